Background: an optimization exercise with open tools, aiming at small area. Do not read the settings as production practice.
Where RTL was checked, it was by simulation tests only, not by an equivalence proof against the original.
The runs stand in the order in which they began. Some may have run side by side, so a run need not build on the results above it, and the first need not be the original design.
Not every run is shown, and edits may drop behaviour that the tests do not exercise.
The RTL of runs 3 to 7 and 9 to 13 was laid out without a check of its function.
No activity file was given, so power comes from the tool's default toggle rates.

File: flow/config.mk
export PLATFORM = sky130hd
export DESIGN_NAME = i2c_mem
export DESIGN_NICKNAME = i2c_mem
export VERILOG_FILES = /design/flow/design.v
export SDC_FILE = /design/flow/constraint.sdc
export NUM_CORES = 4
export LEC_CHECK = 0
export CAP_MARGIN = 20
export CORE_AREA = 10 10 290 290
export DIE_AREA = 0 0 300 300
export SLEW_MARGIN = 20
File: flow/constraint.sdc
create_clock -name core_clock -period 6.0 [get_ports {wr_clk}]
set_input_delay 1.2000 -clock core_clock [delete_from_list [all_inputs] [get_ports {wr_clk}]]
set_output_delay 1.2000 -clock core_clock [all_outputs]
set_load 0.01 [all_outputs]
File: flow/design.v
package i2c_mem_pkg;
  localparam int DATA_W = 8;
  localparam int ADDR_W = 6;
  localparam int REGS_PER_BANK = 8;
  localparam int NUM_BANKS     = 4;
  localparam int NUM_REGS      = NUM_BANKS * REGS_PER_BANK;
  localparam int STATUS_BASE = 32;
  localparam int NUM_STATUS  = 2;
  typedef logic [DATA_W-1:0] data_t;
  typedef logic [ADDR_W-1:0] addr_t;
endpackage
`timescale 1ns/1ns
module i2c_mem_reg_bank #(
  parameter int BANK_ID = 0
) (
  input  logic                                                    wr_clk,
  input  logic                                                    rst,
  input  logic                                                    wr_en,
  input  i2c_mem_pkg::addr_t                                      wr_addr,
  input  i2c_mem_pkg::addr_t                                      rd_addr,
  input  i2c_mem_pkg::data_t                                      wr_data,
  input  logic [i2c_mem_pkg::REGS_PER_BANK*i2c_mem_pkg::DATA_W-1:0] rf_init,
  input  logic [i2c_mem_pkg::REGS_PER_BANK*i2c_mem_pkg::DATA_W-1:0] rf_laen,
  output logic [i2c_mem_pkg::REGS_PER_BANK*i2c_mem_pkg::DATA_W-1:0] rf_data,
  output i2c_mem_pkg::data_t                                      bank_rd_data
);
  localparam int NUM_R = i2c_mem_pkg::REGS_PER_BANK;
  localparam int DW    = i2c_mem_pkg::DATA_W;
  localparam int IDX_W = $clog2(NUM_R);
  localparam int SEL_W = i2c_mem_pkg::ADDR_W - IDX_W;
  logic                 bank_hit;
  logic [IDX_W-1:0]     wr_idx;
  logic [IDX_W-1:0]     rd_idx;
  logic [NUM_R-1:0]     reg_wr;
  logic [NUM_R*DW-1:0]  wr_val;
  assign bank_hit = (wr_addr < i2c_mem_pkg::addr_t'(i2c_mem_pkg::NUM_REGS)) &&
                    (wr_addr[i2c_mem_pkg::ADDR_W-1:IDX_W] == SEL_W'(BANK_ID));
  assign wr_idx = wr_addr[IDX_W-1:0];
  assign rd_idx = rd_addr[IDX_W-1:0];
  always_comb
  begin
    for (int r = 0; r < NUM_R; r++)
    begin
      reg_wr[r]        = wr_en && bank_hit && (wr_idx == IDX_W'(r));
      wr_val[r*DW +: DW] = reg_wr[r] ? wr_data : rf_data[r*DW +: DW];
    end
  end
  always_ff @(posedge wr_clk)
  begin
    for (int r = 0; r < NUM_R; r++)
    begin
      if (rst)
        rf_data[r*DW +: DW] <= rf_init[r*DW +: DW];
      else
        rf_data[r*DW +: DW] <= (rf_init[r*DW +: DW] & rf_laen[r*DW +: DW]) |
                               (wr_val[r*DW +: DW] & ~rf_laen[r*DW +: DW]);
    end
  end
  assign bank_rd_data = rf_data[rd_idx*DW +: DW];
endmodule
`timescale 1ns/1ns
module i2c_mem_rd_mux #(
  parameter int NUM_BANKS = i2c_mem_pkg::NUM_BANKS
) (
  input  i2c_mem_pkg::addr_t                                         rd_addr,
  input  logic [NUM_BANKS*i2c_mem_pkg::DATA_W-1:0]                   bank_rd_data,
  input  logic [i2c_mem_pkg::NUM_STATUS*i2c_mem_pkg::DATA_W-1:0]     status,
  output i2c_mem_pkg::data_t                                         rd_data
);
  localparam int DW         = i2c_mem_pkg::DATA_W;
  localparam int IDX_W      = $clog2(i2c_mem_pkg::REGS_PER_BANK);
  localparam int BANK_IDX_W = (NUM_BANKS > 1) ? $clog2(NUM_BANKS) : 1;
  localparam int ST_IDX_W   = (i2c_mem_pkg::NUM_STATUS > 1) ?
                              $clog2(i2c_mem_pkg::NUM_STATUS) : 1;
  localparam int BANK_END   = NUM_BANKS * i2c_mem_pkg::REGS_PER_BANK;
  localparam int STATUS_END = i2c_mem_pkg::STATUS_BASE + i2c_mem_pkg::NUM_STATUS;
  logic                    in_bank;
  logic                    in_status;
  logic [BANK_IDX_W-1:0]   bank_sel;
  i2c_mem_pkg::addr_t      st_off;
  assign in_bank   = rd_addr < i2c_mem_pkg::addr_t'(BANK_END);
  assign in_status = (rd_addr >= i2c_mem_pkg::addr_t'(i2c_mem_pkg::STATUS_BASE)) &&
                     (rd_addr <  i2c_mem_pkg::addr_t'(STATUS_END));
  assign bank_sel = rd_addr[IDX_W +: BANK_IDX_W];
  assign st_off   = rd_addr - i2c_mem_pkg::addr_t'(i2c_mem_pkg::STATUS_BASE);
  always_comb
  begin
    if (in_bank)
      rd_data = bank_rd_data[bank_sel*DW +: DW];
    else if (in_status)
      rd_data = status[st_off[ST_IDX_W-1:0]*DW +: DW];
    else
      rd_data = '0;
  end
endmodule
`timescale 1ns/1ns
module i2c_mem #(
  parameter int NUM_BANKS = i2c_mem_pkg::NUM_BANKS
) (
  input  logic                                                                     wr_clk,
  input  logic                                                                     rst,
  input  logic                                                                     wr_en,
  input  logic [i2c_mem_pkg::ADDR_W-1:0]                                           wr_addr,
  input  logic [i2c_mem_pkg::ADDR_W-1:0]                                           rd_addr,
  input  logic [i2c_mem_pkg::DATA_W-1:0]                                           wr_data,
  input  logic [(i2c_mem_pkg::NUM_REGS+i2c_mem_pkg::NUM_STATUS)*i2c_mem_pkg::DATA_W-1:0] rf_init,
  input  logic [i2c_mem_pkg::NUM_REGS*i2c_mem_pkg::DATA_W-1:0]                     rf_laen,
  output logic [i2c_mem_pkg::DATA_W-1:0]                                           rd_data,
  output logic [i2c_mem_pkg::NUM_REGS*i2c_mem_pkg::DATA_W-1:0]                     rf_data
);
  localparam int RPB = i2c_mem_pkg::REGS_PER_BANK;
  localparam int DW  = i2c_mem_pkg::DATA_W;
  localparam int BW  = RPB * DW;
  logic [NUM_BANKS*DW-1:0]              bank_rd;
  logic [i2c_mem_pkg::NUM_STATUS*DW-1:0] status_init;
  assign status_init = rf_init[i2c_mem_pkg::STATUS_BASE*DW +: i2c_mem_pkg::NUM_STATUS*DW];
  for (genvar g = 0; g < NUM_BANKS; g++)
  begin : g_bank
    i2c_mem_reg_bank #(
      .BANK_ID (g)
    ) i_bank (
      .wr_clk       (wr_clk),
      .rst          (rst),
      .wr_en        (wr_en),
      .wr_addr      (wr_addr),
      .rd_addr      (rd_addr),
      .wr_data      (wr_data),
      .rf_init      (rf_init[g*BW +: BW]),
      .rf_laen      (rf_laen[g*BW +: BW]),
      .rf_data      (rf_data[g*BW +: BW]),
      .bank_rd_data (bank_rd[g*DW +: DW])
    );
  end
  for (genvar g = NUM_BANKS; g < i2c_mem_pkg::NUM_BANKS; g++)
  begin : g_absent
    assign rf_data[g*BW +: BW] = '0;
  end
  i2c_mem_rd_mux #(
    .NUM_BANKS (NUM_BANKS)
  ) i_rd_mux (
    .rd_addr      (rd_addr),
    .bank_rd_data (bank_rd),
    .status       (status_init),
    .rd_data      (rd_data)
  );
endmodule
File: flow/run.sh
#!/bin/bash
# synth_recipe.tcl (not shown) runs the flow's synth.tcl, then flattens the netlist and writes it again
# the make line also repeats each setting of config.mk as NAME=value (left out here)
make -C /OpenROAD-flow-scripts/flow DESIGN_CONFIG=/design/flow/config.mk WORK_HOME=/design/flow/orfs CLKGATE_MAP_FILE= SYNTH_SCRIPT=/design/flow/synth_recipe.tcl finish
==> impl_metrics.json, run 1 <==
{
  "critPathArrivalTime_ns": 4.01,
  "status": "finished clean",
  "die-height_um": 300,
  "grt_overflow": 0,
  "h-tree-depth": 2,
  "cts_max_path_buffers": 3,
  "portBuffers": 814,
  "ys_seq_area_share_pct": 47.3,
  "final_nets": 3203,
  "clk_pin_slew_ns": 0.06,
  "totalWireLength_mm": 107,
  "grt_antenna_before_repair": 10,
  "synthFlopType": "edfxtp_1",
  "grt_max_degree": 158,
  "cts_setup_buffers": 0,
  "slew_violations": 0,
  "setup_violations": 0,
  "critPathMaxFanout": 20,
  "max-slew-margin-rel_pct": 39.8,
  "hpwl_mm": 87.1,
  "cts.sinks": 256,
  "wl_per_cell_um": 28.8,
  "die_width_um": 300,
  "dr.pass1.iters": 5,
  "vias": 18000,
  "whs_path_depth": 3,
  "grt_pass1_wl_mm": 143,
  "synth_cells": 1929,
  "timing.final.crit_share_pct": 86.9,
  "cts-root-buf": "clkbuf_16",
  "ios": 815,
  "synthTopCellsByCount": "546 x nand2_1, 512 x o21ai_0, 260 x nor2_1, 256 x edfxtp_1, 83 x clkbuf_1",
  "syn-cell-area_sq_um": 16300,
  "yosys_warnings": 5,
  "synthMostInstantiatedCell": "nand2_1",
  "vias_per_cell": 4.85,
  "cp_data_required_time_ns": 4.80,
  "finalHoldViolCount": 0,
  "synth_edf_count": 256,
  "synth_seq_cells": 256,
  "grt_setup_unrepaired": "no",
  "critical_path_class": "in -> out",
  "cellPowerDensity_nw_per_um2": 226,
  "hp-class": "in -> reg",
  "postCtsResizedCells": 0,
  "place_congestion": 0.868,
  "grt_pass1_vias": 17500,
  "die_area_sq_um": 90000,
  "worst_pin_slew_ns": 0.904,
  "cts_buffers": 34,
  "cts_tree": "done",
  "grtUsageTotal_pct": 22.6,
  "maxCapViolations": 0,
  "end_kind": "primary output",
  "synth_top_area_share_pct": 47.3,
  "cp-start-kind": "input port",
  "dpl_cell_area_sq_um": 25200,
  "tns_ns": 0,
  "hp-start": "rf_init[172]",
  "ir_drop_v": 0.000136,
  "p_leak_nw": 9.36,
  "core_sq_um": 77600,
  "avgSynthCellArea_sq_um": 8.43,
  "yosys-top-cells-area": "edfxtp_1 47%, o21ai_0 16%, nand2_1 13%, nor2_1 6.0%, mux2i_1 4.9%",
  "finalInstanceArea_sq_um": 26200,
  "drtAntennaViolNets": 0,
  "max_freq_ghz": 0.192,
  "hold_buffers": 0,
  "drcViolationCount": 0,
  "initial_core_util_pct": 21.0,
  "core.rowCount": 102,
  "synth_area_leader_cell": "edfxtp_1",
  "fin_crit_ns": 5.21,
  "drive_gt1_share_pct": 4.30,
  "synth.distinct_cells": 30,
  "drtIter0Drc": 1234,
  "areaGrowthSynthToFinish_pct": 61.4,
  "synth-async-reset-ratio_pct": 0
}
## logic make-up after synthesis
group	synth area share, %
AOI/OAI and AO/OA	19.1
and+or+nand+nor	19.3
buffers and inverters	4.05
DFF	47.3
muxes	10.2
## report_power, final
| part | leakage, nW | switching, mW | total, mW | internal (mW) |
|---|---|---|---|---|
| sequential | 2.66 | 0.283 | 2.48 | 2.19 |
| combinational | 6.20 | 0.686 | 1.51 | 0.826 |
| clock | 0.504 | 0.840 | 1.96 | 1.12 |
| total | 9.36 | 1.81 | 5.94 | 4.14 |
## layout by cell type (no fill, tap or decap), drive strengths merged, types with 2 or more instances in the layout
cell type / n
edfxtp: 256
clkinv: 12
nor2: 260
mux4: 32
and3: 2
mux2: 8
nor2b: 3
mux2i: 80
o21ai: 512
a311o: 8
nand2: 546
a21oi: 24
a22o: 8
diode: 3
a22oi: 16
buf: 32
and3b: 3
o22ai: 8
nor3b: 4
clkbuf: 46
clkdlybuf4s50: 802
a221oi: 8
## final cells by class
type	instances	area, sq um
tap	1040	1300
timing repair buffer	834	8290
fill	8056	51400
clock buffer	46	960
multi-input combinational	1526	7940
antenna	3	7.51
clock inverter	12	55.1
sequential	256	7690
## worst max-delay path, stage by stage
cell	delay (ns)
buf_2	0.40
buf_4	0.36
nor2b_2	0.21
a22oi_1	0.26
a21oi_1	0.10
a311o_1	0.41
o22ai_1	0.31
clkdlybuf4s50_1	0.73
## through the flow
step	cells	power, mW	utilization (%)	hold slack, ns	setup WS, ns
5_1_grt	3715	6.17	33.8	1.34	0.667
3_3_place_gp	3656	4.04	32.5	1.88	0.737
4_1_cts	3714	6.02	33.8	1.30	0.744
3_5_place_dp	3656	4.04	32.5	1.88	0.757
2_1_floorplan	1929	2.85	-	1.41	2.11
6_report	3717	5.94	33.8	1.34	0.787
## routing by layer
metal | vias up | part of all wire, % | global-route usage, %
met3 | 123 | 8.0 | 6.33
li1 | 8280 | - | -
met5 | - | 0.072 | 0
met4 | 12 | 2.3 | 5.44
met1 | 8768 | 39 | 26.0
met2 | 832 | 51 | 40.8
## how the worst max path moves through the flow
stage               start          to  slack [ns]  depth (start not counted)
2_1_floorplan  rd_addr[1]  rd_data[5]        2.11                          6
3_3_place_gp   rd_addr[2]  rd_data[0]        0.74                          5
3_5_place_dp   rd_addr[2]  rd_data[0]        0.76                          5
6_report       rd_addr[1]  rd_data[3]        0.79                          8
4_1_cts        rd_addr[2]  rd_data[0]        0.74                          5
5_1_grt        rd_addr[2]  rd_data[0]        0.67                          5
==> run 2, diff against run 1 <==
==> flow/design.v (replaced) <==
package i2c_mem_pkg;
  localparam int DATA_W = 8;
  localparam int ADDR_W = 6;
  localparam int REGS_PER_BANK = 8;
  localparam int NUM_BANKS     = 4;
  localparam int NUM_REGS      = NUM_BANKS * REGS_PER_BANK;
  localparam int STATUS_BASE = 32;
  localparam int NUM_STATUS  = 2;
  typedef logic [DATA_W-1:0] data_t;
  typedef logic [ADDR_W-1:0] addr_t;
endpackage
`timescale 1ns/1ns
module i2c_mem_bit_nxt (
  input  logic go,
  input  logic hold,
  input  logic wd,
  input  logic q,
  input  logic init,
  input  logic laen,
  input  logic rst,
  output logic nxt
);
  logic wr_n;     
  logic init_n;   
  assign wr_n   = ~((go & wd) | (hold & q));
  assign init_n = ~(init & (laen | rst));
  assign nxt    = ~(init_n & (laen | wr_n));
endmodule
module i2c_mem_reg_bank (
  input  logic                                                    rst,
  input  logic [i2c_mem_pkg::REGS_PER_BANK-1:0]                   wr_go,
  input  logic [i2c_mem_pkg::REGS_PER_BANK-1:0]                   wr_hold,
  input  i2c_mem_pkg::data_t                                      wr_data,
  input  logic [i2c_mem_pkg::REGS_PER_BANK*i2c_mem_pkg::DATA_W-1:0] rf_init,
  input  logic [i2c_mem_pkg::REGS_PER_BANK*i2c_mem_pkg::DATA_W-1:0] rf_laen,
  input  logic [i2c_mem_pkg::REGS_PER_BANK*i2c_mem_pkg::DATA_W-1:0] rf_data,
  output logic [i2c_mem_pkg::REGS_PER_BANK*i2c_mem_pkg::DATA_W-1:0] rf_next
);
  localparam int NUM_R = i2c_mem_pkg::REGS_PER_BANK;
  localparam int DW    = i2c_mem_pkg::DATA_W;
  for (genvar r = 0; r < NUM_R; r++)
  begin : g_reg
    for (genvar b = 0; b < DW; b++)
    begin : g_bit
      i2c_mem_bit_nxt i_nxt (
        .go   (wr_go[r]),
        .hold (wr_hold[r]),
        .wd   (wr_data[b]),
        .q    (rf_data[r*DW+b]),
        .init (rf_init[r*DW+b]),
        .laen (rf_laen[r*DW+b]),
        .rst  (rst),
        .nxt  (rf_next[r*DW+b])
      );
    end
  end
endmodule
`timescale 1ns/1ns
module i2c_mem_rd_ao3 (
  input  logic [2:0] sel,
  input  logic [2:0] dat,
  output logic       y_n
);
  assign y_n = ~(|(sel & dat));
endmodule
module i2c_mem_rd_mux (
  input  i2c_mem_pkg::addr_t                                         rd_addr,
  input  logic [i2c_mem_pkg::NUM_REGS*i2c_mem_pkg::DATA_W-1:0]       regs,
  input  logic [i2c_mem_pkg::NUM_STATUS*i2c_mem_pkg::DATA_W-1:0]     status,
  output i2c_mem_pkg::data_t                                         rd_data
);
  localparam int DW  = i2c_mem_pkg::DATA_W;
  localparam int NR  = i2c_mem_pkg::NUM_REGS;
  localparam int NS  = i2c_mem_pkg::NUM_STATUS;
  localparam int NE  = NR + NS;
  localparam int NG  = (NE + 2) / 3;
  logic [3*NG*DW-1:0] src;
  logic [3*NG-1:0]    sel;
  logic [NG*DW-1:0]   grp_n;
  assign src = {{(3*NG-NE)*DW{1'b0}}, status, regs};
  always_comb
  begin
    sel = '0;
    for (int k = 0; k < NE; k++)
    begin
      if (k < NR)
        sel[k] = (rd_addr == i2c_mem_pkg::addr_t'(k));
      else
        sel[k] = (rd_addr == i2c_mem_pkg::addr_t'(i2c_mem_pkg::STATUS_BASE + k - NR));
    end
  end
  for (genvar b = 0; b < DW; b++)
  begin : g_bit
    for (genvar g = 0; g < NG; g++)
    begin : g_grp
      i2c_mem_rd_ao3 i_ao3 (
        .sel ({sel[3*g+2], sel[3*g+1], sel[3*g]}),
        .dat ({src[(3*g+2)*DW+b], src[(3*g+1)*DW+b], src[(3*g)*DW+b]}),
        .y_n (grp_n[b*NG+g])
      );
    end
    assign rd_data[b] = ~(&grp_n[b*NG +: NG]);
  end
endmodule
`timescale 1ns/1ns
module i2c_mem (
  input  logic                                                                     wr_clk,
  input  logic                                                                     rst,
  input  logic                                                                     wr_en,
  input  logic [i2c_mem_pkg::ADDR_W-1:0]                                           wr_addr,
  input  logic [i2c_mem_pkg::ADDR_W-1:0]                                           rd_addr,
  input  logic [i2c_mem_pkg::DATA_W-1:0]                                           wr_data,
  input  logic [(i2c_mem_pkg::NUM_REGS+i2c_mem_pkg::NUM_STATUS)*i2c_mem_pkg::DATA_W-1:0] rf_init,
  input  logic [i2c_mem_pkg::NUM_REGS*i2c_mem_pkg::DATA_W-1:0]                     rf_laen,
  output logic [i2c_mem_pkg::DATA_W-1:0]                                           rd_data,
  output logic [i2c_mem_pkg::NUM_REGS*i2c_mem_pkg::DATA_W-1:0]                     rf_data
);
  localparam int RPB = i2c_mem_pkg::REGS_PER_BANK;
  localparam int DW  = i2c_mem_pkg::DATA_W;
  localparam int BW  = RPB * DW;
  localparam int NB  = i2c_mem_pkg::NUM_BANKS;
  localparam int NR  = i2c_mem_pkg::NUM_REGS;
  logic [NR-1:0]    wr_hit;
  logic [NR-1:0]    wr_go;
  logic [NR-1:0]    wr_hold;
  logic [NR*DW-1:0] rf_next;
  always_comb
  begin
    for (int r = 0; r < NR; r++)
    begin
      wr_hit[r]  = wr_en && (wr_addr == i2c_mem_pkg::addr_t'(r));
      wr_go[r]   = wr_hit[r] & ~rst;
      wr_hold[r] = ~wr_hit[r] & ~rst;
    end
  end
  for (genvar g = 0; g < NB; g++)
  begin : g_bank
    i2c_mem_reg_bank i_bank (
      .rst      (rst),
      .wr_go    (wr_go[g*RPB +: RPB]),
      .wr_hold  (wr_hold[g*RPB +: RPB]),
      .wr_data  (wr_data),
      .rf_init  (rf_init[g*BW +: BW]),
      .rf_laen  (rf_laen[g*BW +: BW]),
      .rf_data  (rf_data[g*BW +: BW]),
      .rf_next  (rf_next[g*BW +: BW])
    );
  end
  always_ff @(posedge wr_clk)
    rf_data <= rf_next;
  i2c_mem_rd_mux i_rd_mux (
    .rd_addr (rd_addr),
    .regs    (rf_data),
    .status  (rf_init[i2c_mem_pkg::STATUS_BASE*DW +: i2c_mem_pkg::NUM_STATUS*DW]),
    .rd_data (rd_data)
  );
endmodule
--- a/flow/config.mk
+++ b/flow/config.mk
@@ -10,2 +10,3 @@
 export DIE_AREA = 0 0 300 300
 export SLEW_MARGIN = 20
+export SYNTH_HIERARCHICAL = 1
==> run 2 against run 1 <==
Critical endpoint is now rd_data[5]. Via count fell by 6.6%. Non-clock buffer count up 14. Sequential power down 13%. Clock power rose by 15%. Still clean on timing, DRC and antenna. Global-route usage rose by 0.55 points. Total power is 4.4% lower. Worst hold slack worse by 0.74 ns. Maximum frequency is 5.8% lower. Sequential share of layout area shrank 6.7 points. Worst setup slack worse by 0.32 ns. Critical path depth is 1 lower.
==> impl_metrics.json, run 2 <==
{
  "die-height_um": 300,
  "yosys_warnings": 8,
  "hold_buffers": 0,
  "power_frac_comb_pct": 22.4,
  "synth_seq_cells": 256,
  "core.rowCount": 102,
  "sw_frac_of_total_pct": 30.1,
  "grt_max_degree": 95,
  "fillCellCount": 8355,
  "syn-cell-area_sq_um": 11800,
  "p_switching_mw": 1.71,
  "tns_ns": 0,
  "seqPwrFrac_pct": 38.0,
  "final_cell_mix": "800 x clkdlybuf4s50_1, 256 x a22oi_1, 256 x o21ai_0, 256 x o21ai_1, 256 x dfxtp_1",
  "critical_path_class": "in -> out",
  "ys_seq_area_share_pct": 43.4,
  "grtUsageTotal_pct": 23.1,
  "finalHoldViolCount": 0,
  "ir_drop_v": 0.000161,
  "critPathMaxFanout": 10,
  "synth_cells": 1326,
  "maxCapViolations": 0,
  "grt_setup_unrepaired": "no",
  "drtAntennaViolNets": 0,
  "die_area_sq_um": 90000,
  "areaGrowthSynthToFinish_pct": 92.3,
  "setup_violations": 0,
  "max_freq_ghz": 0.181,
  "cp-start-kind": "input port",
  "drtIter0Drc": 1948,
  "ff2ff_path_depth": 2,
  "cts_buffers": 34,
  "hp-start": "rf_data[241]",
  "place_congestion": 0.858,
  "synthFlopType": "dfxtp_1",
  "internal_power_mw": 3.97,
  "totalWireLength_mm": 111,
  "postCtsResizedCells": 0,
  "grt_pass1_wl_mm": 146,
  "r2r_start": "rf_data[134]",
  "skew_ns": 0,
  "slowest_stage": "or4b_1",
  "clock_latency_ns": 0.55,
  "slowest_delay_ns": 0.70,
  "p_leak_nw": 7.81,
  "path_cells": "clkdlybuf4s50_1, or4b_1, nor2_1, a222oi_1, nand4_1, or3_1, clkdlybuf4s50_1",
  "clk_pin_slew_ns": 0.06,
  "worst_pin_slew_ns": 1.23,
  "grt_antenna_before_repair": 15,
  "cts_tree": "done",
  "die_width_um": 300,
  "status": "finished clean",
  "critPathArrivalTime_ns": 4.33,
  "largest_reg_flops": 256,
  "hp-class": "reg -> reg",
  "slew_violations": 0,
  "fin_crit_ns": 5.53,
  "drcViolationCount": 0,
  "grt_overflow": 0,
  "largest_register": "rf_data",
  "core_sq_um": 77600,
  "initial_core_util_pct": 15.2,
  "final_nets": 2766,
  "synth_edf_count": 0,
  "crit_path_frequent_cell": "clkdlybuf4s50_1",
  "cts_setup_buffers": 0,
  "cts-root-buf": "clkbuf_16",
  "rrSetupSlack_ns": 4.85,
  "final_common_cell": "clkdlybuf4s50_1",
  "cellPowerDensity_nw_per_um2": 250,
  "synth_top_area_share_pct": 43.4,
  "p_clk_share_pct": 39.6,
  "placedCellCount": 3219,
  "r2r-end": "rf_data[134]",
  "wl_per_cell_um": 33.9,
  "avgSynthCellArea_sq_um": 8.90,
  "end_kind": "primary output",
  "drive_gt1_share_pct": 5.05,
  "grt_pass1_vias": 16300,
  "h-tree-depth": 2,
  "fin_cells": 3285,
  "synthTopCellsByCount": "256 x a22oi_1, 256 x dfxtp_1, 256 x o21ai_0, 256 x o21ai_1, 96 x a222oi_1",
  "whs_path_depth": 2,
  "max-slew-margin-rel_pct": 18.2,
  "cts_max_path_buffers": 3,
  "ios": 815,
  "cts.sinks": 256,
  "hpwl_mm": 92.8,
  "whs_endpoint": "rf_data[241]",
  "reg_top3": "rf_data: 256 flops",
  "cp_data_required_time_ns": 4.80,
  "portBuffers": 814,
  "synth_area_leader_cell": "dfxtp_1",
  "timing.final.crit_share_pct": 92.2,
  "dr.pass1.iters": 10,
  "yosys-top-cells-area": "dfxtp_1 43%, a22oi_1 16%, o21ai_0 11%, o21ai_1 11%, a222oi_1 8.1%",
  "vias_per_cell": 5.12,
  "synth-async-reset-ratio_pct": 0,
  "synth.distinct_cells": 33,
  "vias": 16800
}
[run 2: changes by cell type in the layout (fill, tap and decap cells not counted), moves of 205 or more]
cell      previous run  this run
nand2_1            546         1
dfxtp_1              0       256
edfxtp_1           256         0
o21ai_0            512       256
o21ai_1              0       256
a22oi_1             16       256
nor2_1             259        54
[run 2: how the worst max path moves through the flow]
stage,from,slack (ns),end
2_1_floorplan,rd_addr[4],2.06,rd_data[0]
3_5_place_dp,rd_addr[1],0.38,rd_data[1]
5_1_grt,rd_addr[0],0.26,rd_data[1]
3_3_place_gp,rd_addr[0],0.50,rd_data[1]
4_1_cts,rd_addr[1],0.36,rd_data[1]
6_report,rd_addr[0],0.47,rd_data[5]
[run 2: critical path, delay by kind of cell]
| family | cells | cell delay [ns] |
|---|---|---|
| buffers and inverters | 2 | 1.18 |
| AND/OR/NAND/NOR | 4 | 1.72 |
| AO/OA/AOI/OAI | 1 | 0.23 |
[run 2: metal layers]
layer  vias to the layer above  share of wire, %  GRT usage, %  wire, um
li1                       7391                 -             -         -
met1                      8339                42          28.7     46300
met2                       941                48          39.4     53100
met3                       136               8.3          5.99      9260
met4                        18               2.4          5.80      2670
met5                         -              0.10             0       116
[run 2: kinds of logic (layout without fill, tap and decap cells)]
family | after synthesis | in the layout | synth area share (%)
DFF | 256 | 256 | 43.4
AOI/OAI and AO/OA | 896 | 896 | 47.5
and+or+nand+nor | 147 | 147 | 7.99
other | 1 | 38 | 0.0318
buffers and inverters | 26 | 908 | 1.07
[run 2: Yosys stat by module, one instance, submodules excluded, a selection]
| module | cells inside | times used | area, sq um |
|---|---|---|---|
| i2c_mem | 379 | 1 | 5900 |
| i2c_mem_bit_nxt | 3 | 256 | 17.5 |
| i2c_mem_rd_ao3 | 1 | 96 | 10.0 |
| i2c_mem_rd_mux | 83 | 1 | 460 |
[run 2: layout make-up]
cell class | count | area (sq um) | area share, %
clock buffers | 51 | 1040 | 4.57
flip-flops and latches | 256 | 5120 | 22.6
repair buffers | 848 | 8370 | 36.9
diodes | 6 | 15.0 | 0.0661
well taps | 1040 | 1300 | 5.73
clock inverters | 9 | 175 | 0.772
multi-input cells | 1075 | 6680 | 29.4
[run 2: power by group through the flow]
stage                     Clock (mW)  Combinational (mW)  Sequential [mW]
final                           2.25                1.27             2.16
after global routing            2.36                1.35             2.17
after CTS                       2.29                1.28             2.16
after detailed placement           0                1.27             2.20
after global placement             0                1.27             2.22
after floorplan                    0               0.258             2.06
[run 2: through the flow]
| stage | hold WS [ns] | cell area [sq um] | worst slack, ns | util [%] | power, mW |
|---|---|---|---|---|---|
| after floorplan | 0.579 | 11900 | 2.06 | - | 2.32 |
| after global placement | 0.583 | 21500 | 0.504 | 27.7 | 3.48 |
| after detailed placement | 0.579 | 21500 | 0.379 | 27.7 | 3.47 |
| after CTS | 0.596 | 22700 | 0.365 | 29.2 | 5.74 |
| after global routing | 0.620 | 22700 | 0.265 | 29.3 | 5.88 |
| final | 0.597 | 22700 | 0.466 | 29.3 | 5.68 |
==> run 3, diff against run 2 <==
--- a/flow/design.v
+++ b/flow/design.v
@@ -74,9 +74,11 @@
   localparam int NS  = i2c_mem_pkg::NUM_STATUS;
   localparam int NE  = NR + NS;
-  localparam int NG  = (NE + 2) / 3;
-  logic [3*NG*DW-1:0] src;
-  logic [3*NG-1:0]    sel;
-  logic [NG*DW-1:0]   grp_n;
-  assign src = {{(3*NG-NE)*DW{1'b0}}, status, regs};
+  localparam int NG  = NE / 3;            
+  localparam int NL  = NE - 3 * NG;        
+  localparam int NT  = NG + NL;            
+  logic [NE*DW-1:0] src;
+  logic [NE-1:0]    sel;
+  logic [NT*DW-1:0] grp_n;
+  assign src = {status, regs};
   always_comb
   begin
@@ -97,11 +99,32 @@
         .sel ({sel[3*g+2], sel[3*g+1], sel[3*g]}),
         .dat ({src[(3*g+2)*DW+b], src[(3*g+1)*DW+b], src[(3*g)*DW+b]}),
-        .y_n (grp_n[b*NG+g])
+        .y_n (grp_n[b*NT+g])
       );
     end
-    assign rd_data[b] = ~(&grp_n[b*NG +: NG]);
+    for (genvar l = 0; l < NL; l++)
+    begin : g_left
+      assign grp_n[b*NT+NG+l] = ~(sel[3*NG+l] & src[(3*NG+l)*DW+b]);
+    end
+    assign rd_data[b] = ~(&grp_n[b*NT +: NT]);
   end
 endmodule
 `timescale 1ns/1ns
+module i2c_mem_nor2 (
+  input  logic a,
+  input  logic b,
+  output logic y
+);
+  assign y = ~(a | b);
+endmodule
+module i2c_mem_wr_sel (
+  input  logic bank_n,
+  input  logic idx_n,
+  input  logic rst,
+  output logic go,
+  output logic hold
+);
+  i2c_mem_nor2 i_go   (.a(bank_n), .b(idx_n), .y(go));
+  i2c_mem_nor2 i_hold (.a(go),     .b(rst),   .y(hold));
+endmodule
 module i2c_mem (
   input  logic                                                                     wr_clk,
@@ -121,5 +144,6 @@
   localparam int NB  = i2c_mem_pkg::NUM_BANKS;
   localparam int NR  = i2c_mem_pkg::NUM_REGS;
-  logic [NR-1:0]    wr_hit;
+  logic [NB-1:0]    bank_n;    
+  logic [RPB-1:0]   idx_n;     
   logic [NR-1:0]    wr_go;
   logic [NR-1:0]    wr_hold;
@@ -127,10 +151,18 @@
   always_comb
   begin
-    for (int r = 0; r < NR; r++)
-    begin
-      wr_hit[r]  = wr_en && (wr_addr == i2c_mem_pkg::addr_t'(r));
-      wr_go[r]   = wr_hit[r] & ~rst;
-      wr_hold[r] = ~wr_hit[r] & ~rst;
-    end
+    for (int g = 0; g < NB; g++)
+      bank_n[g] = ~(wr_en & ~rst & (wr_addr[i2c_mem_pkg::ADDR_W-1:3] == 3'(g)));
+    for (int r = 0; r < RPB; r++)
+      idx_n[r] = ~(wr_addr[2:0] == 3'(r));
+  end
+  for (genvar r = 0; r < NR; r++)
+  begin : g_wr
+    i2c_mem_wr_sel i_sel (
+      .bank_n (bank_n[r / RPB]),
+      .idx_n  (idx_n[r % RPB]),
+      .rst    (rst),
+      .go     (wr_go[r]),
+      .hold   (wr_hold[r])
+    );
   end
   for (genvar g = 0; g < NB; g++)
==> flow/flow/run.sh (new file) <==
#!/bin/bash
# Standard ORFS layout, with the port buffers made from the smallest buffer cell.
# Each ORFS step keeps its own log under orfs/logs/; make's output goes to flow.log.
set -o pipefail
bash standard.sh 'BUFFER_PORTS_ARGS=-buffer_cell sky130_fd_sc_hd__buf_1' finish > flow.log 2>&1
==> flow/standard.sh (new file) <==
#!/bin/bash
# synth_recipe.tcl (not shown) runs the flow's synth.tcl, then flattens the netlist and writes it again
# the make line also repeats each setting of config.mk as NAME=value (left out here)
make -C /OpenROAD-flow-scripts/flow DESIGN_CONFIG=/design/flow/config.mk WORK_HOME=/design/flow/orfs CLKGATE_MAP_FILE= SYNTH_SCRIPT=/design/flow/synth_recipe.tcl "${@:-finish}"
removed: flow/run.sh
==> run 3 against run 2 <==
Still clean on timing, DRC and antenna. Global-route usage is 0.33 points higher. Clock power is 5% higher. Sequential cell count is the same. Critical path depth rose by 1. Worst hold slack better by 0.0035 ns. Die area unchanged. Area after synthesis decreased by 4.1%. Register-to-register slack got worse by 0.07 ns. Worst setup slack better by 0.69 ns. Critical endpoint is now rd_data[2]. Largest power group unchanged. Highest routed layer unchanged.
==> impl_metrics.json, run 3 <==
{
  "status": "finished clean",
  "yosys.area_share.simple_pct": 6.41,
  "areaGrowthSynthToFinish_pct": 52.3,
  "grtUsageTotal_pct": 23.5,
  "avgSynthCellArea_sq_um": 8.86,
  "syn-cell-area_sq_um": 11300,
  "p_leak_nw": 5.55,
  "grt_antenna_before_repair": 45,
  "ir_drop_v": 0.000193,
  "cts_max_path_buffers": 3,
  "clock_latency_ns": 0.54,
  "placedCellCount": 3164,
  "ios": 815,
  "slowest_stage": "a2111o_1",
  "cts-root-buf": "clkbuf_16",
  "yosys_warnings": 8,
  "cp_data_required_time_ns": 4.80,
  "fin_crit_ns": 4.85,
  "critPathMaxFanout": 8,
  "largest_reg_flops": 256,
  "postCtsResizedCells": 0,
  "die_width_um": 300,
  "totalWireLength_mm": 112,
  "dr.pass1.iters": 8,
  "cp-start-kind": "input port",
  "cts_tree": "done",
  "synth_comb_area_leader": "compound AO/OA/AOI/OAI gates",
  "grt_setup_unrepaired": "no",
  "place_congestion": 0.900,
  "die-height_um": 300,
  "grt_pass1_vias": 16200,
  "core.rowCount": 102,
  "dpl_cell_area_sq_um": 15900,
  "final_cell_mix": "805 x buf_1, 256 x a22oi_1, 256 x o21ai_0, 256 x o21ai_1, 256 x dfxtp_1",
  "largest_register": "rf_data",
  "worst_pin_slew_ns": 1.22,
  "yosys-top-cells-area": "dfxtp_1 45%, a22oi_1 17%, o21ai_0 11%, o21ai_1 11%, a222oi_1 7.8%",
  "grt_overflow": 0,
  "path_cells": "buf_1, nor2_1, nand2_1, nor2_1, a222oi_1, nand4_1, a2111o_1, buf_1",
  "synth_xor_area_share_pct": 0,
  "vias": 16400,
  "drcViolationCount": 0,
  "synth.mux.area_fraction_pct": 0,
  "cts_setup_buffers": 0,
  "cellPowerDensity_nw_per_um2": 309,
  "reg_top3": "rf_data: 256 flops",
  "wl_per_cell_um": 34.6,
  "synth_top_area_share_pct": 45.3,
  "grt_max_degree": 69,
  "synth.distinct_cells": 24,
  "grt_pass1_wl_mm": 147,
  "drtIter0Drc": 1855,
  "fin_cells": 3240,
  "setup_violations": 0,
  "portBuffers": 814,
  "tns_ns": 0,
  "end_kind": "primary output",
  "h-tree-depth": 2,
  "synthFlopType": "dfxtp_1",
  "p_total_mw": 5.32,
  "vias_per_cell": 5.05,
  "slowest_delay_ns": 0.56,
  "cts_buffers": 35,
  "hp-class": "reg -> reg",
  "finalInstanceArea_sq_um": 17200,
  "slew_violations": 0,
  "synth_fa_ha_area_share_pct": 0,
  "final_nets": 2713,
  "ys_seq_area_share_pct": 45.3,
  "hold_buffers": 0,
  "cts.sinks": 256,
  "maxCapViolations": 0,
  "synth-async-reset-ratio_pct": 0,
  "drtAntennaViolNets": 0,
  "critPathArrivalTime_ns": 3.65,
  "timing.final.crit_share_pct": 80.8,
  "die_area_sq_um": 90000,
  "fillCellCount": 8917,
  "final_common_cell": "buf_1",
  "max-slew-margin-rel_pct": 18.4,
  "finalCoreUtilization_pct": 22.2,
  "synth_cells": 1278,
  "synth_edf_count": 0,
  "synth_area_leader_cell": "dfxtp_1",
  "synth_seq_cells": 256,
  "clk_pin_slew_ns": 0.05,
  "finalHoldViolCount": 0,
  "critical_path_class": "in -> out",
  "initial_core_util_pct": 14.6,
  "max_freq_ghz": 0.206,
  "hpwl_mm": 92.9,
  "drive_gt1_share_pct": 4.89,
  "core_sq_um": 77600,
  "synth_compound_area_share_pct": 48.2,
  "synthTopCellsByCount": "256 x a22oi_1, 256 x dfxtp_1, 256 x o21ai_0, 256 x o21ai_1, 99 x nor2_1",
  "skew_ns": 0
}
[run 3: cell count changes after synthesis, sizes merged, moves of 5 or more]
| cell | previous run | this run |
|---|---|---|
| nand4bb | 10 | 0 |
| buf | 8 | 0 |
| nor2 | 64 | 99 |
| nand4b | 5 | 0 |
| nand4 | 25 | 16 |
| nand3 | 0 | 11 |
| nand2 | 1 | 9 |
| or4b | 9 | 2 |
| clkbuf | 18 | 3 |
| a222oi | 96 | 88 |
| nor4bb | 6 | 0 |
| a2111o | 0 | 8 |
| or3 | 8 | 1 |
| a21oi | 32 | 0 |
[run 3: cells by family after synthesis]
kind of cell	after synthesis
simple gates	155
buf+inv	3
flops	256
compound gates	864
[run 3: power by group]
group,leakage (nW),internal (mW),switching [mW]
clock,0.611,1.45,0.907
combinational,2.78,0.278,0.533
sequential,2.16,1.85,0.299
[run 3: per-module statistics from Yosys (local to each module, per instance), excerpt]
module,cells,cell area (sq um)
i2c_mem,271,5230
i2c_mem_rd_mux,87,482
i2c_mem_bit_nxt,3,17.5
i2c_mem_rd_ao3,1,10.0
i2c_mem_nor2,1,3.75
[run 3: final timing paths]
check,startpoint,to,slack (ns),cells after the start
worst max register to register,rf_data[106],rf_data[106],4.78,2
worst min-delay path,rf_data[198],rf_data[198],0.60,2
worst min register to register,rf_data[198],rf_data[198],0.60,2
worst max-delay path,rd_addr[1],rd_data[2],1.15,8
[run 3: layout make-up]
type                    count  area [sq um]  share of cell area [%]
well taps                1040          1300                    7.55
diodes                     13          32.5                   0.189
multi-input cells        1019          6180                    35.9
clock inverters            14           239                    1.39
flip-flops and latches    256          5120                    29.7
clock buffers              48          1020                    5.90
repair buffers            850          3340                    19.4
[run 3: per-stage QoR]
step / setup WS, ns / hold WS [ns]
after floorplan: 2.17 / 0.579
after global placement: 1.17 / 0.562
after detailed placement: 1.13 / 0.577
after CTS: 1.13 / 0.589
after global routing: 0.943 / 0.615
final: 1.15 / 0.600
[run 3: worst max-delay path, delay by kind of cell]
| family | cells | cell delay, ns |
|---|---|---|
| buf+inv | 2 | 0.51 |
| compound gates | 2 | 0.96 |
| simple gates | 4 | 0.97 |
[run 3: metal layers]
metal | global-route usage, % | routed length, um | vias up
met5 | 0 | 214 | -
met4 | 5.83 | 3050 | 34
met3 | 6.73 | 9380 | 179
met2 | 40.2 | 53500 | 990
met1 | 28.5 | 45900 | 8002
li1 | - | - | 7148
==> run 4, diff against run 3 <==
==> flow/flow/run.sh (replaced) <==
#!/bin/bash
# Standard ORFS layout, with the port buffers made from the smallest buffer cell
# and a clock tree of small clock buffers without dummy loads.
# Each ORFS step keeps its own log under orfs/logs/; make's output goes to flow.log.
set -o pipefail
bash standard.sh \
  'BUFFER_PORTS_ARGS=-buffer_cell sky130_fd_sc_hd__buf_1' \
  'CTS_ARGS=-sink_clustering_enable -repair_clock_nets -dont_use_dummy_load -buf_list {sky130_fd_sc_hd__clkbuf_4 sky130_fd_sc_hd__clkbuf_8} -root_buf sky130_fd_sc_hd__clkbuf_8 -sink_clustering_size 20' \
  finish > flow.log 2>&1
==> run 4 against run 3 <==
Design area is 3.1% lower. Clock skew stayed put. Sequential power hardly changed. First-iteration DRC count is 3.8% lower. Global-route usage hardly changed. Critical path depth is 1 lower. Worst hold slack worse by 0.00088 ns. Synthesized cell count stayed put. Worst setup slack worse by 0.055 ns. Area after synthesis stayed put. Utilization is 0.68 points lower.
==> impl_metrics.json, run 4 <==
{
  "status": "finished clean",
  "ys_seq_area_share_pct": 45.3,
  "core_sq_um": 77600,
  "cts_buffers": 52,
  "slew_violations": 0,
  "drtAntennaViolNets": 0,
  "max-slew-margin-rel_pct": 19.5,
  "setup_violations": 0,
  "ff_latch_area_sq_um": 5120,
  "synth_edf_count": 0,
  "finalHoldViolCount": 0,
  "max_freq_ghz": 0.204,
  "hpwl_mm": 92.9,
  "reg_top3": "rf_data: 256 flops",
  "final_cell_mix": "805 x buf_1, 256 x a22oi_1, 256 x o21ai_0, 256 x o21ai_1, 256 x dfxtp_1",
  "critPathArrivalTime_ns": 3.70,
  "slowest_stage": "a2111o_1",
  "core.rowCount": 102,
  "syn-cell-area_sq_um": 11300,
  "drtIter0Drc": 1784,
  "cellPowerDensity_nw_per_um2": 270,
  "fillCellCount": 8985,
  "grt_pass1_vias": 16300,
  "maxCapViolations": 0,
  "clk_pin_slew_ns": 0.05,
  "synth_cells": 1278,
  "yosys.area_share.simple_pct": 6.41,
  "dp_slack_ns": 1.13,
  "synth_area_leader_cell": "dfxtp_1",
  "grt_overflow": 0,
  "synthFlopType": "dfxtp_1",
  "dr.pass1.iters": 9,
  "critical_path_class": "in -> out",
  "p_leak_nw": 5.31,
  "synth-async-reset-ratio_pct": 0,
  "h-tree-depth": 2,
  "yosys_warnings": 8,
  "critPathMaxFanout": 8,
  "vias": 16400,
  "crit_buf_inv": 2,
  "final_common_cell": "buf_1",
  "vias_per_cell": 5.06,
  "die_width_um": 300,
  "synth_seq_cells": 256,
  "die-height_um": 300,
  "cp_data_required_time_ns": 4.80,
  "grt_max_degree": 69,
  "cts_setup_buffers": 0,
  "cts_max_path_buffers": 3,
  "end_kind": "primary output",
  "drcViolationCount": 0,
  "avgSynthCellArea_sq_um": 8.86,
  "synth_xor_area_share_pct": 0,
  "tns_ns": 0,
  "cp-start-kind": "input port",
  "synth_top_area_share_pct": 45.3,
  "ir_drop_v": 0.000137,
  "crit_path_frequent_cell": "buf_1",
  "totalWireLength_mm": 112,
  "postCtsResizedCells": 0,
  "synth.distinct_cells": 24,
  "initial_core_util_pct": 14.6,
  "largest_register": "rf_data",
  "die_area_sq_um": 90000,
  "hold_buffers": 0,
  "synth_comb_area_leader": "compound AO/OA/AOI/OAI gates",
  "synthTopCellsByCount": "256 x a22oi_1, 256 x dfxtp_1, 256 x o21ai_0, 256 x o21ai_1, 99 x nor2_1",
  "cts-root-buf": "clkbuf_8",
  "worst_pin_slew_ns": 1.20,
  "timing.final.crit_share_pct": 81.7,
  "cp_top_family": "simple AND/OR/NAND/NOR gates",
  "wl_per_cell_um": 34.6,
  "synth_compound_area_share_pct": 48.2,
  "fin_crit_ns": 4.90,
  "grt_setup_unrepaired": "no",
  "largest_reg_flops": 256,
  "slowest_delay_ns": 0.57,
  "synth.mux.area_fraction_pct": 0,
  "grt_pass1_wl_mm": 146,
  "yosys-top-cells-area": "dfxtp_1 45%, a22oi_1 17%, o21ai_0 11%, o21ai_1 11%, a222oi_1 7.8%",
  "fin_ws_ns": 1.10,
  "portBuffers": 814,
  "grt_antenna_before_repair": 47,
  "skew_ns": 0,
  "cts_tree": "done",
  "synth_fa_ha_area_share_pct": 0,
  "multi_input_area_sq_um": 6180,
  "areaGrowthSynthToFinish_pct": 47.6,
  "final_nets": 2730,
  "path_cells": "buf_1, nand2b_1, nor2_1, a222oi_1, nand4_1, a2111o_1, buf_1",
  "place_congestion": 0.900,
  "drive_gt1_share_pct": 4.73,
  "ios": 815,
  "clock_latency_ns": 0.65,
  "grtUsageTotal_pct": 23.4,
  "hp-class": "reg -> reg",
  "cts.sinks": 256
}
-- run 4: worst paths after layout --
path / cells after the start / start / slack (ns) / end
worst min-delay path: 2 / rf_data[174] / 0.60 / rf_data[174]
worst max register to register: 2 / rf_data[106] / 4.82 / rf_data[106]
worst max-delay path: 7 / rd_addr[3] / 1.10 / rd_data[2]
worst min register to register: 2 / rf_data[174] / 0.60 / rf_data[174]
-- run 4: cell families after synthesis --
family                 count (synthesis)
AOI/OAI and AO/OA                    864
DFF                                  256
and+or+nand+nor                      155
buffers and inverters                  3
-- run 4: layout make-up --
class                   instances  area share [%]
flip-flops and latches        256            30.7
diodes                         17           0.255
clock buffers                  52            4.28
repair buffers                850            20.0
well taps                    1040            7.79
multi-input cells            1019            37.0
-- run 4: per-layer routing --
layer / wire, um / GRT usage, %
met1: 45400 / 28.4
met2: 53500 / 40.0
met3: 9780 / 6.80
met4: 3040 / 6.36
met5: 230 / 0
-- run 4: modules after synthesis (local to each module, per instance), excerpt --
module / cells inside / cell area [sq um] / copies in the design / flops+latches
i2c_mem_nor2: 1 / 3.75 / 64 / 0
i2c_mem_rd_ao3: 1 / 10.0 / 88 / 0
i2c_mem_bit_nxt: 3 / 17.5 / 256 / 0
i2c_mem: 271 / 5230 / 1 / 256
i2c_mem_rd_mux: 87 / 482 / 1 / 0
-- run 4: per-stage QoR --
stage	area (sq um)	std cells	utilization [%]	total power [mW]	hold WS (ns)
floorplan	11300	1278	-	2.29	0.579
global placement	15900	3164	20.5	3.01	0.562
detailed placement	15900	3164	20.5	3.01	0.577
CTS	16700	3216	21.5	4.56	0.590
global route	16700	3227	21.5	4.69	0.613
finish	16700	3234	21.5	4.51	0.599
-- run 4: power breakdown --
part           internal (mW)  leakage, nW  switching, mW
Combinational          0.278         2.78          0.536
Sequential              1.86         2.16          0.298
Clock                  0.755        0.374          0.786
-- run 4: tightest hold or removal path, delay by kind of cell (launching register included) --
kind	cells	cell delay, ns
flip-flops	1	0.34
AO/OA/AOI/OAI	2	0.21
==> run 5, diff against run 4 <==
==> flow/flow/run.sh (replaced) <==
#!/bin/bash
# Standard ORFS layout, with the port buffers made from the smallest buffer cell
# and a clock tree of small clock buffers without dummy loads.
# Each ORFS step keeps its own log under orfs/logs/; make's output goes to flow.log.
set -o pipefail
bash standard.sh \
  'BUFFER_PORTS_ARGS=-buffer_cell sky130_fd_sc_hd__buf_1' \
  'CTS_ARGS=-sink_clustering_enable -repair_clock_nets -dont_use_dummy_load -buf_list {sky130_fd_sc_hd__clkbuf_2 sky130_fd_sc_hd__clkbuf_4} -root_buf sky130_fd_sc_hd__clkbuf_4 -sink_clustering_size 12' \
  finish > flow.log 2>&1
==> run 5 against run 4 <==
Still clean. Via count up 1.4%. Die area did not move. Count of clock-buffer cells in the layout increased by 28. Design area fell by 0.66%. First-iteration DRC count fell by 4.5%. Worst setup slack gained 0.078 ns. Clock power is 9% lower. Maximum frequency up 1.6%. Area after synthesis stayed put. Clock skew is the same. Worst hold slack got worse by 0.043 ns. Largest cell class unchanged.
==> impl_metrics.json, run 5 <==
{
  "synthTopCellsByCount": "256 x a22oi_1, 256 x dfxtp_1, 256 x o21ai_0, 256 x o21ai_1, 99 x nor2_1",
  "fin_crit_ns": 4.82,
  "cp_top_family": "simple AND/OR/NAND/NOR gates",
  "cp_data_required_time_ns": 4.80,
  "cts_setup_buffers": 0,
  "yosys_warnings": 8,
  "largest_reg_flops": 256,
  "rrSetupSlack_ns": 4.81,
  "worst_pin_slew_ns": 1.23,
  "finalCoreUtilization_pct": 21.4,
  "yosys-top-cells-area": "dfxtp_1 45%, a22oi_1 17%, o21ai_0 11%, o21ai_1 11%, a222oi_1 7.8%",
  "path_cells": "buf_1, nor2_1, nand2_1, nor2_1, a222oi_1, nand4_1, a2111o_1, buf_1",
  "wl_per_cell_um": 34.4,
  "p_total_mw": 4.37,
  "die-height_um": 300,
  "finalHoldViolCount": 0,
  "drtIter0Drc": 1704,
  "ir_drop_v": 0.000116,
  "status": "finished clean",
  "vias_per_cell": 5.08,
  "synth_top_area_share_pct": 45.3,
  "synth-async-reset-ratio_pct": 0,
  "critPathArrivalTime_ns": 3.62,
  "final_common_cell": "buf_1",
  "slowest_delay_ns": 0.55,
  "slew_violations": 0,
  "cts_max_path_buffers": 3,
  "core_sq_um": 77600,
  "largest_register": "rf_data",
  "r2r-end": "rf_data[106]",
  "initial_core_util_pct": 14.6,
  "cellPowerDensity_nw_per_um2": 263,
  "synth.distinct_cells": 24,
  "dr.pass1.iters": 12,
  "setup_violations": 0,
  "die_width_um": 300,
  "drcViolationCount": 0,
  "final_nets": 2758,
  "grt_pass1_vias": 16500,
  "grt_overflow": 0,
  "portBuffers": 814,
  "fin_cells": 3264,
  "p_leak_nw": 5.30,
  "vias": 16600,
  "r2r_start": "rf_data[106]",
  "synth_seq_cells": 256,
  "areaGrowthSynthToFinish_pct": 46.6,
  "finalInstanceArea_sq_um": 16600,
  "grtUsageTotal_pct": 23.6,
  "cts_tree": "done",
  "grt_setup_unrepaired": "no",
  "fillCellCount": 9006,
  "final_cell_mix": "805 x buf_1, 256 x a22oi_1, 256 x o21ai_0, 256 x o21ai_1, 256 x dfxtp_1",
  "critPathMaxFanout": 8,
  "cts-root-buf": "clkbuf_4",
  "drtAntennaViolNets": 0,
  "cts_buffers": 80,
  "syn-cell-area_sq_um": 11300,
  "grt_max_degree": 69,
  "core.rowCount": 102,
  "totalWireLength_mm": 112,
  "timing.final.crit_share_pct": 80.4,
  "max-slew-margin-rel_pct": 17.6,
  "end_kind": "primary output",
  "drive_gt1_share_pct": 5.94,
  "hpwl_mm": 92.9,
  "clock_latency_ns": 0.82,
  "tns_ns": 0,
  "fin_ws_ns": 1.18,
  "hp-class": "in -> reg",
  "synth_edf_count": 0,
  "synth_area_leader_cell": "dfxtp_1",
  "slowest_stage": "a2111o_1",
  "h-tree-depth": 3,
  "postCtsResizedCells": 0,
  "clk_pin_slew_ns": 0.06,
  "cp-startpoint": "rd_addr[1]",
  "hold_buffers": 0,
  "synthFlopType": "dfxtp_1",
  "grt_pass1_wl_mm": 147,
  "maxCapViolations": 0,
  "place_congestion": 0.900,
  "placedCellCount": 3164,
  "cp.depth": 8,
  "ios": 815,
  "critical_path_class": "in -> out",
  "ys_seq_area_share_pct": 45.3,
  "crit_buf_inv": 2,
  "max_freq_ghz": 0.207,
  "dp_slack_ns": 1.13,
  "reg_top3": "rf_data: 256 flops",
  "ff2ff_path_depth": 2,
  "cts.sinks": 256,
  "dpl_cell_area_sq_um": 15900,
  "synth_cells": 1278,
  "grt_antenna_before_repair": 49,
  "die_area_sq_um": 90000,
  "skew_ns": 0,
  "hold_ws_ns": 0.556,
  "avgSynthCellArea_sq_um": 8.86,
  "cp-start-kind": "input port",
  "crit_end": "rd_data[2]"
}
-- run 5: cell counts after synthesis --
No cell type changed its count.
-- run 5: kinds of logic after synthesis --
group / count (synthesis) / share of synthesized area, %
AO/OA/AOI/OAI: 864 / 48.2
buffers and inverters: 3 / 0.0995
flip-flops: 256 / 45.3
AND/OR/NAND/NOR: 155 / 6.41
-- run 5: worst min-delay path by stage --
| stage | slack, ns | start | cells past startpoint | end |
|---|---|---|---|---|
| final | 0.56 | rf_laen[142] | 2 | rf_data[142] |
| after global routing | 0.47 | rf_laen[97] | 2 | rf_data[97] |
| after CTS | 0.43 | rf_laen[43] | 2 | rf_data[43] |
| after detailed placement | 0.58 | rf_data[78] | 2 | rf_data[78] |
| after global placement | 0.56 | rf_data[82] | 2 | rf_data[82] |
| after floorplan | 0.58 | rf_data[0] | 2 | rf_data[0] |
-- run 5: worst register-to-register path: stages, from the launching register on --
cell	delay [ns]
dfxtp_1	0.63
a22oi_1	0.28
o21ai_1	0.21
-- run 5: Yosys stat by module (local to each module, per instance), a selection --
module / cells / flip-flops and latches
i2c_mem_rd_mux: 87 / 0
i2c_mem_bit_nxt: 3 / 0
i2c_mem_rd_ao3: 1 / 0
i2c_mem: 271 / 256
i2c_mem_nor2: 1 / 0
-- run 5: layout make-up --
type / instances / area (sq um) / share of cell area [%]
clock buffers: 80 / 601 / 3.62
repair buffers: 850 / 3340 / 20.1
flip-flops and latches: 256 / 5120 / 30.9
well taps: 1040 / 1300 / 7.84
multi-input cells: 1019 / 6180 / 37.2
diodes: 19 / 47.5 / 0.287
-- run 5: report_power, final --
part | total [mW] | switching [mW] | internal [mW]
Clock | 1.40 | 0.801 | 0.599
Combinational | 0.812 | 0.535 | 0.277
Sequential | 2.15 | 0.298 | 1.86
-- run 5: routing by layer --
layer | GRT usage, % | wire, um
met3 | 7.24 | 9780
met1 | 28.5 | 45900
met5 | 0 | 231
met2 | 40.2 | 53500
met4 | 6.38 | 2990
==> run 6, diff against run 5 <==
--- a/flow/config.mk
+++ b/flow/config.mk
@@ -7,6 +7,6 @@
 export LEC_CHECK = 0
 export CAP_MARGIN = 20
-export CORE_AREA = 10 10 290 290
-export DIE_AREA = 0 0 300 300
+export CORE_AREA = 4 4 166 166
+export DIE_AREA = 0 0 170 170
 export SLEW_MARGIN = 20
 export SYNTH_HIERARCHICAL = 1
==> run 6 against run 5 <==
The flow now stops in I/O pin placement. Area after synthesis unchanged. Synthesized cell count unchanged.
==> impl_metrics.json, run 6 <==
{
  "synthFlopType": "dfxtp_1",
  "ys_seq_area_share_pct": 45.3,
  "haltStage": "I/O pin placement",
  "synth_top_area_share_pct": 45.3,
  "tool.error": "[ERROR PPL-0024] Number of IO pins (815) exceeds maximum number of available positions (608). Increase the die perimeter from 680.00um to 1108.40um.",
  "core.rowCount": 59,
  "yosys-top-cells-area": "dfxtp_1 45%, a22oi_1 17%, o21ai_0 11%, o21ai_1 11%, a222oi_1 7.8%",
  "synth_area_leader_cell": "dfxtp_1",
  "synth_cells": 1278,
  "synth_seq_cells": 256,
  "syn-cell-area_sq_um": 11300,
  "avgSynthCellArea_sq_um": 8.86,
  "synthTopCellsByCount": "256 x a22oi_1, 256 x dfxtp_1, 256 x o21ai_0, 256 x o21ai_1, 99 x nor2_1",
  "status": "did not finish",
  "die_width_um": 170,
  "yosys_warnings": 8,
  "synth_edf_count": 0,
  "die-height_um": 170,
  "synth.distinct_cells": 24,
  "initial_core_util_pct": 43.7,
  "synth-async-reset-ratio_pct": 0
}
[run 6: cell counts after synthesis]
Identical to the previous run, type by type.
[run 6: cell families after synthesis]
group / synth area share, %
DFF: 45.3
AOI/OAI and AO/OA: 48.2
buffers and inverters: 0.0995
and+or+nand+nor: 6.41
[run 6: Yosys stat by module (local to each module, per instance), excerpt]
module | flip-flops and latches | copies in the design | cells
i2c_mem | 256 | 1 | 271
i2c_mem_bit_nxt | 0 | 256 | 3
i2c_mem_nor2 | 0 | 64 | 1
i2c_mem_rd_ao3 | 0 | 88 | 1
i2c_mem_rd_mux | 0 | 1 | 87
==> run 7, diff against run 6 <==
--- a/flow/config.mk
+++ b/flow/config.mk
@@ -7,6 +7,6 @@
 export LEC_CHECK = 0
 export CAP_MARGIN = 20
-export CORE_AREA = 4 4 166 166
-export DIE_AREA = 0 0 170 170
+export CORE_AREA = 4 4 146 146
+export DIE_AREA = 0 0 150 150
 export SLEW_MARGIN = 20
 export SYNTH_HIERARCHICAL = 1
==> run 7 against run 6 <==
The run again fails in I/O pin placement. Synthesized cell count did not move. Area after synthesis did not move.
==> impl_metrics.json, run 7 <==
{
  "status": "did not finish",
  "haltStage": "I/O pin placement",
  "tool.error": "[ERROR PPL-0024] Number of IO pins (815) exceeds maximum number of available positions (534). Increase the die perimeter from 600.00um to 1108.40um.",
  "ys_seq_area_share_pct": 45.3,
  "synth_top_area_share_pct": 45.3,
  "synth_comb_area_leader": "compound AO/OA/AOI/OAI gates",
  "yosys-top-cells-area": "dfxtp_1 45%, a22oi_1 17%, o21ai_0 11%, o21ai_1 11%, a222oi_1 7.8%",
  "synthTopCellsByCount": "256 x a22oi_1, 256 x dfxtp_1, 256 x o21ai_0, 256 x o21ai_1, 99 x nor2_1",
  "synth.mux.area_fraction_pct": 0,
  "die_width_um": 150,
  "syn-cell-area_sq_um": 11300,
  "core.rowCount": 51,
  "synth_area_leader_cell": "dfxtp_1",
  "synth_xor_area_share_pct": 0,
  "die-height_um": 150,
  "initial_core_util_pct": 57.6,
  "yosys.area_share.simple_pct": 6.41,
  "avgSynthCellArea_sq_um": 8.86,
  "synth_fa_ha_area_share_pct": 0,
  "synth_cells": 1278,
  "synth_seq_cells": 256,
  "synthFlopType": "dfxtp_1",
  "synth-async-reset-ratio_pct": 0,
  "synth.distinct_cells": 24,
  "synth_edf_count": 0,
  "yosys_warnings": 8,
  "synth_compound_area_share_pct": 48.2
}
[run 7: cell families after synthesis]
| group | after synthesis |
|---|---|
| compound gates | 864 |
| flops | 256 |
| simple gates | 155 |
| buf+inv | 3 |
[run 7: per-module statistics from Yosys (local to each module, per instance), excerpt]
| module | times used | cells inside | area, sq um |
|---|---|---|---|
| i2c_mem_rd_mux | 1 | 87 | 482 |
| i2c_mem | 1 | 271 | 5230 |
| i2c_mem_bit_nxt | 256 | 3 | 17.5 |
| i2c_mem_nor2 | 64 | 1 | 3.75 |
| i2c_mem_rd_ao3 | 88 | 1 | 10.0 |
==> run 8, diff against run 7 <==
--- a/flow/design.v
+++ b/flow/design.v
@@ -28,5 +28,5 @@
 endmodule
 module i2c_mem_reg_bank (
-  input  logic                                                    rst,
+  input  logic [i2c_mem_pkg::REGS_PER_BANK-1:0]                   rst_r,
   input  logic [i2c_mem_pkg::REGS_PER_BANK-1:0]                   wr_go,
   input  logic [i2c_mem_pkg::REGS_PER_BANK-1:0]                   wr_hold,
@@ -50,5 +50,5 @@
         .init (rf_init[r*DW+b]),
         .laen (rf_laen[r*DW+b]),
-        .rst  (rst),
+        .rst  (rst_r[r]),
         .nxt  (rf_next[r*DW+b])
       );
@@ -122,8 +122,10 @@
   input  logic rst,
   output logic go,
-  output logic hold
+  output logic hold,
+  output logic rst_r
 );
   i2c_mem_nor2 i_go   (.a(bank_n), .b(idx_n), .y(go));
   i2c_mem_nor2 i_hold (.a(go),     .b(rst),   .y(hold));
+  i2c_mem_nor2 i_rst  (.a(go),     .b(hold),  .y(rst_r));
 endmodule
 module i2c_mem (
@@ -148,4 +150,5 @@
   logic [NR-1:0]    wr_go;
   logic [NR-1:0]    wr_hold;
+  logic [NR-1:0]    rst_r;
   logic [NR*DW-1:0] rf_next;
   always_comb
@@ -163,5 +166,6 @@
       .rst    (rst),
       .go     (wr_go[r]),
-      .hold   (wr_hold[r])
+      .hold   (wr_hold[r]),
+      .rst_r  (rst_r[r])
     );
   end
@@ -169,5 +173,5 @@
   begin : g_bank
     i2c_mem_reg_bank i_bank (
-      .rst      (rst),
+      .rst_r    (rst_r[g*RPB +: RPB]),
       .wr_go    (wr_go[g*RPB +: RPB]),
       .wr_hold  (wr_hold[g*RPB +: RPB]),
==> flow/flow/run.sh (replaced) <==
#!/bin/bash
# Standard ORFS layout with three changes to how the layout is made:
#  - pins may sit on neighbouring tracks, so that the 815 ports fit a small die;
#  - the port buffers are the smallest buffer cell;
#  - the clock tree uses clkbuf_8 for clusters of up to 16 registers and no dummy loads.
# Each ORFS step keeps its own log under orfs/logs/; make's output goes to flow.log.
set -o pipefail
bash standard.sh \
  'PLACE_PINS_ARGS=-min_distance 1 -min_distance_in_tracks' \
  'BUFFER_PORTS_ARGS=-buffer_cell sky130_fd_sc_hd__buf_1' \
  'CTS_ARGS=-sink_clustering_enable -repair_clock_nets -dont_use_dummy_load -buf_list {sky130_fd_sc_hd__clkbuf_8} -root_buf sky130_fd_sc_hd__clkbuf_8 -sink_clustering_size 16 -sink_clustering_max_diameter 100' \
  finish > flow.log 2>&1
--- a/flow/config.mk
+++ b/flow/config.mk
@@ -7,6 +7,6 @@
 export LEC_CHECK = 0
 export CAP_MARGIN = 20
-export CORE_AREA = 4 4 146 146
-export DIE_AREA = 0 0 150 150
+export CORE_AREA = 4 4 236 236
+export DIE_AREA = 0 0 240 240
 export SLEW_MARGIN = 20
 export SYNTH_HIERARCHICAL = 1
==> run 8 against run 7 <==
Now clean on timing, DRC and antenna. Synthesized cell count increased by 2.5%. Area after synthesis increased by 1.1%.
==> impl_metrics.json, run 8 <==
{
  "die_width_um": 240,
  "p_leak_nw": 5.03,
  "synth_cells": 1310,
  "critical_path_class": "in -> out",
  "ys_seq_area_share_pct": 44.8,
  "r2r_start": "rf_data[34]",
  "wl_per_cell_um": 29.7,
  "place_congestion": 1.02,
  "cts_tree": "done",
  "cts.sinks": 256,
  "critPathArrivalTime_ns": 3.45,
  "timing.final.crit_share_pct": 77.5,
  "max-slew-margin-rel_pct": 35.8,
  "ir_drop_v": 0.000112,
  "synth_edf_count": 0,
  "grt_pass1_wl_mm": 116,
  "fin_cells": 2875,
  "avgSynthCellArea_sq_um": 8.73,
  "yosys_warnings": 8,
  "grt_max_degree": 34,
  "synth_seq_cells": 256,
  "largest_reg_flops": 256,
  "hpwl_mm": 68.9,
  "grt_pass1_vias": 16200,
  "worst_pin_slew_ns": 0.956,
  "cts_setup_buffers": 0,
  "skew_ns": 0,
  "placedCellCount": 2825,
  "core_sq_um": 53000,
  "grt_setup_unrepaired": "no",
  "drive_gt1_share_pct": 2.36,
  "cts-root-buf": "clkbuf_8",
  "h-tree-depth": 1,
  "cellPowerDensity_nw_per_um2": 240,
  "drtIter0Drc": 1883,
  "initial_core_util_pct": 21.6,
  "rrSetupSlack_ns": 4.99,
  "die-height_um": 240,
  "grt_overflow": 0,
  "slew_violations": 0,
  "drtAntennaViolNets": 0,
  "reg_top3": "rf_data: 256 flops",
  "final_cell_mix": "805 x buf_1, 256 x a22oi_1, 256 x o21ai_0, 256 x o21ai_1, 256 x dfxtp_1",
  "cp-start-kind": "input port",
  "drcViolationCount": 0,
  "vias_per_cell": 5.89,
  "cts_buffers": 20,
  "die_area_sq_um": 57600,
  "largest_register": "rf_data",
  "finalCoreUtilization_pct": 29.9,
  "clk_pin_slew_ns": 0.11,
  "final_common_cell": "buf_1",
  "core.rowCount": 84,
  "clock_latency_ns": 0.59,
  "syn-cell-area_sq_um": 11400,
  "synthTopCellsByCount": "256 x a22oi_1, 256 x dfxtp_1, 256 x o21ai_0, 256 x o21ai_1, 131 x nor2_1",
  "ios": 815,
  "synthFlopType": "dfxtp_1",
  "postCtsResizedCells": 0,
  "synth_top_area_share_pct": 44.8,
  "synth-async-reset-ratio_pct": 0,
  "status": "finished clean",
  "synth_area_leader_cell": "dfxtp_1",
  "final_nets": 2710,
  "vias": 16900,
  "fillCellCount": 5886,
  "grt_antenna_before_repair": 26,
  "hp-class": "reg -> reg",
  "cp_data_required_time_ns": 4.80,
  "end_kind": "primary output",
  "grtUsageTotal_pct": 27.4,
  "areaGrowthSynthToFinish_pct": 38.4,
  "synth.distinct_cells": 24,
  "maxCapViolations": 0,
  "multi_input_area_sq_um": 6300,
  "totalWireLength_mm": 85.5,
  "yosys-top-cells-area": "dfxtp_1 45%, a22oi_1 17%, o21ai_0 11%, o21ai_1 11%, a222oi_1 7.7%",
  "ff_latch_area_sq_um": 5120,
  "max_freq_ghz": 0.215,
  "fin_crit_ns": 4.65,
  "setup_violations": 0,
  "finalHoldViolCount": 0,
  "hp-start": "rf_data[228]",
  "cts_max_path_buffers": 3,
  "critPathMaxFanout": 8,
  "hold_buffers": 0,
  "dr.pass1.iters": 12,
  "tns_ns": 0,
  "portBuffers": 814,
  "cp-startpoint": "rd_addr[3]"
}
==> run 8: cells by family after synthesis <==
group / after synthesis / share of synthesized area, %
AOI/OAI and AO/OA: 864 / 47.7
buffers and inverters: 3 / 0.0985
DFF: 256 / 44.8
and+or+nand+nor: 187 / 7.40
==> run 8: per-stage QoR <==
step	setup WS [ns]	instance area (sq um)	total power, mW	hold WS (ns)
after floorplan	2.17	11400	2.32	0.579
after global placement	1.32	15500	2.92	0.570
after detailed placement	1.36	15500	2.91	0.559
after CTS	1.36	15700	3.80	0.586
after global routing	1.23	15800	3.95	0.605
final	1.35	15800	3.80	0.585
==> run 8: final timing paths <==
path,end,depth (start not counted)
hold reg to reg,rf_data[228],2
hold / removal,rf_data[228],2
setup reg to reg,rf_data[34],2
setup / recovery,rd_data[0],7
==> run 8: layout make-up <==
type,instances,area share (%)
timing repair buffer,830,20.1
antenna,30,0.474
clock buffer,20,1.74
multi-input combinational,1051,39.8
sequential,256,32.4
tap,688,5.44
==> run 8: Yosys stat by module, one instance, submodules excluded, a selection <==
module           cells inside  times used  flops+latches  cell area [sq um]
i2c_mem                   271           1            256               5230
i2c_mem_rd_mux             87           1              0                482
i2c_mem_bit_nxt             3         256              0               17.5
i2c_mem_rd_ao3              1          88              0               10.0
i2c_mem_nor2                1          96              0               3.75
==> run 8: per-layer routing <==
metal	routed length, um	track usage [%]	share of wire, %
met5	0	0	0
met4	6450	16.9	7.5
met3	9600	6.72	11
met2	36900	43.0	43
met1	32600	33.8	38
==> run 8: worst max-delay path, stage by stage <==
cell      delay, ns
buf_1          0.17
nand2b_1       0.37
nor2_1         0.25
a222oi_1       0.53
nand4_1        0.31
a2111o_1       0.42
buf_1          0.19
==> run 8: report_power, final <==
part | switching (mW) | leakage (nW) | internal (mW)
Sequential | 0.249 | 2.16 | 1.85
Combinational | 0.520 | 2.72 | 0.279
Clock | 0.595 | 0.144 | 0.300
==> run 9, diff against run 8 <==
--- a/flow/design.v
+++ b/flow/design.v
@@ -81,13 +81,21 @@
   logic [NT*DW-1:0] grp_n;
   assign src = {status, regs};
-  always_comb
-  begin
-    sel = '0;
-    for (int k = 0; k < NE; k++)
-    begin
-      if (k < NR)
-        sel[k] = (rd_addr == i2c_mem_pkg::addr_t'(k));
-      else
-        sel[k] = (rd_addr == i2c_mem_pkg::addr_t'(i2c_mem_pkg::STATUS_BASE + k - NR));
+  logic [7:0] lo_n;
+  logic [4:0] hi_n;    
+  i2c_mem_dec3n #(.N(8)) i_lo_dec (.a(rd_addr[2:0]), .y_n(lo_n));
+  i2c_mem_dec3n #(.N(5)) i_hi_dec (.a(rd_addr[5:3]), .y_n(hi_n));
+  for (genvar k = 0; k < NE; k++)
+  begin : g_sel
+    if (k < NR)
+    begin : g_reg
+      i2c_mem_nor2 i_sel (.a(hi_n[k / 8]), .b(lo_n[k % 8]), .y(sel[k]));
+    end
+    else
+    begin : g_status
+      i2c_mem_nor2 i_sel (
+        .a (hi_n[i2c_mem_pkg::STATUS_BASE / 8]),
+        .b (lo_n[(i2c_mem_pkg::STATUS_BASE + k - NR) % 8]),
+        .y (sel[k])
+      );
     end
   end
@@ -116,4 +124,48 @@
 );
   assign y = ~(a | b);
+endmodule
+module i2c_mem_inv (
+  input  logic a,
+  output logic y
+);
+  assign y = ~a;
+endmodule
+module i2c_mem_nand3 (
+  input  logic a,
+  input  logic b,
+  input  logic c,
+  output logic y
+);
+  assign y = ~(a & b & c);
+endmodule
+module i2c_mem_nand4 (
+  input  logic a,
+  input  logic b,
+  input  logic c,
+  input  logic d,
+  output logic y
+);
+  assign y = ~(a & b & c & d);
+endmodule
+module i2c_mem_dec3n #(
+  parameter int N = 8
+) (
+  input  logic [2:0]   a,
+  output logic [N-1:0] y_n
+);
+  logic [2:0] a_n;
+  for (genvar b = 0; b < 3; b++)
+  begin : g_inv
+    i2c_mem_inv i_inv (.a(a[b]), .y(a_n[b]));
+  end
+  for (genvar i = 0; i < N; i++)
+  begin : g_out
+    i2c_mem_nand3 i_nand (
+      .a (i[0] ? a[0] : a_n[0]),
+      .b (i[1] ? a[1] : a_n[1]),
+      .c (i[2] ? a[2] : a_n[2]),
+      .y (y_n[i])
+    );
+  end
 endmodule
 module i2c_mem_wr_sel (
@@ -152,11 +204,20 @@
   logic [NR-1:0]    rst_r;
   logic [NR*DW-1:0] rf_next;
-  always_comb
-  begin
-    for (int g = 0; g < NB; g++)
-      bank_n[g] = ~(wr_en & ~rst & (wr_addr[i2c_mem_pkg::ADDR_W-1:3] == 3'(g)));
-    for (int r = 0; r < RPB; r++)
-      idx_n[r] = ~(wr_addr[2:0] == 3'(r));
-  end
+  logic       wr_low;      
+  logic [1:0] wa_n;        
+  i2c_mem_nor2 i_wr_low (.a(rst), .b(wr_addr[5]), .y(wr_low));
+  i2c_mem_inv  i_wa3_n  (.a(wr_addr[3]), .y(wa_n[0]));
+  i2c_mem_inv  i_wa4_n  (.a(wr_addr[4]), .y(wa_n[1]));
+  for (genvar g = 0; g < NB; g++)
+  begin : g_bank_dec
+    i2c_mem_nand4 i_bank_n (
+      .a (wr_en),
+      .b (wr_low),
+      .c (g[0] ? wr_addr[3] : wa_n[0]),
+      .d (g[1] ? wr_addr[4] : wa_n[1]),
+      .y (bank_n[g])
+    );
+  end
+  i2c_mem_dec3n #(.N(RPB)) i_idx_dec (.a(wr_addr[2:0]), .y_n(idx_n));
   for (genvar r = 0; r < NR; r++)
   begin : g_wr
==> run 9 against run 8 <==
Still clean. Sequential share of layout area is 0.067 points higher. Combinational power hardly changed. First-iteration DRC count is 20% higher. Sequential cell count stayed put. Register-to-register slack better by 0.06 ns. Cell count is 0.17% higher. Highest routed layer is now met5.
==> impl_metrics.json, run 9 <==
{
  "cts_tree": "done",
  "die-height_um": 240,
  "critical_path_class": "in -> out",
  "grt_overflow": 0,
  "drcViolationCount": 0,
  "largest_reg_flops": 256,
  "cts_setup_buffers": 0,
  "p_total_mw": 3.84,
  "die_area_sq_um": 57600,
  "final_common_cell": "buf_1",
  "synth.mux.area_fraction_pct": 0,
  "synth_cells": 1312,
  "grt_antenna_before_repair": 29,
  "p_leak_nw": 5.05,
  "placedCellCount": 2830,
  "synth.distinct_cells": 11,
  "ys_seq_area_share_pct": 45.0,
  "place_congestion": 1.08,
  "synth-async-reset-ratio_pct": 0,
  "cts-root-buf": "clkbuf_8",
  "synthFlopType": "dfxtp_1",
  "avgSynthCellArea_sq_um": 8.68,
  "hold_ws_ns": 0.605,
  "cp.depth": 8,
  "core_sq_um": 53000,
  "yosys.area_share.simple_pct": 6.69,
  "reg_top3": "rf_data: 256 flops",
  "wl_per_cell_um": 30.6,
  "cts_max_path_buffers": 3,
  "drtAntennaViolNets": 0,
  "grt_pass1_vias": 16200,
  "fin_ws_ns": 1.40,
  "hold_buffers": 0,
  "maxCapViolations": 0,
  "worst_pin_slew_ns": 0.820,
  "vias": 17100,
  "timing.final.crit_share_pct": 76.7,
  "tns_ns": 0,
  "synth_comb_area_leader": "compound AO/OA/AOI/OAI gates",
  "grtUsageTotal_pct": 28.4,
  "h-tree-depth": 1,
  "grt_max_degree": 33,
  "portBuffers": 814,
  "clock_latency_ns": 0.60,
  "hp-class": "reg -> reg",
  "max-slew-margin-rel_pct": 45.1,
  "fin_cells": 2880,
  "largest_register": "rf_data",
  "critPathArrivalTime_ns": 3.40,
  "cp_data_required_time_ns": 4.80,
  "synth_top_area_share_pct": 45.0,
  "core.rowCount": 84,
  "dpl_cell_area_sq_um": 15400,
  "skew_ns": 0,
  "yosys_warnings": 7,
  "synth_fa_ha_area_share_pct": 0,
  "hpwl_mm": 71.0,
  "critPathMaxFanout": 8,
  "die_width_um": 240,
  "final_cell_mix": "805 x buf_1, 256 x a22oi_1, 256 x o21ai_0, 256 x o21ai_1, 256 x dfxtp_1",
  "drive_gt1_share_pct": 2.13,
  "crit_buf_inv": 3,
  "cp-start-kind": "input port",
  "slowest_delay_ns": 0.50,
  "areaGrowthSynthToFinish_pct": 38.6,
  "synth_seq_cells": 256,
  "end_kind": "primary output",
  "clk_pin_slew_ns": 0.11,
  "postCtsResizedCells": 0,
  "cts_buffers": 20,
  "fillCellCount": 5900,
  "synth_edf_count": 0,
  "drtIter0Drc": 2264,
  "setup_violations": 0,
  "syn-cell-area_sq_um": 11400,
  "slowest_stage": "a222oi_1",
  "yosys-top-cells-area": "dfxtp_1 45%, a22oi_1 17%, o21ai_0 11%, o21ai_1 11%, a222oi_1 7.7%",
  "ir_drop_v": 0.000140,
  "finalHoldViolCount": 0,
  "cellPowerDensity_nw_per_um2": 243,
  "cp_top_family": "compound AO/OA/AOI/OAI gates",
  "dp_slack_ns": 1.49,
  "totalWireLength_mm": 88.3,
  "synth_compound_area_share_pct": 47.9,
  "path_cells": "buf_1, inv_1, nand3_1, nor2_1, a222oi_1, nand3_1, a2111o_1, buf_1",
  "fin_crit_ns": 4.60,
  "max_freq_ghz": 0.217,
  "status": "finished clean",
  "grt_setup_unrepaired": "no",
  "synth_area_leader_cell": "dfxtp_1",
  "finalInstanceArea_sq_um": 15800,
  "final_nets": 2715,
  "whs_path_depth": 2,
  "grt_pass1_wl_mm": 119,
  "slew_violations": 0,
  "vias_per_cell": 5.93,
  "ios": 815,
  "synth_xor_area_share_pct": 0,
  "cts.sinks": 256,
  "ff2ff_path_depth": 2,
  "dr.pass1.iters": 10,
  "initial_core_util_pct": 21.5,
  "synthTopCellsByCount": "256 x a22oi_1, 256 x dfxtp_1, 256 x o21ai_0, 256 x o21ai_1, 131 x nor2_1",
  "finalCoreUtilization_pct": 29.8
}
-- run 9: metal layers --
metal,up-vias,global-route usage [%],routed length [um]
met4,10,17.4,6630
met5,-,0,61
met3,331,7.44,9740
li1,7193,-,-
met2,1525,43.1,37300
met1,8028,36.1,34500
-- run 9: path summary, 6_finish.rpt --
kind                                   start           end  slack [ns]
worst max-delay path              rd_addr[0]    rd_data[7]        1.40
worst min-delay path             rf_data[10]   rf_data[10]        0.60
worst max register to register  rf_data[216]  rf_data[216]        5.05
worst min register to register   rf_data[10]   rf_data[10]        0.60
-- run 9: cell families after synthesis --
| group | after synthesis |
|---|---|
| compound gates | 864 |
| simple gates | 180 |
| buf+inv | 12 |
| flops | 256 |
-- run 9: area by class of cell --
class	count	area [sq um]	area share, %
flip-flops and latches	256	5120	32.5
multi-input cells	1044	6220	39.4
diodes	30	75.1	0.475
clock buffers	20	275	1.74
inverters	11	41.3	0.261
repair buffers	831	3200	20.2
well taps	688	861	5.45
-- run 9: worst reg2reg max path: stages, from the launching register on --
cell and delay (ns):
dfxtp_1 0.57, a22oi_1 0.13, o21ai_1 0.18
-- run 9: where the power goes --
| part | internal (mW) | leakage, nW | switching (mW) |
|---|---|---|---|
| logic | 0.276 | 2.75 | 0.523 |
| clock network | 0.300 | 0.144 | 0.622 |
| registers | 1.85 | 2.16 | 0.270 |
| total | 2.43 | 5.05 | 1.42 |
-- run 9: modules after synthesis, one instance, submodules excluded, excerpt --
| module | flip-flops and latches | cells | copies in the design |
|---|---|---|---|
| i2c_mem_nand4 | 0 | 1 | 4 |
| i2c_mem_inv | 0 | 1 | 11 |
| i2c_mem_bit_nxt | 0 | 3 | 256 |
| i2c_mem | 256 | 256 | 1 |
| i2c_mem_nor2 | 0 | 1 | 131 |
| i2c_mem_nand3 | 0 | 1 | 21 |
| i2c_mem_rd_mux | 0 | 33 | 1 |
| i2c_mem_rd_ao3 | 0 | 1 | 88 |
==> run 10, diff against run 9 <==
==> flow/flow/run.sh (replaced) <==
#!/bin/bash
# Standard ORFS layout with three changes to how the layout is made:
#  - pins may sit on neighbouring tracks, so that the 815 ports fit a small die;
#  - the port buffers are the smallest buffer cell;
#  - the clock tree uses clkbuf_8 for clusters of up to 14 registers and no dummy loads.
# Each ORFS step keeps its own log under orfs/logs/; make's output goes to flow.log.
set -o pipefail
bash standard.sh \
  'PLACE_PINS_ARGS=-min_distance 1 -min_distance_in_tracks' \
  'BUFFER_PORTS_ARGS=-buffer_cell sky130_fd_sc_hd__buf_1' \
  'CTS_ARGS=-sink_clustering_enable -repair_clock_nets -dont_use_dummy_load -buf_list {sky130_fd_sc_hd__clkbuf_8} -root_buf sky130_fd_sc_hd__clkbuf_8 -sink_clustering_size 14 -sink_clustering_max_diameter 80' \
  finish > flow.log 2>&1
--- a/flow/config.mk
+++ b/flow/config.mk
@@ -6,7 +6,7 @@
 export NUM_CORES = 4
 export LEC_CHECK = 0
-export CAP_MARGIN = 20
+export CAP_MARGIN = 0
 export CORE_AREA = 4 4 236 236
 export DIE_AREA = 0 0 240 240
-export SLEW_MARGIN = 20
+export SLEW_MARGIN = 0
 export SYNTH_HIERARCHICAL = 1
==> run 10 against run 9 <==
Cell count grew 0.10%. Clock skew is the same. Combinational power is essentially flat. Critical path depth is the same. Sequential share of layout area shrank 0.080 points. Sequential cell count is the same. Die area is the same. Register-to-register slack is essentially flat. Clock power grew 5.2%. Maximum frequency shrank 0.33%. Via count grew 0.43%. Utilization grew 0.073 points. Critical endpoint is now rd_data[5]. Largest cell class unchanged.
==> impl_metrics.json, run 10 <==
{
  "synth_area_leader_cell": "dfxtp_1",
  "cellPowerDensity_nw_per_um2": 246,
  "critPathMaxFanout": 8,
  "die-height_um": 240,
  "clock_latency_ns": 0.60,
  "synth_cells": 1312,
  "largest_reg_flops": 256,
  "postCtsResizedCells": 0,
  "max_freq_ghz": 0.216,
  "cts-root-buf": "clkbuf_8",
  "status": "finished clean",
  "cts_tree": "done",
  "rrSetupSlack_ns": 5.06,
  "hp-class": "reg -> reg",
  "cts.sinks": 256,
  "grt_pass1_wl_mm": 119,
  "setup_violations": 0,
  "largest_register": "rf_data",
  "cp-start-kind": "input port",
  "tns_ns": 0,
  "grt_antenna_before_repair": 30,
  "skew_ns": 0,
  "r2r-end": "rf_data[216]",
  "grtUsageTotal_pct": 28.3,
  "synthTopCellsByCount": "256 x a22oi_1, 256 x dfxtp_1, 256 x o21ai_0, 256 x o21ai_1, 131 x nor2_1",
  "initial_core_util_pct": 21.5,
  "vias": 17200,
  "wl_per_cell_um": 30.6,
  "areaGrowthSynthToFinish_pct": 38.9,
  "synth_edf_count": 0,
  "yosys_warnings": 7,
  "cp_data_required_time_ns": 4.80,
  "reg_top3": "rf_data: 256 flops",
  "cts_max_path_buffers": 3,
  "finalHoldViolCount": 0,
  "worst_pin_slew_ns": 1.28,
  "grt_max_degree": 33,
  "max-slew-margin-rel_pct": 14.8,
  "whs_path_depth": 2,
  "ir_drop_v": 0.000147,
  "synth_seq_cells": 256,
  "drtIter0Drc": 2242,
  "critPathArrivalTime_ns": 3.42,
  "hold_buffers": 0,
  "hold_ws_ns": 0.594,
  "slew_violations": 0,
  "synth_top_area_share_pct": 45.0,
  "core.rowCount": 84,
  "grt_overflow": 0,
  "critical_path_class": "in -> out",
  "final_nets": 2718,
  "synth.distinct_cells": 11,
  "maxCapViolations": 0,
  "avgSynthCellArea_sq_um": 8.68,
  "syn-cell-area_sq_um": 11400,
  "portBuffers": 814,
  "ys_seq_area_share_pct": 45.0,
  "drive_gt1_share_pct": 2.26,
  "end_kind": "primary output",
  "dr.pass1.iters": 9,
  "grt_setup_unrepaired": "no",
  "ios": 815,
  "clk_pin_slew_ns": 0.09,
  "cts_setup_buffers": 0,
  "final_cell_mix": "805 x buf_1, 256 x a22oi_1, 256 x o21ai_0, 256 x o21ai_1, 256 x dfxtp_1",
  "die_area_sq_um": 57600,
  "totalWireLength_mm": 88.1,
  "whs_endpoint": "rf_data[32]",
  "core_sq_um": 53000,
  "grt_pass1_vias": 16200,
  "ff2ff_path_depth": 2,
  "drtAntennaViolNets": 0,
  "vias_per_cell": 5.95,
  "final_common_cell": "buf_1",
  "die_width_um": 240,
  "r2r_start": "rf_data[216]",
  "p_leak_nw": 5.07,
  "cts_buffers": 23,
  "fin_ws_ns": 1.38,
  "timing.final.crit_share_pct": 77.0,
  "fillCellCount": 5944,
  "fin_cells": 2883,
  "yosys-top-cells-area": "dfxtp_1 45%, a22oi_1 17%, o21ai_0 11%, o21ai_1 11%, a222oi_1 7.7%",
  "dp_slack_ns": 1.45,
  "synth-async-reset-ratio_pct": 0,
  "h-tree-depth": 1,
  "drcViolationCount": 0,
  "hp-start": "rf_data[32]",
  "synthFlopType": "dfxtp_1",
  "place_congestion": 1.08,
  "fin_crit_ns": 4.62,
  "hpwl_mm": 71.0,
  "placedCellCount": 2830
}
==> run 10: cell counts after synthesis <==
Identical to the previous run, type by type.
==> run 10: logic make-up (layout without fill, tap and decap cells) <==
kind of cell	count (synthesis)	count (layout)	synth area share, %
other	0	30	0
AO/OA/AOI/OAI	864	864	47.9
AND/OR/NAND/NOR	180	180	6.69
buffers and inverters	12	865	0.461
flip-flops	256	256	45.0
==> run 10: Yosys stat by module (local to each module, per instance), excerpt <==
module,times used,flops+latches,cell area (sq um),cells
i2c_mem_inv,11,0,3.75,1
i2c_mem_nand4,4,0,6.26,1
i2c_mem_nand3,21,0,5.00,1
i2c_mem_nor2,131,0,3.75,1
i2c_mem_rd_mux,1,0,241,33
i2c_mem_bit_nxt,256,0,17.5,3
i2c_mem_rd_ao3,88,0,10.0,1
i2c_mem,1,256,5120,256
==> run 10: area by class of cell <==
cell class              instances  area (sq um)  area share, %
repair buffers                831          3190           20.2
inverters                      11          41.3          0.261
clock buffers                  23           317           2.00
well taps                     688           861           5.44
flip-flops and latches        256          5120           32.4
multi-input cells            1044          6220           39.3
diodes                         30          75.1          0.474
==> run 10: power by group <==
part / internal, mW / switching [mW] / leakage, nW
sequential: 1.85 / 0.268 / 2.16
clock: 0.342 / 0.628 / 0.166
combinational: 0.276 / 0.525 / 2.75
total: 2.47 / 1.42 / 5.07
==> run 10: critical path, cell delays in order <==
cell,delay (ns)
buf_1,0.18
inv_1,0.12
nand3_1,0.23
nor2_1,0.22
a222oi_1,0.50
nand3_1,0.28
a2111o_1,0.49
buf_1,0.18
==> run 10: how the worst max path moves through the flow <==
| stage | startpoint | endpoint | cells after the start |
|---|---|---|---|
| after floorplan | rd_addr[5] | rd_data[1] | 6 |
| after detailed placement | rd_addr[0] | rd_data[1] | 8 |
| after global routing | rd_addr[0] | rd_data[1] | 8 |
| after global placement | rd_addr[0] | rd_data[1] | 8 |
| after CTS | rd_addr[0] | rd_data[1] | 8 |
| final | rd_addr[0] | rd_data[5] | 8 |
==> run 10: layer usage <==
| layer | GRT usage [%] | part of all wire, % | up-vias | routed length (um) |
|---|---|---|---|---|
| li1 | - | - | 7202 | - |
| met1 | 36.1 | 39 | 8055 | 34500 |
| met2 | 43.0 | 42 | 1546 | 37000 |
| met3 | 6.69 | 11 | 350 | 9470 |
| met4 | 18.0 | 8.1 | 8 | 7150 |
| met5 | 0 | 0.051 | - | 45 |
==> run 10: stage by stage <==
step | utilization [%] | area (sq um) | power, mW
2_1_floorplan | - | 11400 | 2.32
3_3_place_gp | 29.1 | 15400 | 2.94
3_5_place_dp | 29.1 | 15400 | 2.93
4_1_cts | 29.7 | 15800 | 3.89
5_1_grt | 29.9 | 15800 | 4.03
6_report | 29.9 | 15800 | 3.89
==> run 11, diff against run 10 <==
--- a/flow/config.mk
+++ b/flow/config.mk
@@ -7,6 +7,6 @@
 export LEC_CHECK = 0
 export CAP_MARGIN = 0
-export CORE_AREA = 4 4 236 236
-export DIE_AREA = 0 0 240 240
+export CORE_AREA = 4 4 216 216
+export DIE_AREA = 0 0 220 220
 export SLEW_MARGIN = 0
 export SYNTH_HIERARCHICAL = 1
==> run 11 against run 10 <==
Worst setup slack got worse by 0.033 ns. Largest cell class unchanged. Clock skew unchanged. Die area decreased by 16%. Sequential power hardly changed. Via count is 0.98% higher. Worst hold slack worse by 0.0068 ns. Non-clock buffer count is 3 lower. Sequential share of layout area is 0.17 points higher.
==> impl_metrics.json, run 11 <==
{
  "status": "finished clean",
  "tns_ns": 0,
  "place_congestion": 1.08,
  "synth.distinct_cells": 11,
  "portBuffers": 814,
  "synth_top_area_share_pct": 45.0,
  "maxCapViolations": 0,
  "wl_per_cell_um": 31.1,
  "whs_path_depth": 2,
  "final_common_cell": "buf_1",
  "synthTopCellsByCount": "256 x a22oi_1, 256 x dfxtp_1, 256 x o21ai_0, 256 x o21ai_1, 131 x nor2_1",
  "grt_antenna_before_repair": 42,
  "grt_pass1_wl_mm": 115,
  "synth_edf_count": 0,
  "drtIter0Drc": 2478,
  "hpwl_mm": 68.2,
  "clock_latency_ns": 0.57,
  "timing.final.crit_share_pct": 77.5,
  "postCtsResizedCells": 0,
  "setup_violations": 0,
  "max_freq_ghz": 0.215,
  "worst_pin_slew_ns": 1.28,
  "ff2ff_path_depth": 2,
  "areaGrowthSynthToFinish_pct": 38.2,
  "cp_data_required_time_ns": 4.80,
  "p_leak_nw": 5.07,
  "cts_buffers": 25,
  "slowest_delay_ns": 0.53,
  "synth-async-reset-ratio_pct": 0,
  "finalHoldViolCount": 0,
  "critPathMaxFanout": 8,
  "die_area_sq_um": 48400,
  "slew_violations": 0,
  "ys_seq_area_share_pct": 45.0,
  "clk_pin_slew_ns": 0.10,
  "synth_area_leader_cell": "dfxtp_1",
  "drive_gt1_share_pct": 2.22,
  "drtAntennaViolNets": 0,
  "synthFlopType": "dfxtp_1",
  "fillCellCount": 4942,
  "ff_latch_area_sq_um": 5120,
  "path_cells": "buf_1, inv_1, nand3_1, nor2_1, a222oi_1, nand4_1, a2111o_1, buf_1",
  "critical_path_class": "in -> out",
  "totalWireLength_mm": 87.2,
  "cts.sinks": 256,
  "syn-cell-area_sq_um": 11400,
  "vias_per_cell": 6.19,
  "critPathArrivalTime_ns": 3.45,
  "p_total_mw": 3.91,
  "reg_top3": "rf_data: 256 flops",
  "multi_input_area_sq_um": 6220,
  "core_sq_um": 44300,
  "die-height_um": 220,
  "yosys-top-cells-area": "dfxtp_1 45%, a22oi_1 17%, o21ai_0 11%, o21ai_1 11%, a222oi_1 7.7%",
  "max-slew-margin-rel_pct": 14.9,
  "skew_ns": 0,
  "avgSynthCellArea_sq_um": 8.68,
  "final_cell_mix": "805 x buf_1, 256 x a22oi_1, 256 x o21ai_0, 256 x o21ai_1, 256 x dfxtp_1",
  "drcViolationCount": 0,
  "fin_crit_ns": 4.65,
  "largest_reg_flops": 256,
  "cts-root-buf": "clkbuf_8",
  "cts_max_path_buffers": 3,
  "slowest_stage": "a222oi_1",
  "rrSetupSlack_ns": 5.00,
  "grt_pass1_vias": 16200,
  "cellPowerDensity_nw_per_um2": 248,
  "ir_drop_v": 0.000125,
  "final_nets": 2717,
  "initial_core_util_pct": 25.7,
  "synth_seq_cells": 256,
  "core.rowCount": 77,
  "largest_register": "rf_data",
  "grt_setup_unrepaired": "no",
  "end_kind": "primary output",
  "cts_setup_buffers": 0,
  "grtUsageTotal_pct": 32.9,
  "hp-class": "reg -> reg",
  "grt_max_degree": 33,
  "hold_buffers": 0,
  "h-tree-depth": 1,
  "dr.pass1.iters": 9,
  "cts_tree": "done",
  "synth_cells": 1312,
  "grt_overflow": 0,
  "vias": 17300,
  "die_width_um": 220,
  "crit_path_frequent_cell": "buf_1",
  "cp-start-kind": "input port",
  "yosys_warnings": 7,
  "ios": 815
}
[run 11: changes by cell type in the layout (fill, tap and decap cells not counted), sizes merged]
cell / previous run / this run
buf: 822 / 819
clkbuf: 32 / 34
diode: 30 / 43
[run 11: path summary, 6_finish.rpt]
path,startpoint,to
max,rd_addr[0],rd_data[4]
min,rf_data[234],rf_data[234]
max reg2reg,rf_data[216],rf_data[216]
min reg2reg,rf_data[234],rf_data[234]
[run 11: layout make-up]
class                      count  area share, %
tap                          592           4.70
clock buffer                  25           2.18
timing repair buffer         828           20.1
sequential                   256           32.5
inverter                      11          0.262
antenna                       43          0.683
multi-input combinational   1044           39.5
[run 11: cell families after synthesis]
family | share of synthesized area (%)
compound gates | 47.9
buf+inv | 0.461
flops | 45.0
simple gates | 6.69
[run 11: power by group]
group / internal, mW / switching [mW] / total (mW)
clock network: 0.370 / 0.630 / 1.00
logic: 0.274 / 0.518 / 0.792
registers: 1.85 / 0.260 / 2.11
total: 2.50 / 1.41 / 3.91
[run 11: critical path, delay by kind of cell]
| family | cells | cell delay (ns) |
|---|---|---|
| AO/OA/AOI/OAI | 2 | 0.97 |
| AND/OR/NAND/NOR | 3 | 0.70 |
| buffers and inverters | 3 | 0.57 |
[run 11: per-module statistics from Yosys (local to each module, per instance), excerpt]
module | times used | cells | flops+latches | area (sq um)
i2c_mem_rd_mux | 1 | 33 | 0 | 241
i2c_mem_nand3 | 21 | 1 | 0 | 5.00
i2c_mem | 1 | 256 | 256 | 5120
i2c_mem_rd_ao3 | 88 | 1 | 0 | 10.0
i2c_mem_inv | 11 | 1 | 0 | 3.75
i2c_mem_nor2 | 131 | 1 | 0 | 3.75
i2c_mem_nand4 | 4 | 1 | 0 | 6.26
i2c_mem_bit_nxt | 256 | 3 | 0 | 17.5
[run 11: metrics by stage]
step	instance area (sq um)	setup WS [ns]	hold slack, ns	utilization, %	instances
floorplan	11400	2.33	0.579	-	1312
global placement	15300	1.65	0.555	34.5	2731
detailed placement	15300	1.48	0.558	34.5	2731
CTS	15600	1.48	0.570	35.3	2756
global route	15700	1.30	0.609	35.5	2795
finish	15700	1.35	0.587	35.5	2799
[run 11: per-layer routing]
layer	routed length, um	track usage, %	vias up
li1	-	-	7226
met1	31000	37.3	8226
met2	40000	53.3	1434
met3	7990	6.83	437
met4	8190	26.4	6
met5	41	0	-
==> run 12, diff against run 11 <==
--- a/flow/flow/run.sh
+++ b/flow/flow/run.sh
@@ -3,4 +3,5 @@
 #  - pins may sit on neighbouring tracks, so that the 815 ports fit a small die;
 #  - the port buffers are the smallest buffer cell;
+#  - antennas are repaired after detailed routing only, not after global routing;
 #  - the clock tree uses clkbuf_8 for clusters of up to 14 registers and no dummy loads.
 # Each ORFS step keeps its own log under orfs/logs/; make's output goes to flow.log.
@@ -10,3 +11,4 @@
   'BUFFER_PORTS_ARGS=-buffer_cell sky130_fd_sc_hd__buf_1' \
   'CTS_ARGS=-sink_clustering_enable -repair_clock_nets -dont_use_dummy_load -buf_list {sky130_fd_sc_hd__clkbuf_8} -root_buf sky130_fd_sc_hd__clkbuf_8 -sink_clustering_size 14 -sink_clustering_max_diameter 80' \
+  'SKIP_ANTENNA_REPAIR=1' \
   finish > flow.log 2>&1
--- a/flow/config.mk
+++ b/flow/config.mk
@@ -7,6 +7,7 @@
 export LEC_CHECK = 0
 export CAP_MARGIN = 0
-export CORE_AREA = 4 4 216 216
-export DIE_AREA = 0 0 220 220
+export CORE_AREA = 4 4 236 236
+export DIE_AREA = 0 0 240 240
+export GPL_TIMING_DRIVEN = 0
 export SLEW_MARGIN = 0
 export SYNTH_HIERARCHICAL = 1
==> run 12 against run 11 <==
Still clean on timing, DRC and antenna. Sequential cell count stayed put. Total power is 2.1% lower. Register-to-register slack better by 0.09 ns. Clock skew did not move. Critical path depth is the same. Global-route usage down 6.2 points. Critical path type unchanged. Critical endpoint is now rd_data[0]. Largest power group unchanged.
==> impl_metrics.json, run 12 <==
{
  "cp-start-kind": "input port",
  "cts_max_path_buffers": 3,
  "drtAntennaViolNets": 0,
  "wl_per_cell_um": 29.0,
  "cts_buffers": 23,
  "timing.final.crit_share_pct": 85.9,
  "initial_core_util_pct": 21.5,
  "setup_violations": 0,
  "hpwl_mm": 68.1,
  "synth_edf_count": 0,
  "drtIter0Drc": 1894,
  "cp_data_required_time_ns": 4.80,
  "hold_buffers": 0,
  "tns_ns": 0,
  "synthTopCellsByCount": "256 x a22oi_1, 256 x dfxtp_1, 256 x o21ai_0, 256 x o21ai_1, 131 x nor2_1",
  "cellPowerDensity_nw_per_um2": 240,
  "grt_overflow": 0,
  "ios": 815,
  "finalHoldViolCount": 0,
  "grt_max_degree": 24,
  "core_sq_um": 53000,
  "largest_register": "rf_data",
  "synth_compound_area_share_pct": 47.9,
  "synth_area_leader_cell": "dfxtp_1",
  "skew_ns": 0,
  "vias_per_cell": 5.82,
  "drcViolationCount": 0,
  "max-slew-margin-rel_pct": 33.6,
  "hold_ws_ns": 0.573,
  "p_leak_nw": 5.08,
  "place_congestion": 1.03,
  "grtUsageTotal_pct": 26.6,
  "portBuffers": 814,
  "synth.distinct_cells": 11,
  "die_area_sq_um": 57600,
  "largest_reg_flops": 256,
  "fin_ws_ns": 0.846,
  "core.rowCount": 84,
  "fillCellCount": 5851,
  "die_width_um": 240,
  "finalInstanceArea_sq_um": 15900,
  "yosys.area_share.simple_pct": 6.69,
  "clk_pin_slew_ns": 0.09,
  "yosys_warnings": 7,
  "synth_xor_area_share_pct": 0,
  "synth_fa_ha_area_share_pct": 0,
  "max_freq_ghz": 0.194,
  "final_common_cell": "buf_1",
  "cts_tree": "done",
  "cts_setup_buffers": 0,
  "final_cell_mix": "805 x buf_1, 256 x a22oi_1, 256 x o21ai_0, 256 x o21ai_1, 256 x dfxtp_1",
  "totalWireLength_mm": 83.4,
  "grt_pass1_wl_mm": 113,
  "synth_top_area_share_pct": 45.0,
  "synth-async-reset-ratio_pct": 0,
  "ys_seq_area_share_pct": 45.0,
  "postCtsResizedCells": 0,
  "synth_comb_area_leader": "compound AO/OA/AOI/OAI gates",
  "maxCapViolations": 0,
  "synth_seq_cells": 256,
  "dr.pass1.iters": 9,
  "grt_setup_unrepaired": "no",
  "cts.sinks": 256,
  "final_nets": 2711,
  "synth.mux.area_fraction_pct": 0,
  "synthFlopType": "dfxtp_1",
  "die-height_um": 240,
  "end_kind": "primary output",
  "critPathMaxFanout": 8,
  "finalCoreUtilization_pct": 30.0,
  "avgSynthCellArea_sq_um": 8.68,
  "slew_violations": 0,
  "ir_drop_v": 0.000124,
  "cts-root-buf": "clkbuf_8",
  "dpl_cell_area_sq_um": 15500,
  "h-tree-depth": 1,
  "synth_cells": 1312,
  "worst_pin_slew_ns": 0.997,
  "critical_path_class": "in -> out",
  "drive_gt1_share_pct": 1.95,
  "grt_pass1_vias": 16100,
  "areaGrowthSynthToFinish_pct": 39.5,
  "critPathArrivalTime_ns": 3.95,
  "status": "finished clean",
  "yosys-top-cells-area": "dfxtp_1 45%, a22oi_1 17%, o21ai_0 11%, o21ai_1 11%, a222oi_1 7.7%",
  "syn-cell-area_sq_um": 11400,
  "hp-class": "reg -> reg",
  "clock_latency_ns": 0.60,
  "dp_slack_ns": 0.867,
  "reg_top3": "rf_data: 256 flops",
  "fin_crit_ns": 5.15,
  "vias": 16700
}
==> run 12: cell counts after synthesis <==
No cell type changed its count.
==> run 12: metal layers <==
metal | GRT usage [%] | vias to the layer above | part of all wire (%)
met2 | 41.4 | 1366 | 44
met1 | 33.8 | 7856 | 39
met3 | 6.27 | 294 | 10
met4 | 15.4 | 0 | 6.5
met5 | 0 | - | 0
li1 | - | 7180 | -
==> run 12: modules after synthesis, one instance, submodules excluded, excerpt <==
module	copies in the design	cells inside
i2c_mem_rd_mux	1	33
i2c_mem_inv	11	1
i2c_mem	1	256
i2c_mem_rd_ao3	88	1
i2c_mem_bit_nxt	256	3
i2c_mem_nand3	21	1
i2c_mem_nand4	4	1
i2c_mem_nor2	131	1
==> run 12: path summary, 6_finish.rpt <==
path / end / from / depth (start not counted) / slack (ns)
max: rd_data[0] / rd_addr[0] / 8 / 0.85
min: rf_data[108] / rf_data[108] / 2 / 0.57
max reg2reg: rf_data[31] / rf_data[31] / 2 / 5.09
min reg2reg: rf_data[108] / rf_data[108] / 2 / 0.57
==> run 12: final cells by class <==
| type | instances | area, sq um | area share, % |
|---|---|---|---|
| Antenna cell | 24 | 60.1 | 0.378 |
| Buffer | 1 | 11.3 | 0.0708 |
| Clock buffer | 23 | 317 | 1.99 |
| Inverter | 11 | 41.3 | 0.260 |
| Multi-Input combinational cell | 1044 | 6220 | 39.1 |
| Sequential cell | 256 | 5120 | 32.2 |
| Tap cell | 688 | 861 | 5.42 |
| Timing Repair Buffer | 823 | 3260 | 20.5 |
==> run 12: cell families after synthesis <==
| group | after synthesis |
|---|---|
| AOI/OAI and AO/OA | 864 |
| DFF | 256 |
| and+or+nand+nor | 180 |
| buffers and inverters | 12 |
==> run 12: report_power, final <==
part | internal, mW | switching (mW)
combinational | 0.285 | 0.543
sequential | 1.85 | 0.186
clock | 0.342 | 0.613
==> run 12: critical path: stages <==
cell and delay, ns:
buf_1 0.19, inv_1 0.12, nand3_1 0.41, nor2_1 0.30, a222oi_1 0.95, nand4_1 0.16, a2111o_1 0.43, buf_1 0.18
==> run 12: through the flow <==
step	instances	total power, mW
6_report	2870	3.82
5_1_grt	2846	3.97
4_1_cts	2846	3.83
3_5_place_dp	2823	2.88
3_3_place_gp	2814	2.86
2_1_floorplan	1312	2.32
==> run 13, diff against run 12 <==
==> flow/flow/run.sh (replaced) <==
#!/bin/bash
# Standard ORFS layout with three changes to how the layout is made:
#  - pins may sit on neighbouring tracks, so that the 815 ports fit a small die;
#  - the port buffers are the smallest buffer cell;
#  - the clock tree uses clkbuf_8 for clusters of up to 14 registers and no dummy loads.
# Each ORFS step keeps its own log under orfs/logs/; make's output goes to flow.log.
set -o pipefail
bash standard.sh \
  'PLACE_PINS_ARGS=-min_distance 1 -min_distance_in_tracks' \
  'BUFFER_PORTS_ARGS=-buffer_cell sky130_fd_sc_hd__buf_1' \
  'CTS_ARGS=-sink_clustering_enable -repair_clock_nets -dont_use_dummy_load -buf_list {sky130_fd_sc_hd__clkbuf_8} -root_buf sky130_fd_sc_hd__clkbuf_8 -sink_clustering_size 14 -sink_clustering_max_diameter 80' \
  finish > flow.log 2>&1
==> run 13 against run 12 <==
Die area unchanged. Utilization about the same. Synthesized cell count unchanged. Routed wire length about the same. Sequential power about the same. Total power about the same. Highest routed layer is now met5. Non-clock buffer count unchanged. Count of clock-buffer cells in the layout unchanged. Clock power about the same. Combinational power about the same. Cell count about the same. Area after synthesis unchanged.
==> impl_metrics.json, run 13 <==
{
  "status": "finished clean",
  "portBuffers": 814,
  "path_cells": "buf_1, inv_1, nand3_1, nor2_1, a222oi_1, nand4_1, a2111o_1, buf_1",
  "slowest_delay_ns": 0.92,
  "vias": 16600,
  "skew_ns": 0,
  "place_congestion": 1.03,
  "wl_per_cell_um": 29.1,
  "synth_edf_count": 0,
  "areaGrowthSynthToFinish_pct": 39.4,
  "critPathMaxFanout": 8,
  "worst_pin_slew_ns": 0.990,
  "grtUsageTotal_pct": 26.6,
  "slew_violations": 0,
  "clock_latency_ns": 0.60,
  "grt_max_degree": 24,
  "hold_buffers": 0,
  "grt_overflow": 0,
  "synth.distinct_cells": 11,
  "yosys-top-cells-area": "dfxtp_1 45%, a22oi_1 17%, o21ai_0 11%, o21ai_1 11%, a222oi_1 7.7%",
  "final_nets": 2711,
  "max_freq_ghz": 0.196,
  "grt_antenna_before_repair": 22,
  "cts_setup_buffers": 0,
  "slowest_stage": "a222oi_1",
  "drcViolationCount": 0,
  "grt_setup_unrepaired": "no",
  "ir_drop_v": 0.000125,
  "core_sq_um": 53000,
  "totalWireLength_mm": 83.3,
  "final_common_cell": "buf_1",
  "finalHoldViolCount": 0,
  "postCtsResizedCells": 0,
  "ys_seq_area_share_pct": 45.0,
  "critical_path_class": "in -> out",
  "die_area_sq_um": 57600,
  "core.rowCount": 84,
  "drtAntennaViolNets": 0,
  "cts_max_path_buffers": 3,
  "reg_top3": "rf_data: 256 flops",
  "end_kind": "primary output",
  "synth_cells": 1312,
  "cp-start-kind": "input port",
  "timing.final.crit_share_pct": 84.9,
  "dp_slack_ns": 0.867,
  "die-height_um": 240,
  "cellPowerDensity_nw_per_um2": 241,
  "synth_area_leader_cell": "dfxtp_1",
  "synthTopCellsByCount": "256 x a22oi_1, 256 x dfxtp_1, 256 x o21ai_0, 256 x o21ai_1, 131 x nor2_1",
  "critPathArrivalTime_ns": 3.90,
  "die_width_um": 240,
  "p_leak_nw": 5.08,
  "ios": 815,
  "avgSynthCellArea_sq_um": 8.68,
  "fin_crit_ns": 5.10,
  "tns_ns": 0,
  "setup_violations": 0,
  "syn-cell-area_sq_um": 11400,
  "hp-class": "reg -> reg",
  "cp_data_required_time_ns": 4.80,
  "fin_ws_ns": 0.903,
  "maxCapViolations": 0,
  "cts_tree": "done",
  "grt_pass1_vias": 16100,
  "final_cell_mix": "805 x buf_1, 256 x a22oi_1, 256 x o21ai_0, 256 x o21ai_1, 256 x dfxtp_1",
  "crit_path_frequent_cell": "buf_1",
  "p_total_mw": 3.82,
  "synth-async-reset-ratio_pct": 0,
  "initial_core_util_pct": 21.5,
  "h-tree-depth": 1,
  "yosys_warnings": 7,
  "cts.sinks": 256,
  "cts-root-buf": "clkbuf_8",
  "drtIter0Drc": 1846,
  "synth_top_area_share_pct": 45.0,
  "grt_pass1_wl_mm": 113,
  "dr.pass1.iters": 13,
  "hpwl_mm": 68.1,
  "largest_reg_flops": 256,
  "clk_pin_slew_ns": 0.09,
  "vias_per_cell": 5.80,
  "largest_register": "rf_data",
  "synth_seq_cells": 256,
  "max-slew-margin-rel_pct": 33.8,
  "cts_buffers": 23,
  "synthFlopType": "dfxtp_1",
  "drive_gt1_share_pct": 1.95
}
run 13: cell counts after synthesis:
Identical to the previous run, type by type.
run 13: final timing paths:
kind / start / to / slack [ns] / cells past startpoint
worst min register to register: rf_data[108] / rf_data[108] / 0.57 / 2
worst max register to register: rf_data[31] / rf_data[31] / 5.09 / 2
worst max-delay path: rd_addr[0] / rd_data[0] / 0.90 / 8
worst min-delay path: rf_data[108] / rf_data[108] / 0.57 / 2
run 13: power breakdown:
| group | internal (mW) | switching (mW) |
|---|---|---|
| logic | 0.285 | 0.542 |
| registers | 1.85 | 0.186 |
| clock network | 0.342 | 0.613 |
| total | 2.48 | 1.34 |
run 13: per-module statistics from Yosys, one instance, submodules excluded, excerpt:
module           flip-flops and latches  times used  cells inside  cell area, sq um
i2c_mem                             256           1           256              5120
i2c_mem_nand4                         0           4             1              6.26
i2c_mem_bit_nxt                       0         256             3              17.5
i2c_mem_rd_ao3                        0          88             1              10.0
i2c_mem_inv                           0          11             1              3.75
i2c_mem_rd_mux                        0           1            33               241
run 13: final cells by class:
type | instances | area [sq um]
multi-input cells | 1044 | 6220
clock buffers | 23 | 317
plain buffers | 1 | 11.3
well taps | 688 | 861
diodes | 22 | 55.1
inverters | 11 | 41.3
fillers | 5861 | 37100
flip-flops and latches | 256 | 5120
repair buffers | 823 | 3260
run 13: critical path, delay by kind of cell:
kind / cells / cell delay [ns]
AO/OA/AOI/OAI: 2 / 1.35
AND/OR/NAND/NOR: 3 / 0.86
buffers and inverters: 3 / 0.48
run 13: metal layers:
layer  up-vias  wire (um)  track usage [%]
li1       7182          -                -
met1      7763      32400             33.8
met2      1380      36000             41.4
met3       315       8840             6.27
met4         6       6110             15.4
met5         -         32                0
run 13: logic make-up (layout without fill, tap and decap cells):
kind of cell	Yosys count	count (layout)	synth area share, %
other	0	22	0
buffers and inverters	12	858	0.461
AND/OR/NAND/NOR	180	180	6.69
flip-flops	256	256	45.0
AO/OA/AOI/OAI	864	864	47.9
run 13: per-stage QoR:
stage	utilization, %	cells	cell area, sq um	hold slack [ns]
2_1_floorplan	-	1312	11400	0.579
4_1_cts	29.9	2846	15800	0.571
6_report	30.0	2868	15900	0.573
3_5_place_dp	29.3	2823	15500	0.546
5_1_grt	30.0	2865	15900	0.598
3_3_place_gp	28.9	2814	15300	0.536
==> run 14, diff against run 13 <==
--- a/flow/design.v
+++ b/flow/design.v
@@ -174,10 +174,8 @@
   input  logic rst,
   output logic go,
-  output logic hold,
-  output logic rst_r
+  output logic hold
 );
   i2c_mem_nor2 i_go   (.a(bank_n), .b(idx_n), .y(go));
   i2c_mem_nor2 i_hold (.a(go),     .b(rst),   .y(hold));
-  i2c_mem_nor2 i_rst  (.a(go),     .b(hold),  .y(rst_r));
 endmodule
 module i2c_mem (
@@ -227,7 +225,11 @@
       .rst    (rst),
       .go     (wr_go[r]),
-      .hold   (wr_hold[r]),
-      .rst_r  (rst_r[r])
-    );
+      .hold   (wr_hold[r])
+    );
+  end
+  for (genvar r = 0; r < NR; r += 2)
+  begin : g_rst
+    i2c_mem_nor2 i_rst (.a(wr_go[r]), .b(wr_hold[r]), .y(rst_r[r]));
+    assign rst_r[r+1] = rst_r[r];
   end
   for (genvar g = 0; g < NB; g++)
--- a/flow/config.mk
+++ b/flow/config.mk
@@ -6,8 +6,7 @@
 export NUM_CORES = 4
 export LEC_CHECK = 0
-export CAP_MARGIN = 0
+export CAP_MARGIN = 20
 export CORE_AREA = 4 4 236 236
 export DIE_AREA = 0 0 240 240
-export GPL_TIMING_DRIVEN = 0
-export SLEW_MARGIN = 0
+export SLEW_MARGIN = 20
 export SYNTH_HIERARCHICAL = 1
==> run 14 against run 13 <==
Still clean on timing, DRC and antenna. Maximum frequency grew 2.4%. Routed wire length up 0.72%. Sequential cell count unchanged. Critical endpoint is now rd_data[5].
==> impl_metrics.json, run 14 <==
{
  "final_common_cell": "buf_1",
  "fin_crit_ns": 4.98,
  "largest_register": "rf_data",
  "final_nets": 2708,
  "cp-start-kind": "input port",
  "p_total_mw": 3.87,
  "die-height_um": 240,
  "vias": 16800,
  "drtAntennaViolNets": 0,
  "slowest_stage": "a222oi_1",
  "synth_fa_ha_area_share_pct": 0,
  "cts_max_path_buffers": 3,
  "timing.final.crit_share_pct": 83.0,
  "path_cells": "buf_1, inv_1, nand3_1, nor2_1, a222oi_1, nand4_1, a2111o_1, buf_1",
  "hpwl_mm": 67.0,
  "drcViolationCount": 0,
  "fin_cells": 2867,
  "drtIter0Drc": 2067,
  "critPathArrivalTime_ns": 3.78,
  "cellPowerDensity_nw_per_um2": 245,
  "die_area_sq_um": 57600,
  "status": "finished clean",
  "synth.distinct_cells": 11,
  "yosys-top-cells-area": "dfxtp_1 45%, a22oi_1 17%, o21ai_0 11%, o21ai_1 11%, a222oi_1 7.8%",
  "portBuffers": 814,
  "drive_gt1_share_pct": 2.55,
  "yosys_warnings": 7,
  "synthTopCellsByCount": "256 x a22oi_1, 256 x dfxtp_1, 256 x o21ai_0, 256 x o21ai_1, 115 x nor2_1",
  "p_leak_nw": 5.07,
  "max_freq_ghz": 0.201,
  "worst_pin_slew_ns": 1.03,
  "ys_seq_area_share_pct": 45.2,
  "largest_reg_flops": 256,
  "cts_setup_buffers": 0,
  "slew_violations": 0,
  "synth_xor_area_share_pct": 0,
  "grtUsageTotal_pct": 26.9,
  "synth_area_leader_cell": "dfxtp_1",
  "synthFlopType": "dfxtp_1",
  "finalInstanceArea_sq_um": 15800,
  "synth_comb_area_leader": "compound AO/OA/AOI/OAI gates",
  "clock_latency_ns": 0.59,
  "yosys.area_share.simple_pct": 6.19,
  "grt_overflow": 0,
  "dpl_cell_area_sq_um": 15400,
  "grt_setup_unrepaired": "no",
  "cp_top_family": "compound AO/OA/AOI/OAI gates",
  "skew_ns": 0,
  "postCtsResizedCells": 0,
  "rrSetupSlack_ns": 5.00,
  "die_width_um": 240,
  "slowest_delay_ns": 0.61,
  "critical_path_class": "in -> out",
  "totalWireLength_mm": 83.9,
  "max-slew-margin-rel_pct": 31.1,
  "dr.pass1.iters": 7,
  "ios": 815,
  "synth_seq_cells": 256,
  "grt_max_degree": 33,
  "synth_edf_count": 0,
  "syn-cell-area_sq_um": 11300,
  "clk_pin_slew_ns": 0.10,
  "cts.sinks": 256,
  "cts_tree": "done",
  "maxCapViolations": 0,
  "grt_pass1_wl_mm": 114,
  "finalHoldViolCount": 0,
  "vias_per_cell": 5.86,
  "tns_ns": 0,
  "reg_top3": "rf_data: 256 flops",
  "cts-root-buf": "clkbuf_8",
  "synth_top_area_share_pct": 45.2,
  "core.rowCount": 84,
  "core_sq_um": 53000,
  "cts_buffers": 25,
  "grt_antenna_before_repair": 25,
  "crit_buf_inv": 3,
  "grt_pass1_vias": 16200,
  "hold_buffers": 0,
  "crit_path_frequent_cell": "buf_1",
  "synth_cells": 1296,
  "cp_data_required_time_ns": 4.80,
  "final_cell_mix": "805 x buf_1, 256 x a22oi_1, 256 x o21ai_0, 256 x o21ai_1, 256 x dfxtp_1",
  "synth.mux.area_fraction_pct": 0,
  "avgSynthCellArea_sq_um": 8.75,
  "critPathMaxFanout": 8,
  "placedCellCount": 2817,
  "initial_core_util_pct": 21.4,
  "ir_drop_v": 0.000138,
  "h-tree-depth": 1,
  "setup_violations": 0,
  "hp-class": "reg -> reg",
  "synth-async-reset-ratio_pct": 0,
  "areaGrowthSynthToFinish_pct": 39.5,
  "wl_per_cell_um": 29.3,
  "end_kind": "primary output",
  "synth_compound_area_share_pct": 48.1,
  "place_congestion": 1.00
}
-- run 14: cell types whose count changed after synthesis, sizes merged --
cell  delta
nor2    -16
-- run 14: cells by family (layout without fill, tap and decap cells) --
| family | Yosys count | count (layout) |
|---|---|---|
| AOI/OAI and AO/OA | 864 | 864 |
| DFF | 256 | 256 |
| and+or+nand+nor | 164 | 164 |
| buffers and inverters | 12 | 871 |
| other | 0 | 24 |
-- run 14: modules after synthesis (local to each module, per instance), excerpt --
module,cells inside,copies in the design
i2c_mem_nand3,1,21
i2c_mem_nand4,1,4
i2c_mem,256,1
i2c_mem_bit_nxt,3,256
i2c_mem_nor2,1,115
i2c_mem_inv,1,11
i2c_mem_rd_ao3,1,88
i2c_mem_rd_mux,33,1
-- run 14: power breakdown --
part / total [mW] / switching, mW / leakage, nW / internal [mW]
logic: 0.809 / 0.531 / 2.74 / 0.278
clock network: 1.00 / 0.632 / 0.180 / 0.370
registers: 2.06 / 0.208 / 2.16 / 1.85
-- run 14: final timing paths --
path / to / from / cells after the start
setup / recovery: rd_data[5] / rd_addr[2] / 8
hold / removal: rf_data[114] / rf_data[114] / 2
setup reg to reg: rf_data[40] / rf_data[40] / 2
hold reg to reg: rf_data[114] / rf_data[114] / 2
-- run 14: final cells by class --
class                   instances  area [sq um]
diodes                         24          60.1
well taps                     688           861
flip-flops and latches        256          5120
fillers                      5836         37200
repair buffers                835          3220
inverters                      11          41.3
clock buffers                  25           344
multi-input cells            1028          6160
-- run 14: worst register-to-register path: stages (launching register included) --
cell	delay (ns)
dfxtp_1	0.38
a22oi_1	0.40
o21ai_1	0.10
-- run 14: metal layers --
metal	global-route usage (%)	vias to the layer above	part of all wire [%]
li1	-	7154	-
met1	34.2	7763	38
met2	41.0	1595	43
met3	6.73	286	12
met4	16.6	6	7.3
met5	0	-	0.050
-- run 14: through the flow --
step	setup WS (ns)	util, %	hold slack (ns)
after floorplan	2.33	-	0.579
after global placement	1.07	29.1	0.554
after detailed placement	1.08	29.1	0.553
after CTS	1.08	29.7	0.577
after global routing	0.951	29.8	0.617
final	1.02	29.9	0.585
==> run 15, diff against run 14 <==
--- a/flow/config.mk
+++ b/flow/config.mk
@@ -9,4 +9,5 @@
 export CORE_AREA = 4 4 236 236
 export DIE_AREA = 0 0 240 240
+export PLACE_DENSITY = 0.8
 export SLEW_MARGIN = 20
 export SYNTH_HIERARCHICAL = 1
==> run 15 against run 14 <==
Sequential share of layout area hardly changed. Combinational power shrank 2%. Sequential power is essentially flat. Die area did not move. Routed wire length decreased by 0.62%. Design area is 0.12% higher. Via count decreased by 0.37%. First-iteration DRC count is 11% higher. Maximum frequency shrank 1.4%. Total power fell by 0.58%. Worst hold slack got worse by 0.0064 ns. Global-route usage fell by 0.39 points.
==> impl_metrics.json, run 15 <==
{
  "ios": 815,
  "place_congestion": 1.06,
  "synth.distinct_cells": 11,
  "core.rowCount": 84,
  "met2_usage_pct": 41.5,
  "wl_per_cell_um": 29.0,
  "drcViolationCount": 0,
  "worst_pin_slew_ns": 1.27,
  "grt_busiest_layer": "met2",
  "die-height_um": 240,
  "final_common_cell": "buf_1",
  "cts_max_path_buffers": 3,
  "synth_top_area_share_pct": 45.2,
  "vias_per_cell": 5.82,
  "placedCellCount": 2815,
  "whs_path_depth": 2,
  "synthFlopType": "dfxtp_1",
  "cp_data_required_time_ns": 4.80,
  "ff2ff_path_depth": 2,
  "drtIter0Drc": 2297,
  "final_cell_mix": "805 x buf_1, 256 x a22oi_1, 256 x o21ai_0, 256 x o21ai_1, 256 x dfxtp_1",
  "totalWireLength_mm": 83.4,
  "fin_cells": 2874,
  "hold_ws_ns": 0.578,
  "avgSynthCellArea_sq_um": 8.75,
  "largest_reg_flops": 256,
  "internal_power_mw": 2.50,
  "synth_edf_count": 0,
  "met1_usage_pct": 32.2,
  "grt_antenna_before_repair": 30,
  "vias": 16700,
  "cellPowerDensity_nw_per_um2": 243,
  "grt_overflow": 0,
  "final_nets": 2705,
  "hp-class": "reg -> reg",
  "p_switching_mw": 1.35,
  "timing.final.crit_share_pct": 84.2,
  "cts.sinks": 256,
  "synth_area_leader_cell": "dfxtp_1",
  "cts_tree": "done",
  "critical_path_class": "in -> out",
  "slew_violations": 0,
  "largest_register": "rf_data",
  "critPathMaxFanout": 8,
  "clk_pin_slew_ns": 0.10,
  "p_leak_nw": 5.07,
  "drive_gt1_share_pct": 2.51,
  "die_width_um": 240,
  "finalHoldViolCount": 0,
  "dp_slack_ns": 0.852,
  "drtAntennaViolNets": 0,
  "use_met3_pct": 6.43,
  "areaGrowthSynthToFinish_pct": 39.7,
  "initial_core_util_pct": 21.4,
  "grt_pass1_wl_mm": 112,
  "cts-root-buf": "clkbuf_8",
  "ir_drop_v": 0.000150,
  "synth-async-reset-ratio_pct": 0,
  "hpwl_mm": 66.2,
  "yosys_warnings": 7,
  "reg_top3": "rf_data: 256 flops",
  "status": "finished clean",
  "setup_violations": 0,
  "p_clk_share_pct": 26.0,
  "skew_ns": 0,
  "max-slew-margin-rel_pct": 15.2,
  "synth_seq_cells": 256,
  "core_sq_um": 53000,
  "tns_ns": 0,
  "hold_buffers": 0,
  "cts_buffers": 25,
  "p_total_mw": 3.85,
  "postCtsResizedCells": 0,
  "fillCellCount": 5816,
  "critPathArrivalTime_ns": 3.85,
  "die_area_sq_um": 57600,
  "fin_ws_ns": 0.949,
  "grt_max_degree": 33,
  "cts_setup_buffers": 0,
  "dr.pass1.iters": 11,
  "seqPwrFrac_pct": 53.4,
  "cp-start-kind": "input port",
  "yosys-top-cells-area": "dfxtp_1 45%, a22oi_1 17%, o21ai_0 11%, o21ai_1 11%, a222oi_1 7.8%",
  "ys_seq_area_share_pct": 45.2,
  "power_frac_comb_pct": 20.6,
  "fin_crit_ns": 5.05,
  "clock_latency_ns": 0.61,
  "end_kind": "primary output",
  "maxCapViolations": 0,
  "grtUsageTotal_pct": 26.5,
  "grt_setup_unrepaired": "no",
  "synthTopCellsByCount": "256 x a22oi_1, 256 x dfxtp_1, 256 x o21ai_0, 256 x o21ai_1, 115 x nor2_1",
  "ff_latch_area_sq_um": 5120,
  "h-tree-depth": 1,
  "grt_pass1_vias": 15600,
  "max_freq_ghz": 0.198,
  "synth_cells": 1296,
  "sw_frac_of_total_pct": 35.1,
  "syn-cell-area_sq_um": 11300,
  "portBuffers": 814,
  "multi_input_area_sq_um": 6160
}
==> run 15: kinds of logic (layout without fill, tap and decap cells) <==
group | count (synthesis) | in the layout | synth area share [%]
DFF | 256 | 256 | 45.2
AOI/OAI and AO/OA | 864 | 864 | 48.1
and+or+nand+nor | 164 | 164 | 6.19
buffers and inverters | 12 | 868 | 0.464
other | 0 | 34 | 0
==> run 15: metal layers <==
layer  routed length [um]  part of all wire (%)
met5                   11                 0.013
met4                 7010                   8.4
met2                36500                    44
met1                30800                    37
met3                 9060                    11
==> run 15: metrics by stage <==
stage               instance area (sq um)  util (%)
global route                        15800      29.9
CTS                                 15700      29.7
finish                              15800      29.9
global placement                    15400      29.0
floorplan                           11300         -
detailed placement                  15400      29.1
==> run 15: power by group through the flow <==
stage	clock network, mW	registers [mW]	logic [mW]
after global routing	1.08	2.06	0.853
final	1.00	2.05	0.794
after CTS	1.02	2.04	0.779
after floorplan	0	2.06	0.249
after detailed placement	0	2.08	0.775
after global placement	0	2.09	0.767
==> run 15: critical path, stage by stage <==
cell	delay (ns)
buf_1	0.19
inv_1	0.13
nand3_1	0.29
nor2_1	0.28
a222oi_1	0.84
nand4_1	0.31
a2111o_1	0.41
buf_1	0.19
==> run 15: modules after synthesis (local to each module, per instance), a selection <==
module | flip-flops and latches | cell area, sq um
i2c_mem_nor2 | 0 | 3.75
i2c_mem | 256 | 5120
i2c_mem_inv | 0 | 3.75
i2c_mem_nand4 | 0 | 6.26
i2c_mem_rd_ao3 | 0 | 10.0
i2c_mem_rd_mux | 0 | 241
i2c_mem_nand3 | 0 | 5.00
i2c_mem_bit_nxt | 0 | 17.5
==> run 15: area by class of cell <==
| type | instances | share of cell area, % |
|---|---|---|
| clock buffers | 25 | 2.17 |
| repair buffers | 832 | 20.3 |
| multi-input cells | 1028 | 38.9 |
| diodes | 34 | 0.537 |
| flip-flops and latches | 256 | 32.4 |
| inverters | 11 | 0.261 |
| well taps | 688 | 5.44 |
==> run 15: final timing paths <==
kind,to,slack (ns),startpoint
max,rd_data[0],0.95,rd_addr[2]
min,rf_data[241],0.58,rf_data[241]
max reg2reg,rf_data[96],4.97,rf_data[96]
min reg2reg,rf_data[241],0.58,rf_data[241]
==> run 16, diff against run 15 <==
==> flow/flow/run.sh (replaced) <==
#!/bin/bash
# Standard ORFS layout with three changes to how the layout is made:
#  - pins may sit on neighbouring tracks, so that the 815 ports fit a small die;
#  - the port buffers are the smallest buffer cell;
#  - the clock tree uses clkbuf_8 for clusters of up to 16 registers and no dummy loads.
# Each ORFS step keeps its own log under orfs/logs/; make's output goes to flow.log.
set -o pipefail
bash standard.sh \
  'PLACE_PINS_ARGS=-min_distance 1 -min_distance_in_tracks' \
  'BUFFER_PORTS_ARGS=-buffer_cell sky130_fd_sc_hd__buf_1' \
  'CTS_ARGS=-sink_clustering_enable -repair_clock_nets -dont_use_dummy_load -buf_list {sky130_fd_sc_hd__clkbuf_8} -root_buf sky130_fd_sc_hd__clkbuf_8 -sink_clustering_size 16 -sink_clustering_max_diameter 100' \
  finish > flow.log 2>&1
--- a/flow/config.mk
+++ b/flow/config.mk
@@ -9,5 +9,5 @@
 export CORE_AREA = 4 4 236 236
 export DIE_AREA = 0 0 240 240
-export PLACE_DENSITY = 0.8
+export GPL_TIMING_DRIVEN = 0
 export SLEW_MARGIN = 20
 export SYNTH_HIERARCHICAL = 1
==> run 16 against run 15 <==
Largest power group unchanged. Synthesized cell count did not move. Clock skew did not move. Global-route usage down 0.55 points. Cell count fell by 0.73%. Still clean. Non-clock buffer count decreased by 7. Total power is 1.9% lower. Routed wire length fell by 2.2%.
==> impl_metrics.json, run 16 <==
{
  "p_leak_nw": 5.05,
  "synth.mux.area_fraction_pct": 0,
  "rrSetupSlack_ns": 4.88,
  "cts_buffers": 20,
  "synth_cells": 1296,
  "maxCapViolations": 0,
  "dr.pass1.iters": 10,
  "drcViolationCount": 0,
  "totalWireLength_mm": 81.6,
  "ff2ff_path_depth": 2,
  "max_freq_ghz": 0.198,
  "drive_gt1_share_pct": 2.06,
  "cp-start-kind": "input port",
  "setup_violations": 0,
  "cts-root-buf": "clkbuf_8",
  "drtIter0Drc": 1920,
  "synth_compound_area_share_pct": 48.1,
  "vias_per_cell": 5.74,
  "core.rowCount": 84,
  "syn-cell-area_sq_um": 11300,
  "fillCellCount": 5846,
  "ys_seq_area_share_pct": 45.2,
  "critPathArrivalTime_ns": 3.86,
  "die_area_sq_um": 57600,
  "synth_seq_cells": 256,
  "grtUsageTotal_pct": 26.0,
  "ir_drop_v": 0.000121,
  "r2r-end": "rf_data[26]",
  "portBuffers": 814,
  "fin_crit_ns": 5.06,
  "synthFlopType": "dfxtp_1",
  "clock_latency_ns": 0.58,
  "cts.sinks": 256,
  "areaGrowthSynthToFinish_pct": 39.7,
  "reg_top3": "rf_data: 256 flops",
  "yosys_warnings": 7,
  "final_cell_mix": "805 x buf_1, 256 x a22oi_1, 256 x o21ai_0, 256 x o21ai_1, 256 x dfxtp_1",
  "die-height_um": 240,
  "end_kind": "primary output",
  "initial_core_util_pct": 21.4,
  "h-tree-depth": 1,
  "synth-async-reset-ratio_pct": 0,
  "grt_antenna_before_repair": 26,
  "drtAntennaViolNets": 0,
  "grt_pass1_wl_mm": 110,
  "timing.final.crit_share_pct": 84.4,
  "cts_setup_buffers": 0,
  "skew_ns": 0,
  "final_common_cell": "buf_1",
  "hold_ws_ns": 0.564,
  "cp_data_required_time_ns": 4.80,
  "finalCoreUtilization_pct": 29.9,
  "r2r_start": "rf_data[26]",
  "synth_area_leader_cell": "dfxtp_1",
  "ios": 815,
  "cts_max_path_buffers": 3,
  "whs_path_depth": 2,
  "whs_endpoint": "rf_data[211]",
  "yosys.area_share.simple_pct": 6.19,
  "synth_xor_area_share_pct": 0,
  "critical_path_class": "in -> out",
  "synth_comb_area_leader": "compound AO/OA/AOI/OAI gates",
  "avgSynthCellArea_sq_um": 8.75,
  "synthTopCellsByCount": "256 x a22oi_1, 256 x dfxtp_1, 256 x o21ai_0, 256 x o21ai_1, 115 x nor2_1",
  "critPathMaxFanout": 8,
  "max-slew-margin-rel_pct": 28.1,
  "yosys-top-cells-area": "dfxtp_1 45%, a22oi_1 17%, o21ai_0 11%, o21ai_1 11%, a222oi_1 7.8%",
  "largest_register": "rf_data",
  "hp-class": "reg -> reg",
  "wl_per_cell_um": 28.6,
  "synth_fa_ha_area_share_pct": 0,
  "cts_tree": "done",
  "slew_violations": 0,
  "grt_setup_unrepaired": "no",
  "synth.distinct_cells": 11,
  "synth_top_area_share_pct": 45.2,
  "synth_edf_count": 0,
  "hp-start": "rf_data[211]",
  "vias": 16400,
  "largest_reg_flops": 256,
  "final_nets": 2693,
  "clk_pin_slew_ns": 0.11,
  "grt_max_degree": 22,
  "grt_pass1_vias": 15700,
  "hpwl_mm": 67.1,
  "core_sq_um": 53000,
  "finalHoldViolCount": 0,
  "worst_pin_slew_ns": 1.07,
  "status": "finished clean",
  "postCtsResizedCells": 0,
  "hold_buffers": 0,
  "cellPowerDensity_nw_per_um2": 238,
  "place_congestion": 0.993,
  "die_width_um": 240,
  "grt_overflow": 0
}
## run 16: routing by layer
layer	share of wire, %	up-vias	global-route usage (%)	routed length [um]
met3	11	291	7.18	9070
li1	-	7118	-	-
met5	0.092	-	0	75
met4	6.8	12	14.0	5580
met2	43	1379	40.2	34700
met1	39	7586	32.9	32200
## run 16: logic make-up (layout without fill, tap and decap cells)
family	after synthesis	in the layout
buffers and inverters	12	856
AND/OR/NAND/NOR	164	164
other	0	25
AO/OA/AOI/OAI	864	864
flip-flops	256	256
## run 16: Yosys stat by module, one instance, submodules excluded, a selection
module	flip-flops and latches	cells	area [sq um]	times used
i2c_mem_rd_mux	0	33	241	1
i2c_mem_rd_ao3	0	1	10.0	88
i2c_mem_bit_nxt	0	3	17.5	256
i2c_mem_inv	0	1	3.75	11
i2c_mem	256	256	5120	1
i2c_mem_nand4	0	1	6.26	4
i2c_mem_nor2	0	1	3.75	115
i2c_mem_nand3	0	1	5.00	21
## run 16: worst max-delay path by stage
stage | start | to | slack (ns)
6_report | rd_addr[2] | rd_data[0] | 0.94
5_1_grt | rd_addr[2] | rd_data[0] | 0.82
4_1_cts | rd_addr[2] | rd_data[0] | 0.89
3_5_place_dp | rd_addr[2] | rd_data[0] | 0.90
3_3_place_gp | rst | rf_data[25] | -0.53
2_1_floorplan | rd_addr[5] | rd_data[1] | 2.33
## run 16: worst max-delay path, stage by stage
cell and delay, ns:
buf_1 0.18, inv_1 0.12, nand3_1 0.35, nor2_1 0.31, a222oi_1 0.88, nand4_1 0.25, a2111o_1 0.39, buf_1 0.18
## run 16: cell type report
class / count / area [sq um] / area share [%]
clock buffer: 20 / 275 / 1.74
multi-input combinational: 1028 / 6170 / 38.9
sequential: 256 / 5120 / 32.4
antenna: 25 / 62.6 / 0.395
tap: 688 / 861 / 5.43
timing repair buffer: 824 / 3300 / 20.8
buffer: 1 / 11.3 / 0.0711
inverter: 11 / 41.3 / 0.261
## run 16: power by group
part           internal, mW  leakage (nW)  switching, mW
clock network         0.300         0.144          0.610
registers              1.85          2.16          0.188
logic                 0.286          2.75          0.536
total                  2.44          5.05           1.33
## run 16: metrics by stage
step	instance area [sq um]	TNS [ns]	worst slack [ns]	power [mW]	std cells
after global placement	15300	-10.92	-0.529	2.85	2798
after floorplan	11300	0	2.33	2.31	1296
after CTS	15800	0	0.893	3.79	2828
final	15800	0	0.938	3.77	2853
after global routing	15800	0	0.822	3.93	2848
after detailed placement	15500	0	0.897	2.88	2808
==> run 17, diff against run 16 <==
--- a/flow/config.mk
+++ b/flow/config.mk
@@ -9,5 +9,4 @@
 export CORE_AREA = 4 4 236 236
 export DIE_AREA = 0 0 240 240
-export GPL_TIMING_DRIVEN = 0
 export SLEW_MARGIN = 20
 export SYNTH_HIERARCHICAL = 1
==> run 17 against run 16 <==
Worst setup slack better by 0.013 ns. Sequential share of layout area is 0.18 points higher. Total power is 0.93% higher. Synthesized cell count stayed put. Cell count is 0.25% higher. Routed wire length is 3.0% higher. First-iteration DRC count is 4.9% higher. Global-route usage is 0.96 points higher. Area after synthesis stayed put. Worst hold slack better by 0.020 ns. Critical path type unchanged. Largest cell class unchanged. Highest routed layer unchanged.
==> impl_metrics.json, run 17 <==
{
  "cellPowerDensity_nw_per_um2": 242,
  "hold_ws_ns": 0.584,
  "final_nets": 2704,
  "ir_drop_v": 0.000109,
  "max-slew-margin-rel_pct": 27.3,
  "skew_ns": 0,
  "seqPwrFrac_pct": 54.1,
  "grt_max_degree": 33,
  "critPathMaxFanout": 8,
  "totalWireLength_mm": 84.0,
  "drcViolationCount": 0,
  "grt_pass1_wl_mm": 114,
  "p_leak_nw": 5.05,
  "cts.sinks": 256,
  "yosys_warnings": 7,
  "largest_reg_flops": 256,
  "maxCapViolations": 0,
  "power_frac_comb_pct": 21.3,
  "synthTopCellsByCount": "256 x a22oi_1, 256 x dfxtp_1, 256 x o21ai_0, 256 x o21ai_1, 115 x nor2_1",
  "cts-root-buf": "clkbuf_8",
  "grtUsageTotal_pct": 26.9,
  "cp_data_required_time_ns": 4.80,
  "clock_latency_ns": 0.59,
  "sw_frac_of_total_pct": 35.8,
  "portBuffers": 814,
  "synth_top_area_share_pct": 45.2,
  "vias_per_cell": 5.86,
  "internal_power_mw": 2.45,
  "drtAntennaViolNets": 0,
  "die_area_sq_um": 57600,
  "final_cell_mix": "805 x buf_1, 256 x a22oi_1, 256 x o21ai_0, 256 x o21ai_1, 256 x dfxtp_1",
  "cts_max_path_buffers": 3,
  "synth_cells": 1296,
  "fillCellCount": 5848,
  "synthFlopType": "dfxtp_1",
  "reg_top3": "rf_data: 256 flops",
  "critical_path_class": "in -> out",
  "finalHoldViolCount": 0,
  "p_clk_share_pct": 24.6,
  "areaGrowthSynthToFinish_pct": 39.0,
  "hp-class": "reg -> reg",
  "synth.distinct_cells": 11,
  "max_freq_ghz": 0.198,
  "dr.pass1.iters": 7,
  "grt_setup_unrepaired": "no",
  "wl_per_cell_um": 29.4,
  "die-height_um": 240,
  "synth_edf_count": 0,
  "worst_pin_slew_ns": 1.09,
  "yosys-top-cells-area": "dfxtp_1 45%, a22oi_1 17%, o21ai_0 11%, o21ai_1 11%, a222oi_1 7.8%",
  "hpwl_mm": 67.0,
  "synth_area_leader_cell": "dfxtp_1",
  "slew_violations": 0,
  "status": "finished clean",
  "cts_setup_buffers": 0,
  "grt_antenna_before_repair": 22,
  "syn-cell-area_sq_um": 11300,
  "critPathArrivalTime_ns": 3.85,
  "drtIter0Drc": 2015,
  "finalCoreUtilization_pct": 29.7,
  "initial_core_util_pct": 21.4,
  "final_common_cell": "buf_1",
  "setup_violations": 0,
  "grt_pass1_vias": 16200,
  "ys_seq_area_share_pct": 45.2,
  "largest_register": "rf_data",
  "clk_pin_slew_ns": 0.10,
  "core.rowCount": 84,
  "die_width_um": 240,
  "drive_gt1_share_pct": 2.37,
  "postCtsResizedCells": 0,
  "timing.final.crit_share_pct": 84.1,
  "p_total_mw": 3.81,
  "tns_ns": 0,
  "synth-async-reset-ratio_pct": 0,
  "ios": 815,
  "hold_buffers": 0,
  "end_kind": "primary output",
  "fin_crit_ns": 5.05,
  "vias": 16800,
  "core_sq_um": 53000,
  "cts_tree": "done",
  "cp-start-kind": "input port",
  "grt_overflow": 0,
  "cts_buffers": 21,
  "p_switching_mw": 1.36,
  "avgSynthCellArea_sq_um": 8.75,
  "place_congestion": 1.00,
  "synth_seq_cells": 256,
  "h-tree-depth": 1
}
run 17: cell counts after synthesis:
No cell type changed its count.
run 17: final cells by class:
cell class | instances | area, sq um | share of cell area, %
well taps | 688 | 861 | 5.47
flip-flops and latches | 256 | 5120 | 32.5
repair buffers | 835 | 3220 | 20.5
inverters | 11 | 41.3 | 0.262
multi-input cells | 1028 | 6160 | 39.1
clock buffers | 21 | 289 | 1.84
diodes | 21 | 52.6 | 0.334
run 17: final timing paths:
check               startpoint            to  slack (ns)  cells after the start
setup reg to reg   rf_data[40]   rf_data[40]        4.99                      2
hold / removal    rf_data[140]  rf_data[140]        0.58                      2
setup / recovery    rd_addr[2]    rd_data[0]        0.95                      8
hold reg to reg   rf_data[140]  rf_data[140]        0.58                      2
run 17: per-stage QoR:
step	setup slack [ns]	instances	cell area (sq um)
detailed placement	1.08	2817	15400
floorplan	2.33	1296	11300
global placement	1.07	2817	15400
global route	0.952	2857	15700
CTS	1.08	2838	15700
finish	0.951	2860	15800
run 17: critical path: stages:
cell	delay [ns]
buf_1	0.20
inv_1	0.12
nand3_1	0.26
nor2_1	0.28
a222oi_1	0.88
nand4_1	0.25
a2111o_1	0.49
buf_1	0.17
run 17: layer usage:
metal	GRT usage, %	vias to the layer above	wire, um
li1	-	7140	-
met1	34.1	7725	32400
met2	40.7	1587	35600
met3	7.18	304	9790
met4	16.8	6	6260
met5	0	-	48
run 17: cell families after synthesis:
group	Yosys count	synth area share, %
AO/OA/AOI/OAI	864	48.1
flip-flops	256	45.2
AND/OR/NAND/NOR	164	6.19
buffers and inverters	12	0.464
run 17: Yosys stat by module, one instance, submodules excluded, a selection:
module | area (sq um) | flip-flops and latches
i2c_mem_nand3 | 5.00 | 0
i2c_mem_nor2 | 3.75 | 0
i2c_mem_inv | 3.75 | 0
i2c_mem_rd_mux | 241 | 0
i2c_mem_bit_nxt | 17.5 | 0
i2c_mem | 5120 | 256
i2c_mem_nand4 | 6.26 | 0
i2c_mem_rd_ao3 | 10.0 | 0
run 17: power by group through the flow:
stage                     clock (mW)  combinational [mW]  sequential, mW
after floorplan                    0               0.249            2.06
after global placement             0               0.790            2.10
after detailed placement           0               0.789            2.09
after CTS                      0.966               0.793            2.05
after global routing            1.01               0.872            2.07
final                          0.937               0.811            2.06
==> run 18, diff against run 17 <==
==> flow/flow/run.sh (replaced) <==
#!/bin/bash
# Standard ORFS layout with these changes to how the layout is made:
#  - pins may sit on neighbouring tracks, so that the 815 ports fit a small die;
#  - the port buffers are the smallest buffer cell;
#  - the clock tree uses clkbuf_8 for clusters of up to 16 registers and no dummy loads;
#  - after synthesis (run unchanged), the large buffers are kept out of the
#    resizer's repairs, so that it buffers long nets with small buffers.
# Each ORFS step keeps its own log under orfs/logs/; make's output goes to synth.log and flow.log.
set -o pipefail
PLATFORM_DONT_USE='sky130_fd_sc_hd__probe_p_8 sky130_fd_sc_hd__probec_p_8 sky130_fd_sc_hd__lpflow_bleeder_1 sky130_fd_sc_hd__lpflow_clkbufkapwr_1 sky130_fd_sc_hd__lpflow_clkbufkapwr_16 sky130_fd_sc_hd__lpflow_clkbufkapwr_2 sky130_fd_sc_hd__lpflow_clkbufkapwr_4 sky130_fd_sc_hd__lpflow_clkbufkapwr_8 sky130_fd_sc_hd__lpflow_clkinvkapwr_1 sky130_fd_sc_hd__lpflow_clkinvkapwr_16 sky130_fd_sc_hd__lpflow_clkinvkapwr_2 sky130_fd_sc_hd__lpflow_clkinvkapwr_4 sky130_fd_sc_hd__lpflow_clkinvkapwr_8 sky130_fd_sc_hd__lpflow_decapkapwr_12 sky130_fd_sc_hd__lpflow_decapkapwr_3 sky130_fd_sc_hd__lpflow_decapkapwr_4 sky130_fd_sc_hd__lpflow_decapkapwr_6 sky130_fd_sc_hd__lpflow_decapkapwr_8 sky130_fd_sc_hd__lpflow_inputiso0n_1 sky130_fd_sc_hd__lpflow_inputiso0p_1 sky130_fd_sc_hd__lpflow_inputiso1n_1 sky130_fd_sc_hd__lpflow_inputiso1p_1 sky130_fd_sc_hd__lpflow_inputisolatch_1 sky130_fd_sc_hd__lpflow_isobufsrc_1 sky130_fd_sc_hd__lpflow_isobufsrc_16 sky130_fd_sc_hd__lpflow_isobufsrc_2 sky130_fd_sc_hd__lpflow_isobufsrc_4 sky130_fd_sc_hd__lpflow_isobufsrc_8 sky130_fd_sc_hd__lpflow_isobufsrckapwr_16 sky130_fd_sc_hd__lpflow_lsbuf_lh_hl_isowell_tap_1 sky130_fd_sc_hd__lpflow_lsbuf_lh_hl_isowell_tap_2 sky130_fd_sc_hd__lpflow_lsbuf_lh_hl_isowell_tap_4 sky130_fd_sc_hd__lpflow_lsbuf_lh_isowell_4 sky130_fd_sc_hd__lpflow_lsbuf_lh_isowell_tap_1 sky130_fd_sc_hd__lpflow_lsbuf_lh_isowell_tap_2 sky130_fd_sc_hd__lpflow_lsbuf_lh_isowell_tap_4'
bash standard.sh synth > synth.log 2>&1 || exit 1
bash standard.sh \
  "DONT_USE_CELLS=$PLATFORM_DONT_USE sky130_fd_sc_hd__buf_4 sky130_fd_sc_hd__buf_6 sky130_fd_sc_hd__buf_8 sky130_fd_sc_hd__buf_12 sky130_fd_sc_hd__buf_16 sky130_fd_sc_hd__bufbuf_8 sky130_fd_sc_hd__bufbuf_16 sky130_fd_sc_hd__clkbuf_4 sky130_fd_sc_hd__clkbuf_16" \
  'PLACE_PINS_ARGS=-min_distance 1 -min_distance_in_tracks' \
  'BUFFER_PORTS_ARGS=-buffer_cell sky130_fd_sc_hd__buf_1' \
  'CTS_ARGS=-sink_clustering_enable -repair_clock_nets -dont_use_dummy_load -buf_list {sky130_fd_sc_hd__clkbuf_8} -root_buf sky130_fd_sc_hd__clkbuf_8 -sink_clustering_size 16 -sink_clustering_max_diameter 100' \
  finish > flow.log 2>&1
==> run 18 against run 17 <==
Via count unchanged. Largest cell class unchanged. Sequential cell count is the same. Critical path depth unchanged. Sequential share of layout area up 0.20 points. Cell count down 0.17%. Routed wire length increased by 1.6%. Largest power group unchanged. Global-route usage up 0.39 points. Clock power decreased by 2.1%. Sequential power barely moved. Still clean. First-iteration DRC count increased by 8.3%.
==> impl_metrics.json, run 18 <==
{
  "status": "finished clean",
  "place_congestion": 1.02,
  "die-height_um": 240,
  "dpl_cell_area_sq_um": 15300,
  "critPathMaxFanout": 8,
  "timing.final.crit_share_pct": 86.8,
  "synth_top_area_share_pct": 45.2,
  "finalCoreUtilization_pct": 29.5,
  "hp-class": "reg -> reg",
  "synth_cells": 1296,
  "cp-start-kind": "input port",
  "fin_cells": 2855,
  "max_freq_ghz": 0.192,
  "ys_seq_area_share_pct": 45.2,
  "clk_pin_slew_ns": 0.11,
  "drtIter0Drc": 2182,
  "yosys_warnings": 7,
  "drcViolationCount": 0,
  "synthTopCellsByCount": "256 x a22oi_1, 256 x dfxtp_1, 256 x o21ai_0, 256 x o21ai_1, 115 x nor2_1",
  "reg_top3": "rf_data: 256 flops",
  "portBuffers": 814,
  "grt_antenna_before_repair": 19,
  "critical_path_class": "in -> out",
  "fillCellCount": 5892,
  "end_kind": "primary output",
  "ir_drop_v": 0.000126,
  "worst_pin_slew_ns": 1.24,
  "die_width_um": 240,
  "core.rowCount": 84,
  "wl_per_cell_um": 29.9,
  "tns_ns": 0,
  "cts_setup_buffers": 0,
  "grt_max_degree": 23,
  "synth-async-reset-ratio_pct": 0,
  "synth.distinct_cells": 11,
  "cts_buffers": 20,
  "final_cell_mix": "820 x buf_1, 256 x a22oi_1, 256 x o21ai_0, 256 x o21ai_1, 256 x dfxtp_1",
  "avgSynthCellArea_sq_um": 8.75,
  "fin_ws_ns": 0.791,
  "cts_max_path_buffers": 3,
  "synth_seq_cells": 256,
  "rrSetupSlack_ns": 5.03,
  "hold_buffers": 0,
  "sw_frac_of_total_pct": 35.9,
  "cts-root-buf": "clkbuf_8",
  "drive_gt1_share_pct": 1.58,
  "largest_register": "rf_data",
  "die_area_sq_um": 57600,
  "synthFlopType": "dfxtp_1",
  "clock_latency_ns": 0.57,
  "p_switching_mw": 1.36,
  "syn-cell-area_sq_um": 11300,
  "totalWireLength_mm": 85.4,
  "critPathArrivalTime_ns": 4.01,
  "setup_violations": 0,
  "postCtsResizedCells": 0,
  "internal_power_mw": 2.43,
  "areaGrowthSynthToFinish_pct": 38.1,
  "core_sq_um": 53000,
  "synth_area_leader_cell": "dfxtp_1",
  "hold_ws_ns": 0.589,
  "finalInstanceArea_sq_um": 15700,
  "cellPowerDensity_nw_per_um2": 242,
  "largest_reg_flops": 256,
  "fin_crit_ns": 5.21,
  "vias_per_cell": 5.87,
  "grtUsageTotal_pct": 27.3,
  "grt_setup_unrepaired": "no",
  "cp_data_required_time_ns": 4.80,
  "final_nets": 2700,
  "ios": 815,
  "finalHoldViolCount": 0,
  "power_frac_comb_pct": 21.4,
  "h-tree-depth": 1,
  "grt_overflow": 0,
  "p_leak_nw": 4.97,
  "grt_pass1_vias": 16200,
  "yosys-top-cells-area": "dfxtp_1 45%, a22oi_1 17%, o21ai_0 11%, o21ai_1 11%, a222oi_1 7.8%",
  "grt_pass1_wl_mm": 115,
  "hpwl_mm": 69.2,
  "cts.sinks": 256,
  "synth_edf_count": 0,
  "p_total_mw": 3.79,
  "dp_slack_ns": 0.869,
  "cts_tree": "done",
  "p_clk_share_pct": 24.2,
  "vias": 16800,
  "max-slew-margin-rel_pct": 17.2,
  "seqPwrFrac_pct": 54.4,
  "initial_core_util_pct": 21.4,
  "final_common_cell": "buf_1",
  "drtAntennaViolNets": 0,
  "dr.pass1.iters": 9,
  "skew_ns": 0,
  "placedCellCount": 2815,
  "maxCapViolations": 0,
  "slew_violations": 0
}
[run 18: cell counts after synthesis]
No cell type changed its count.
[run 18: cell families after synthesis]
logic type	share of synthesized area, %
AO/OA/AOI/OAI	48.1
buffers and inverters	0.464
flip-flops	45.2
AND/OR/NAND/NOR	6.19
[run 18: layout make-up]
| type | count | area [sq um] | area share, % |
|---|---|---|---|
| clock buffers | 20 | 275 | 1.76 |
| repair buffers | 832 | 3140 | 20.0 |
| diodes | 20 | 50.0 | 0.320 |
| flip-flops and latches | 256 | 5120 | 32.7 |
| multi-input cells | 1028 | 6160 | 39.4 |
| well taps | 688 | 861 | 5.50 |
| inverters | 11 | 41.3 | 0.264 |
[run 18: power by group through the flow]
stage / clock [mW] / combinational, mW / sequential (mW)
floorplan: 0 / 0.249 / 2.06
global placement: 0 / 0.796 / 2.09
detailed placement: 0 / 0.792 / 2.09
CTS: 0.944 / 0.795 / 2.05
global route: 0.995 / 0.871 / 2.07
finish: 0.917 / 0.812 / 2.06
[run 18: worst paths after layout]
check,start,endpoint,cells past startpoint
min reg2reg,rf_data[231],rf_data[231],2
max reg2reg,rf_data[0],rf_data[0],2
max,rd_addr[2],rd_data[7],8
min,rf_data[231],rf_data[231],2
[run 18: modules after synthesis (local to each module, per instance), excerpt]
module,cells inside,copies in the design,area (sq um),flip-flops and latches
i2c_mem_nand3,1,21,5.00,0
i2c_mem_inv,1,11,3.75,0
i2c_mem_nand4,1,4,6.26,0
i2c_mem_rd_ao3,1,88,10.0,0
i2c_mem_rd_mux,33,1,241,0
i2c_mem_nor2,1,115,3.75,0
i2c_mem,256,1,5120,256
i2c_mem_bit_nxt,3,256,17.5,0
[run 18: layer usage]
layer	global-route usage [%]	wire, um
met5	0	29
met4	16.4	6190
met3	6.50	9750
met2	42.2	36700
met1	34.7	32700
[run 18: worst max-delay path, stage by stage]
cell	delay [ns]
buf_1	0.18
inv_1	0.12
nand3_1	0.34
nor2_1	0.31
a222oi_1	0.69
nand4_1	0.42
a2111o_1	0.56
buf_1	0.18
==> run 19, diff against run 18 <==
--- a/flow/flow/run.sh
+++ b/flow/flow/run.sh
@@ -3,5 +3,5 @@
 #  - pins may sit on neighbouring tracks, so that the 815 ports fit a small die;
 #  - the port buffers are the smallest buffer cell;
-#  - the clock tree uses clkbuf_8 for clusters of up to 16 registers and no dummy loads;
+#  - the clock tree uses clkbuf_8 for clusters of up to 15 registers and no dummy loads;
 #  - after synthesis (run unchanged), the large buffers are kept out of the
 #    resizer's repairs, so that it buffers long nets with small buffers.
@@ -14,4 +14,4 @@
   'PLACE_PINS_ARGS=-min_distance 1 -min_distance_in_tracks' \
   'BUFFER_PORTS_ARGS=-buffer_cell sky130_fd_sc_hd__buf_1' \
-  'CTS_ARGS=-sink_clustering_enable -repair_clock_nets -dont_use_dummy_load -buf_list {sky130_fd_sc_hd__clkbuf_8} -root_buf sky130_fd_sc_hd__clkbuf_8 -sink_clustering_size 16 -sink_clustering_max_diameter 100' \
+  'CTS_ARGS=-sink_clustering_enable -repair_clock_nets -dont_use_dummy_load -buf_list {sky130_fd_sc_hd__clkbuf_8} -root_buf sky130_fd_sc_hd__clkbuf_8 -sink_clustering_size 15 -sink_clustering_max_diameter 100' \
   finish > flow.log 2>&1
==> run 19 against run 18 <==
Critical path depth unchanged. Sequential cell count unchanged. First-iteration DRC count decreased by 4.0%. Via count increased by 0.47%. Sequential power hardly changed. Global-route usage is essentially flat. Combinational power hardly changed. Design area rose by 0.14%. Clock power rose by 2.3%. Utilization about the same. Routed wire length hardly changed. Area after synthesis did not move. Critical path type unchanged. Largest power group unchanged. Highest routed layer unchanged.
==> impl_metrics.json, run 19 <==
{
  "status": "finished clean",
  "critPathArrivalTime_ns": 4.06,
  "syn-cell-area_sq_um": 11300,
  "core.rowCount": 84,
  "final_common_cell": "buf_1",
  "postCtsResizedCells": 0,
  "grt_antenna_before_repair": 18,
  "finalCoreUtilization_pct": 29.6,
  "rrSetupSlack_ns": 5.05,
  "final_cell_mix": "821 x buf_1, 256 x a22oi_1, 256 x o21ai_0, 256 x o21ai_1, 256 x dfxtp_1",
  "die_area_sq_um": 57600,
  "grt_overflow": 0,
  "portBuffers": 814,
  "areaGrowthSynthToFinish_pct": 38.3,
  "ios": 815,
  "final_nets": 2702,
  "synth.distinct_cells": 11,
  "slowest_delay_ns": 0.73,
  "finalHoldViolCount": 0,
  "clock_latency_ns": 0.59,
  "synth_seq_cells": 256,
  "vias": 16800,
  "drcViolationCount": 0,
  "synthTopCellsByCount": "256 x a22oi_1, 256 x dfxtp_1, 256 x o21ai_0, 256 x o21ai_1, 115 x nor2_1",
  "synthFlopType": "dfxtp_1",
  "clk_pin_slew_ns": 0.10,
  "grt_pass1_vias": 16200,
  "path_cells": "buf_1, inv_1, nand3_1, nor2_1, a222oi_1, nand4_1, a2111o_1, buf_1",
  "ff2ff_path_depth": 2,
  "synth-async-reset-ratio_pct": 0,
  "largest_reg_flops": 256,
  "cts.sinks": 256,
  "crit_end": "rd_data[4]",
  "hp-class": "reg -> reg",
  "cts_tree": "done",
  "initial_core_util_pct": 21.4,
  "cts_buffers": 21,
  "cts-root-buf": "clkbuf_8",
  "grtUsageTotal_pct": 27.4,
  "drive_gt1_share_pct": 1.63,
  "skew_ns": 0,
  "synth_edf_count": 0,
  "cp-start-kind": "input port",
  "largest_register": "rf_data",
  "slew_violations": 0,
  "core_sq_um": 53000,
  "placedCellCount": 2815,
  "vias_per_cell": 5.90,
  "p_leak_nw": 4.98,
  "hpwl_mm": 69.2,
  "wl_per_cell_um": 29.9,
  "synth_cells": 1296,
  "synth_top_area_share_pct": 45.2,
  "hold_ws_ns": 0.587,
  "die_width_um": 240,
  "cp-startpoint": "rd_addr[1]",
  "yosys-top-cells-area": "dfxtp_1 45%, a22oi_1 17%, o21ai_0 11%, o21ai_1 11%, a222oi_1 7.8%",
  "ys_seq_area_share_pct": 45.2,
  "r2r_start": "rf_data[0]",
  "grt_pass1_wl_mm": 116,
  "hold_buffers": 0,
  "avgSynthCellArea_sq_um": 8.75,
  "r2r-end": "rf_data[0]",
  "totalWireLength_mm": 85.5,
  "place_congestion": 1.02,
  "h-tree-depth": 1,
  "fin_crit_ns": 5.26,
  "end_kind": "primary output",
  "grt_max_degree": 23,
  "cts_setup_buffers": 0,
  "dr.pass1.iters": 9,
  "cp_data_required_time_ns": 4.80,
  "worst_pin_slew_ns": 1.26,
  "maxCapViolations": 0,
  "max-slew-margin-rel_pct": 16.0,
  "yosys_warnings": 7,
  "slowest_stage": "a222oi_1",
  "fin_cells": 2855,
  "grt_setup_unrepaired": "no",
  "reg_top3": "rf_data: 256 flops",
  "die-height_um": 240,
  "max_freq_ghz": 0.190,
  "critPathMaxFanout": 8,
  "synth_area_leader_cell": "dfxtp_1",
  "drtAntennaViolNets": 0,
  "setup_violations": 0,
  "crit_path_frequent_cell": "buf_1",
  "timing.final.crit_share_pct": 87.7,
  "cts_max_path_buffers": 3,
  "p_total_mw": 3.81,
  "drtIter0Drc": 2095,
  "cellPowerDensity_nw_per_um2": 243,
  "tns_ns": 0,
  "critical_path_class": "in -> out",
  "ir_drop_v": 0.000129
}
[run 19: cell counts after synthesis]
No cell type changed its count.
[run 19: report_power, final]
group	total, mW	internal [mW]	leakage [nW]	switching (mW)
registers	2.06	1.85	2.16	0.206
logic	0.813	0.274	2.67	0.540
clock network	0.938	0.315	0.151	0.623
[run 19: layer usage]
| layer | vias up | part of all wire, % | track usage [%] |
|---|---|---|---|
| met3 | 312 | 11 | 6.72 |
| met5 | - | 0.032 | 0 |
| li1 | 7136 | - | - |
| met2 | 1577 | 43 | 42.3 |
| met1 | 7812 | 38 | 34.5 |
| met4 | 4 | 7.6 | 16.4 |
[run 19: worst min path at each step]
stage	startpoint	cells after the start	slack, ns	endpoint
finish	rf_data[182]	2	0.59	rf_data[182]
global route	rf_data[182]	2	0.61	rf_data[182]
CTS	rf_data[232]	2	0.58	rf_data[232]
detailed placement	rf_data[232]	2	0.56	rf_data[232]
global placement	rf_data[231]	2	0.56	rf_data[231]
floorplan	rf_data[0]	2	0.58	rf_data[0]
[run 19: final cells by class]
type	instances	area, sq um
clock buffers	21	289
multi-input cells	1028	6160
repair buffers	833	3150
well taps	688	861
flip-flops and latches	256	5120
diodes	18	45.0
inverters	11	41.3
fillers	5871	37300
[run 19: worst max-delay path: cells and delay by family]
kind / cells / cell delay [ns]
AO/OA/AOI/OAI: 2 / 1.28
buffers and inverters: 3 / 0.47
AND/OR/NAND/NOR: 3 / 1.11
[run 19: kinds of logic (layout without fill, tap and decap cells)]
group / Yosys count / count (layout) / share of synthesized area, %
AO/OA/AOI/OAI: 864 / 864 / 48.1
buffers and inverters: 12 / 865 / 0.464
other: 0 / 18 / 0
flip-flops: 256 / 256 / 45.2
AND/OR/NAND/NOR: 164 / 164 / 6.19
[run 19: stage by stage]
| step | area, sq um | worst slack [ns] |
|---|---|---|
| floorplan | 11300 | 2.33 |
| global placement | 15300 | 0.914 |
| detailed placement | 15300 | 0.869 |
| CTS | 15600 | 0.868 |
| global route | 15700 | 0.766 |
| finish | 15700 | 0.736 |
[run 19: per-module statistics from Yosys (local to each module, per instance), a selection]
module / flip-flops and latches / area (sq um) / copies in the design
i2c_mem: 256 / 5120 / 1
i2c_mem_inv: 0 / 3.75 / 11
i2c_mem_bit_nxt: 0 / 17.5 / 256
i2c_mem_rd_ao3: 0 / 10.0 / 88
i2c_mem_nand4: 0 / 6.26 / 4
i2c_mem_nor2: 0 / 3.75 / 115
i2c_mem_nand3: 0 / 5.00 / 21
i2c_mem_rd_mux: 0 / 241 / 1
==> run 20, diff against run 19 <==
--- a/flow/flow/run.sh
+++ b/flow/flow/run.sh
@@ -11,5 +11,5 @@
 bash standard.sh synth > synth.log 2>&1 || exit 1
 bash standard.sh \
-  "DONT_USE_CELLS=$PLATFORM_DONT_USE sky130_fd_sc_hd__buf_4 sky130_fd_sc_hd__buf_6 sky130_fd_sc_hd__buf_8 sky130_fd_sc_hd__buf_12 sky130_fd_sc_hd__buf_16 sky130_fd_sc_hd__bufbuf_8 sky130_fd_sc_hd__bufbuf_16 sky130_fd_sc_hd__clkbuf_4 sky130_fd_sc_hd__clkbuf_16" \
+  "DONT_USE_CELLS=$PLATFORM_DONT_USE sky130_fd_sc_hd__buf_4 sky130_fd_sc_hd__buf_6 sky130_fd_sc_hd__buf_8 sky130_fd_sc_hd__buf_12 sky130_fd_sc_hd__buf_16 sky130_fd_sc_hd__bufbuf_8 sky130_fd_sc_hd__bufbuf_16 sky130_fd_sc_hd__clkbuf_4 sky130_fd_sc_hd__clkbuf_16 sky130_fd_sc_hd__clkbuf_2 sky130_fd_sc_hd__buf_2" \
   'PLACE_PINS_ARGS=-min_distance 1 -min_distance_in_tracks' \
   'BUFFER_PORTS_ARGS=-buffer_cell sky130_fd_sc_hd__buf_1' \
==> run 20 against run 19 <==
Still clean on timing, DRC and antenna. Design area increased by 0.48%. Worst hold slack worse by 0.017 ns. Sequential power is essentially flat. Clock skew unchanged. Sequential share of layout area fell by 0.16 points. Die area is the same. Cell count grew 0.25%. Global-route usage down 0.29 points. Area after synthesis stayed put. Synthesized cell count unchanged. Non-clock buffer count is 1 higher. Utilization up 0.14 points.
==> impl_metrics.json, run 20 <==
{
  "status": "finished clean",
  "vias": 16800,
  "hold_buffers": 0,
  "drtAntennaViolNets": 0,
  "dpl_cell_area_sq_um": 15400,
  "r2r_start": "rf_data[19]",
  "synthTopCellsByCount": "256 x a22oi_1, 256 x dfxtp_1, 256 x o21ai_0, 256 x o21ai_1, 115 x nor2_1",
  "grt_setup_unrepaired": "no",
  "skew_ns": 0,
  "cp-start-kind": "input port",
  "met1_usage_pct": 34.3,
  "synth_cells": 1296,
  "largest_reg_flops": 256,
  "grt_busiest_layer": "met2",
  "crit_buf_inv": 3,
  "worst_pin_slew_ns": 1.22,
  "vias_per_cell": 5.85,
  "place_congestion": 0.997,
  "drtIter0Drc": 2073,
  "setup_violations": 0,
  "ios": 815,
  "maxCapViolations": 0,
  "max_freq_ghz": 0.193,
  "synth_xor_area_share_pct": 0,
  "initial_core_util_pct": 21.4,
  "grt_overflow": 0,
  "r2r-end": "rf_data[19]",
  "cts.sinks": 256,
  "final_common_cell": "buf_1",
  "cts-root-buf": "clkbuf_8",
  "cts_max_path_buffers": 3,
  "grt_pass1_vias": 16000,
  "totalWireLength_mm": 85.0,
  "grt_max_degree": 23,
  "placedCellCount": 2817,
  "hpwl_mm": 69.1,
  "cellPowerDensity_nw_per_um2": 242,
  "wl_per_cell_um": 29.7,
  "slowest_stage": "a222oi_1",
  "ys_seq_area_share_pct": 45.2,
  "finalInstanceArea_sq_um": 15700,
  "whs_path_depth": 2,
  "critical_path_class": "in -> out",
  "synth.distinct_cells": 11,
  "dr.pass1.iters": 8,
  "finalHoldViolCount": 0,
  "ir_drop_v": 0.000160,
  "path_cells": "buf_1, inv_1, nand3_1, nor2_1, a222oi_1, nand4_1, a2111o_1, buf_1",
  "portBuffers": 814,
  "slowest_delay_ns": 0.69,
  "use_met3_pct": 6.37,
  "yosys_warnings": 7,
  "die_area_sq_um": 57600,
  "whs_endpoint": "rf_data[231]",
  "synth.mux.area_fraction_pct": 0,
  "h-tree-depth": 1,
  "crit_path_frequent_cell": "buf_1",
  "drive_gt1_share_pct": 1.49,
  "fin_crit_ns": 5.17,
  "hp-class": "reg -> reg",
  "final_cell_mix": "823 x buf_1, 256 x a22oi_1, 256 x o21ai_0, 256 x o21ai_1, 256 x dfxtp_1",
  "synthFlopType": "dfxtp_1",
  "clk_pin_slew_ns": 0.11,
  "postCtsResizedCells": 0,
  "slew_violations": 0,
  "yosys-top-cells-area": "dfxtp_1 45%, a22oi_1 17%, o21ai_0 11%, o21ai_1 11%, a222oi_1 7.8%",
  "cts_setup_buffers": 0,
  "synth_seq_cells": 256,
  "largest_register": "rf_data",
  "tns_ns": 0,
  "synth_edf_count": 0,
  "synth_comb_area_leader": "compound AO/OA/AOI/OAI gates",
  "core_sq_um": 53000,
  "cp_data_required_time_ns": 4.80,
  "die-height_um": 240,
  "synth_compound_area_share_pct": 48.1,
  "met2_usage_pct": 41.8,
  "max-slew-margin-rel_pct": 19.0,
  "areaGrowthSynthToFinish_pct": 38.9,
  "cts_buffers": 21,
  "timing.final.crit_share_pct": 86.2,
  "grtUsageTotal_pct": 27.1,
  "rrSetupSlack_ns": 5.13,
  "p_total_mw": 3.82,
  "avgSynthCellArea_sq_um": 8.75,
  "die_width_um": 240,
  "finalCoreUtilization_pct": 29.7,
  "final_nets": 2703,
  "yosys.area_share.simple_pct": 6.19,
  "critPathMaxFanout": 8,
  "grt_antenna_before_repair": 18,
  "critPathArrivalTime_ns": 3.97,
  "fin_cells": 2862,
  "synth_fa_ha_area_share_pct": 0,
  "drcViolationCount": 0,
  "synth_area_leader_cell": "dfxtp_1",
  "core.rowCount": 84,
  "cts_tree": "done",
  "end_kind": "primary output",
  "ff2ff_path_depth": 2,
  "clock_latency_ns": 0.59,
  "cp_top_family": "compound AO/OA/AOI/OAI gates",
  "synth_top_area_share_pct": 45.2,
  "hp-start": "rf_data[231]",
  "p_leak_nw": 4.97,
  "synth-async-reset-ratio_pct": 0,
  "syn-cell-area_sq_um": 11300,
  "reg_top3": "rf_data: 256 flops",
  "grt_pass1_wl_mm": 114
}
run 20: cell counts after synthesis:
Identical to the previous run, type by type.
run 20: cell type report:
class                   instances  area, sq um
fillers                      5838        37200
well taps                     688          861
clock buffers                  21          289
inverters                      11         41.3
multi-input cells            1028         6160
repair buffers                834         3210
flip-flops and latches        256         5120
diodes                         24         60.1
run 20: worst max-delay path by stage:
stage | start | to | slack (ns) | depth (start not counted)
CTS | rd_addr[4] | rd_data[7] | 0.81 | 8
detailed placement | rd_addr[4] | rd_data[7] | 0.81 | 8
finish | rd_addr[5] | rd_data[7] | 0.83 | 8
floorplan | rd_addr[5] | rd_data[1] | 2.33 | 6
global route | rd_addr[2] | rd_data[0] | 0.77 | 8
global placement | rd_addr[4] | rd_data[7] | 0.89 | 8
run 20: power by group:
group	total [mW]	leakage, nW	internal (mW)	switching [mW]
sequential	2.06	2.16	1.85	0.206
clock	0.948	0.151	0.314	0.634
combinational	0.809	2.67	0.278	0.531
total	3.82	4.97	2.44	1.37
run 20: kinds of logic after synthesis:
kind of cell,count (synthesis)
compound gates,864
buf+inv,12
flops,256
simple gates,164
run 20: Yosys stat by module (local to each module, per instance), a selection:
module	cell area (sq um)	times used	flops+latches	cells
i2c_mem_bit_nxt	17.5	256	0	3
i2c_mem_rd_mux	241	1	0	33
i2c_mem_rd_ao3	10.0	88	0	1
i2c_mem_nand3	5.00	21	0	1
i2c_mem_inv	3.75	11	0	1
i2c_mem	5120	1	256	256
i2c_mem_nand4	6.26	4	0	1
i2c_mem_nor2	3.75	115	0	1
run 20: metal layers:
layer	up-vias	part of all wire, %
li1	7147	-
met3	289	11
met5	-	0
met1	7806	39
met4	0	7.4
met2	1514	42
run 20: per-stage QoR:
stage / setup slack [ns] / hold WS [ns]
after CTS: 0.806 / 0.575
after detailed placement: 0.808 / 0.547
final: 0.830 / 0.571
after floorplan: 2.33 / 0.579
after global routing: 0.771 / 0.620
after global placement: 0.887 / 0.550
run 20: worst reg2reg max path, delay by kind of cell (launching register included):
kind / cells / cell delay, ns
DFF: 1 / 0.53
AOI/OAI and AO/OA: 2 / 0.28
==> run 21, diff against run 20 <==
--- a/flow/flow/run.sh
+++ b/flow/flow/run.sh
@@ -11,5 +11,5 @@
 bash standard.sh synth > synth.log 2>&1 || exit 1
 bash standard.sh \
-  "DONT_USE_CELLS=$PLATFORM_DONT_USE sky130_fd_sc_hd__buf_4 sky130_fd_sc_hd__buf_6 sky130_fd_sc_hd__buf_8 sky130_fd_sc_hd__buf_12 sky130_fd_sc_hd__buf_16 sky130_fd_sc_hd__bufbuf_8 sky130_fd_sc_hd__bufbuf_16 sky130_fd_sc_hd__clkbuf_4 sky130_fd_sc_hd__clkbuf_16 sky130_fd_sc_hd__clkbuf_2 sky130_fd_sc_hd__buf_2" \
+  "DONT_USE_CELLS=$PLATFORM_DONT_USE sky130_fd_sc_hd__buf_4 sky130_fd_sc_hd__buf_6 sky130_fd_sc_hd__buf_8 sky130_fd_sc_hd__buf_12 sky130_fd_sc_hd__buf_16 sky130_fd_sc_hd__bufbuf_8 sky130_fd_sc_hd__bufbuf_16 sky130_fd_sc_hd__clkbuf_4 sky130_fd_sc_hd__clkbuf_16" \
   'PLACE_PINS_ARGS=-min_distance 1 -min_distance_in_tracks' \
   'BUFFER_PORTS_ARGS=-buffer_cell sky130_fd_sc_hd__buf_1' \
--- a/flow/config.mk
+++ b/flow/config.mk
@@ -7,6 +7,6 @@
 export LEC_CHECK = 0
 export CAP_MARGIN = 20
-export CORE_AREA = 4 4 236 236
-export DIE_AREA = 0 0 240 240
+export CORE_AREA = 4 4 256 256
+export DIE_AREA = 0 0 260 260
 export SLEW_MARGIN = 20
 export SYNTH_HIERARCHICAL = 1
==> run 21 against run 20 <==
Worst setup slack improved by 0.11 ns. Clock skew unchanged. Total power decreased by 0.18%. Die area increased by 17%. Count of clock-buffer cells in the layout increased by 1. Critical path depth unchanged. Critical endpoint is now rd_data[2].
==> impl_metrics.json, run 21 <==
{
  "synth_seq_cells": 256,
  "avgSynthCellArea_sq_um": 8.75,
  "fin_crit_ns": 5.06,
  "grtUsageTotal_pct": 22.8,
  "syn-cell-area_sq_um": 11300,
  "r2r-end": "rf_data[35]",
  "cts_buffers": 22,
  "synth_area_leader_cell": "dfxtp_1",
  "power_frac_comb_pct": 20.7,
  "hold_buffers": 0,
  "drcViolationCount": 0,
  "yosys-top-cells-area": "dfxtp_1 45%, a22oi_1 17%, o21ai_0 11%, o21ai_1 11%, a222oi_1 7.8%",
  "cts_tree": "done",
  "critical_path_class": "in -> out",
  "cts-root-buf": "clkbuf_8",
  "ios": 815,
  "grt_antenna_before_repair": 28,
  "end_kind": "primary output",
  "seqPwrFrac_pct": 54.2,
  "cts.sinks": 256,
  "critPathArrivalTime_ns": 3.86,
  "timing.final.crit_share_pct": 84.3,
  "crit_end": "rd_data[2]",
  "die_area_sq_um": 67600,
  "clock_latency_ns": 0.60,
  "drtAntennaViolNets": 0,
  "largest_register": "rf_data",
  "vias_per_cell": 5.46,
  "cts_max_path_buffers": 3,
  "path_cells": "buf_1, inv_1, nand3_1, nor2_1, a222oi_1, nand4_1, a2111o_1, buf_1",
  "cts_setup_buffers": 0,
  "critPathMaxFanout": 8,
  "setup_violations": 0,
  "totalWireLength_mm": 84.1,
  "ir_drop_v": 0.000140,
  "sw_frac_of_total_pct": 35.6,
  "synth_edf_count": 0,
  "cp_data_required_time_ns": 4.80,
  "synth_cells": 1296,
  "p_leak_nw": 5.00,
  "skew_ns": 0,
  "crit_buf_inv": 3,
  "grt_max_degree": 24,
  "postCtsResizedCells": 0,
  "maxCapViolations": 0,
  "ff2ff_path_depth": 2,
  "cp.depth": 8,
  "synth.distinct_cells": 11,
  "dr.pass1.iters": 9,
  "rrSetupSlack_ns": 5.13,
  "crit_path_frequent_cell": "buf_1",
  "hp-class": "reg -> reg",
  "clk_pin_slew_ns": 0.10,
  "cellPowerDensity_nw_per_um2": 239,
  "max_freq_ghz": 0.198,
  "areaGrowthSynthToFinish_pct": 40.4,
  "synth_top_area_share_pct": 45.2,
  "place_congestion": 0.994,
  "finalHoldViolCount": 0,
  "tns_ns": 0,
  "slowest_stage": "a222oi_1",
  "p_clk_share_pct": 25.0,
  "slew_violations": 0,
  "final_cell_mix": "818 x buf_1, 256 x a22oi_1, 256 x o21ai_0, 256 x o21ai_1, 256 x dfxtp_1",
  "largest_reg_flops": 256,
  "internal_power_mw": 2.45,
  "synthTopCellsByCount": "256 x a22oi_1, 256 x dfxtp_1, 256 x o21ai_0, 256 x o21ai_1, 115 x nor2_1",
  "final_nets": 2705,
  "die_width_um": 260,
  "initial_core_util_pct": 18.0,
  "final_common_cell": "buf_1",
  "slowest_delay_ns": 0.70,
  "core.rowCount": 92,
  "reg_top3": "rf_data: 256 flops",
  "p_switching_mw": 1.35,
  "grt_overflow": 0,
  "yosys_warnings": 7,
  "hpwl_mm": 68.1,
  "core_sq_um": 63000,
  "ys_seq_area_share_pct": 45.2,
  "cp-start-kind": "input port",
  "grt_pass1_vias": 15400,
  "max-slew-margin-rel_pct": 25.7,
  "wl_per_cell_um": 27.8,
  "cp_top_family": "compound AO/OA/AOI/OAI gates",
  "cp-startpoint": "rd_addr[4]",
  "vias": 16500,
  "grt_pass1_wl_mm": 113,
  "synthFlopType": "dfxtp_1",
  "synth-async-reset-ratio_pct": 0,
  "grt_setup_unrepaired": "no",
  "status": "finished clean",
  "drtIter0Drc": 2317,
  "drive_gt1_share_pct": 1.91,
  "hold_ws_ns": 0.580,
  "h-tree-depth": 1,
  "worst_pin_slew_ns": 1.11,
  "r2r_start": "rf_data[35]",
  "portBuffers": 814,
  "die-height_um": 260
}
run 21: changes by cell type in the layout (fill, tap and decap cells not counted):
cell | before | now
buf_1 | 823 | 818
clkdlybuf4s50_2 | 9 | 0
clkbuf_8 | 21 | 22
clkbuf_2 | 0 | 9
diode_2 | 24 | 28
clkdlybuf4s25_1 | 2 | 0
buf_2 | 0 | 8
run 21: worst reg2reg max path: cells and delay by family, from the launching register on:
family	cells	cell delay (ns)
compound gates	2	0.33
flops	1	0.49
run 21: cell type report:
| class | count | area (sq um) |
|---|---|---|
| Fill cell | 7172 | 47100 |
| Multi-Input combinational cell | 1028 | 6160 |
| Sequential cell | 256 | 5120 |
| Timing Repair Buffer | 835 | 3160 |
| Tap cell | 846 | 1060 |
| Clock buffer | 22 | 303 |
| Antenna cell | 28 | 70.1 |
| Inverter | 11 | 41.3 |
run 21: stage by stage:
stage	total power [mW]	worst slack, ns	cell area [sq um]	util (%)	cells
floorplan	2.31	2.33	11300	-	1296
global placement	2.88	0.789	15500	24.7	2975
detailed placement	2.87	0.762	15500	24.7	2976
CTS	3.81	0.758	15800	25.2	2998
global route	3.96	0.661	15900	25.3	3020
finish	3.81	0.941	15900	25.3	3026
run 21: kinds of logic after synthesis:
group / count (synthesis) / synth area share (%)
DFF: 256 / 45.2
and+or+nand+nor: 164 / 6.19
AOI/OAI and AO/OA: 864 / 48.1
buffers and inverters: 12 / 0.464
run 21: worst min-delay path by stage:
stage / from / to / slack (ns) / cells after the start
2_1_floorplan: rf_data[0] / rf_data[0] / 0.58 / 2
3_3_place_gp: rf_data[63] / rf_data[63] / 0.55 / 2
3_5_place_dp: rf_data[154] / rf_data[154] / 0.55 / 2
4_1_cts: rf_data[154] / rf_data[154] / 0.57 / 2
5_1_grt: rf_data[209] / rf_data[209] / 0.63 / 2
6_report: rf_data[154] / rf_data[154] / 0.58 / 2
run 21: modules after synthesis, one instance, submodules excluded, a selection:
| module | area, sq um | flops+latches | copies in the design |
|---|---|---|---|
| i2c_mem | 5120 | 256 | 1 |
| i2c_mem_rd_mux | 241 | 0 | 1 |
| i2c_mem_bit_nxt | 17.5 | 0 | 256 |
| i2c_mem_rd_ao3 | 10.0 | 0 | 88 |
| i2c_mem_nand4 | 6.26 | 0 | 4 |
| i2c_mem_nand3 | 5.00 | 0 | 21 |
| i2c_mem_inv | 3.75 | 0 | 11 |
| i2c_mem_nor2 | 3.75 | 0 | 115 |
run 21: per-layer routing:
metal | up-vias | global-route usage (%) | wire length [um]
met5 | - | 0 | 13
met4 | 2 | 12.4 | 5490
met3 | 286 | 5.83 | 9060
met2 | 1415 | 35.9 | 36500
met1 | 7669 | 28.7 | 33000
li1 | 7143 | - | -
run 21: power by group through the flow:
stage	Sequential, mW	Clock (mW)	Combinational, mW
2_1_floorplan	2.06	0	0.249
3_3_place_gp	2.11	0	0.773
3_5_place_dp	2.10	0	0.775
4_1_cts	2.06	0.979	0.778
5_1_grt	2.07	1.03	0.856
6_report	2.07	0.953	0.789
==> run 22, diff against run 21 <==
--- a/flow/config.mk
+++ b/flow/config.mk
@@ -7,6 +7,6 @@
 export LEC_CHECK = 0
 export CAP_MARGIN = 20
-export CORE_AREA = 4 4 256 256
-export DIE_AREA = 0 0 260 260
+export CORE_AREA = 4 4 216 216
+export DIE_AREA = 0 0 220 220
 export SLEW_MARGIN = 20
 export SYNTH_HIERARCHICAL = 1
==> run 22 against run 21 <==
Design area shrank 1.7%. Worst hold slack worse by 0.011 ns. Largest cell class unchanged. Cell count shrank 7.6%. Sequential cell count did not move. Utilization up 10 points. Clock power fell by 2.2%. Sequential share of layout area rose by 0.57 points. Global-route usage up 8.7 points. Non-clock buffer count fell by 5. Die area down 28%. Register-to-register slack got worse by 0.02 ns. Critical path depth unchanged. Still clean.
==> impl_metrics.json, run 22 <==
{
  "clk_pin_slew_ns": 0.11,
  "p_switching_mw": 1.34,
  "reg_top3": "rf_data: 256 flops",
  "grt_overflow": 0,
  "die_width_um": 220,
  "cts-root-buf": "clkbuf_8",
  "hp-class": "reg -> reg",
  "critical_path_class": "in -> out",
  "p_clk_share_pct": 24.7,
  "synth_cells": 1296,
  "synth_seq_cells": 256,
  "postCtsResizedCells": 0,
  "r2r-end": "rf_data[0]",
  "whs_path_depth": 2,
  "vias": 17200,
  "core_sq_um": 44300,
  "cp-start-kind": "input port",
  "clock_latency_ns": 0.59,
  "finalInstanceArea_sq_um": 15600,
  "skew_ns": 0,
  "power_frac_comb_pct": 21.1,
  "cts.sinks": 256,
  "setup_violations": 0,
  "cts_max_path_buffers": 3,
  "p_leak_nw": 4.97,
  "avgSynthCellArea_sq_um": 8.75,
  "whs_endpoint": "rf_data[36]",
  "synth.distinct_cells": 11,
  "grt_setup_unrepaired": "no",
  "sw_frac_of_total_pct": 35.4,
  "yosys-top-cells-area": "dfxtp_1 45%, a22oi_1 17%, o21ai_0 11%, o21ai_1 11%, a222oi_1 7.8%",
  "drtIter0Drc": 2441,
  "seqPwrFrac_pct": 54.2,
  "totalWireLength_mm": 83.7,
  "synthFlopType": "dfxtp_1",
  "final_cell_mix": "818 x buf_1, 256 x a22oi_1, 256 x o21ai_0, 256 x o21ai_1, 256 x dfxtp_1",
  "finalHoldViolCount": 0,
  "dr.max_layer_used": "met5",
  "slew_violations": 0,
  "cellPowerDensity_nw_per_um2": 242,
  "drive_gt1_share_pct": 1.63,
  "hp-start": "rf_data[36]",
  "path_cells": "buf_1, inv_1, nand3_1, nor2_1, a222oi_1, nand4_1, a2111o_1, buf_1",
  "synthTopCellsByCount": "256 x a22oi_1, 256 x dfxtp_1, 256 x o21ai_0, 256 x o21ai_1, 115 x nor2_1",
  "slowest_stage": "a222oi_1",
  "die_area_sq_um": 48400,
  "syn-cell-area_sq_um": 11300,
  "ff2ff_path_depth": 2,
  "final_common_cell": "buf_1",
  "largest_register": "rf_data",
  "place_congestion": 1.07,
  "hpwl_mm": 65.9,
  "grt_pass1_wl_mm": 111,
  "yosys_warnings": 7,
  "grtUsageTotal_pct": 31.5,
  "p_total_mw": 3.78,
  "status": "finished clean",
  "die-height_um": 220,
  "critPathArrivalTime_ns": 3.85,
  "wl_met3_mm": 7.33,
  "max-slew-margin-rel_pct": 27.2,
  "synth_top_area_share_pct": 45.2,
  "ir_drop_v": 0.000148,
  "ios": 815,
  "cp_data_required_time_ns": 4.80,
  "fin_crit_ns": 5.05,
  "rrSetupSlack_ns": 5.11,
  "final_nets": 2699,
  "initial_core_util_pct": 25.6,
  "dr.pass1.iters": 12,
  "tns_ns": 0,
  "wl_per_cell_um": 30.0,
  "internal_power_mw": 2.44,
  "placedCellCount": 2717,
  "grt_pass1_vias": 16000,
  "synth_area_leader_cell": "dfxtp_1",
  "ys_seq_area_share_pct": 45.2,
  "cts_tree": "done",
  "dr_wl_met2_mm": 39.0,
  "drcViolationCount": 0,
  "grt_max_degree": 33,
  "wl_met1_mm": 29.2,
  "max_freq_ghz": 0.198,
  "portBuffers": 814,
  "fin_cells": 2795,
  "critPathMaxFanout": 8,
  "core.rowCount": 77,
  "crit_path_frequent_cell": "buf_1",
  "vias_per_cell": 6.15,
  "synth_edf_count": 0,
  "timing.final.crit_share_pct": 84.2,
  "worst_pin_slew_ns": 1.09,
  "largest_reg_flops": 256,
  "synth-async-reset-ratio_pct": 0,
  "slowest_delay_ns": 0.83,
  "end_kind": "primary output",
  "h-tree-depth": 1,
  "maxCapViolations": 0,
  "cts_setup_buffers": 0,
  "dpl_cell_area_sq_um": 15200,
  "areaGrowthSynthToFinish_pct": 38.0,
  "cts_buffers": 21,
  "drtAntennaViolNets": 0,
  "r2r_start": "rf_data[0]",
  "grt_antenna_before_repair": 55,
  "hold_buffers": 0
}
## run 22: layout make-up
cell class	instances	area (sq um)
inverters	11	41.3
flip-flops and latches	256	5120
diodes	57	143
multi-input cells	1028	6160
fillers	4932	28700
well taps	592	741
clock buffers	21	289
repair buffers	830	3140
## run 22: through the flow
stage	utilization [%]	setup slack, ns	hold WS [ns]
final	35.3	0.950	0.570
after global routing	35.2	0.862	0.596
after CTS	35.0	0.905	0.571
after detailed placement	34.3	0.907	0.544
after global placement	34.3	0.888	0.539
after floorplan	-	2.33	0.579
## run 22: kinds of logic (layout without fill, tap and decap cells)
| group | after synthesis | in the layout | share of synthesized area [%] |
|---|---|---|---|
| buffers and inverters | 12 | 862 | 0.464 |
| flip-flops | 256 | 256 | 45.2 |
| AND/OR/NAND/NOR | 164 | 164 | 6.19 |
| AO/OA/AOI/OAI | 864 | 864 | 48.1 |
| other | 0 | 57 | 0 |
## run 22: Yosys stat by module (local to each module, per instance), excerpt
module | flip-flops and latches | area [sq um] | cells inside | times used
i2c_mem_inv | 0 | 3.75 | 1 | 11
i2c_mem_rd_mux | 0 | 241 | 33 | 1
i2c_mem_nor2 | 0 | 3.75 | 1 | 115
i2c_mem_bit_nxt | 0 | 17.5 | 3 | 256
i2c_mem | 256 | 5120 | 256 | 1
i2c_mem_nand4 | 0 | 6.26 | 1 | 4
i2c_mem_nand3 | 0 | 5.00 | 1 | 21
i2c_mem_rd_ao3 | 0 | 10.0 | 1 | 88
## run 22: worst max-delay path by stage
stage / startpoint / to / slack [ns]
floorplan: rd_addr[5] / rd_data[1] / 2.33
global placement: rd_addr[2] / rd_data[0] / 0.89
detailed placement: rd_addr[2] / rd_data[0] / 0.91
CTS: rd_addr[2] / rd_data[0] / 0.91
global route: rd_addr[2] / rd_data[0] / 0.86
finish: rd_addr[2] / rd_data[0] / 0.95
## run 22: worst max-delay path: cells and delay by family
kind / cells / cell delay [ns]
AO/OA/AOI/OAI: 2 / 1.24
AND/OR/NAND/NOR: 3 / 0.91
buffers and inverters: 3 / 0.49
## run 22: power groups by stage
stage,Sequential [mW],Clock [mW],Combinational [mW]
4_1_cts,2.04,0.970,0.776
2_1_floorplan,2.06,0,0.249
6_report,2.05,0.932,0.797
3_5_place_dp,2.08,0,0.774
5_1_grt,2.06,1.00,0.856
3_3_place_gp,2.08,0,0.772
## run 22: per-layer routing
metal / up-vias / track usage, %
li1: 7166 / -
met3: 449 / 6.62
met1: 8116 / 35.9
met5: - / 0
met2: 1439 / 50.8
met4: 14 / 25.9

[separate check: timing with driven ports]
How much do the figures lean on ideal ports? The routed layouts below were timed once more, with nothing changed but the port constraints. Step 1 (the two cells are an assumption about what drives the block):
set clk [get_ports {wr_clk}]
set_driving_cell -lib_cell sky130_fd_sc_hd__clkbuf_16 $clk
set_driving_cell -lib_cell sky130_fd_sc_hd__buf_2 [delete_from_list [all_inputs] $clk]
Step 2 moves the port delays by t, midway between the first and last clock arrival at a register: inputs arrive t later, outputs are due t later. That takes back most of the time a late clock gives input paths. a / b / c = ideal / step 1 / step 2; a / b = the first two.
run | t (ns) | setup WS [ns] | worst data-port slew with drivers (ns)
run 1 | 0.599 | 0.787 / 0.694 / 0.694 | 0.25
run 2 | 0.610 | 0.466 / 0.378 / 0.378 | 0.14
run 3 | 0.613 | 1.154 / 1.075 / 1.075 | 0.20
run 4 | 0.693 | 1.099 / 1.005 / 1.005 | 0.21
run 5 | 0.853 | 1.176 / 1.104 / 1.104 | 0.21
run 8 | 0.630 | 1.349 / 1.265 / 1.265 | 0.14
run 9 | 0.639 | 1.396 / 1.269 / 1.269 | 0.16
run 10 | 0.653 | 1.381 / 1.262 / 1.262 | 0.15
run 11 | 0.645 | 1.347 / 1.202 / 1.202 | 0.23
run 12 | 0.635 | 0.846 / 0.745 / 0.745 | 0.13
run 13 | 0.637 | 0.903 / 0.806 / 0.806 | 0.14
run 14 | 0.660 | 1.021 / 0.930 / 0.930 | 0.13
run 15 | 0.657 | 0.949 / 0.879 / 0.879 | 0.17
run 16 | 0.629 | 0.938 / 0.850 / 0.850 | 0.12
run 17 | 0.621 | 0.951 / 0.860 / 0.860 | 0.13
run 18 | 0.634 | 0.791 / 0.693 / 0.693 | 0.12
run 19 | 0.642 | 0.736 / 0.638 / 0.638 | 0.12
run 20 | 0.655 | 0.830 / 0.737 / 0.737 | 0.12
run 21 | 0.651 | 0.941 / 0.837 / 0.837 | 0.17
run 22 | 0.610 | 0.950 / 0.868 / 0.868 | 0.20
After both steps setup and hold are still met in every run listed. For run 11, which loses most, drivers alone change the setup slack by -0.145 ns; drivers and shift together by -0.145 ns.
